This design comes from an exercise in tuning for small area and a short achievable clock period on the open sky130 flow, not from production work.
The RTL was checked by simulation tests, not by an equivalence proof against the original design.
Runs are listed by start time; runs that overlapped did not see each other's results, and the first one shown may already differ from the original design.
The series may have gaps, and a smaller design here may also do less where the tests do not look.
Power is estimated from default activity; no workload was simulated.

==> design.v <==
package dps_pkg;
	localparam logic [31:0] TIMER_BASE = 32'h0000_0000;
	localparam logic [31:0] SCI_BASE   = 32'h0000_0100;
	localparam logic [3:0] TIMER_CTRL  = 4'h0;
	localparam logic [3:0] TIMER_COUNT = 4'h4;
	localparam logic [3:0] TIMER_CMP   = 4'h8;
	localparam logic [3:0] TIMER_MODE  = 4'hC;
	localparam logic [3:0] SCI_TXD  = 4'h0;
	localparam logic [3:0] SCI_RXD  = 4'h4;
	localparam logic [3:0] SCI_CFG  = 4'h8;
	localparam logic [3:0] SCI_STAT = 4'hC;
	localparam logic [5:0] IRQ_NUM_TIMER  = 6'd36;
	localparam logic [5:0] IRQ_NUM_SCI_RX = 6'd37;
	localparam int BAUD_DIV = 16;
	localparam int BAUD_W   = $clog2(BAUD_DIV);
	localparam logic [BAUD_W-1:0] BAUD_LAST = BAUD_W'(BAUD_DIV - 1);
	localparam logic [BAUD_W-1:0] BAUD_HALF = BAUD_W'(BAUD_DIV / 2 - 1);
	typedef enum logic [1:0] {
		BUS_IDLE,
		BUS_ACCESS,
		BUS_RESPOND
	} bus_state_t;
	typedef enum logic [1:0] {
		SCI_IDLE,
		SCI_START,
		SCI_DATA,
		SCI_STOP
	} sci_state_t;
endpackage
module dps_bus_ctrl (
	input  logic        clock,
	input  logic        rst,
	input  logic        req,
	input  logic        rw,
	input  logic [31:0] addr,
	input  logic [31:0] wdata,
	output logic        busy,
	output logic        valid,
	output logic [31:0] rdata,
	output logic        timer_sel,
	output logic        timer_we,
	output logic [3:0]  timer_offset,
	output logic [31:0] timer_wdata,
	input  logic [31:0] timer_rdata,
	output logic        sci_sel,
	output logic        sci_we,
	output logic [3:0]  sci_offset,
	output logic [31:0] sci_wdata,
	input  logic [31:0] sci_rdata
);
	dps_pkg::bus_state_t state;
	logic        rw_q;
	logic [3:0]  offset_q;
	logic [31:0] wdata_q;
	logic        timer_hit_q;
	logic        sci_hit_q;
	logic        first_cycle;
	logic        accept;
	logic        timer_hit;
	logic        sci_hit;
	assign busy   = (state == dps_pkg::BUS_ACCESS);
	assign accept = req && !busy;
	assign timer_hit = (addr[31:8] == dps_pkg::TIMER_BASE[31:8]);
	assign sci_hit   = (addr[31:8] == dps_pkg::SCI_BASE[31:8]);
	always_ff @(posedge clock) begin
		if (rst) begin
			state       <= dps_pkg::BUS_IDLE;
			first_cycle <= 1'b0;
		end else begin
			case (state)
				dps_pkg::BUS_ACCESS: begin
					if (first_cycle) begin
						first_cycle <= 1'b0;
					end else begin
						state <= dps_pkg::BUS_RESPOND;
					end
				end
				default: begin
					if (accept) begin
						state       <= dps_pkg::BUS_ACCESS;
						first_cycle <= 1'b1;
					end else begin
						state <= dps_pkg::BUS_IDLE;
					end
				end
			endcase
		end
	end
	always_ff @(posedge clock) begin
		if (accept) begin
			rw_q        <= rw;
			offset_q    <= addr[3:0];
			wdata_q     <= wdata;
			timer_hit_q <= timer_hit;
			sci_hit_q   <= sci_hit;
		end
	end
	assign timer_sel    = (state == dps_pkg::BUS_ACCESS) && first_cycle && timer_hit_q;
	assign timer_we     = rw_q;
	assign timer_offset = offset_q;
	assign timer_wdata  = wdata_q;
	assign sci_sel    = (state == dps_pkg::BUS_ACCESS) && first_cycle && sci_hit_q;
	assign sci_we     = rw_q;
	assign sci_offset = offset_q;
	assign sci_wdata  = wdata_q;
	assign valid = (state == dps_pkg::BUS_RESPOND) && !rw_q;
	assign rdata = timer_hit_q ? timer_rdata :
		sci_hit_q ? sci_rdata : 32'h0;
endmodule
module dps_timer (
	input  logic     clock,
	input  logic     rst,
	input  logic        bus_sel,
	input  logic        bus_we,
	input  logic [3:0]  bus_offset,
	input  logic [31:0] bus_wdata,
	output logic [31:0] bus_rdata,
	output logic     match
);
	logic        run;
	logic [31:0] count;
	logic [31:0] cmp;
	logic [1:0]  mode;
	logic        hit;
	logic        wr;
	assign wr  = bus_sel && bus_we;
	assign hit = run && (count == cmp);
	always_ff @(posedge clock) begin
		if (rst) begin
			run   <= 1'b0;
			count <= '0;
			mode  <= '0;
			match <= 1'b0;
		end else begin
			match <= hit && mode[0];
			if (hit) begin
				if (mode[1]) begin
					count <= '0;
				end else begin
					run <= 1'b0;
				end
			end else if (run) begin
				count <= count + 32'd1;
			end
			if (wr && bus_offset == dps_pkg::TIMER_CTRL) begin
				run <= bus_wdata[0];
				if (bus_wdata[0]) begin
					count <= '0;
				end
			end
			if (wr && bus_offset == dps_pkg::TIMER_MODE) begin
				mode <= bus_wdata[1:0];
			end
		end
	end
	always_ff @(posedge clock) begin
		if (rst) begin
			cmp <= '0;
		end else if (wr && bus_offset == dps_pkg::TIMER_CMP) begin
			cmp <= bus_wdata;
		end
	end
	always_ff @(posedge clock) begin
		if (bus_sel) begin
			case (bus_offset)
				dps_pkg::TIMER_CTRL:  bus_rdata <= {31'b0, run};
				dps_pkg::TIMER_COUNT: bus_rdata <= count;
				dps_pkg::TIMER_CMP:   bus_rdata <= cmp;
				dps_pkg::TIMER_MODE:  bus_rdata <= {30'b0, mode};
				default:              bus_rdata <= '0;
			endcase
		end
	end
endmodule
module dps_sci (
	input  logic     clock,
	input  logic     rst,
	input  logic     rxd,
	input  logic        bus_sel,
	input  logic        bus_we,
	input  logic [3:0]  bus_offset,
	input  logic [31:0] bus_wdata,
	output logic [31:0] bus_rdata,
	output logic     txd,
	output logic     rx_event
);
	dps_pkg::sci_state_t tx_state;
	dps_pkg::sci_state_t rx_state;
	logic [31:0]                cfg;
	logic [7:0]                 tx_shift;
	logic [2:0]                 tx_bit;
	logic [dps_pkg::BAUD_W-1:0] tx_cnt;
	logic                       tx_tick;
	logic                       tx_busy;
	logic                       tx_start;
	logic [7:0]                 rx_shift;
	logic [7:0]                 rx_data;
	logic [2:0]                 rx_bit;
	logic [dps_pkg::BAUD_W-1:0] rx_cnt;
	logic                       rx_tick;
	logic                       rx_take;
	logic                       rx_full;
	logic                       rxd_meta;
	logic                       rxd_sync;
	logic                       wr;
	logic                       rd_rxd;
	assign wr       = bus_sel && bus_we;
	assign rd_rxd   = bus_sel && !bus_we && (bus_offset == dps_pkg::SCI_RXD);
	assign tx_busy  = (tx_state != dps_pkg::SCI_IDLE);
	assign tx_start = wr && (bus_offset == dps_pkg::SCI_TXD) && cfg[0] && !tx_busy;
	always_ff @(posedge clock) begin
		if (rst) begin
			cfg <= '0;
		end else if (wr && bus_offset == dps_pkg::SCI_CFG) begin
			cfg <= bus_wdata;
		end
	end
	assign tx_tick = (tx_cnt == dps_pkg::BAUD_LAST);
	always_ff @(posedge clock) begin
		if (rst) begin
			tx_state <= dps_pkg::SCI_IDLE;
			tx_cnt   <= '0;
			tx_bit   <= '0;
		end else begin
			if (tx_state == dps_pkg::SCI_IDLE || tx_tick) begin
				tx_cnt <= '0;
			end else begin
				tx_cnt <= tx_cnt + 1'b1;
			end
			case (tx_state)
				dps_pkg::SCI_IDLE: begin
					if (tx_start) begin
						tx_state <= dps_pkg::SCI_START;
					end
				end
				dps_pkg::SCI_START: begin
					if (tx_tick) begin
						tx_state <= dps_pkg::SCI_DATA;
						tx_bit   <= '0;
					end
				end
				dps_pkg::SCI_DATA: begin
					if (tx_tick) begin
						tx_bit <= tx_bit + 1'b1;
						if (tx_bit == 3'd7) begin
							tx_state <= dps_pkg::SCI_STOP;
						end
					end
				end
				default: begin
					if (tx_tick) begin
						tx_state <= dps_pkg::SCI_IDLE;
					end
				end
			endcase
		end
	end
	always_ff @(posedge clock) begin
		if (tx_start) begin
			tx_shift <= bus_wdata[7:0];
		end else if (tx_state == dps_pkg::SCI_DATA && tx_tick) begin
			tx_shift <= {1'b0, tx_shift[7:1]};
		end
	end
	assign txd = (tx_state == dps_pkg::SCI_START) ? 1'b0 :
		(tx_state == dps_pkg::SCI_DATA) ? tx_shift[0] : 1'b1;
	always_ff @(posedge clock) begin
		if (rst) begin
			rxd_meta <= 1'b1;
			rxd_sync <= 1'b1;
		end else begin
			rxd_meta <= rxd;
			rxd_sync <= rxd_meta;
		end
	end
	assign rx_tick = (rx_state == dps_pkg::SCI_START) ? (rx_cnt == dps_pkg::BAUD_HALF) :
		(rx_cnt == dps_pkg::BAUD_LAST);
	assign rx_take = (rx_state == dps_pkg::SCI_STOP) && rx_tick;
	always_ff @(posedge clock) begin
		if (rst) begin
			rx_state <= dps_pkg::SCI_IDLE;
			rx_cnt   <= '0;
			rx_bit   <= '0;
			rx_full  <= 1'b0;
			rx_event <= 1'b0;
		end else begin
			if (rx_state == dps_pkg::SCI_IDLE || rx_tick) begin
				rx_cnt <= '0;
			end else begin
				rx_cnt <= rx_cnt + 1'b1;
			end
			case (rx_state)
				dps_pkg::SCI_IDLE: begin
					if (cfg[0] && !rxd_sync) begin
						rx_state <= dps_pkg::SCI_START;
					end
				end
				dps_pkg::SCI_START: begin
					if (rx_tick) begin
						rx_state <= rxd_sync ? dps_pkg::SCI_IDLE : dps_pkg::SCI_DATA;
						rx_bit   <= '0;
					end
				end
				dps_pkg::SCI_DATA: begin
					if (rx_tick) begin
						rx_bit <= rx_bit + 1'b1;
						if (rx_bit == 3'd7) begin
							rx_state <= dps_pkg::SCI_STOP;
						end
					end
				end
				default: begin
					if (rx_tick) begin
						rx_state <= dps_pkg::SCI_IDLE;
					end
				end
			endcase
			if (rx_take) begin
				rx_full <= 1'b1;
			end else if (rd_rxd) begin
				rx_full <= 1'b0;
			end
			rx_event <= rx_take && cfg[1];
		end
	end
	always_ff @(posedge clock) begin
		if (rx_state == dps_pkg::SCI_DATA && rx_tick) begin
			rx_shift <= {rxd_sync, rx_shift[7:1]};
		end
	end
	always_ff @(posedge clock) begin
		if (rst) begin
			rx_data <= '0;
		end else if (rx_take) begin
			rx_data <= rx_shift;
		end
	end
	always_ff @(posedge clock) begin
		if (bus_sel) begin
			case (bus_offset)
				dps_pkg::SCI_RXD:  bus_rdata <= {24'b0, rx_data};
				dps_pkg::SCI_CFG:  bus_rdata <= cfg;
				dps_pkg::SCI_STAT: bus_rdata <= {30'b0, rx_full, tx_busy};
				default:           bus_rdata <= '0;
			endcase
		end
	end
endmodule
module dps_irq_ctrl (
	input  logic        clock,
	input  logic        rst,
	input  logic        cfg_req,
	input  logic [5:0]  cfg_entry,
	input  logic        cfg_valid,
	input  logic        cfg_mask,
	input  logic [1:0]  cfg_level,
	input  logic [63:0] events,
	input  logic        ack,
	output logic        irq_req,
	output logic [5:0]  irq_num
);
	logic [63:0] ent_valid;
	logic [63:0] ent_mask;
	logic [1:0]  ent_level [64];
	logic [63:0] pending;
	logic [63:0] enabled;
	logic [63:0] served;
	logic        found;
	logic [5:0]  best_num;
	logic [1:0]  best_level;
	assign enabled = ent_valid & ent_mask;
	assign served  = (irq_req && ack) ? (64'd1 << irq_num) : '0;
	always_ff @(posedge clock) begin
		if (rst) begin
			ent_valid <= '0;
			ent_mask  <= '0;
		end else if (cfg_req) begin
			ent_valid[cfg_entry] <= cfg_valid;
			ent_mask[cfg_entry]  <= cfg_mask;
		end
	end
	always_ff @(posedge clock) begin
		if (cfg_req) begin
			ent_level[cfg_entry] <= cfg_level;
		end
	end
	always_comb begin
		found      = 1'b0;
		best_num   = '0;
		best_level = '0;
		for (int i = 63; i >= 0; i--) begin
			if (pending[i] && enabled[i] && (!found || ent_level[i] >= best_level)) begin
				found      = 1'b1;
				best_num   = 6'(i);
				best_level = ent_level[i];
			end
		end
	end
	always_ff @(posedge clock) begin
		if (rst) begin
			pending <= '0;
			irq_req <= 1'b0;
			irq_num <= '0;
		end else begin
			pending <= (pending & ~served) | events;
			if (irq_req) begin
				if (ack) begin
					irq_req <= 1'b0;
				end
			end else if (found) begin
				irq_req <= 1'b1;
				irq_num <= best_num;
			end
		end
	end
endmodule
module default_peripheral_system (
	input  logic        clock,
	input  logic        rst,
	input  logic        irq_cfg_req,
	input  logic [5:0]  irq_cfg_entry,
	input  logic        irq_cfg_valid,
	input  logic        irq_cfg_mask,
	input  logic [1:0]  irq_cfg_level,
	input  logic        req,
	input  logic        rw,
	input  logic [31:0] addr,
	input  logic [31:0] wdata,
	output logic        busy,
	output logic        valid,
	output logic [31:0] rdata,
	output logic        irq_req,
	output logic [5:0]  irq_num,
	input  logic        irq_ack,
	input  logic [63:0] irq_src,
	output logic        sci_txd,
	input  logic        sci_rxd
);
	logic        timer_match;
	logic        sci_rx_event;
	logic [63:0] irq_events;
	logic        timer_sel;
	logic        timer_we;
	logic [3:0]  timer_offset;
	logic [31:0] timer_wdata;
	logic [31:0] timer_rdata;
	logic        sci_sel;
	logic        sci_we;
	logic [3:0]  sci_offset;
	logic [31:0] sci_wdata;
	logic [31:0] sci_rdata;
	always_comb begin
		irq_events                          = irq_src;
		irq_events[dps_pkg::IRQ_NUM_TIMER]  = irq_src[dps_pkg::IRQ_NUM_TIMER] | timer_match;
		irq_events[dps_pkg::IRQ_NUM_SCI_RX] = irq_src[dps_pkg::IRQ_NUM_SCI_RX] | sci_rx_event;
	end
	dps_bus_ctrl bus_ctrl_i (
		.clock     (clock),
		.rst       (rst),
		.req       (req),
		.rw        (rw),
		.addr      (addr),
		.wdata     (wdata),
		.busy      (busy),
		.valid     (valid),
		.rdata     (rdata),
		.timer_sel    (timer_sel),
		.timer_we     (timer_we),
		.timer_offset (timer_offset),
		.timer_wdata  (timer_wdata),
		.timer_rdata  (timer_rdata),
		.sci_sel      (sci_sel),
		.sci_we       (sci_we),
		.sci_offset   (sci_offset),
		.sci_wdata    (sci_wdata),
		.sci_rdata    (sci_rdata)
	);
	dps_timer timer_i (
		.clock (clock),
		.rst   (rst),
		.bus_sel    (timer_sel),
		.bus_we     (timer_we),
		.bus_offset (timer_offset),
		.bus_wdata  (timer_wdata),
		.bus_rdata  (timer_rdata),
		.match (timer_match)
	);
	dps_sci sci_i (
		.clock    (clock),
		.rst      (rst),
		.rxd      (sci_rxd),
		.bus_sel    (sci_sel),
		.bus_we     (sci_we),
		.bus_offset (sci_offset),
		.bus_wdata  (sci_wdata),
		.bus_rdata  (sci_rdata),
		.txd      (sci_txd),
		.rx_event (sci_rx_event)
	);
	dps_irq_ctrl irq_ctrl_i (
		.clock     (clock),
		.rst       (rst),
		.cfg_req   (irq_cfg_req),
		.cfg_entry (irq_cfg_entry),
		.cfg_valid (irq_cfg_valid),
		.cfg_mask  (irq_cfg_mask),
		.cfg_level (irq_cfg_level),
		.events    (irq_events),
		.ack       (irq_ack),
		.irq_req   (irq_req),
		.irq_num   (irq_num)
	);
endmodule
==> run.sh <==
#!/bin/bash
# synth_recipe.tcl (not shown) runs the flow's synth.tcl, then flattens the netlist and writes it again
# the make line also repeats each setting of config.mk as NAME=value (left out here)
make -C /OpenROAD-flow-scripts/flow DESIGN_CONFIG=/design/flow/config.mk WORK_HOME=/design/flow/orfs CLKGATE_MAP_FILE= SYNTH_SCRIPT=/design/flow/synth_recipe.tcl finish
==> config.mk <==
export PLATFORM = sky130hd
export DESIGN_NAME = default_peripheral_system
export DESIGN_NICKNAME = default_peripheral_system
export VERILOG_FILES = /design/flow/design.v
export SDC_FILE = /design/flow/constraint.sdc
export NUM_CORES = 4
export LEC_CHECK = 0
export CAP_MARGIN = 20
export CORE_MARGIN = 2
export CORE_UTILIZATION = 40
export SLEW_MARGIN = 20
==> constraint.sdc <==
create_clock -name core_clock -period 85.0 [get_ports {clock}]
set_input_delay 17.0000 -clock core_clock [delete_from_list [all_inputs] [get_ports {clock}]]
set_output_delay 17.0000 -clock core_clock [all_outputs]
set_load 0.01 [all_outputs]
==> notes.md, run 1 <==
- CP Capture Type: flop
- Pre-Repair DR Iteration Count: 7
- Largest net degree at the start of global routing: 123
- Hold Crit Start: sci_i.rxd_meta
- Rel. slew slack: 31.03%
- CTS tree: done
- IO buf count: 182
- Site Rows: 99
- Starting Density: 40.35%
- DIE AREA: 75780 um2
- Fillcell total: around 7000
- CP Launch Type: flop
- Synth async-reset ratio: 0%
- Via count: 25830
- Number of global-route vias before repair: 23780
- Clk network pwr share: roughly 48%
- Worst Skew: 27.31 ps
- Most used DFF post-synth: dfxtp_1
- Non-Filler Instances: approximately 4500
- Hold path depth: 1
- CP Depth: 433
- Global route overflow: 0
- Commonest non-fill, non-tap cell in the layout: nand2_1
- CTS Buffer Depth: 3
- H-tree levels: 3
- DR DRC count: 0
- CP Buf/Inv Count: 9
- Worst path slowest cell: or4_4
- Final worst setup slack: 4709 ps
- Place WS: 432.4 ps
- Seq pwr share: 47.7%
- Post-synth EDFFs: 247
- Maximum clock rate: approximately 12 MHz
- Worst vdd ir: 0.01458 mV
- WP data required: 85540 ps
- Area grow syn2layout: 21.20%
- Synthesized area per cell: 8.909 um2
- P_leak: 0.01358 uW
- Fin area: around 36000 um2
- Seq/Total Area, Yosys: 47.77%
- Max-slew violations: 0
- Yosys warnings: 5
- Adder-cell area share of the yosys netlist: 4.012%
- Most numerous cell on the critical path: ha_1
- Fin crit share: 94.46%
- Crit-path max cell delay: between 500 and 600 ps
- Clock sink count: 579
- Post-Syn Nets: 3537
- Clk latency of the worst-skew pair: 620 ps
- Max cap viols: 0
- Cells after synthesis: 3304
- Reg-to-Reg Start: irq_ctrl_i.ent_valid[63]
- Worst Setup SP: irq_ctrl_i.ent_valid[63]
- Pint: 479.4 uW
- Die width: 275.3 um
- Simple-Gate Fraction of Synth Area: 22.98%
- Unique masters post-synth: 91
- First-pass GRT wire length: 142800 um
- P per Cell Area: 17.48 nW/um2
- GRT Total Usage: 24.73%
- Initial DRC count: 2360
- CP arrival: 80840 ps
- #FFs+latches synth: 579
- XOR/XNOR share of the synthesized area: 1.428%
- Mux share of post-synthesis cell area: 2.193%
- CTS Hold Bufs: 0
- Crit-path max FO: 7
- IO Count: 187
- Wirelength, routed: 97050 um
- Kind of critical path: flop to flop
- TritonCTS buffer count: 67
- Final Setup Violations: 0
- Layout Nets: about 3700
- Routability-driven placement congestion ratio: 0.9542
- Placed cell count: 4358
- Logic pwr share: 4.9%
- Final core utilization: 48.90%
- Sw Pwr: 144.3 uW
- Via-to-Cell Ratio: approximately 5.7
- Layout cell share with drive strength beyond 1: 11.73%
- Core ar.: 72960 um2
- Worst slew pin tran: 1027 ps
- Synthesized area: 29440 um2
- Height of the chip: 275.3 um
- Area after DPL: 32420 um2
- Status: no timing/DRC/antenna violations
- Cell family with most CP delay: compound AO/OA/AOI/OAI gates
- Post-synthesis compound-gate area fraction: 17.69%
- Wire length per cell: 21.45 um
- Clock slew at reported path FFs: 60 ps
- HP Class: flop to flop
- Largest family of logic cells by synthesized area: simple AND/OR/NAND/NOR gates
- Reg2Reg Depth: around 430
- Root Buffer: clkbuf_16
- Final HPWL DP: approximately 70000 um
- Final ANT Viol Nets: 0
- Hold Vio Cnt, Final: 0
- Tmin final: between 80000 and 90000 ps
- Initial antenna violation count: 1
- Most frequent cells in the layout: nand2_1 (427), nor2_1 (385), dfxtp_1 (331), edfxtp_1 (247), a21oi_1 (238)
- Switch share: 23.13%
==> synthesized netlist by cell type, types with 50 or more instances <==
| master | instances | area, um2 |
|---|---|---|
| nand2b_1 | 67 | 419.2 |
| nor2_1 | 398 | 1494 |
| dfxtp_1 | 332 | 6646 |
| clkbuf_1 | 151 | 566.8 |
| o21ai_0 | 127 | 635.6 |
| a22o_1 | 50 | 437.9 |
| nor3_1 | 71 | 355.3 |
| and3_1 | 103 | 644.4 |
| inv_1 | 151 | 566.8 |
| a22oi_1 | 124 | 930.9 |
| edfxtp_1 | 247 | 7417 |
| nand2_1 | 428 | 1607 |
| nand3_1 | 150 | 750.7 |
| ha_1 | 88 | 1101 |
| a21oi_1 | 251 | 1256 |
==> what timing repair did <==
item	in CTS	in global routing
setup buffers	0	42
resized for setup	1	156
setup endpoints to repair	2	6
pin swaps	0	54
hold endpoints to repair	0	0
==> logic make-up (layout without fill, tap and decap cells) <==
| family | Yosys count | in the layout |
|---|---|---|
| flip-flops | 579 | 579 |
| XOR/XNOR | 48 | 48 |
| buffers and inverters | 305 | 565 |
| AND/OR/NAND/NOR | 1434 | 1434 |
| AO/OA/AOI/OAI | 783 | 783 |
| other | 0 | 1 |
| adder cells (fa/ha/maj) | 96 | 96 |
| multiplexers | 59 | 59 |
==> per-stage QoR <==
| step | total power (uW) | TNS [ps] | hold slack, ps |
|---|---|---|---|
| final | 623.6 | 0 | 404.7 |
| after global routing | 639.9 | -3526 | 432.8 |
| after CTS | 627.0 | 0 | 406.7 |
| after detailed placement | 333.2 | 0 | 394.5 |
| after global placement | 332.9 | 0 | 399.0 |
| after floorplan | 315.6 | 0 | 389.5 |
==> layer usage <==
metal | global-route usage (%) | wire length [um] | up-vias | part of all wire [%]
met5 | 0 | 0 | - | 0
met4 | 9.829 | 4218 | 0 | 4.3
met3 | 3.045 | 6136 | 185 | 6.3
met2 | 40.10 | 44130 | 927 | 45
met1 | 33.60 | 42560 | 12350 | 44
li1 | - | - | 12370 | -
==> registers in the layout, summed over array words and instances (netlist names), 64 cells and up <==
register,count
irq_ctrl_i.ent_mask,64
irq_ctrl_i.pending,64
irq_ctrl_i.ent_level,128
irq_ctrl_i.ent_valid,64
==> worst paths after layout <==
kind,to,slack (ps)
setup / recovery,irq_ctrl_i.irq_num[4],4710
hold / removal,sci_i.rxd_sync,400
setup reg to reg,irq_ctrl_i.irq_num[4],4710
hold reg to reg,sci_i.rxd_sync,400
==> power by group through the flow <==
| stage | Combinational, uW | Clock, uW | Sequential [uW] |
|---|---|---|---|
| 2_1_floorplan | 13.9 | 0 | 302 |
| 3_3_place_gp | 29.7 | 0 | 303 |
| 3_5_place_dp | 29.9 | 0 | 303 |
| 4_1_cts | 30.0 | 300 | 297 |
| 5_1_grt | 32.3 | 310 | 298 |
| 6_report | 30.3 | 296 | 297 |
==> layout make-up <==
class | count | area, um2 | area share [%]
Antenna cell | 1 | 2.502 | 0.007014
Clock buffer | 97 | 1956 | 5.481
Clock inverter | 25 | 304.0 | 0.8522
Inverter | 151 | 566.8 | 1.589
Multi-Input combinational cell | 2420 | 14940 | 41.89
Sequential cell | 579 | 14060 | 39.42
Tap cell | 959 | 1200 | 3.363
Timing Repair Buffer | 292 | 2640 | 7.400
==> run 2: changes to the inputs <==
==> design.v (replaced) <==
package dps_pkg;
	localparam int IRQ_NUM_TIMER  = 36;
	localparam int IRQ_NUM_SCI_RX = 37;
	localparam logic [1:0] OFF_0 = 2'd0;
	localparam logic [1:0] OFF_4 = 2'd1;
	localparam logic [1:0] OFF_8 = 2'd2;
	localparam logic [1:0] OFF_C = 2'd3;
endpackage
module dps_bus_ctrl (
	input  logic        clock,
	input  logic        rst,
	input  logic        req,
	input  logic        rw,
	input  logic [31:0] addr,
	input  logic [31:0] wdata,
	output logic        busy,
	output logic        valid,
	output logic [31:0] rdata,
	output logic        timer_wr,
	output logic        sci_wr,
	output logic        sci_rd,
	output logic [1:0]  offset,
	output logic [31:0] wdata_q,
	input  logic [31:0] timer_rdata,
	input  logic [31:0] sci_rdata
);
	logic        first;
	logic        rw_q;
	logic        timer_q;
	logic        sci_q;
	logic [31:0] data_q;
	logic        aligned;
	logic [31:0] rd;
	assign aligned = (addr[31:9] == 23'd0) && (addr[1:0] == 2'd0);
	assign rd      = (timer_q ? timer_rdata : 32'd0) | (sci_q ? sci_rdata : 32'd0);
	always_ff @(posedge clock) begin
		if (rst) begin
			busy  <= 1'b0;
			valid <= 1'b0;
		end else begin
			busy  <= busy ? first : req;
			valid <= busy && !first && !rw_q;
		end
		first <= !busy;
	end
	always_ff @(posedge clock) begin
		if (!busy) begin
			rw_q    <= rw;
			offset  <= addr[3:2];
			timer_q <= aligned && !addr[8];
			sci_q   <= aligned && addr[8];
		end
	end
	always_ff @(posedge clock) begin
		if (!busy) begin
			data_q <= wdata;
		end else if (first) begin
			data_q <= rd;
		end
	end
	assign timer_wr = busy && first && timer_q && rw_q;
	assign sci_wr   = busy && first && sci_q && rw_q;
	assign sci_rd   = busy && first && sci_q && !rw_q;
	assign wdata_q  = data_q;
	assign rdata    = data_q;
endmodule
module dps_timer (
	input  logic        clock,
	input  logic        rst,
	input  logic        wr,
	input  logic [1:0]  offset,
	input  logic [31:0] wdata,
	output logic [31:0] rdata,
	output logic        match
);
	logic        run;
	logic [31:0] count;
	logic [31:0] cmp;
	logic [1:0]  mode;
	logic        hit;
	logic        start;
	assign hit   = run && (count == cmp);
	assign start = wr && (offset == dps_pkg::OFF_0) && wdata[0];
	always_ff @(posedge clock) begin
		if (rst) begin
			run   <= 1'b0;
			count <= '0;
			mode  <= '0;
			match <= 1'b0;
			cmp   <= '0;
		end else begin
			match <= hit && mode[0];
			if (start || (hit && mode[1])) begin
				count <= '0;
			end else if (run && !hit) begin
				count <= count + 32'd1;
			end
			if (wr && offset == dps_pkg::OFF_0) begin
				run <= wdata[0];
			end else if (hit && !mode[1]) begin
				run <= 1'b0;
			end
			if (wr && offset == dps_pkg::OFF_8) begin
				cmp <= wdata;
			end
			if (wr && offset == dps_pkg::OFF_C) begin
				mode <= wdata[1:0];
			end
		end
	end
	always_comb begin
		case (offset)
			dps_pkg::OFF_0: rdata = {31'b0, run};
			dps_pkg::OFF_4: rdata = count;
			dps_pkg::OFF_8: rdata = cmp;
			default:        rdata = {30'b0, mode};
		endcase
	end
endmodule
module dps_sci (
	input  logic        clock,
	input  logic        rst,
	input  logic        rxd,
	input  logic        wr,
	input  logic        rd,
	input  logic [1:0]  offset,
	input  logic [31:0] wdata,
	output logic [31:0] rdata,
	output logic        txd,
	output logic        rx_event
);
	logic [31:0] cfg;
	logic [9:0]  tx_sr;
	logic [3:0]  tx_cnt;
	logic        tx_busy;
	logic        rxd_meta;
	logic        rxd_sync;
	logic        rx_act;
	logic        rx_dat;
	logic [8:0]  rx_sr;
	logic [3:0]  rx_cnt;
	logic [7:0]  rx_data;
	logic        rx_full;
	logic        rx_tick;
	logic        rx_take;
	assign tx_busy = |tx_sr;
	assign txd     = tx_sr[0] | !tx_busy;
	always_ff @(posedge clock) begin
		if (rst) begin
			cfg <= '0;
		end else if (wr && offset == dps_pkg::OFF_8) begin
			cfg <= wdata;
		end
	end
	always_ff @(posedge clock) begin
		if (rst) begin
			tx_sr <= '0;
		end else if (wr && offset == dps_pkg::OFF_0 && cfg[0] && !tx_busy) begin
			tx_sr <= {1'b1, wdata[7:0], 1'b0};
		end else if (&tx_cnt) begin
			tx_sr <= {1'b0, tx_sr[9:1]};
		end
		tx_cnt <= tx_busy ? tx_cnt + 4'd1 : 4'd0;
	end
	always_ff @(posedge clock) begin
		rxd_meta <= rxd;
		rxd_sync <= rxd_meta;
	end
	assign rx_tick = &rx_cnt;
	assign rx_take = rx_act && rx_dat && rx_sr[0] && rx_tick;
	always_ff @(posedge clock) begin
		rx_cnt <= rx_act ? rx_cnt + 4'd1 : 4'd8;
		if (!rx_act) begin
			rx_dat <= 1'b0;
		end else if (rx_tick) begin
			if (!rx_dat) begin
				rx_dat <= 1'b1;
				rx_sr  <= 9'h100;
			end else if (!rx_sr[0]) begin
				rx_sr <= {rxd_sync, rx_sr[8:1]};
			end
		end
		if (rst) begin
			rx_act   <= 1'b0;
			rx_full  <= 1'b0;
			rx_event <= 1'b0;
			rx_data  <= '0;
		end else begin
			if (!rx_act) begin
				rx_act <= cfg[0] && !rxd_sync;
			end else if (rx_tick && (rx_dat ? rx_sr[0] : rxd_sync)) begin
				rx_act <= 1'b0;
			end
			if (rx_take) begin
				rx_full <= 1'b1;
				rx_data <= rx_sr[8:1];
			end else if (rd && offset == dps_pkg::OFF_4) begin
				rx_full <= 1'b0;
			end
			rx_event <= rx_take && cfg[1];
		end
	end
	always_comb begin
		case (offset)
			dps_pkg::OFF_4: rdata = {24'b0, rx_data};
			dps_pkg::OFF_8: rdata = cfg;
			dps_pkg::OFF_C: rdata = {30'b0, rx_full, tx_busy};
			default:        rdata = '0;
		endcase
	end
endmodule
module dps_irq_ctrl (
	input  logic        clock,
	input  logic        rst,
	input  logic        cfg_req,
	input  logic [5:0]  cfg_entry,
	input  logic        cfg_valid,
	input  logic        cfg_mask,
	input  logic [1:0]  cfg_level,
	input  logic [63:0] events,
	input  logic        ack,
	output logic        irq_req,
	output logic [5:0]  irq_num
);
	logic [63:0] enabled;
	logic [63:0] lvl1;
	logic [63:0] lvl0;
	logic [63:0] pending;
	logic [63:0] cand;
	logic [63:0] top1;
	logic [63:0] sel;
	logic        max1;
	logic        max0;
	logic        found;
	logic [5:0]  best_num;
	always_ff @(posedge clock) begin
		for (int i = 0; i < 64; i++) begin
			if (rst) begin
				enabled[i] <= 1'b0;
			end else if (cfg_req && cfg_entry == 6'(i)) begin
				enabled[i] <= cfg_valid && cfg_mask;
			end
			if (cfg_req && cfg_entry == 6'(i)) begin
				lvl1[i] <= cfg_level[1];
				lvl0[i] <= cfg_level[0];
			end
		end
	end
	assign cand  = pending & enabled;
	assign found = |cand;
	assign max1  = |(cand & lvl1);
	assign top1  = cand & (lvl1 | {64{!max1}});
	assign max0  = |(top1 & lvl0);
	assign sel   = top1 & (lvl0 | {64{!max0}});
	dps_prio_enc #(.W(6)) enc_i (
		.in  (sel),
		.any (),
		.idx (best_num)
	);
	always_ff @(posedge clock) begin
		for (int i = 0; i < 64; i++) begin
			if (rst) begin
				pending[i] <= 1'b0;
			end else begin
				pending[i] <= (pending[i] && !(irq_req && ack && irq_num == 6'(i))) || events[i];
			end
		end
		if (rst) begin
			irq_req <= 1'b0;
		end else begin
			irq_req <= irq_req ? !ack : found;
		end
		if (!irq_req) begin
			irq_num <= best_num;
		end
	end
endmodule
module dps_prio_enc #(
	parameter int W = 6
) (
	input  logic [(1<<W)-1:0] in,
	output logic              any,
	output logic [W-1:0]      idx
);
	generate
		if (W == 1) begin : g_leaf
			assign any = in[0] | in[1];
			assign idx = !in[0];
		end else begin : g_node
			logic            any_lo;
			logic            any_hi;
			logic [W-2:0]    idx_lo;
			logic [W-2:0]    idx_hi;
			dps_prio_enc #(.W(W-1)) lo_i (
				.in  (in[(1<<(W-1))-1:0]),
				.any (any_lo),
				.idx (idx_lo)
			);
			dps_prio_enc #(.W(W-1)) hi_i (
				.in  (in[(1<<W)-1:(1<<(W-1))]),
				.any (any_hi),
				.idx (idx_hi)
			);
			assign any = any_lo | any_hi;
			assign idx = any_lo ? {1'b0, idx_lo} : {1'b1, idx_hi};
		end
	endgenerate
endmodule
module default_peripheral_system (
	input  logic        clock,
	input  logic        rst,
	input  logic        irq_cfg_req,
	input  logic [5:0]  irq_cfg_entry,
	input  logic        irq_cfg_valid,
	input  logic        irq_cfg_mask,
	input  logic [1:0]  irq_cfg_level,
	input  logic        req,
	input  logic        rw,
	input  logic [31:0] addr,
	input  logic [31:0] wdata,
	output logic        busy,
	output logic        valid,
	output logic [31:0] rdata,
	output logic        irq_req,
	output logic [5:0]  irq_num,
	input  logic        irq_ack,
	input  logic [63:0] irq_src,
	output logic        sci_txd,
	input  logic        sci_rxd
);
	logic        timer_match;
	logic        sci_rx_event;
	logic [63:0] irq_events;
	logic        timer_wr;
	logic        sci_wr;
	logic        sci_rd;
	logic [1:0]  offset;
	logic [31:0] wdata_q;
	logic [31:0] timer_rdata;
	logic [31:0] sci_rdata;
	always_comb begin
		irq_events                          = irq_src;
		irq_events[dps_pkg::IRQ_NUM_TIMER]  = irq_src[dps_pkg::IRQ_NUM_TIMER] | timer_match;
		irq_events[dps_pkg::IRQ_NUM_SCI_RX] = irq_src[dps_pkg::IRQ_NUM_SCI_RX] | sci_rx_event;
	end
	dps_bus_ctrl bus_ctrl_i (
		.clock       (clock),
		.rst         (rst),
		.req         (req),
		.rw          (rw),
		.addr        (addr),
		.wdata       (wdata),
		.busy        (busy),
		.valid       (valid),
		.rdata       (rdata),
		.timer_wr    (timer_wr),
		.sci_wr      (sci_wr),
		.sci_rd      (sci_rd),
		.offset      (offset),
		.wdata_q     (wdata_q),
		.timer_rdata (timer_rdata),
		.sci_rdata   (sci_rdata)
	);
	dps_timer timer_i (
		.clock  (clock),
		.rst    (rst),
		.wr     (timer_wr),
		.offset (offset),
		.wdata  (wdata_q),
		.rdata  (timer_rdata),
		.match  (timer_match)
	);
	dps_sci sci_i (
		.clock    (clock),
		.rst      (rst),
		.rxd      (sci_rxd),
		.wr       (sci_wr),
		.rd       (sci_rd),
		.offset   (offset),
		.wdata    (wdata_q),
		.rdata    (sci_rdata),
		.txd      (sci_txd),
		.rx_event (sci_rx_event)
	);
	dps_irq_ctrl irq_ctrl_i (
		.clock     (clock),
		.rst       (rst),
		.cfg_req   (irq_cfg_req),
		.cfg_entry (irq_cfg_entry),
		.cfg_valid (irq_cfg_valid),
		.cfg_mask  (irq_cfg_mask),
		.cfg_level (irq_cfg_level),
		.events    (irq_events),
		.ack       (irq_ack),
		.irq_req   (irq_req),
		.irq_num   (irq_num)
	);
endmodule
==> notes.md, run 2 <==
- Status: no timing/DRC/antenna violations
- Initial antenna violation count: 4 (+3)
- TritonCTS buffer count: 49 (-27%)
- Clock sink count: 444 (-23%)
- Via count: 18010 (-30%)
- CP Launch Type: flop
- First-pass GRT wire length: 104800 um (-27%)
- Number of global-route vias before repair: 16930 (-29%)
- Hold Vio Cnt, Final: 0 (unchanged)
- Post-CTS setup buffers: 0 (unchanged)
- Wire length per cell: 22.73 um (+6.0%)
- Synth top area cells: edfxtp_1 (27%), dfxtp_1 (26%), nand2_1 (6.3%)
- Worst Skew: 39.32 ps (+12.01 ps)
- IO Count: 187 (unchanged)
- Final worst setup slack: 65490 ps (+60780 ps)
- Synth async-reset ratio: 0% (unchanged)
- WP data required: 68000 ps (-17540 ps)
- Final ANT Viol Nets: 0 (unchanged)
- CTS Hold Bufs: 0 (unchanged)
- Place WS: 65920 ps (+65480 ps)
- Via-to-Cell Ratio: 5.793 (+1.5%)
- Final HPWL DP: 49910 um (-28%)
- Final core utilization: 48.26% (-0.65 points)
- Pre-Repair DR Iteration Count: 6 (-1)
- Count leader, synth: nand2_1
- CTS Buffer Depth: 3 (unchanged)
- Worst slew pin tran: 1029 ps (+2.758 ps)
- Top cell type's share of synthesized area: 26.91% (+1.7 points)
- Post-Syn Nets: 2407 (-32%)
- Yosys top cell by area: edfxtp_1
- Maximum clock rate: 51.26 MHz (+310%)
- CP Capture Type: output port
- DR DRC count: 0 (unchanged)
- H-tree levels: 2 (-1)
- Wirelength, routed: 70670 um (-27%)
- Area grow syn2layout: 19.79%
- Root Buffer: clkbuf_16
- PostCTS Resize Cnt: 0 (-1)
- P per Cell Area: 19.91 nW/um2 (+14%)
- Worst path slowest cell: clkdlybuf4s50_1
- Crit-path max FO: 3 (-4)
- Yosys warnings: 5 (unchanged)
- Critical path cell sequence: or4_1 -> nor4_1 -> or2_2 -> clkdlybuf4s50_1
- Worst hold slack: 325.6 ps (-79.16 ps)
- Commonest non-fill, non-tap cell in the layout: nand2_1
- Worst vdd ir: 0.01446 mV (-0.84%)
- #FFs+latches synth: 444 (-23%)
- Unique masters post-synth: 63 (-31%)
- IO buf count: 182 (unchanged)
- Clk latency of the worst-skew pair: 620 ps (about the same)
- Cells after synthesis: 2259 (-32%)
- Site Rows: 82 (-17%)
- Synthesized area per cell: 8.892 um2 (-0.20%)
- GRT Total Usage: 26.38% (+1.6 points)
- Post-synth EDFFs: 180 (-27%)
- Max cap viols: 0 (unchanged)
- Largest net degree at the start of global routing: 84 (-32%)
- Core ar.: 49860 um2 (-32%)
- Routability-driven placement congestion ratio: 0.9848 (+3.2%)
- Final Setup Violations: 0 (unchanged)
- Most used DFF post-synth: dfxtp_1
- Kind of critical path: flop to output port
- Rel. slew slack: 31.38% (+0.34 points)
- DIE AREA: 52030 um2 (-31%)
- Layout Nets: 2543 (-32%)
- Unrepaired setup endpoints after global routing: false
- Die width: 228.1 um (-17%)
- Starting Density: 40.28% (-0.063 points)
- Tmin final: 19510 ps (-60780 ps)
- Most frequent cells in the layout: nand2_1 (335), nor2_1 (316), dfxtp_1 (264), a21oi_1 (210), edfxtp_1 (180)
- Seq/Total Area, Yosys: 53.22% (+5.4 points)
- Clock slew at reported path FFs: 60 ps (about the same)
- Synthesized area: 20090 um2 (-32%)
- Synth cell count leaders: nand2_1 (335), nor2_1 (317), dfxtp_1 (264)
- Fin crit share: 22.95% (-72 points)
- Cell family with most CP delay: simple AND/OR/NAND/NOR gates
- CP Buf/Inv Count: 1 (-8)
- Height of the chip: 228.1 um (-17%)
- CP arrival: 2510 ps (-78330 ps)
- CTS tree: done
- Setup TNS: 0 ps (unchanged)
- Layout cell share with drive strength beyond 1: 5.213% (-6.5 points)
- Initial DRC count: 1935 (-18%)
- Global route overflow: 0 (unchanged)
- P_leak: 0.008330 uW (-39%)
- Max-slew violations: 0 (unchanged)
- HP Class: flop to flop
- Crit-path max cell delay: 550 ps (about the same)
## run 2: through the flow
stage / total power [uW] / std cells / area, um2
after CTS: 481.6 / 3108 / 24060
after global routing: 493.4 / 3108 / 24060
after global placement: 267.2 / 3015 / 22390
after detailed placement: 267.6 / 3016 / 22400
final: 479.2 / 3109 / 24060
after floorplan: 248.1 / 2259 / 20090
## run 2: cells by family after synthesis
group	Yosys count	share of synthesized area, %
AOI/OAI and AO/OA	609	18.69
xor gates and xnor gates	63	2.747
DFF	444	53.22
and+or+nand+nor	928	20.32
buffers and inverters	199	4.117
muxes	13	0.7226
adders and majority gates	3	0.1869
## run 2: report_power, final
| part | switching (uW) | internal, uW | total [uW] |
|---|---|---|---|
| logic | 17.3 | 12.9 | 30.3 |
| registers | 5.94 | 227 | 233 |
| clock network | 91.8 | 124 | 216 |
## run 2: path summary, 6_finish.rpt
check / from / to / slack, ps / cells past startpoint
hold reg to reg: sci_i.rxd_meta / sci_i.rxd_sync / 330 / 0
setup / recovery: sci_i.tx_sr[5] / sci_txd / 65490 / 4
hold / removal: sci_i.rxd_meta / sci_i.rxd_sync / 330 / 0
setup reg to reg: irq_ctrl_i.lvl1[1] / irq_ctrl_i.irq_num[2] / 78200 / 15
## run 2: cell type report
| class | count | area (um2) |
|---|---|---|
| clock buffer | 64 | 1415 |
| sequential | 444 | 10690 |
| clock inverter | 28 | 241.5 |
| timing repair buffer | 203 | 1978 |
| tap | 672 | 840.8 |
| inverter | 81 | 304.0 |
| antenna | 1 | 2.502 |
| multi-input combinational | 1616 | 8589 |
| fill | 4796 | 25800 |
## run 2: routing by layer
layer | track usage [%] | routed length (um) | vias to the layer above
met5 | 0 | 0 | -
met4 | 10.09 | 2782 | 0
met3 | 4.538 | 5287 | 133
met2 | 43.70 | 33220 | 786
met1 | 34.47 | 29380 | 8687
li1 | - | - | 8405
==> run 3: changes to the inputs <==
--- a/design.v
+++ b/design.v
@@ -25,33 +25,38 @@
 	input  logic [31:0] sci_rdata
 );
+	logic        idle;
 	logic        first;
 	logic        rw_q;
+	logic        low_q;
+	logic        a8_q;
 	logic        timer_q;
 	logic        sci_q;
 	logic [31:0] data_q;
-	logic        aligned;
 	logic [31:0] rd;
-	assign aligned = (addr[31:9] == 23'd0) && (addr[1:0] == 2'd0);
+	assign timer_q = low_q && !a8_q;
+	assign sci_q   = low_q && a8_q;
 	assign rd      = (timer_q ? timer_rdata : 32'd0) | (sci_q ? sci_rdata : 32'd0);
 	always_ff @(posedge clock) begin
 		if (rst) begin
 			busy  <= 1'b0;
+			idle  <= 1'b1;
 			valid <= 1'b0;
 		end else begin
-			busy  <= busy ? first : req;
-			valid <= busy && !first && !rw_q;
+			busy  <= idle ? req : first;
+			idle  <= idle ? !req : !first;
+			valid <= !idle && !first && !rw_q;
 		end
-		first <= !busy;
+		first <= idle;
 	end
 	always_ff @(posedge clock) begin
-		if (!busy) begin
-			rw_q    <= rw;
-			offset  <= addr[3:2];
-			timer_q <= aligned && !addr[8];
-			sci_q   <= aligned && addr[8];
+		if (idle) begin
+			rw_q   <= rw;
+			offset <= addr[3:2];
+			low_q  <= (addr[31:9] == 23'd0) && (addr[1:0] == 2'd0);
+			a8_q   <= addr[8];
 		end
 	end
 	always_ff @(posedge clock) begin
-		if (!busy) begin
+		if (idle) begin
 			data_q <= wdata;
 		end else if (first) begin
@@ -59,7 +64,7 @@
 		end
 	end
-	assign timer_wr = busy && first && timer_q && rw_q;
-	assign sci_wr   = busy && first && sci_q && rw_q;
-	assign sci_rd   = busy && first && sci_q && !rw_q;
+	assign timer_wr = !idle && first && timer_q && rw_q;
+	assign sci_wr   = !idle && first && sci_q && rw_q;
+	assign sci_rd   = !idle && first && sci_q && !rw_q;
 	assign wdata_q  = data_q;
 	assign rdata    = data_q;
@@ -68,4 +73,5 @@
 	input  logic        clock,
 	input  logic        rst,
+	input  logic        rst_q,
 	input  logic        wr,
 	input  logic [1:0]  offset,
@@ -85,10 +91,20 @@
 		if (rst) begin
 			run   <= 1'b0;
+			match <= 1'b0;
+		end else begin
+			match <= hit && mode[0];
+			if (wr && offset == dps_pkg::OFF_0) begin
+				run <= wdata[0];
+			end else if (hit && !mode[1]) begin
+				run <= 1'b0;
+			end
+		end
+	end
+	always_ff @(posedge clock) begin
+		if (rst_q) begin
 			count <= '0;
 			mode  <= '0;
-			match <= 1'b0;
 			cmp   <= '0;
 		end else begin
-			match <= hit && mode[0];
 			if (start || (hit && mode[1])) begin
 				count <= '0;
@@ -96,9 +112,4 @@
 				count <= count + 32'd1;
 			end
-			if (wr && offset == dps_pkg::OFF_0) begin
-				run <= wdata[0];
-			end else if (hit && !mode[1]) begin
-				run <= 1'b0;
-			end
 			if (wr && offset == dps_pkg::OFF_8) begin
 				cmp <= wdata;
@@ -121,4 +132,5 @@
 	input  logic        clock,
 	input  logic        rst,
+	input  logic        rst_q,
 	input  logic        rxd,
 	input  logic        wr,
@@ -144,11 +156,25 @@
 	logic        rx_tick;
 	logic        rx_take;
+	logic [9:0]  tx_sr_next;
 	assign tx_busy = |tx_sr;
-	assign txd     = tx_sr[0] | !tx_busy;
 	always_ff @(posedge clock) begin
 		if (rst) begin
-			cfg <= '0;
+			cfg[0] <= 1'b0;
 		end else if (wr && offset == dps_pkg::OFF_8) begin
-			cfg <= wdata;
+			cfg[0] <= wdata[0];
+		end
+		if (rst_q) begin
+			cfg[31:1] <= '0;
+		end else if (wr && offset == dps_pkg::OFF_8) begin
+			cfg[31:1] <= wdata[31:1];
+		end
+	end
+	always_comb begin
+		if (wr && offset == dps_pkg::OFF_0 && cfg[0] && !tx_busy) begin
+			tx_sr_next = {1'b1, wdata[7:0], 1'b0};
+		end else if (&tx_cnt) begin
+			tx_sr_next = {1'b0, tx_sr[9:1]};
+		end else begin
+			tx_sr_next = tx_sr;
 		end
 	end
@@ -156,8 +182,8 @@
 		if (rst) begin
 			tx_sr <= '0;
-		end else if (wr && offset == dps_pkg::OFF_0 && cfg[0] && !tx_busy) begin
-			tx_sr <= {1'b1, wdata[7:0], 1'b0};
-		end else if (&tx_cnt) begin
-			tx_sr <= {1'b0, tx_sr[9:1]};
+			txd   <= 1'b1;
+		end else begin
+			tx_sr <= tx_sr_next;
+			txd   <= tx_sr_next[0] || !(|tx_sr_next);
 		end
 		tx_cnt <= tx_busy ? tx_cnt + 4'd1 : 4'd0;
@@ -183,7 +209,5 @@
 		if (rst) begin
 			rx_act   <= 1'b0;
-			rx_full  <= 1'b0;
 			rx_event <= 1'b0;
-			rx_data  <= '0;
 		end else begin
 			if (!rx_act) begin
@@ -192,4 +216,10 @@
 				rx_act <= 1'b0;
 			end
+			rx_event <= rx_take && cfg[1];
+		end
+		if (rst_q) begin
+			rx_full <= 1'b0;
+			rx_data <= '0;
+		end else begin
 			if (rx_take) begin
 				rx_full <= 1'b1;
@@ -198,5 +228,4 @@
 				rx_full <= 1'b0;
 			end
-			rx_event <= rx_take && cfg[1];
 		end
 	end
@@ -213,4 +242,5 @@
 	input  logic        clock,
 	input  logic        rst,
+	input  logic        rst_q,
 	input  logic        cfg_req,
 	input  logic [5:0]  cfg_entry,
@@ -260,9 +290,5 @@
 	always_ff @(posedge clock) begin
 		for (int i = 0; i < 64; i++) begin
-			if (rst) begin
-				pending[i] <= 1'b0;
-			end else begin
-				pending[i] <= (pending[i] && !(irq_req && ack && irq_num == 6'(i))) || events[i];
-			end
+			pending[i] <= (pending[i] && !rst_q && !(irq_req && ack && irq_num == 6'(i))) || events[i];
 		end
 		if (rst) begin
@@ -332,4 +358,5 @@
 	logic        sci_rx_event;
 	logic [63:0] irq_events;
+	logic        rst_q;
 	logic        timer_wr;
 	logic        sci_wr;
@@ -344,4 +371,7 @@
 		irq_events[dps_pkg::IRQ_NUM_SCI_RX] = irq_src[dps_pkg::IRQ_NUM_SCI_RX] | sci_rx_event;
 	end
+	always_ff @(posedge clock) begin
+		rst_q <= rst;
+	end
 	dps_bus_ctrl bus_ctrl_i (
 		.clock       (clock),
@@ -363,4 +393,5 @@
 	);
 	dps_timer timer_i (
+		.rst_q    (rst_q),
 		.clock  (clock),
 		.rst    (rst),
@@ -372,4 +403,5 @@
 	);
 	dps_sci sci_i (
+		.rst_q    (rst_q),
 		.clock    (clock),
 		.rst      (rst),
@@ -384,4 +416,5 @@
 	);
 	dps_irq_ctrl irq_ctrl_i (
+		.rst_q    (rst_q),
 		.clock     (clock),
 		.rst       (rst),
==> flow/run.sh (new file) <==
#!/bin/bash
set -euo pipefail
export BUFFER_PORTS_ARGS="-buffer_cell sky130_fd_sc_hd__buf_1"
export SETUP_SLACK_MARGIN=67
bash standard.sh > standard.log 2>&1
==> standard.sh (new file) <==
#!/bin/bash
# synth_recipe.tcl (not shown) runs the flow's synth.tcl, then flattens the netlist and writes it again
# the make line also repeats each setting of config.mk as NAME=value (left out here)
make -C /OpenROAD-flow-scripts/flow DESIGN_CONFIG=/design/flow/config.mk WORK_HOME=/design/flow/orfs CLKGATE_MAP_FILE= SYNTH_SCRIPT=/design/flow/synth_recipe.tcl "${@:-finish}"
removed: run.sh
==> notes.md, run 3 <==
- Status: no timing/DRC/antenna violations
- Initial antenna violation count: 5 (+1)
- Pint: 367.8 uW (+1.0%)
- Non-Filler Instances: 3121 (+0.39%)
- Reg-to-Reg Start: irq_ctrl_i.lvl1[51]
- H-tree levels: 2 (unchanged)
- Clock slew at reported path FFs: 60 ps (about the same)
- CTS tree: done
- CP Buf/Inv Count: 1 (unchanged)
- P per Cell Area: 20.42 nW/um2 (+2.5%)
- Clk network pwr share: 45.9% (+0.8 points)
- Routability-driven placement congestion ratio: 0.9461 (-3.9%)
- Pre-Repair DR Iteration Count: 5 (-1)
- Storage element area: 10760 um2 (+0.61%)
- Cell family with most CP delay: flip-flops
- P_leak: 0.007903 uW (-5.1%)
- Synth top area cells: edfxtp_1 (27%), dfxtp_1 (27%), nand2_1 (7.7%)
- Switch share: 24.24% (+0.23 points)
- Reg2Reg Depth: 15 (unchanged)
- Root Buffer: clkbuf_16
- Worst vdd ir: 0.01230 mV (-15%)
- Layout Nets: 2552 (+0.35%)
- Synth async-reset ratio: 0% (unchanged)
- Logic pwr share: 6.1% (-0.2 points)
- Worst Setup SP: irq_ctrl_i.irq_num[3]
- Max cap viols: 0 (unchanged)
- Critical path cell sequence: buf_1
- Setup TNS: 0 ps (unchanged)
- Reg2reg end: irq_ctrl_i.irq_num[0]
- Synthesized area per cell: 9.072 um2 (+2.0%)
- Most used DFF post-synth: dfxtp_1
- CTS Hold Bufs: 0 (unchanged)
- Worst slew pin tran: 1256 ps (+226.5 ps)
- Most frequent cells in the layout: nand2_1 (404), dfxtp_1 (263), nor2_1 (262), edfxtp_1 (180), a21oi_1 (167)
- Initial DRC count: 1952 (+0.88%)
- Synthesized area: 20140 um2 (+0.27%)
- HP Class: flop to flop
- Rel. slew slack: 15.82% (-16 points)
- Setup crit end: irq_num[3]
- Area grow syn2layout: 18.03%
- Final HPWL DP: 51980 um (+4.2%)
- Site Rows: 82 (unchanged)
- Yosys top cell by area: edfxtp_1
- Placed cell count: 2971 (-1.5%)
- Crit-path max cell delay: 450 ps (-100 ps)
- Maximum clock rate: 54.91 MHz (+7.1%)
- Max-slew violations: 0 (unchanged)
- Fin crit share: 21.43% (-1.5 points)
- Crit-path max FO: 2 (-1)
- First-pass GRT wire length: 107300 um (+2.4%)
- GRT Total Usage: 27.39% (+1.0 points)
- CP Depth: 1 (-3)
- TritonCTS buffer count: 49 (unchanged)
- Commonest non-fill, non-tap cell in the layout: nand2_1
- #FFs+latches synth: 447 (+0.68%)
- Count leader, synth: nand2_1
- Via count: 18230 (+1.2%)
- DIE AREA: 52160 um2 (+0.26%)
- Wire length per cell: 23.64 um (+4.0%)
- Tmin final: 18210 ps (-1296 ps)
- Sw Pwr: 117.7 uW (+2.3%)
- Starting Density: 40.31% (about the same)
- Clk latency of the worst-skew pair: 610 ps (about the same)
- CP Capture Type: output port
- Height of the chip: 228.4 um (+0.13%)
- Worst Skew: 20.85 ps (-18.47 ps)
- Unique masters post-synth: 75 (+19%)
- Via-to-Cell Ratio: 5.840 (+0.81%)
- WP data required: 68000 ps (about the same)
- Kind of critical path: flop to output port
- Wirelength, routed: 73770 um (+4.4%)
- Post-Syn Nets: 2368 (-1.6%)
- Top cell type's share of synthesized area: 26.84% (-0.072 points)
- Largest net degree at the start of global routing: 75 (-11%)
- Footprint of the multi-input gates: 9075 um2 (+5.7%)
- Seq/Total Area, Yosys: 53.38% (+0.16 points)
- Hold Vio Cnt, Final: 0 (unchanged)
- Final ANT Viol Nets: 0 (unchanged)
- IO Count: 187 (unchanged)
- Synth cell count leaders: nand2_1 (414), nor2_1 (282), dfxtp_1 (267)
- Cells after synthesis: 2220 (-1.7%)
- Worst path slowest cell: edfxtp_1
- Clock sink count: 447 (+0.68%)
- Post-synth EDFFs: 180 (unchanged)
- CTS Buffer Depth: 3 (unchanged)
- CP Launch Type: flop
- Number of global-route vias before repair: 16820 (-0.70%)
- Fillcell total: 4751 (-0.94%)
- Yosys warnings: 5 (unchanged)
- Global route overflow: 0 (unchanged)
- Unrepaired setup endpoints after global routing: true
- Core ar.: 49970 um2 (+0.21%)
- IO buf count: 182 (unchanged)
- CP arrival: 1210 ps (-1300 ps)
- DR DRC count: 0 (unchanged)
- Seq pwr share: 48.0% (-0.6 points)
- Layout cell share with drive strength beyond 1: 13.62% (+8.4 points)
- Die width: 228.4 um (+0.13%)
- Final Setup Violations: 0 (unchanged)
- Setup slack, reg-to-reg: 78260 ps (+60 ps)
==> run 3: cell count changes after synthesis, sizes merged, moves of 9 or more <==
| cell | previous run | this run |
|---|---|---|
| o21ai | 193 | 166 |
| inv | 81 | 19 |
| nor2 | 317 | 282 |
| a22o | 39 | 3 |
| nand2 | 335 | 414 |
| nand4 | 65 | 74 |
| a31o | 2 | 63 |
| a22oi | 3 | 38 |
| a21oi | 210 | 167 |
| a221oi | 34 | 2 |
==> run 3: worst min-delay path by stage <==
stage / depth (start not counted) / to / from / slack, ps
finish: 0 / sci_i.rxd_sync / sci_i.rxd_meta / 350
global placement: 0 / sci_i.rxd_sync / sci_i.rxd_meta / 340
global route: 0 / sci_i.rxd_sync / sci_i.rxd_meta / 360
floorplan: 0 / sci_i.rxd_sync / sci_i.rxd_meta / 310
detailed placement: 0 / sci_i.rxd_sync / sci_i.rxd_meta / 340
CTS: 0 / sci_i.rxd_sync / sci_i.rxd_meta / 350
==> run 3: repair_timing <==
| item | 4_1_cts | 5_1_grt |
|---|---|---|
| gates resized for setup | 18 | 49 |
| gates cloned | 0 | 1 |
| pin swaps | 2 | 1 |
| setup endpoints to repair | 143 | 220 |
| setup buffers | 44 | 9 |
==> run 3: through the flow <==
stage | hold WS [ps] | area (um2) | util [%] | setup WS [ps] | total power (uW)
floorplan | 309.6 | 20320 | - | 66890 | 250.1
global placement | 336.4 | 21420 | 42.87 | 65940 | 262.0
detailed placement | 338.2 | 21430 | 42.89 | 65930 | 262.6
CTS | 353.4 | 23540 | 47.12 | 66760 | 486.2
global route | 360.6 | 23760 | 47.56 | 66750 | 499.5
finish | 351.4 | 23770 | 47.58 | 66790 | 485.5
==> run 3: kinds of logic (layout without fill, tap and decap cells) <==
kind of cell             Yosys count  count (layout)  share of synthesized area (%)
AND/OR/NAND/NOR                  975             976                          21.25
AO/OA/AOI/OAI                    572             572                          18.23
flip-flops                       447             447                          53.38
buffers and inverters            139             363                          3.063
XOR/XNOR                          63              63                          2.740
multiplexers                      21              21                          1.162
adder cells (fa/ha/maj)            3               3                         0.1864
other                              0               4                              0
==> run 3: power groups by stage <==
stage                     clock [uW]  sequential [uW]  combinational, uW
after global placement             0              239               23.3
after CTS                        225              233               27.8
final                            223              233               29.4
after detailed placement           0              239               23.8
after global routing             234              234               31.3
after floorplan                    0              237               12.8
==> run 3: final cells by class <==
type,instances,area share (%)
inverters,19,0.3000
flip-flops and latches,447,45.24
clock inverters,29,1.132
well taps,672,3.537
clock buffers,63,6.037
diodes,4,0.04211
multi-input cells,1635,38.17
repair buffers,252,5.537
==> run 3: metal layers <==
layer / up-vias / track usage [%] / wire length, um
li1: 8452 / - / -
met1: 8761 / 37.27 / 30300
met2: 864 / 44.03 / 33730
met3: 146 / 4.965 / 7014
met4: 4 / 9.232 / 2705
met5: - / 0 / 25
==> run 4: changes to the inputs <==
==> flow/run.sh (replaced) <==
#!/bin/bash
# Standard layout, with plain buffers on the ports.
set -euo pipefail
export BUFFER_PORTS_ARGS="-buffer_cell sky130_fd_sc_hd__buf_1"
bash standard.sh > standard.log 2>&1
--- a/config.mk
+++ b/config.mk
@@ -9,3 +9,4 @@
 export CORE_MARGIN = 2
 export CORE_UTILIZATION = 40
+export CTS_BUF_LIST = sky130_fd_sc_hd__clkbuf_4 sky130_fd_sc_hd__clkbuf_8
 export SLEW_MARGIN = 20
==> notes.md, run 4 <==
- Status: no timing/DRC/antenna violations
- Met1 wire length: 29480 um (-2.7%)
- Cells after synthesis: 2220 (unchanged)
- CP Launch Type: flop
- Worst Skew: 53.07 ps (+32.23 ps)
- Initial DRC count: 1806 (-7.5%)
- DR DRC count: 0 (unchanged)
- Reg2Reg Depth: 16 (+1)
- First-pass GRT wire length: 105200 um (-2.0%)
- Count leader, synth: nand2_1
- Unique masters post-synth: 75 (unchanged)
- CTS tree: done
- Die width: 228.4 um (unchanged)
- IO buf count: 182 (unchanged)
- Setup TNS: 0 ps (unchanged)
- Yosys warnings: 5 (unchanged)
- Synth top area cells: edfxtp_1 (27%), dfxtp_1 (27%), nand2_1 (7.7%)
- Wirelength, routed: 71050 um (-3.7%)
- TritonCTS buffer count: 76 (+55%)
- Hold Crit Start: sci_i.rxd_meta
- Hold path depth: 0 (unchanged)
- Placed cell count: 2975 (+0.13%)
- Kind of critical path: flop to output port
- Root Buffer: clkbuf_8
- Height of the chip: 228.4 um (unchanged)
- Worst path slowest cell: edfxtp_1
- CP arrival: 1460 ps (+250 ps)
- Post-synth EDFFs: 180 (unchanged)
- Fin crit share: 21.72% (+0.29 points)
- Maximum clock rate: 54.16 MHz (-1.4%)
- Crit-path max FO: 8 (+6)
- Site Rows: 82 (unchanged)
- P per Cell Area: 20.47 nW/um2 (+0.23%)
- Final ANT Viol Nets: 0 (unchanged)
- Via count: 18060 (-0.90%)
- Top sig layer: met5
- Number of global-route vias before repair: 16880 (+0.37%)
- Crit-path max cell delay: 610 ps (+160 ps)
- Most frequent cells in the layout: nand2_1 (414), nor2_1 (280), dfxtp_1 (265), edfxtp_1 (180), buf_1 (179)
- Yosys top cell by area: edfxtp_1
- Setup slack, reg-to-reg: 77670 ps (-590 ps)
- Routability-driven placement congestion ratio: 0.9904 (+4.7%)
- CTS Hold Bufs: 0 (unchanged)
- Hold Vio Cnt, Final: 0 (unchanged)
- Hold path endpoint: sci_i.rxd_sync
- CP Capture Type: output port
- Global route overflow: 0 (unchanged)
- Synth async-reset ratio: 0% (unchanged)
- Core ar.: 49970 um2 (unchanged)
- Area grow syn2layout: 14.64%
- DIE AREA: 52160 um2 (unchanged)
- Seq/Total Area, Yosys: 53.38% (unchanged)
- Tmin final: 18460 ps (+250.7 ps)
- #FFs+latches synth: 447 (unchanged)
- Pre-Repair DR Iteration Count: 6 (+1)
- Synth cell count leaders: nand2_1 (414), nor2_1 (282), dfxtp_1 (267)
- Worst vdd ir: 0.01252 mV (+1.8%)
- Non-Filler Instances: 3120 (-0.032%)
- HP Class: flop to flop
- Worst slew pin tran: 1141 ps (-115.2 ps)
- Max-slew violations: 0 (unchanged)
- Layout Nets: 2530 (-0.86%)
- Commonest non-fill, non-tap cell in the layout: nand2_1
- Max cap viols: 0 (unchanged)
- Initial antenna violation count: 5 (unchanged)
- Final Setup Violations: 0 (unchanged)
- WP data required: 68000 ps (about the same)
- GRT Total Usage: 26.65% (-0.74 points)
- H-tree levels: 3 (+1)
- Reg-to-Reg Start: irq_ctrl_i.lvl1[4]
- Synthesized area: 20140 um2 (unchanged)
- Final HPWL DP: 50160 um (-3.5%)
- Largest net degree at the start of global routing: 75 (unchanged)
- Wire length per cell: 22.77 um (-3.7%)
- Clock sink count: 447 (unchanged)
- Rel. slew slack: 23.67% (+7.9 points)
- Clk latency of the worst-skew pair: 700 ps (+90 ps)
- Met3 wire len: 6114 um (-13%)
- Layout cell share with drive strength beyond 1: 10.63% (-3.0 points)
- Worst Setup SP: irq_ctrl_i.irq_num[3]
- Cell family with most CP delay: flip-flops
- Synthesized area per cell: 9.072 um2 (unchanged)
- Critical path cell sequence: buf_1
- IO Count: 187 (unchanged)
- Reg2reg end: irq_ctrl_i.irq_num[0]
- P_leak: 0.007586 uW (-4.0%)
- Unrepaired setup endpoints after global routing: false
- CP Buf/Inv Count: 1 (unchanged)
- Most used DFF post-synth: dfxtp_1
- Starting Density: 40.31% (unchanged)
- Met2 wire len: 32270 um (-4.3%)
- Via-to-Cell Ratio: 5.789 (-0.87%)
- CTS Buffer Depth: 3 (unchanged)
- Top cell type's share of synthesized area: 26.84% (unchanged)
- Post-CTS setup buffers: 0 (-100%)
- Post-Syn Nets: 2368 (unchanged)
- PostCTS Resize Cnt: 0 (-18)
- Clock slew at reported path FFs: 60 ps (about the same)
==> run 4: changes by cell type in the layout (fill, tap and decap cells not counted), moves of 15 or more <==
cell	delta
clkbuf_8	+90
buf_1	+31
clkbuf_2	-24
buf_4	-48
clkbuf_16	-54
nor2_4	-15
nor2_1	+18
clkbuf_4	+26
==> run 4: routing by layer <==
metal	GRT usage (%)	vias to the layer above
met5	0	-
met1	35.16	8682
met3	6.063	162
met2	42.11	824
li1	-	8389
met4	11.36	6
==> run 4: report_power, final <==
part / switching, uW / leakage, uW / internal [uW] / total, uW
sequential: 6.23 / 0.00384 / 228 / 235
combinational: 16.7 / 0.00285 / 6.88 / 23.6
clock: 92.7 / 0.000893 / 122 / 214
==> run 4: cell type report <==
type                       count  area (um2)
sequential                   447       10750
clock buffer                 120        1495
inverter                      19       71.32
multi-input combinational   1634        8855
fill                        4873       26880
antenna                        3       7.507
clock inverter                21       200.2
tap                          672       840.8
timing repair buffer         204       865.8
==> run 4: stage by stage <==
stage                     utilization, %  total power [uW]  worst slack [ps]  instance area [um2]  hold WS, ps
after floorplan                        -             249.6             66720                20140        309.6
after global routing               46.19             487.3             66490                23080        358.4
after CTS                          46.16             475.2             66510                23060        354.1
after global placement             42.69             261.6             66170                21330        345.2
final                              46.21             472.6             66540                23090        354.9
after detailed placement           42.76             262.3             66190                21370        348.8
==> run 4: logic make-up after synthesis <==
kind of cell / share of synthesized area, %
AND/OR/NAND/NOR: 21.25
AO/OA/AOI/OAI: 18.23
flip-flops: 53.38
buffers and inverters: 3.063
XOR/XNOR: 2.740
multiplexers: 1.162
adder cells (fa/ha/maj): 0.1864
==> run 4: how the worst max path moves through the flow <==
stage | end | slack [ps] | cells after the start
floorplan | irq_ctrl_i.lvl0[11] | 66720 | 4
global placement | irq_ctrl_i.pending[44] | 66170 | 5
detailed placement | irq_ctrl_i.pending[44] | 66190 | 5
CTS | irq_num[2] | 66510 | 1
global route | irq_num[2] | 66490 | 1
finish | irq_num[3] | 66540 | 1
==> run 5: changes to the inputs <==
==> flow/run.sh (replaced) <==
#!/bin/bash
# Standard layout, with plain buffers on the ports and a lighter clock tree
# (no dummy loads, larger sink clusters).
set -euo pipefail
export BUFFER_PORTS_ARGS="-buffer_cell sky130_fd_sc_hd__buf_1"
export CTS_ARGS="-sink_clustering_enable -repair_clock_nets -dont_use_dummy_load -buf_list {sky130_fd_sc_hd__clkbuf_8 sky130_fd_sc_hd__clkbuf_16} -sink_clustering_size 30 -sink_clustering_max_diameter 80"
bash standard.sh > standard.log 2>&1
--- a/config.mk
+++ b/config.mk
@@ -9,4 +9,3 @@
 export CORE_MARGIN = 2
 export CORE_UTILIZATION = 40
-export CTS_BUF_LIST = sky130_fd_sc_hd__clkbuf_4 sky130_fd_sc_hd__clkbuf_8
 export SLEW_MARGIN = 20
==> notes.md, run 5 <==
- Final HPWL DP: 50160 um (unchanged)
- HP Class: flop to flop
- CTS Hold Bufs: 0 (unchanged)
- PostCTS Resize Cnt: 0 (unchanged)
- Max cap viols: 0 (unchanged)
- Largest net degree at the start of global routing: 75 (unchanged)
- Synthesized area: 20140 um2 (unchanged)
- TritonCTS buffer count: 29 (-62%)
- Cells after synthesis: 2220 (unchanged)
- Synthesized area per cell: 9.072 um2 (unchanged)
- Synth cell count leaders: nand2_1 (414), nor2_1 (282), dfxtp_1 (267)
- Wirelength, routed: 69910 um (-1.6%)
- DR DRC count: 0 (unchanged)
- Final ANT Viol Nets: 0 (unchanged)
- Routability-driven placement congestion ratio: 0.9904 (unchanged)
- Worst slew pin tran: 1092 ps (-48.67 ps)
- Die width: 228.4 um (unchanged)
- Via-to-Cell Ratio: 5.923 (+2.3%)
- Height of the chip: 228.4 um (unchanged)
- Initial DRC count: 1942 (+7.5%)
- Maximum clock rate: 54.37 MHz (+0.40%)
- Site Rows: 82 (unchanged)
- CP Buf/Inv Count: 1 (unchanged)
- Pre-Repair DR Iteration Count: 6 (unchanged)
- Most frequent cells in the layout: nand2_1 (414), nor2_1 (280), dfxtp_1 (265), edfxtp_1 (180), buf_1 (179)
- Initial antenna violation count: 4 (-1)
- Critical path cell sequence: buf_1
- Unrepaired setup endpoints after global routing: false
- Starting Density: 40.31% (unchanged)
- CTS tree: done
- Area grow syn2layout: 9.772%
- Clock slew at reported path FFs: 60 ps (about the same)
- Post-CTS setup buffers: 0 (unchanged)
- Fin crit share: 21.64% (-0.086 points)
- Kind of critical path: flop to output port
- First-pass GRT wire length: 103500 um (-1.6%)
- Synth async-reset ratio: 0% (unchanged)
- Wire length per cell: 23.26 um (+2.1%)
- Unique masters post-synth: 75 (unchanged)
- CP Capture Type: output port
- Most used DFF post-synth: dfxtp_1
- Hold Vio Cnt, Final: 0 (unchanged)
- Worst Skew: 60.82 ps (+7.744 ps)
- IO Count: 187 (unchanged)
- GRT Total Usage: 26.01% (-0.65 points)
- Fillcell total: 4908 (+0.72%)
- CP arrival: 1390 ps (-70 ps)
- Post-synth EDFFs: 180 (unchanged)
- Synth top area cells: edfxtp_1 (27%), dfxtp_1 (27%), nand2_1 (7.7%)
- Post-Syn Nets: 2368 (unchanged)
- Number of global-route vias before repair: 16370 (-3.0%)
- Clock sink count: 447 (unchanged)
- Setup TNS: 0 ps (unchanged)
- #FFs+latches synth: 447 (unchanged)
- Top cell type's share of synthesized area: 26.84% (unchanged)
- Final Setup Violations: 0 (unchanged)
- Max-slew violations: 0 (unchanged)
- Place WS: 66190 ps (unchanged)
- Commonest non-fill, non-tap cell in the layout: nand2_1
- Core ar.: 49970 um2 (unchanged)
- Final core utilization: 44.25% (-2.0 points)
- Cell family with most CP delay: flip-flops
- Layout cell share with drive strength beyond 1: 6.772% (-3.9 points)
- Worst vdd ir: 0.01327 mV (+5.9%)
- Crit-path max FO: 8 (unchanged)
- Global route overflow: 0 (unchanged)
- Rel. slew slack: 27.12% (+3.4 points)
- Yosys warnings: 5 (unchanged)
- P_leak: 0.007050 uW (-7.1%)
- Worst hold slack: 359.0 ps (+4.100 ps)
- CTS Buffer Depth: 3 (unchanged)
- Worst path slowest cell: edfxtp_1
- Crit-path max cell delay: 610 ps (about the same)
- Clk latency of the worst-skew pair: 620 ps (-80 ps)
- IO buf count: 182 (unchanged)
- Seq/Total Area, Yosys: 53.38% (unchanged)
- Via count: 17810 (-1.4%)
- Layout Nets: 2483 (-1.9%)
- Status: no timing/DRC/antenna violations
- CP Launch Type: flop
- Final worst setup slack: 66610 ps (+73.20 ps)
- P per Cell Area: 17.59 nW/um2 (-14%)
- DIE AREA: 52160 um2 (unchanged)
- H-tree levels: 1 (-2)
- Root Buffer: clkbuf_16
- Tmin final: 18390 ps (-73.20 ps)
- Count leader, synth: nand2_1
- Yosys top cell by area: edfxtp_1
- WP data required: 68000 ps (about the same)
[run 5: cell counts after synthesis]
No cell type changed its count.
[run 5: kinds of logic (layout without fill, tap and decap cells)]
family	count (synthesis)	in the layout	share of synthesized area, %
other cells	0	1	0
fa+ha+maj	3	3	0.1864
flops	447	447	53.38
buf+inv	139	252	3.063
compound gates	572	572	18.23
mux	21	21	1.162
simple gates	975	975	21.25
xor+xnor	63	63	2.740
[run 5: area by class of cell]
cell class	count	area, um2	area share [%]
antenna	1	2.502	0.01132
multi-input combinational	1634	8850	40.03
clock buffer	29	725.7	3.282
tap	672	840.8	3.803
sequential	447	10750	48.64
inverter	19	71.32	0.3226
timing repair buffer	204	865.8	3.916
[run 5: power breakdown]
part | switching (uW) | total [uW] | internal, uW
Combinational | 16.7 | 23.5 | 6.88
Sequential | 6.19 | 234 | 228
Clock | 71.1 | 131 | 60.1
[run 5: per-stage QoR]
step,total power (uW),instance area (um2),std cells
5_1_grt,400.7,22110,3005
3_5_place_dp,262.3,21370,2975
4_1_cts,391.4,22090,3004
6_report,388.9,22110,3006
2_1_floorplan,249.6,20140,2220
3_3_place_gp,261.6,21330,2974
[run 5: per-layer routing]
metal / up-vias / GRT usage [%] / share of wire [%]
li1: 8252 / - / -
met1: 8592 / 35.26 / 42
met2: 807 / 41.90 / 46
met3: 148 / 3.917 / 7.7
met4: 6 / 10.17 / 4.5
met5: - / 0 / 0.063
[run 5: worst paths after layout]
path | from | end | slack [ps] | cells after the start
max | irq_ctrl_i.irq_num[2] | irq_num[2] | 66610 | 1
min | sci_i.rxd_meta | sci_i.rxd_sync | 360 | 0
max reg2reg | irq_ctrl_i.lvl1[4] | irq_ctrl_i.irq_num[0] | 77430 | 16
min reg2reg | sci_i.rxd_meta | sci_i.rxd_sync | 360 | 0
==> run 6: changes to the inputs <==
==> flow/run.sh (replaced) <==
#!/bin/bash
set -euo pipefail
export BUFFER_PORTS_ARGS="-buffer_cell sky130_fd_sc_hd__buf_1"
export CTS_ARGS="-sink_clustering_enable -repair_clock_nets -dont_use_dummy_load -buf_list {sky130_fd_sc_hd__clkbuf_8 sky130_fd_sc_hd__clkbuf_16} -sink_clustering_size 30 -sink_clustering_max_diameter 80"
export SETUP_SLACK_MARGIN=67.3
export SETUP_MOVE_SEQUENCE="sizeup,swap"
bash standard.sh > standard.log 2>&1
--- a/config.mk
+++ b/config.mk
@@ -8,4 +8,5 @@
 export CAP_MARGIN = 20
 export CORE_MARGIN = 2
-export CORE_UTILIZATION = 40
+export CORE_UTILIZATION = 65
+export PLACE_DENSITY = 0.75
 export SLEW_MARGIN = 20
==> notes.md, run 6 <==
- Met3 Use GR: 5.396% (+1.5 points)
- Clock slew at reported path FFs: 110 ps (+50 ps)
- CTS Buffer Depth: 3 (unchanged)
- Most used DFF post-synth: dfxtp_1
- Yosys top cell by area: edfxtp_1
- #FFs+latches synth: 447 (unchanged)
- Cell family with most CP delay: flip-flops
- Final ANT Viol Nets: 0 (unchanged)
- Max cap viols: 0 (unchanged)
- CP Launch Type: flop
- P per Cell Area: 16.27 nW/um2 (-7.5%)
- Crit-path max cell delay: 540 ps (-70 ps)
- Worst vdd ir: 0.01867 mV (+41%)
- Layout cell share with drive strength beyond 1: 14.32% (+7.5 points)
- Wirelength, routed: 63030 um (-9.8%)
- IO Count: 187 (unchanged)
- Met1 usage: 47.93% (+13 points)
- Layout Nets: 2469 (-0.56%)
- Post-CTS setup buffers: 0 (unchanged)
- Unrepaired setup endpoints after global routing: true
- Synthesized area: 20140 um2 (unchanged)
- Pre-Repair DR Iteration Count: 9 (+3)
- Height of the chip: 180.0 um (-21%)
- DIE AREA: 32410 um2 (-38%)
- Final HPWL DP: 45460 um (-9.4%)
- Synth cell count leaders: nand2_1 (414), nor2_1 (282), dfxtp_1 (267)
- GRT Total Usage: 37.41% (+11 points)
- Synth async-reset ratio: 0% (unchanged)
- IO buf count: 182 (unchanged)
- Routability-driven placement congestion ratio: 1.064 (+7.4%)
- Worst path slowest cell: edfxtp_1
- Largest net degree at the start of global routing: 85 (+13%)
- Yosys warnings: 5 (unchanged)
- CTS tree: done
- Worst slew pin tran: 1093 ps (+1.212 ps)
- Synth top area cells: edfxtp_1 (27%), dfxtp_1 (27%), nand2_1 (7.7%)
- Reg2Reg Depth: 16 (unchanged)
- Commonest non-fill, non-tap cell in the layout: nand2_1
- P_leak: 0.007258 uW (+3.0%)
- Seq/Total Area, Yosys: 53.38% (unchanged)
- Initial antenna violation count: 0 (-4)
- Tmin final: 18290 ps (-103.9 ps)
- Unique masters post-synth: 75 (unchanged)
- Worst Skew: 52.12 ps (-8.702 ps)
- Rel. slew slack: 26.56% (-0.56 points)
- Fin crit share: 21.51% (-0.12 points)
- Final core utilization: 73.76% (+30 points)
- HP Class: flop to flop
- Top cell type's share of synthesized area: 26.84% (unchanged)
- Hold path depth: 0 (unchanged)
- CP Depth: 1 (unchanged)
- Status: no timing/DRC/antenna violations
- Setup slack, reg-to-reg: 78040 ps (+610 ps)
- CP Buf/Inv Count: 1 (unchanged)
- Wire length per cell: 23.22 um (-0.18%)
- ANT cells: 0 (-1)
- Via-to-Cell Ratio: 6.565 (+11%)
- Critical path cell sequence: buf_1
- Initial DRC count: 2004 (+3.2%)
- Number of global-route vias before repair: 16360 (-0.079%)
- DR DRC count: 0 (unchanged)
- CP Capture Type: output port
- Core ar.: 30590 um2 (-39%)
- Clk latency of the worst-skew pair: 560 ps (-60 ps)
- Post-synth EDFFs: 180 (unchanged)
- Clock sink count: 447 (unchanged)
- Hold Vio Cnt, Final: 0 (unchanged)
- WP data required: 68000 ps (about the same)
- Setup TNS: 0 ps (unchanged)
- Die width: 180.0 um (-21%)
- Site Rows: 64 (-22%)
- First-pass GRT wire length: 93840 um (-9.3%)
- Cells after synthesis: 2220 (unchanged)
- CP arrival: 1290 ps (-100 ps)
- Busiest grt layer: met2
- Kind of critical path: flop to output port
- Root Buffer: clkbuf_16
- Crit-path max FO: 5 (-3)
- Post-Syn Nets: 2368 (unchanged)
- TritonCTS buffer count: 20 (-31%)
- Maximum clock rate: 54.68 MHz (+0.57%)
- CTS Hold Bufs: 0 (unchanged)
- Starting Density: 65.84% (+26 points)
- Synthesized area per cell: 9.072 um2 (unchanged)
- Global route overflow: 0 (unchanged)
- Count leader, synth: nand2_1
- GR Util met2: 61.46% (+20 points)
- Final Setup Violations: 0 (unchanged)
- Max-slew violations: 0 (unchanged)
- Area grow syn2layout: 12.03%
- H-tree levels: 1 (unchanged)
- Most frequent cells in the layout: nand2_1 (356), dfxtp_1 (263), nor2_1 (214), edfxtp_1 (180), a21oi_1 (154)
- Via count: 17820 (+0.10%)
run 6: changes by cell type in the layout (fill, tap and decap cells not counted), sizes merged:
cell / change
buf: -28
diode: -1
clkbuf: +14
run 6: per-layer routing:
metal,up-vias,wire [um]
met5,-,0
met4,0,4396
met3,191,6034
met2,1036,29060
met1,8363,23540
li1,8233,-
run 6: what timing repair did:
item                                    4_1_cts  5_1_grt
resized for setup                            73       59
pin swaps                                    44       34
endpoints found under the setup margin      298      212
hold endpoints to repair                      0        0
gates cloned                                  0        0
run 6: stage by stage:
| step | cell area [um2] | worst slack, ps | instances | power (uW) | hold slack, ps |
|---|---|---|---|---|---|
| floorplan | 21110 | 66900 | 2220 | 252.3 | 309.6 |
| global placement | 21710 | 66320 | 2695 | 262.3 | 330.2 |
| detailed placement | 21710 | 66240 | 2695 | 263.2 | 321.4 |
| CTS | 22380 | 66710 | 2715 | 365.2 | 347.2 |
| global route | 22560 | 66710 | 2715 | 375.6 | 364.3 |
| finish | 22560 | 66710 | 2715 | 367.1 | 353.5 |
run 6: layout make-up:
type                       count  area, um2
tap                          396      495.5
sequential                   447      10760
inverter                      19      71.32
fill                        2297       8026
timing repair buffer         199       1005
clock buffer                  20      500.5
multi-input combinational   1634       9731
run 6: final timing paths:
path / from / to
worst min-delay path: sci_i.rxd_meta / sci_i.rxd_sync
worst max-delay path: bus_ctrl_i.data_q[1] / rdata[1]
worst max register to register: irq_ctrl_i.lvl1[60] / irq_ctrl_i.irq_num[0]
worst min register to register: sci_i.rxd_meta / sci_i.rxd_sync
run 6: cells by family (layout without fill, tap and decap cells):
kind of cell	Yosys count	after routing	share of synthesized area, %
simple gates	975	975	21.25
compound gates	572	572	18.23
flops	447	447	53.38
buf+inv	139	238	3.063
xor+xnor	63	63	2.740
mux	21	21	1.162
fa+ha+maj	3	3	0.1864
run 6: report_power, final:
group | internal, uW | leakage [uW] | total [uW] | switching [uW]
Combinational | 8.43 | 0.00317 | 25.2 | 16.8
Sequential | 228 | 0.00384 | 236 | 7.54
Clock | 42.4 | 0.000246 | 106 | 63.8
Total | 279 | 0.00726 | 367 | 88.2
==> run 7: changes to the inputs <==
==> flow/run.sh (replaced) <==
#!/bin/bash
# Standard layout, with plain buffers on the ports and a lighter clock tree
# (no dummy loads, larger sink clusters).
set -euo pipefail
export BUFFER_PORTS_ARGS="-buffer_cell sky130_fd_sc_hd__buf_1"
export CTS_ARGS="-sink_clustering_enable -repair_clock_nets -dont_use_dummy_load -buf_list {sky130_fd_sc_hd__clkbuf_16} -sink_clustering_size 24 -sink_clustering_max_diameter 60"
bash standard.sh > standard.log 2>&1
==> notes.md, run 7 <==
- Status: no timing/DRC/antenna violations
- Top cell type's share of synthesized area: 26.84% (unchanged)
- ANT cells: 0 (unchanged)
- P per Cell Area: 18.42 nW/um2 (+13%)
- Crit-path max FO: 8 (+3)
- Power, Total: 403.0 uW (+9.8%)
- Hold Vio Cnt, Final: 0 (unchanged)
- Yosys top cell by area: edfxtp_1
- Final Setup Violations: 0 (unchanged)
- Largest net degree at the start of global routing: 85 (unchanged)
- Root Buffer: clkbuf_16
- Synth async-reset ratio: 0% (unchanged)
- Core ar.: 30590 um2 (unchanged)
- Synthesized area: 20140 um2 (unchanged)
- CTS Hold Bufs: 0 (unchanged)
- CTS Buffer Depth: 3 (unchanged)
- Tmin final: 18330 ps (+41.30 ps)
- Clock slew at reported path FFs: 80 ps (-30 ps)
- Storage element area: 10760 um2 (about the same)
- DR DRC count: 0 (unchanged)
- Most used DFF post-synth: dfxtp_1
- PostCTS Resize Cnt: 0 (-100%)
- Worst vdd ir: 0.01824 mV (-2.3%)
- Initial antenna violation count: 1 (+1)
- Post-Syn Nets: 2368 (unchanged)
- IO Count: 187 (unchanged)
- Max-slew violations: 0 (unchanged)
- Post-synth EDFFs: 180 (unchanged)
- Unrepaired setup endpoints after global routing: false
- Count leader, synth: nand2_1
- Via count: 18120 (+1.6%)
- Synthesized area per cell: 9.072 um2 (unchanged)
- Wirelength, routed: 64400 um (+2.2%)
- Final worst setup slack: 66670 ps (-41.30 ps)
- Most frequent cells in the layout: nand2_1 (413), nor2_1 (281), dfxtp_1 (265), edfxtp_1 (180), buf_1 (179)
- #FFs+latches synth: 447 (unchanged)
- Clk latency of the worst-skew pair: 530 ps (-30 ps)
- Layout Nets: 2487 (+0.73%)
- Fin crit share: 21.56% (+0.049 points)
- Met3 Use GR: 5.618% (+0.22 points)
- DIE AREA: 32410 um2 (unchanged)
- Pre-Repair DR Iteration Count: 6 (-3)
- Seq/Total Area, Yosys: 53.38% (unchanged)
- Die width: 180.0 um (unchanged)
- Worst Skew: 29.50 ps (-22.62 ps)
- GRT Total Usage: 38.77% (+1.4 points)
- Setup TNS: 0 ps (unchanged)
- Rel. slew slack: 15.25% (-11 points)
- H-tree levels: 2 (+1)
- Height of the chip: 180.0 um (unchanged)
- Commonest non-fill, non-tap cell in the layout: nand2_1
- Footprint of the multi-input gates: 8833 um2 (-9.2%)
- Yosys warnings: 5 (unchanged)
- WP data required: 85430 ps (+17430 ps)
- CP Launch Type: primary input
- Global route overflow: 0 (unchanged)
- Maximum clock rate: 54.56 MHz (-0.23%)
- Place WS: 66260 ps (+24.30 ps)
- CP arrival: 18760 ps (+17470 ps)
- CTS tree: done
- Final HPWL DP: 45200 um (-0.56%)
- First-pass GRT wire length: 96770 um (+3.1%)
- Worst slew pin tran: 1261 ps (+168.3 ps)
- TritonCTS buffer count: 36 (+80%)
- Max cap viols: 0 (unchanged)
- Number of global-route vias before repair: 16710 (+2.2%)
- Post-CTS setup buffers: 0 (unchanged)
- IO buf count: 182 (unchanged)
- Unique masters post-synth: 75 (unchanged)
- HP Class: flop to flop
- P_leak: 0.007096 uW (-2.2%)
- Final ANT Viol Nets: 0 (unchanged)
- Routability-driven placement congestion ratio: 1.047 (-1.6%)
- Via-to-Cell Ratio: 6.629 (+0.98%)
- Busiest grt layer: met2
- Area grow syn2layout: 8.666%
- CP Capture Type: flop
- Met1 usage: 50.06% (+2.1 points)
- Cells after synthesis: 2220 (unchanged)
- Synth cell count leaders: nand2_1 (414), nor2_1 (282), dfxtp_1 (267)
- Fillcell total: 2407 (+4.8%)
- Layout cell share with drive strength beyond 1: 6.932% (-7.4 points)
- Initial DRC count: 2353 (+17%)
- GR Util met2: 61.07% (-0.38 points)
- Site Rows: 64 (unchanged)
- Clock sink count: 447 (unchanged)
- Starting Density: 65.84% (unchanged)
- Synth top area cells: edfxtp_1 (27%), dfxtp_1 (27%), nand2_1 (7.7%)
- Kind of critical path: primary input to flop
- Wire length per cell: 23.56 um (+1.5%)
[run 7: cell count changes in the layout (fill, tap and decap cells not counted), sizes merged]
cell | previous run | this run
clkbuf | 44 | 37
buf | 175 | 200
[run 7: stage by stage]
| stage | cell area, um2 | utilization [%] | hold WS [ps] | instances |
|---|---|---|---|---|
| global route | 21890 | 71.55 | 335.0 | 2733 |
| floorplan | 20140 | - | 309.6 | 2220 |
| global placement | 20970 | 68.56 | 310.7 | 2697 |
| finish | 21890 | 71.55 | 309.8 | 2733 |
| CTS | 21880 | 71.52 | 309.9 | 2733 |
| detailed placement | 20980 | 68.58 | 312.8 | 2697 |
[run 7: critical path: stages]
cell and delay [ps]:
buf_1 170, nor2_1 260, nand3_1 610, nor2_1 460, nand2_1 100, a21oi_1 150
[run 7: final cells by class]
type                    count  share of cell area [%]
clock buffers              36                   4.116
well taps                 396                   2.264
inverters                  19                  0.3259
flip-flops and latches    447                   49.14
repair buffers            201                   3.790
multi-input cells        1634                   40.36
[run 7: worst paths after layout]
path | cells past startpoint | slack, ps | endpoint | from
worst max-delay path | 6 | 66670 | irq_ctrl_i.enabled[19] | irq_cfg_entry[3]
worst max register to register | 16 | 78190 | irq_ctrl_i.irq_num[0] | irq_ctrl_i.lvl1[40]
worst min register to register | 0 | 310 | sci_i.rxd_sync | sci_i.rxd_meta
worst min-delay path | 0 | 310 | sci_i.rxd_sync | sci_i.rxd_meta
[run 7: cell families (layout without fill, tap and decap cells)]
kind of cell / Yosys count / after routing / share of synthesized area (%)
muxes: 21 / 21 / 1.162
AOI/OAI and AO/OA: 572 / 572 / 18.23
DFF: 447 / 447 / 53.38
and+or+nand+nor: 975 / 975 / 21.25
xor gates and xnor gates: 63 / 63 / 2.740
adders and majority gates: 3 / 3 / 0.1864
buffers and inverters: 139 / 256 / 3.063
[run 7: routing by layer]
metal | share of wire, % | vias to the layer above
li1 | - | 8243
met1 | 37 | 8515
met2 | 45 | 1103
met3 | 10 | 254
met4 | 8.1 | 2
met5 | 0.017 | -
[run 7: where the power goes]
| part | internal [uW] | switching, uW |
|---|---|---|
| Sequential | 228 | 6.52 |
| Clock | 74.9 | 71.4 |
| Combinational | 6.78 | 15.4 |
| Total | 310 | 93.3 |
==> run 8: changes to the inputs <==
==> flow/run.sh (replaced) <==
#!/bin/bash
# Standard layout, with plain buffers on the ports and a lighter clock tree
# (no dummy loads, larger sink clusters).
set -euo pipefail
export BUFFER_PORTS_ARGS="-buffer_cell sky130_fd_sc_hd__buf_1"
export CTS_ARGS="-sink_clustering_enable -repair_clock_nets -dont_use_dummy_load -buf_list {sky130_fd_sc_hd__clkbuf_8 sky130_fd_sc_hd__clkbuf_16} -sink_clustering_size 30 -sink_clustering_max_diameter 80"
bash standard.sh > standard.log 2>&1
==> notes.md, run 8 <==
- Post-CTS setup buffers: 0 (unchanged)
- Routability-driven placement congestion ratio: 1.047 (unchanged)
- Synthesized area per cell: 9.072 um2 (unchanged)
- Setup TNS: 0 ps (unchanged)
- Area grow syn2layout: 6.678%
- Cells after synthesis: 2220 (unchanged)
- Critical path cell sequence: buf_1
- Simple-Gate Fraction of Synth Area: 21.25% (unchanged)
- Yosys warnings: 5 (unchanged)
- Adder-cell area share of the yosys netlist: 0.1864% (unchanged)
- Initial DRC count: 2374 (+0.89%)
- Final worst setup slack: 66710 ps (+42.70 ps)
- Commonest non-fill, non-tap cell in the layout: nand2_1
- Sw Pwr: 87.11 uW (-6.6%)
- Crit-path max cell delay: 540 ps (-70 ps)
- TritonCTS buffer count: 20 (-44%)
- WP data required: 68000 ps (-17430 ps)
- CP Launch Type: flop
- Unique masters post-synth: 75 (unchanged)
- Count leader, synth: nand2_1
- Max cap viols: 0 (unchanged)
- Most used DFF post-synth: dfxtp_1
- Final core utilization: 70.24% (-1.3 points)
- Top cell type's share of synthesized area: 26.84% (unchanged)
- Hold Vio Cnt, Final: 0 (unchanged)
- Post-synthesis compound-gate area fraction: 18.23% (unchanged)
- Layout cell share with drive strength beyond 1: 6.290% (-0.64 points)
- Synth async-reset ratio: 0% (unchanged)
- Clock slew at reported path FFs: 110 ps (+30 ps)
- IO Count: 187 (unchanged)
- Die width: 180.0 um (unchanged)
- Most frequent cells in the layout: nand2_1 (413), nor2_1 (281), dfxtp_1 (265), edfxtp_1 (180), buf_1 (179)
- Layout Nets: 2471 (-0.64%)
- Final Setup Violations: 0 (unchanged)
- Mux share of post-synthesis cell area: 1.162% (unchanged)
- Pre-Repair DR Iteration Count: 6 (unchanged)
- Largest net degree at the start of global routing: 85 (unchanged)
- Final HPWL DP: 45200 um (unchanged)
- Fin crit share: 21.51% (-0.050 points)
- Place WS: 66260 ps (unchanged)
- Worst slew pin tran: 1215 ps (-46.80 ps)
- HP Class: flop to flop
- Seq pwr share: 64.3% (+6.1 points)
- XOR/XNOR share of the synthesized area: 2.740% (unchanged)
- Synth cell count leaders: nand2_1 (414), nor2_1 (282), dfxtp_1 (267)
- ANT cells: 0 (unchanged)
- Final ANT Viol Nets: 0 (unchanged)
- Initial antenna violation count: 1 (unchanged)
- CP Capture Type: output port
- Unrepaired setup endpoints after global routing: false
- P_leak: 0.006899 uW (-2.8%)
- Global route overflow: 0 (unchanged)
- Clk network pwr share: 29.6% (-6.7 points)
- GRT Total Usage: 38.30% (-0.47 points)
- Via count: 17900 (-1.2%)
- H-tree levels: 1 (-1)
- Starting Density: 65.84% (unchanged)
- Tmin final: 18290 ps (-42.70 ps)
- CP arrival: 1290 ps (-17470 ps)
- Via-to-Cell Ratio: 6.589 (-0.61%)
- Wire length per cell: 23.43 um (-0.55%)
- Largest family of logic cells by synthesized area: simple AND/OR/NAND/NOR gates
- Site Rows: 64 (unchanged)
- Worst path slowest cell: edfxtp_1
- Height of the chip: 180.0 um (unchanged)
- First-pass GRT wire length: 95740 um (-1.1%)
- CTS Buffer Depth: 3 (unchanged)
- Pint: 277.3 uW (-10%)
- Post-Syn Nets: 2368 (unchanged)
- Crit-path max FO: 7 (-1)
- Yosys top cell by area: edfxtp_1
- IO buf count: 182 (unchanged)
- CP Buf/Inv Count: 1 (unchanged)
- Clock sink count: 447 (unchanged)
- Number of global-route vias before repair: 16330 (-2.2%)
- Clk latency of the worst-skew pair: 560 ps (+30 ps)
- Kind of critical path: flop to output port
- Status: no timing/DRC/antenna violations
- Switch share: 23.90% (+0.75 points)
- Root Buffer: clkbuf_16
- Worst hold slack: 340.7 ps (+30.96 ps)
- DIE AREA: 32410 um2 (unchanged)
- Worst vdd ir: 0.01461 mV (-20%)
- PostCTS Resize Cnt: 0 (unchanged)
- Wirelength, routed: 63670 um (-1.1%)
- Maximum clock rate: 54.69 MHz (+0.23%)
- Fillcell total: 2446 (+1.6%)
- Max-slew violations: 0 (unchanged)
- P per Cell Area: 16.96 nW/um2 (-7.9%)
- #FFs+latches synth: 447 (unchanged)
- DR DRC count: 0 (unchanged)
- CTS tree: done
- Post-synth EDFFs: 180 (unchanged)
- Synth top area cells: edfxtp_1 (27%), dfxtp_1 (27%), nand2_1 (7.7%)
- Rel. slew slack: 18.40% (+3.1 points)
- Cell family with most CP delay: flip-flops
- Synthesized area: 20140 um2 (unchanged)
- CTS Hold Bufs: 0 (unchanged)
- Core ar.: 30590 um2 (unchanged)
- Seq/Total Area, Yosys: 53.38% (unchanged)
- Logic pwr share: 6.1% (+0.6 points)
- Power, Total: 364.4 uW (-9.6%)
- Worst Skew: 38.40 ps (+8.902 ps)
-- run 8: cell counts after synthesis --
No cell type changed its count.
-- run 8: cell type report --
cell class | count | area, um2 | area share [%]
Timing Repair Buffer | 201 | 829.5 | 3.861
Sequential cell | 447 | 10760 | 50.06
Clock buffer | 20 | 500.5 | 2.329
Inverter | 19 | 71.32 | 0.3319
Multi-Input combinational cell | 1634 | 8833 | 41.11
Tap cell | 396 | 495.5 | 2.306
-- run 8: path summary, 6_finish.rpt --
kind | slack (ps) | to | from | cells past startpoint
max reg2reg | 78310 | irq_ctrl_i.irq_num[0] | irq_ctrl_i.lvl1[40] | 16
min | 340 | sci_i.rxd_sync | sci_i.rxd_meta | 0
min reg2reg | 340 | sci_i.rxd_sync | sci_i.rxd_meta | 0
max | 66710 | rdata[0] | bus_ctrl_i.data_q[0] | 1
-- run 8: metal layers --
metal / wire (um) / vias to the layer above / GRT usage (%)
li1: - / 8231 / -
met1: 24000 / 8411 / 49.83
met3: 6112 / 222 / 5.618
met4: 5164 / 2 / 25.19
met5: 11 / - / 0
met2: 28380 / 1035 / 60.17
-- run 8: cell families after synthesis --
family                   after synthesis
AND/OR/NAND/NOR                      975
AO/OA/AOI/OAI                        572
flip-flops                           447
buffers and inverters                139
XOR/XNOR                              63
multiplexers                          21
adder cells (fa/ha/maj)                3
-- run 8: metrics by stage --
step | instances | instance area [um2]
after global placement | 2697 | 20970
after CTS | 2717 | 21480
final | 2717 | 21490
after detailed placement | 2697 | 20980
after floorplan | 2220 | 20140
after global routing | 2717 | 21490
-- run 8: power groups by stage --
stage                     registers, uW  clock network (uW)  logic [uW]
after detailed placement            239                   0        21.6
after global routing                235                 114        23.6
after global placement              239                   0        21.0
after CTS                           234                 108        21.7
after floorplan                     237                   0        12.3
final                               234                 108        22.1
==> run 9: changes to the inputs <==
--- a/design.v
+++ b/design.v
@@ -266,8 +266,6 @@
 	always_ff @(posedge clock) begin
 		for (int i = 0; i < 64; i++) begin
-			if (rst) begin
-				enabled[i] <= 1'b0;
-			end else if (cfg_req && cfg_entry == 6'(i)) begin
-				enabled[i] <= cfg_valid && cfg_mask;
+			if (rst || (cfg_req && cfg_entry == 6'(i))) begin
+				enabled[i] <= cfg_valid && cfg_mask && !rst;
 			end
 			if (cfg_req && cfg_entry == 6'(i)) begin
==> flow/run.sh (replaced) <==
#!/bin/bash
# The standard layout (standard.sh) with these changes:
# - synthesis maps the logic with an area-oriented ABC script (flow/abc_area.script,
#   used in place of ORFS's abc_speed.script); the flops and their names are the
#   standard synthesis's, as only the combinational logic goes through ABC;
# - the ports get plain buf_1 buffers instead of the delay cell buffer_ports picks;
# - clock tree synthesis without dummy loads and with larger sink clusters.
# Each step's full output is in the logs under orfs/logs and in *.log here.
set -euo pipefail
here=$(pwd)
rm -rf "$here/abc_scripts"
cp -r "$FLOW_HOME/scripts" "$here/abc_scripts"
cp "$here/flow/abc_area.script" "$here/abc_scripts/abc_speed.script"
export BUFFER_PORTS_ARGS="-buffer_cell sky130_fd_sc_hd__buf_1"
export CTS_ARGS="-sink_clustering_enable -repair_clock_nets -dont_use_dummy_load -buf_list {sky130_fd_sc_hd__clkbuf_8 sky130_fd_sc_hd__clkbuf_16} -sink_clustering_size 30 -sink_clustering_max_diameter 80"
SCRIPTS_DIR="$here/abc_scripts" bash standard.sh synth > synth.log 2>&1
bash standard.sh > standard.log 2>&1
==> flow/abc_area.script (new file) <==
&get -n
&st
&deepsyn -T 60
&dch -f
&nf -R 1000 -p -F 8 -A 4 -a
&st
&deepsyn -T 60
&dch -f
&nf -R 1000 -p -F 8 -A 4 -a
&put
buffer -c
topo
stime -c
upsize -c
dnsize -c
--- a/config.mk
+++ b/config.mk
@@ -8,5 +8,5 @@
 export CAP_MARGIN = 20
 export CORE_MARGIN = 2
-export CORE_UTILIZATION = 65
-export PLACE_DENSITY = 0.75
+export CORE_UTILIZATION = 80
+export PLACE_DENSITY = 0.88
 export SLEW_MARGIN = 20
==> notes.md, run 9 <==
- Status: no timing/DRC/antenna violations
- CTS tree: done
- Maximum clock rate: 53.17 MHz (-2.8%)
- Reg-to-Reg Start: irq_ctrl_i.enabled[18]
- IO buf count: 182 (unchanged)
- Initial DRC count: 3361 (+42%)
- Hold path endpoint: sci_i.rxd_sync
- Simple-Gate Fraction of Synth Area: 20.85% (-0.39 points)
- Setup TNS: 0 ps (unchanged)
- Final worst setup slack: 66190 ps (-522.6 ps)
- Commonest non-fill, non-tap cell in the layout: nand2_1
- Worst slew pin tran: 1111 ps (-103.3 ps)
- Synth cell count leaders: nand2_1 (290), edfxtp_1 (244), dfxtp_1 (203)
- PostCTS Resize Cnt: 0 (unchanged)
- Clock slew at reported path FFs: 110 ps (about the same)
- Rel. slew slack: 25.12% (+6.7 points)
- DR DRC count: 0 (unchanged)
- Hold Vio Cnt, Final: 0 (unchanged)
- Largest net degree at the start of global routing: 79 (-7.1%)
- CP arrival: 19080 ps (+17790 ps)
- Largest family of logic cells by synthesized area: simple AND/OR/NAND/NOR gates
- CP Capture Type: flop
- Height of the chip: 158.3 um (-12%)
- Initial antenna violation count: 2 (+1)
- Most frequent cells in the layout: nand2_1 (290), edfxtp_1 (244), dfxtp_1 (203), buf_1 (179), nor2_1 (172)
- GRT Total Usage: 49.04% (+11 points)
- DIE AREA: 25060 um2 (-23%)
- Hold Crit Start: sci_i.rxd_meta
- XOR/XNOR share of the synthesized area: 0.6437% (-2.1 points)
- Unique masters post-synth: 67 (-11%)
- Max-slew violations: 0 (unchanged)
- Synthesized area: 19050 um2 (-5.4%)
- WP data required: 85270 ps (+17270 ps)
- Kind of critical path: primary input to flop
- Synth top area cells: edfxtp_1 (38%), dfxtp_1 (21%), nand2_1 (5.7%)
- Synthesized area per cell: 10.45 um2 (+15%)
- Hold path depth: 0 (unchanged)
- Via-to-Cell Ratio: 7.330 (+11%)
- Final HPWL DP: 40780 um (-9.8%)
- Routability-driven placement congestion ratio: 1.122 (+7.2%)
- Adder-cell area share of the yosys netlist: 0.1970% (+0.011 points)
- Final Setup Violations: 0 (unchanged)
- Clock sink count: 447 (unchanged)
- #FFs+latches synth: 447 (unchanged)
- Yosys top cell by area: edfxtp_1
- Post-CTS setup buffers: 0 (unchanged)
- Core ar.: 23400 um2 (-23%)
- Critical path cell sequence: buf_1 -> nor3b_1 -> nand3_1 -> nor2_1 -> or2_2
- Fin crit share: 22.13% (+0.61 points)
- Die width: 158.3 um (-12%)
- Crit-path max cell delay: 690 ps (+150 ps)
- Layout Nets: 2125 (-14%)
- Most used DFF post-synth: edfxtp_1
- Starting Density: 81.40% (+16 points)
- Root Buffer: clkbuf_16
- Post-synthesis compound-gate area fraction: 16.22% (-2.0 points)
- H-tree levels: 1 (unchanged)
- Synth async-reset ratio: 0% (unchanged)
- Unrepaired setup endpoints after global routing: false
- Reg2Reg Depth: 26 (+10)
- Yosys warnings: 5 (unchanged)
- CTS Buffer Depth: 3 (unchanged)
- Cells after synthesis: 1823 (-18%)
- Wirelength, routed: 60420 um (-5.1%)
- Clk latency of the worst-skew pair: 540 ps (-20 ps)
- Post-synth EDFFs: 244 (+36%)
- Wire length per cell: 26.34 um (+12%)
- Mux share of post-synthesis cell area: 0.1051% (-1.1 points)
- Worst vdd ir: 0.01919 mV (+31%)
- Post-Syn Nets: 1971 (-17%)
- Count leader, synth: nand2_1
- Worst path slowest cell: nand3_1
- Tmin final: 18810 ps (+522.6 ps)
- Fillcell total: 1152 (-53%)
- Number of global-route vias before repair: 15860 (-2.9%)
- Top cell type's share of synthesized area: 38.46% (+12 points)
- Max cap viols: 0 (unchanged)
- HP Class: flop to flop
- IO Count: 187 (unchanged)
- Crit-path max FO: 4 (-3)
- Final ANT Viol Nets: 0 (unchanged)
- Worst Skew: 13.49 ps (-24.91 ps)
- Pre-Repair DR Iteration Count: 13 (+7)
- Area grow syn2layout: 7.967%
- Reg2reg end: irq_ctrl_i.irq_num[0]
- Seq/Total Area, Yosys: 59.80% (+6.4 points)
- P_leak: 0.007700 uW (+12%)
- P per Cell Area: 18.61 nW/um2 (+9.7%)
- Via count: 16820 (-6.1%)
- CTS Hold Bufs: 0 (unchanged)
- ANT cells: 0 (unchanged)
- Setup slack, reg-to-reg: 77490 ps (-820 ps)
- Place WS: 66060 ps (-206.1 ps)
- CP Launch Type: primary input
- Site Rows: 56 (-13%)
- First-pass GRT wire length: 90700 um (-5.3%)
- Global route overflow: 0 (unchanged)
- TritonCTS buffer count: 18 (-10%)
- Layout cell share with drive strength beyond 1: 7.494% (+1.2 points)
run 9: cell types whose count changed after synthesis, moves of 43 or more:
cell	previous run	this run
nor2_1	282	177
or2_2	2	67
dfxtp_1	267	203
edfxtp_1	180	244
o2111ai_1	66	7
a31o_2	62	0
a21o_1	1	64
o21ai_0	142	50
a21oi_1	167	54
nand2_1	414	290
clkbuf_1	98	55
a22o_1	3	75
run 9: area by class of cell:
cell class | count | area (um2) | share of cell area (%)
sequential | 447 | 11390 | 55.38
multi-input combinational | 1271 | 7346 | 35.72
clock buffer | 18 | 450.4 | 2.190
inverter | 38 | 143.9 | 0.6996
timing repair buffer | 201 | 837.1 | 4.070
tap | 319 | 399.1 | 1.941
run 9: kinds of logic after synthesis:
logic type,after synthesis
multiplexers,2
buffers and inverters,105
AND/OR/NAND/NOR,833
adder cells (fa/ha/maj),3
flip-flops,447
XOR/XNOR,14
AO/OA/AOI/OAI,419
run 9: worst max-delay path, delay by kind of cell:
family / cells / cell delay, ps
buf+inv: 1 / 210
simple gates: 4 / 1860
run 9: through the flow:
step | hold WS, ps | power [uW] | area, um2 | utilization, % | instances
after floorplan | 309.6 | 266.2 | 19050 | - | 1823
after detailed placement | 315.7 | 282.8 | 20070 | 85.75 | 2274
after global placement | 312.5 | 280.8 | 20070 | 85.75 | 2274
final | 342.0 | 382.7 | 20570 | 87.88 | 2294
after global routing | 346.8 | 389.8 | 20570 | 87.88 | 2294
after CTS | 339.5 | 377.7 | 20520 | 87.67 | 2292
run 9: power breakdown:
part	total (uW)	switching (uW)	internal, uW
combinational	37.2	24.8	12.4
sequential	244	8.28	236
clock	101	62.7	38.6
run 9: worst max path at each step:
| stage | from | to | slack, ps | depth (start not counted) |
|---|---|---|---|---|
| global placement | irq_ack | irq_ctrl_i.pending[23] | 66200 | 6 |
| finish | irq_cfg_req | irq_ctrl_i.enabled[60] | 66190 | 5 |
| detailed placement | irq_ack | irq_ctrl_i.pending[23] | 66060 | 6 |
| global route | irq_cfg_req | irq_ctrl_i.enabled[60] | 66240 | 5 |
| floorplan | rst | irq_ctrl_i.enabled[0] | 65470 | 4 |
| CTS | irq_ack | irq_ctrl_i.pending[23] | 66670 | 6 |
run 9: metal layers:
metal	global-route usage [%]	part of all wire, %
met1	57.76	31
met2	76.23	45
met3	15.16	15
met4	36.55	9.9
met5	0	0.048
==> run 10: changes to the inputs <==
--- a/config.mk
+++ b/config.mk
@@ -8,5 +8,5 @@
 export CAP_MARGIN = 20
 export CORE_MARGIN = 2
-export CORE_UTILIZATION = 80
-export PLACE_DENSITY = 0.88
-export SLEW_MARGIN = 20
+export CORE_UTILIZATION = 65
+export PLACE_DENSITY = 0.75
+export SLEW_MARGIN = 70
==> notes.md, run 10 <==
- Status: no timing/DRC/antenna violations
- Synth async-reset ratio: 0% (unchanged)
- Commonest non-fill, non-tap cell in the layout: nand2_1
- Synth cell count leaders: nand2_1 (290), edfxtp_1 (244), dfxtp_1 (203)
- Seq/Total Area, Yosys: 59.80% (unchanged)
- Critical path cell sequence: buf_1
- Tmin final: 18270 ps (-535.5 ps)
- Largest net degree at the start of global routing: 65 (-18%)
- Rel. slew slack: 68.58% (+43 points)
- Storage element area: 11390 um2 (about the same)
- CTS Hold Bufs: 0 (unchanged)
- Most frequent cells in the layout: nand2_1 (280), edfxtp_1 (244), dfxtp_1 (202), buf_1 (182), nor2_1 (165)
- CP Buf/Inv Count: 1 (unchanged)
- CTS Buffer Depth: 3 (unchanged)
- Setup TNS: 0 ps (unchanged)
- Number of global-route vias before repair: 15210 (-4.1%)
- P_leak: 0.007851 uW (+2.0%)
- Area grow syn2layout: 10.33%
- CTS tree: done
- Cell family with most CP delay: flip-flops
- Area after DPL: 20480 um2 (+2.0%)
- Final Setup Violations: 0 (unchanged)
- P per Cell Area: 18.41 nW/um2 (-1.1%)
- TritonCTS buffer count: 19 (+1)
- Final HPWL DP: 43350 um (+6.3%)
- Core ar.: 28780 um2 (+23%)
- Initial DRC count: 2041 (-39%)
- ANT cells: 0 (unchanged)
- Via count: 15800 (-6.0%)
- Max-slew violations: 0 (unchanged)
- Most used DFF post-synth: edfxtp_1
- Fin crit share: 21.50% (-0.63 points)
- Worst Skew: 51.23 ps (+37.74 ps)
- Height of the chip: 175.2 um (+11%)
- Unique masters post-synth: 67 (unchanged)
- Routability-driven placement congestion ratio: 0.9965 (-11%)
- Reg2Reg Depth: 28 (+7.7%)
- Root Buffer: clkbuf_16
- IO buf count: 182 (unchanged)
- Max cap viols: 0 (unchanged)
- Final worst setup slack: 66730 ps (+535.5 ps)
- Crit-path max cell delay: 480 ps (-210 ps)
- Pre-Repair DR Iteration Count: 8 (-5)
- CP Launch Type: flop
- Site Rows: 62 (+11%)
- Via-to-Cell Ratio: 6.642 (-9.4%)
- WP data required: 68000 ps (-17270 ps)
- Fin area: 21020 um2 (+2.2%)
- Post-synth EDFFs: 244 (unchanged)
- DIE AREA: 30690 um2 (+22%)
- Unrepaired setup endpoints after global routing: false
- Synthesized area per cell: 10.45 um2 (unchanged)
- Footprint of the multi-input gates: 7501 um2 (+2.1%)
- Fillcell total: 2096 (+82%)
- Crit-path max FO: 5 (+1)
- Synth top area cells: edfxtp_1 (38%), dfxtp_1 (21%), nand2_1 (5.7%)
- Yosys warnings: 5 (unchanged)
- DR DRC count: 0 (unchanged)
- Maximum clock rate: 54.73 MHz (+2.9%)
- Yosys top cell by area: edfxtp_1
- Final ANT Viol Nets: 0 (unchanged)
- First-pass GRT wire length: 88820 um (-2.1%)
- #FFs+latches synth: 447 (unchanged)
- Clk latency of the worst-skew pair: 560 ps (+20 ps)
- Count leader, synth: nand2_1
- Layout cell share with drive strength beyond 1: 9.825% (+2.3 points)
- Wire length per cell: 25.17 um (-4.4%)
- Post-CTS setup buffers: 0 (unchanged)
- Global route overflow: 0 (unchanged)
- Synthesized area: 19050 um2 (unchanged)
- Layout Nets: 2145 (+0.94%)
- Clock slew at reported path FFs: 110 ps (about the same)
- Starting Density: 66.19% (-15 points)
- GRT Total Usage: 38.43% (-11 points)
- HP Class: flop to flop
- Worst path slowest cell: edfxtp_1
- Wirelength, routed: 59890 um (-0.88%)
- H-tree levels: 1 (unchanged)
- Hold path depth: 0 (unchanged)
- Worst slew pin tran: 469.6 ps (-641.8 ps)
- CP Depth: 1 (-4)
- Initial antenna violation count: 3 (+1)
- Post-Syn Nets: 1971 (unchanged)
- Clock sink count: 447 (unchanged)
- Place WS: 66210 ps (+158.2 ps)
- Kind of critical path: flop to output port
- Cells after synthesis: 1823 (unchanged)
- Top cell type's share of synthesized area: 38.46% (unchanged)
- Hold Vio Cnt, Final: 0 (unchanged)
- PostCTS Resize Cnt: 0 (unchanged)
- Worst vdd ir: 0.01583 mV (-17%)
- CP Capture Type: output port
- IO Count: 187 (unchanged)
- CP arrival: 1270 ps (-17810 ps)
- Die width: 175.2 um (+11%)
[run 10: cell counts after synthesis]
No cell type changed its count.
[run 10: final cells by class]
class | count | share of cell area [%]
flip-flops and latches | 447 | 54.22
clock buffers | 19 | 2.262
multi-input cells | 1271 | 35.69
inverters | 38 | 0.6966
well taps | 384 | 2.286
repair buffers | 220 | 4.846
[run 10: worst paths after layout]
kind / from / endpoint / slack [ps]
worst max-delay path: bus_ctrl_i.data_q[1] / rdata[1] / 66730
worst min-delay path: sci_i.rxd_meta / sci_i.rxd_sync / 340
worst max register to register: irq_ctrl_i.enabled[18] / irq_ctrl_i.irq_num[0] / 77560
worst min register to register: sci_i.rxd_meta / sci_i.rxd_sync / 340
[run 10: kinds of logic (layout without fill, tap and decap cells)]
logic type,after synthesis,in the layout,synth area share [%]
AO/OA/AOI/OAI,419,419,16.22
XOR/XNOR,14,14,0.6437
adder cells (fa/ha/maj),3,3,0.1971
buffers and inverters,105,277,2.181
flip-flops,447,447,59.80
multiplexers,2,2,0.1051
AND/OR/NAND/NOR,833,833,20.85
[run 10: power by group]
group | internal (uW) | leakage [uW] | switching, uW | total, uW
Combinational | 13.3 | 0.00366 | 25.1 | 38.4
Clock | 40.5 | 0.000234 | 64.1 | 105
Sequential | 236 | 0.00395 | 7.89 | 244
[run 10: stage by stage]
step / power [uW] / hold slack, ps / utilization (%) / instances
final: 386.9 / 339.4 / 73.02 / 2379
after global placement: 282.5 / 311.8 / 70.01 / 2339
after detailed placement: 285.5 / 317.9 / 71.15 / 2357
after CTS: 385.2 / 343.1 / 72.80 / 2376
after global routing: 396.7 / 348.9 / 73.02 / 2379
after floorplan: 266.2 / 309.6 / - / 1823
[run 10: layer usage]
layer / wire length [um] / track usage, %
met5: 13 / 0
met4: 3362 / 19.20
met3: 5685 / 6.201
met2: 28950 / 65.14
met1: 21880 / 47.93
==> run 11: changes to the inputs <==
--- a/config.mk
+++ b/config.mk
@@ -10,3 +10,3 @@
 export CORE_UTILIZATION = 65
 export PLACE_DENSITY = 0.75
-export SLEW_MARGIN = 70
+export SLEW_MARGIN = 20
==> notes.md, run 11 <==
- Status: no timing/DRC/antenna violations
- Pre-Repair DR Iteration Count: 11 (+3)
- Fin area: 20670 um2 (-1.7%)
- PostCTS Resize Cnt: 0 (unchanged)
- Layout Nets: 2125 (-0.93%)
- First-pass GRT wire length: 88440 um (-0.42%)
- Final HPWL DP: 42660 um (-1.6%)
- Synth cell count leaders: nand2_1 (290), edfxtp_1 (244), dfxtp_1 (203)
- Post-CTS setup buffers: 0 (unchanged)
- Worst path slowest cell: nand2b_1
- Synth top area cells: edfxtp_1 (38%), dfxtp_1 (21%), nand2_1 (5.7%)
- Top sig layer: met5
- Most used DFF post-synth: edfxtp_1
- Number of global-route vias before repair: 14940 (-1.7%)
- Initial DRC count: 2054 (+0.64%)
- Met1 wire length: 21480 um (-1.8%)
- GRT Total Usage: 38.24% (-0.19 points)
- Synthesized area per cell: 10.45 um2 (unchanged)
- Final Setup Violations: 0 (unchanged)
- #FFs+latches synth: 447 (unchanged)
- Hold Vio Cnt, Final: 0 (unchanged)
- Footprint of the multi-input gates: 7333 um2 (-2.2%)
- Synthesized area: 19050 um2 (unchanged)
- Via-to-Cell Ratio: 6.712 (+1.0%)
- Layout cell share with drive strength beyond 1: 7.494% (-2.3 points)
- CP Launch Type: primary input
- Initial antenna violation count: 2 (-1)
- Root Buffer: clkbuf_16
- Global route overflow: 0 (unchanged)
- Fin crit share: 21.60% (+0.10 points)
- Synth async-reset ratio: 0% (unchanged)
- Clk latency of the worst-skew pair: 560 ps (about the same)
- Die width: 175.2 um (unchanged)
- Commonest non-fill, non-tap cell in the layout: nand2_1
- Starting Density: 66.19% (unchanged)
- Worst slew pin tran: 1046 ps (+576.4 ps)
- Top cell type's share of synthesized area: 38.46% (unchanged)
- CP arrival: 18670 ps (+17400 ps)
- CP Buf/Inv Count: 1 (unchanged)
- Kind of critical path: primary input to flop
- Height of the chip: 175.2 um (unchanged)
- DIE AREA: 30690 um2 (unchanged)
- Area after DPL: 20150 um2 (-1.6%)
- Count leader, synth: nand2_1
- P_leak: 0.007711 uW (-1.8%)
- WP data required: 85310 ps (+17310 ps)
- TritonCTS buffer count: 20 (+1)
- Met2 wire len: 28390 um (-1.9%)
- P per Cell Area: 18.71 nW/um2 (+1.6%)
- Unique masters post-synth: 67 (unchanged)
- Core ar.: 28780 um2 (unchanged)
- Largest net degree at the start of global routing: 79 (+22%)
- Site Rows: 62 (unchanged)
- Crit-path max FO: 16 (+11)
- Storage element area: 11390 um2 (about the same)
- Area grow syn2layout: 8.486%
- Clock sink count: 447 (unchanged)
- Fillcell total: 2116 (+0.95%)
- CTS tree: done
- Post-synth EDFFs: 244 (unchanged)
- Yosys top cell by area: edfxtp_1
- Unrepaired setup endpoints after global routing: false
- HP Class: flop to flop
- Seq/Total Area, Yosys: 59.80% (unchanged)
- Cells after synthesis: 1823 (unchanged)
- Cell family with most CP delay: simple AND/OR/NAND/NOR gates
- Crit-path max cell delay: 830 ps (+350 ps)
- IO Count: 187 (unchanged)
- Rel. slew slack: 30.26% (-38 points)
- Clock slew at reported path FFs: 110 ps (about the same)
- CTS Hold Bufs: 0 (unchanged)
- Wirelength, routed: 59020 um (-1.5%)
- DR DRC count: 0 (unchanged)
- Most frequent cells in the layout: nand2_1 (289), edfxtp_1 (244), dfxtp_1 (203), buf_1 (179), nor2_1 (172)
- Post-Syn Nets: 1971 (unchanged)
- CP Capture Type: flop
- Wire length per cell: 25.01 um (-0.66%)
- CTS Buffer Depth: 3 (unchanged)
- H-tree levels: 1 (unchanged)
- Setup TNS: 0 ps (unchanged)
- IO buf count: 182 (unchanged)
- Final ANT Viol Nets: 0 (unchanged)
- Met3 wire len: 5447 um (-4.2%)
- Max-slew violations: 0 (unchanged)
- Yosys warnings: 5 (unchanged)
- Routability-driven placement congestion ratio: 0.9965 (unchanged)
- Max cap viols: 0 (unchanged)
- Via count: 15840 (+0.24%)
- Worst vdd ir: 0.01835 mV (+16%)
- Tmin final: 18360 ps (+85.60 ps)
- Critical path cell sequence: buf_1 -> nand2b_1 -> nor2_1 -> or2_2
- Maximum clock rate: 54.47 MHz (-0.47%)
- Worst Skew: 68.70 ps (+17.47 ps)
[run 11: cell counts after synthesis]
No cell type changed its count.
[run 11: kinds of logic after synthesis]
group	count (synthesis)	synth area share, %
and+or+nand+nor	833	20.85
DFF	447	59.80
AOI/OAI and AO/OA	419	16.22
buffers and inverters	105	2.181
xor gates and xnor gates	14	0.6437
adders and majority gates	3	0.1971
muxes	2	0.1051
[run 11: through the flow]
stage	std cells	power, uW	util [%]	hold slack, ps	setup WS, ps
finish	2360	386.6	71.81	338.0	66640
global route	2359	397.6	71.80	352.3	66620
CTS	2359	386.0	71.75	340.5	66650
detailed placement	2339	283.9	70.01	315.7	66070
global placement	2339	282.5	70.01	311.8	66140
floorplan	1823	266.2	-	309.6	65470
[run 11: power by group]
group / internal (uW) / switching, uW
sequential: 236 / 7.70
clock: 42.4 / 63.9
combinational: 12.3 / 24.3
[run 11: final cells by class]
cell class                 instances  area share (%)
sequential                       447           55.12
multi-input combinational       1271           35.48
timing repair buffer             199           3.941
clock buffer                      20           2.422
tap                              384           2.325
inverter                          38          0.6963
antenna                            1         0.01211
[run 11: per-layer routing]
layer | up-vias | track usage [%]
met5 | - | 0
li1 | 7042 | -
met4 | 2 | 19.69
met1 | 7664 | 48.74
met3 | 191 | 5.135
met2 | 941 | 64.16
[run 11: worst register-to-register path, cell delays in order, from the launching register on]
cell and delay, ps:
edfxtp_1 440, nand3_1 160, nand4_1 230, or4_1 690
nor4_1 390, and3_1 340, inv_2 70, a31oi_4 720
buf_4 580, o211ai_1 440, nor2b_1 330, a21oi_1 120
nand4_1 100, nor2_1 50, nand3_1 160, nor2b_4 50
buf_4 300, o21ai_0 570, nand2_1 160, nor2_1 170
a21boi_1 210, nand3_1 200, a211o_1 340, nor2_1 200
nand4_1 290, nor2b_1 350, a21oi_1 160
[run 11: worst paths after layout]
| path | from | end | slack, ps | cells after the start |
|---|---|---|---|---|
| worst min register to register | sci_i.rxd_meta | sci_i.rxd_sync | 340 | 0 |
| worst min-delay path | sci_i.rxd_meta | sci_i.rxd_sync | 340 | 0 |
| worst max-delay path | irq_cfg_entry[3] | irq_ctrl_i.enabled[54] | 66640 | 4 |
| worst max register to register | irq_ctrl_i.enabled[18] | irq_ctrl_i.irq_num[0] | 76910 | 26 |
==> run 12: changes to the inputs <==
--- a/flow/run.sh
+++ b/flow/run.sh
@@ -14,4 +14,6 @@
 export BUFFER_PORTS_ARGS="-buffer_cell sky130_fd_sc_hd__buf_1"
 export CTS_ARGS="-sink_clustering_enable -repair_clock_nets -dont_use_dummy_load -buf_list {sky130_fd_sc_hd__clkbuf_8 sky130_fd_sc_hd__clkbuf_16} -sink_clustering_size 30 -sink_clustering_max_diameter 80"
+export SETUP_SLACK_MARGIN=66.8
+export SETUP_MOVE_SEQUENCE="sizeup,swap"
 SCRIPTS_DIR="$here/abc_scripts" bash standard.sh synth > synth.log 2>&1
 bash standard.sh > standard.log 2>&1
==> notes.md, run 12 <==
- Status: no timing/DRC/antenna violations
- Synth cell count leaders: nand2_1 (290), edfxtp_1 (244), dfxtp_1 (203)
- Placed cell count: 2341 (+0.086%)
- IO Count: 187 (unchanged)
- First-pass GRT wire length: 86610 um (-2.1%)
- Routability-driven placement congestion ratio: 0.9792 (-1.7%)
- Non-Filler Instances: 2362 (+0.085%)
- Post-synth EDFFs: 244 (unchanged)
- CP Launch Type: flop
- CP Depth: 1 (-3)
- Maximum clock rate: 54.73 MHz (+0.48%)
- Hold Crit Start: sci_i.rxd_meta
- P_leak: 0.007745 uW (+0.44%)
- Post-CTS setup buffers: 0 (unchanged)
- Pre-Repair DR Iteration Count: 9 (-2)
- Die width: 175.2 um (unchanged)
- Initial DRC count: 1973 (-3.9%)
- Synth top area cells: edfxtp_1 (38%), dfxtp_1 (21%), nand2_1 (5.7%)
- Kind of critical path: flop to output port
- Pint: 290.9 uW (about the same)
- Top cell type's share of synthesized area: 38.46% (unchanged)
- Hold path endpoint: sci_i.rxd_sync
- CP Buf/Inv Count: 1 (unchanged)
- Final ANT Viol Nets: 0 (unchanged)
- Unrepaired setup endpoints after global routing: true
- Final worst setup slack: 66730 ps (+88.20 ps)
- Clk network pwr share: 27.5% (about the same)
- H-tree levels: 1 (unchanged)
- Count leader, synth: nand2_1
- Layout Nets: 2127 (+0.094%)
- Final Setup Violations: 0 (unchanged)
- Fin crit share: 21.49% (-0.10 points)
- Global route overflow: 0 (unchanged)
- Most frequent cells in the layout: nand2_1 (289), edfxtp_1 (244), dfxtp_1 (203), buf_1 (172), nor2_1 (159)
- Via-to-Cell Ratio: 6.597 (-1.7%)
- GRT Total Usage: 37.63% (-0.61 points)
- CTS tree: done
- Root Buffer: clkbuf_16
- Logic pwr share: 9.4% (about the same)
- Worst path slowest cell: edfxtp_1
- Post-Syn Nets: 1971 (unchanged)
- Wirelength, routed: 58780 um (-0.40%)
- Sw Pwr: 96.15 uW (+0.25%)
- Clock slew at reported path FFs: 110 ps (about the same)
- Yosys top cell by area: edfxtp_1
- Core ar.: 28780 um2 (unchanged)
- Worst vdd ir: 0.02007 mV (+9.4%)
- Unique masters post-synth: 67 (unchanged)
- Setup TNS: 0 ps (unchanged)
- Area grow syn2layout: 8.893%
- Starting Density: 66.19% (unchanged)
- Setup slack, reg-to-reg: 77250 ps (+340 ps)
- P per Cell Area: 18.66 nW/um2 (-0.26%)
- Synth async-reset ratio: 0% (unchanged)
- HP Class: flop to flop
- Largest net degree at the start of global routing: 79 (unchanged)
- Max-slew violations: 0 (unchanged)
- Cells after synthesis: 1823 (unchanged)
- CP arrival: 1270 ps (-17400 ps)
- Crit-path max cell delay: 530 ps (-300 ps)
- Tmin final: 18270 ps (-88.20 ps)
- Number of global-route vias before repair: 14770 (-1.2%)
- Yosys warnings: 5 (unchanged)
- Height of the chip: 175.2 um (unchanged)
- Synthesized area per cell: 10.45 um2 (unchanged)
- Wire length per cell: 24.89 um (-0.48%)
- Hold path depth: 0 (unchanged)
- Switch share: 24.84% (+0.032 points)
- Cell family with most CP delay: flip-flops
- Worst Skew: 55.44 ps (-13.26 ps)
- Crit-path max FO: 6 (-10)
- DIE AREA: 30690 um2 (unchanged)
- Clk latency of the worst-skew pair: 570 ps (about the same)
- WP data required: 68000 ps (-17310 ps)
- Rel. slew slack: 30.43% (+0.16 points)
- Place WS: 66090 ps (+17.50 ps)
- Most used DFF post-synth: edfxtp_1
- TritonCTS buffer count: 20 (unchanged)
- Hold Vio Cnt, Final: 0 (unchanged)
- DR DRC count: 0 (unchanged)
- Seq/Total Area, Yosys: 59.80% (unchanged)
- Clock sink count: 447 (unchanged)
- Layout cell share with drive strength beyond 1: 8.902% (+1.4 points)
- Fillcell total: 2145 (+1.4%)
- Site Rows: 62 (unchanged)
- Synthesized area: 19050 um2 (unchanged)
- Worst slew pin tran: 1041 ps (-4.978 ps)
- Reg2Reg Depth: 27 (+3.8%)
- Initial antenna violation count: 2 (unchanged)
- Reg2reg end: irq_ctrl_i.irq_num[0]
- CP Capture Type: output port
- Commonest non-fill, non-tap cell in the layout: nand2_1
- Final HPWL DP: 42190 um (-1.1%)
- Seq pwr share: 63.0% (about the same)
- Max cap viols: 0 (unchanged)
- IO buf count: 182 (unchanged)
- CTS Buffer Depth: 3 (unchanged)
- #FFs+latches synth: 447 (unchanged)
- Critical path cell sequence: buf_1
- Reg-to-Reg Start: irq_ctrl_i.enabled[46]
- Via count: 15580 (-1.6%)
-- run 12: changes by cell type in the layout (fill, tap and decap cells not counted), sizes merged --
cell / change
buf: -5
clkbuf: +7
-- run 12: worst max-delay path by stage --
stage | from | to | slack, ps
after floorplan | rst | irq_ctrl_i.enabled[0] | 66730
after global placement | irq_cfg_entry[3] | irq_ctrl_i.enabled[22] | 66070
after detailed placement | irq_cfg_req | irq_ctrl_i.enabled[52] | 66090
after CTS | bus_ctrl_i.data_q[0] | rdata[0] | 66720
after global routing | bus_ctrl_i.data_q[0] | rdata[0] | 66700
final | bus_ctrl_i.data_q[0] | rdata[0] | 66730
-- run 12: cells by family after synthesis --
kind of cell    count (synthesis)  share of synthesized area, %
compound gates                419                         16.22
xor+xnor                       14                        0.6437
fa+ha+maj                       3                        0.1971
buf+inv                       105                         2.181
flops                         447                         59.80
mux                             2                        0.1051
simple gates                  833                         20.85
-- run 12: cell type report --
cell class | instances | area, um2 | area share (%)
Tap cell | 384 | 480.5 | 2.316
Inverter | 38 | 143.9 | 0.6937
Multi-Input combinational cell | 1271 | 7383 | 35.59
Timing Repair Buffer | 201 | 842.1 | 4.059
Antenna cell | 1 | 2.502 | 0.01206
Clock buffer | 20 | 500.5 | 2.413
Sequential cell | 447 | 11390 | 54.91
-- run 12: timing repair --
item | in CTS | in global routing
resized for setup | 6 | 14
setup endpoints to repair | 59 | 38
pin swaps | 0 | 0
hold buffers | 0 | 0
-- run 12: worst reg2reg max path, stage by stage, from the launching register on --
cell and delay, ps:
edfxtp_1 360, and2_1 200, a32o_1 230, a31oi_1 160, nand4_1 110, nor4_1 740
and3_1 400, inv_2 80, a31oi_4 130, buf_4 620, o211ai_1 550, nor2b_1 390
a21oi_1 150, nand4_1 100, nor2_1 40, nand3_1 150, nor2b_4 180, buf_4 290
o21ai_0 550, nand2_1 160, nor2_1 170, a21boi_1 240, nand3_1 170, a211o_1 320
nor2_1 200, nand4_1 260, o31ai_1 400, a21oi_1 110
-- run 12: power by group through the flow --
| stage | Clock (uW) | Sequential [uW] | Combinational, uW |
|---|---|---|---|
| after floorplan | 0 | 247 | 19.8 |
| after global placement | 0 | 248 | 34.7 |
| after detailed placement | 0 | 248 | 35.4 |
| after CTS | 106 | 244 | 35.8 |
| after global routing | 113 | 245 | 39.1 |
| final | 107 | 244 | 36.6 |
-- run 12: per-stage QoR --
step | area, um2 | utilization, % | hold slack [ps] | power (uW)
3_5_place_dp | 20180 | 70.10 | 318.6 | 283.9
5_1_grt | 20740 | 72.07 | 348.6 | 396.9
6_report | 20740 | 72.08 | 333.1 | 387.0
4_1_cts | 20700 | 71.93 | 337.7 | 385.6
3_3_place_gp | 20180 | 70.10 | 312.7 | 282.6
2_1_floorplan | 19130 | - | 309.6 | 266.5
-- run 12: metal layers --
layer	track usage, %	routed length [um]	part of all wire, %
met4	18.09	3233	5.5
met2	63.96	28480	48
met3	5.157	4765	8.1
met1	47.69	22290	38
met5	0	13	0.022
==> run 13: changes to the inputs <==
--- a/flow/run.sh
+++ b/flow/run.sh
@@ -13,7 +13,5 @@
 cp "$here/flow/abc_area.script" "$here/abc_scripts/abc_speed.script"
 export BUFFER_PORTS_ARGS="-buffer_cell sky130_fd_sc_hd__buf_1"
-export CTS_ARGS="-sink_clustering_enable -repair_clock_nets -dont_use_dummy_load -buf_list {sky130_fd_sc_hd__clkbuf_8 sky130_fd_sc_hd__clkbuf_16} -sink_clustering_size 30 -sink_clustering_max_diameter 80"
-export SETUP_SLACK_MARGIN=66.8
-export SETUP_MOVE_SEQUENCE="sizeup,swap"
+export CTS_ARGS="-sink_clustering_enable -repair_clock_nets -dont_use_dummy_load -buf_list {sky130_fd_sc_hd__clkbuf_16} -sink_clustering_size 30 -sink_clustering_max_diameter 80"
 SCRIPTS_DIR="$here/abc_scripts" bash standard.sh synth > synth.log 2>&1
 bash standard.sh > standard.log 2>&1
--- a/config.mk
+++ b/config.mk
@@ -8,5 +8,5 @@
 export CAP_MARGIN = 20
 export CORE_MARGIN = 2
-export CORE_UTILIZATION = 65
-export PLACE_DENSITY = 0.75
+export CORE_UTILIZATION = 70
+export PLACE_DENSITY = 0.78
 export SLEW_MARGIN = 20
==> notes.md, run 13 <==
- CTS tree: done
- Rel. slew slack: 26.49% (-3.9 points)
- Maximum clock rate: 54.45 MHz (-0.53%)
- Reg-to-Reg Start: irq_ctrl_i.enabled[46]
- Non-Filler Instances: 2318 (-1.9%)
- Synthesized area per cell: 10.45 um2 (unchanged)
- Site Rows: 60 (-3.2%)
- Initial antenna violation count: 1 (-1)
- Fillcell total: 1809 (-16%)
- Status: no timing/DRC/antenna violations
- Top cell type's share of synthesized area: 38.46% (unchanged)
- Height of the chip: 169.0 um (-3.6%)
- Synth top area cells: edfxtp_1 (38%), dfxtp_1 (21%), nand2_1 (5.7%)
- P per Cell Area: 18.65 nW/um2 (about the same)
- Layout cell share with drive strength beyond 1: 7.439% (-1.5 points)
- Storage element area: 11390 um2 (unchanged)
- Post-CTS setup buffers: 0 (unchanged)
- Worst vdd ir: 0.01430 mV (-29%)
- Simple-Gate Fraction of Synth Area: 20.85% (unchanged)
- Yosys top cell by area: edfxtp_1
- Number of global-route vias before repair: 15220 (+3.1%)
- Clock sink count: 447 (unchanged)
- Hold Vio Cnt, Final: 0 (unchanged)
- Wire length per cell: 25.17 um (+1.1%)
- Placed cell count: 2298 (-1.8%)
- Seq/Total Area, Yosys: 59.80% (unchanged)
- Final core utilization: 76.79% (+4.7 points)
- Tmin final: 18370 ps (+96.80 ps)
- DR DRC count: 0 (unchanged)
- Final HPWL DP: 41920 um (-0.66%)
- IO Count: 187 (unchanged)
- Routability-driven placement congestion ratio: 1.007 (+2.9%)
- Final Setup Violations: 0 (unchanged)
- Synthesized area: 19050 um2 (unchanged)
- Commonest non-fill, non-tap cell in the layout: nand2_1
- Max-slew violations: 0 (unchanged)
- Crit-path max cell delay: 470 ps (-60 ps)
- CP arrival: 18640 ps (+17370 ps)
- GRT Total Usage: 40.44% (+2.8 points)
- P_leak: 0.007705 uW (-0.52%)
- Mux share of post-synthesis cell area: 0.1051% (unchanged)
- Worst Skew: 50.07 ps (-5.373 ps)
- Starting Density: 71.08% (+4.9 points)
- TritonCTS buffer count: 19 (-5.0%)
- Worst Setup SP: irq_cfg_req
- Kind of critical path: primary input to flop
- Adder-cell area share of the yosys netlist: 0.1970% (unchanged)
- CP Buf/Inv Count: 1 (unchanged)
- Post-Syn Nets: 1971 (unchanged)
- CTS Hold Bufs: 0 (unchanged)
- Hold Crit Start: sci_i.rxd_meta
- Synth cell count leaders: nand2_1 (290), edfxtp_1 (244), dfxtp_1 (203)
- Clk latency of the worst-skew pair: 560 ps (about the same)
- Post-synthesis compound-gate area fraction: 16.22% (unchanged)
- Die width: 169.0 um (-3.6%)
- H-tree levels: 1 (unchanged)
- Clock slew at reported path FFs: 110 ps (about the same)
- HP Class: flop to flop
- Pre-Repair DR Iteration Count: 8 (-1)
- Fin crit share: 21.61% (+0.11 points)
- Wirelength, routed: 58340 um (-0.76%)
- Cells after synthesis: 1823 (unchanged)
- Post-synth EDFFs: 244 (unchanged)
- Crit-path max FO: 4 (-2)
- Worst slew pin tran: 1100 ps (+58.95 ps)
- Worst path slowest cell: nor3b_1
- Largest family of logic cells by synthesized area: simple AND/OR/NAND/NOR gates
- IO buf count: 182 (unchanged)
- Global route overflow: 0 (unchanged)
- Synth async-reset ratio: 0% (unchanged)
- Root Buffer: clkbuf_16
- DIE AREA: 28550 um2 (-7.0%)
- Count leader, synth: nand2_1
- First-pass GRT wire length: 86970 um (+0.41%)
- PostCTS Resize Cnt: 0 (-6)
- Core ar.: 26800 um2 (-6.9%)
- WP data required: 85270 ps (+17270 ps)
- Most used DFF post-synth: edfxtp_1
- CP Launch Type: primary input
- Via-to-Cell Ratio: 6.852 (+3.9%)
- Area grow syn2layout: 8.033%
- Largest net degree at the start of global routing: 79 (unchanged)
- Most frequent cells in the layout: nand2_1 (290), edfxtp_1 (244), dfxtp_1 (203), buf_1 (179), nor2_1 (172)
- Setup TNS: 0 ps (unchanged)
- Initial DRC count: 2359 (+20%)
- Via count: 15880 (+1.9%)
- Unique masters post-synth: 67 (unchanged)
- Critical path cell sequence: buf_1 -> nor3b_1 -> nand3_1 -> nor2_1 -> or2_2
- Unrepaired setup endpoints after global routing: false
- Layout Nets: 2126 (-0.047%)
- CP Capture Type: flop
- XOR/XNOR share of the synthesized area: 0.6437% (unchanged)
- Yosys warnings: 5 (unchanged)
- Final ANT Viol Nets: 0 (unchanged)
- CTS Buffer Depth: 3 (unchanged)
- Max cap viols: 0 (unchanged)
- Footprint of the multi-input gates: 7311 um2 (-0.98%)
- Cell family with most CP delay: simple AND/OR/NAND/NOR gates
- #FFs+latches synth: 447 (unchanged)
## run 13: cell counts after synthesis
Identical to the previous run, type by type.
## run 13: worst paths after layout
path                                 end  slack [ps]  cells after the start
setup / recovery  irq_ctrl_i.enabled[52]       66630                      5
hold reg to reg           sci_i.rxd_sync         320                      0
setup reg to reg   irq_ctrl_i.irq_num[0]       77560                     27
hold / removal            sci_i.rxd_sync         320                      0
## run 13: layout make-up
type	count	area share (%)
Sequential cell	447	55.35
Multi-Input combinational cell	1271	35.52
Timing Repair Buffer	201	4.031
Clock buffer	19	2.310
Tap cell	341	2.073
Inverter	38	0.6992
Antenna cell	1	0.01216
## run 13: report_power, final
group          switching, uW  total (uW)  internal, uW  leakage, uW
clock                   63.2         104          40.5     0.000234
combinational           23.9        36.2          12.3      0.00352
sequential              8.02         244           236      0.00395
total                   95.1         384           289      0.00770
## run 13: logic make-up (layout without fill, tap and decap cells)
kind of cell | Yosys count | count (layout)
mux | 2 | 2
flops | 447 | 447
buf+inv | 105 | 258
simple gates | 833 | 833
xor+xnor | 14 | 14
other cells | 0 | 1
compound gates | 419 | 419
fa+ha+maj | 3 | 3
## run 13: stage by stage
step | power (uW) | hold slack, ps | setup WS (ps) | cell area, um2
3_5_place_dp | 283.5 | 314.4 | 66120 | 20100
5_1_grt | 393.0 | 328.5 | 66610 | 20580
4_1_cts | 382.4 | 317.6 | 66700 | 20570
6_report | 383.8 | 315.5 | 66630 | 20580
3_3_place_gp | 282.0 | 313.1 | 66220 | 20100
2_1_floorplan | 266.2 | 309.6 | 65470 | 19050
## run 13: metal layers
layer	wire, um	up-vias	global-route usage (%)	part of all wire (%)
met5	0	-	0	0
met4	3850	0	22.00	6.6
met3	5188	209	5.845	8.9
met2	28140	1027	69.28	48
met1	21160	7597	49.78	36
li1	-	7050	-	-
==> run 14: changes to the inputs <==
--- a/design.v
+++ b/design.v
@@ -264,12 +264,20 @@
 	logic        found;
 	logic [5:0]  best_num;
+	logic [7:0]  wsel_hi;
+	logic [7:0]  wsel_lo;
+	logic        ent_valid;
+	assign ent_valid = cfg_valid && cfg_mask && !rst;
+	always_comb begin
+		for (int j = 0; j < 8; j++) begin
+			wsel_hi[j] = rst || (cfg_req && cfg_entry[5:3] == 3'(j));
+			wsel_lo[j] = rst || (cfg_entry[2:0] == 3'(j));
+		end
+	end
 	always_ff @(posedge clock) begin
 		for (int i = 0; i < 64; i++) begin
-			if (rst || (cfg_req && cfg_entry == 6'(i))) begin
-				enabled[i] <= cfg_valid && cfg_mask && !rst;
-			end
-			if (cfg_req && cfg_entry == 6'(i)) begin
-				lvl1[i] <= cfg_level[1];
-				lvl0[i] <= cfg_level[0];
+			if (wsel_hi[i / 8] && wsel_lo[i % 8]) begin
+				enabled[i] <= ent_valid;
+				lvl1[i]    <= cfg_level[1];
+				lvl0[i]    <= cfg_level[0];
 			end
 		end
@@ -286,7 +294,15 @@
 		.idx (best_num)
 	);
+	logic [7:0]  kill_hi;
+	logic [7:0]  kill_lo;
+	always_comb begin
+		for (int j = 0; j < 8; j++) begin
+			kill_hi[j] = rst_q || (irq_req && ack && irq_num[5:3] == 3'(j));
+			kill_lo[j] = rst_q || (irq_num[2:0] == 3'(j));
+		end
+	end
 	always_ff @(posedge clock) begin
 		for (int i = 0; i < 64; i++) begin
-			pending[i] <= (pending[i] && !rst_q && !(irq_req && ack && irq_num == 6'(i))) || events[i];
+			pending[i] <= (pending[i] && !(kill_hi[i / 8] && kill_lo[i % 8])) || events[i];
 		end
 		if (rst) begin
--- a/flow/run.sh
+++ b/flow/run.sh
@@ -13,5 +13,7 @@
 cp "$here/flow/abc_area.script" "$here/abc_scripts/abc_speed.script"
 export BUFFER_PORTS_ARGS="-buffer_cell sky130_fd_sc_hd__buf_1"
-export CTS_ARGS="-sink_clustering_enable -repair_clock_nets -dont_use_dummy_load -buf_list {sky130_fd_sc_hd__clkbuf_16} -sink_clustering_size 30 -sink_clustering_max_diameter 80"
+export CTS_ARGS="-sink_clustering_enable -repair_clock_nets -dont_use_dummy_load -buf_list {sky130_fd_sc_hd__clkbuf_8} -sink_clustering_size 20 -sink_clustering_max_diameter 60"
+export SETUP_SLACK_MARGIN=66.8
+export SETUP_MOVE_SEQUENCE="sizeup,swap"
 SCRIPTS_DIR="$here/abc_scripts" bash standard.sh synth > synth.log 2>&1
 bash standard.sh > standard.log 2>&1
--- a/config.mk
+++ b/config.mk
@@ -8,5 +8,5 @@
 export CAP_MARGIN = 20
 export CORE_MARGIN = 2
-export CORE_UTILIZATION = 70
-export PLACE_DENSITY = 0.78
+export CORE_UTILIZATION = 65
+export PLACE_DENSITY = 0.75
 export SLEW_MARGIN = 20
==> notes.md, run 14 <==
- Crit-path max cell delay: 610 ps (+140 ps)
- Initial DRC count: 2139 (-9.3%)
- Tmin final: 18440 ps (+77.50 ps)
- DIE AREA: 29950 um2 (+4.9%)
- IO buf count: 182 (unchanged)
- Core ar.: 27930 um2 (+4.2%)
- Height of the chip: 173.1 um (+2.4%)
- Kind of critical path: flop to output port
- Synth cell count leaders: edfxtp_1 (244), nand2_1 (236), nor2_1 (209)
- #FFs+latches synth: 447 (unchanged)
- Root Buffer: clkbuf_8
- Non-Filler Instances: 2295 (-0.99%)
- Reg2reg end: irq_ctrl_i.irq_num[2]
- Synthesized area: 18580 um2 (-2.5%)
- Final HPWL DP: 40760 um (-2.8%)
- Final core utilization: 72.81% (-4.0 points)
- Top cell type's share of synthesized area: 39.44% (+0.98 points)
- Max cap viols: 0 (unchanged)
- H-tree levels: 1 (unchanged)
- Worst path slowest cell: edfxtp_1
- Power, Total: 422.7 uW (+10%)
- Final Setup Violations: 0 (unchanged)
- Seq/Total Area, Yosys: 61.32% (+1.5 points)
- Routability-driven placement congestion ratio: 0.9731 (-3.4%)
- Reg2Reg Depth: 26 (-3.7%)
- P_leak: 0.007542 uW (-2.1%)
- Critical path cell sequence: clkbuf_2
- DR DRC count: 0 (unchanged)
- Worst vdd ir: 0.02252 mV (+57%)
- Worst slew pin tran: 1157 ps (+57.22 ps)
- CP Buf/Inv Count: 1 (unchanged)
- Rel. slew slack: 22.49% (-4.0 points)
- Post-Syn Nets: 1868 (-5.2%)
- WP data required: 68000 ps (-17270 ps)
- Worst Setup SP: irq_ctrl_i.irq_num[0]
- Area grow syn2layout: 9.484%
- Synthesized area per cell: 10.80 um2 (+3.4%)
- CTS Buffer Depth: 3 (unchanged)
- Max-slew violations: 0 (unchanged)
- Clock sink count: 447 (unchanged)
- Wirelength, routed: 56680 um (-2.8%)
- Hold Crit Start: sci_i.rxd_meta
- Cell family with most CP delay: flip-flops
- CP Depth: 1 (-4)
- Number of global-route vias before repair: 14580 (-4.2%)
- Clk latency of the worst-skew pair: 650 ps (+90 ps)
- Yosys top cell by area: edfxtp_1
- Setup TNS: 0 ps (unchanged)
- IO Count: 187 (unchanged)
- Fillcell total: 2031 (+12%)
- CTS Hold Bufs: 0 (unchanged)
- Layout Nets: 2066 (-2.8%)
- Crit-path max FO: 9 (+5)
- Initial antenna violation count: 1 (unchanged)
- Post-synth EDFFs: 244 (unchanged)
- Starting Density: 66.50% (-4.6 points)
- Hold Vio Cnt, Final: 0 (unchanged)
- Final ANT Viol Nets: 0 (unchanged)
- Most used DFF post-synth: edfxtp_1
- Maximum clock rate: 54.22 MHz (-0.42%)
- Setup crit end: irq_num[0]
- First-pass GRT wire length: 85450 um (-1.7%)
- Largest net degree at the start of global routing: 65 (-18%)
- Pint: 301.8 uW (+4.5%)
- Most frequent cells in the layout: edfxtp_1 (244), nand2_1 (235), nor2_1 (203), dfxtp_1 (202), buf_1 (160)
- CP Launch Type: flop
- Unique masters post-synth: 77 (+15%)
- GRT Total Usage: 37.34% (-3.1 points)
- CP Capture Type: output port
- Yosys warnings: 5 (unchanged)
- Logic pwr share: 15.9% (+6.5 points)
- P per Cell Area: 20.78 nW/um2 (+11%)
- Synth top area cells: edfxtp_1 (39%), dfxtp_1 (22%), nand2_1 (4.8%)
- Placed cell count: 2263 (-1.5%)
- Fin crit share: 21.70% (+0.091 points)
- Pre-Repair DR Iteration Count: 13 (+5)
- Site Rows: 61 (+1.7%)
- HP Class: flop to flop
- Count leader, synth: edfxtp_1
- Status: no timing/DRC/antenna violations
- Reg-to-Reg Start: irq_ctrl_i.lvl1[51]
- Die width: 173.1 um (+2.4%)
- Place WS: 66070 ps (-49.50 ps)
- Final worst setup slack: 66560 ps (-77.50 ps)
- Setup slack, reg-to-reg: 77800 ps (+240 ps)
- Commonest non-fill, non-tap cell in the layout: edfxtp_1
- Clock slew at reported path FFs: 120 ps (about the same)
- Worst Skew: 54.23 ps (+4.164 ps)
- Wire length per cell: 24.70 um (-1.9%)
- CTS tree: done
- Via count: 15210 (-4.2%)
- Layout cell share with drive strength beyond 1: 7.724% (+0.29 points)
- Global route overflow: 0 (unchanged)
- TritonCTS buffer count: 31 (+12)
- Sw Pwr: 120.9 uW (+27%)
- CP arrival: 1440 ps (-17200 ps)
- Switch share: 28.61% (+3.8 points)
- Cells after synthesis: 1720 (-5.7%)
- Synth async-reset ratio: 0% (unchanged)
- Via-to-Cell Ratio: 6.629 (-3.3%)
- Unrepaired setup endpoints after global routing: true
- Seq pwr share: 61.5% (-2.1 points)
- Clk network pwr share: 22.7% (-4.3 points)
[run 14: changes by cell type after synthesis, moves of 8 or more]
| cell | delta |
|---|---|
| or2_2 | -66 |
| a22oi_1 | -20 |
| o21ai_1 | +28 |
| o21ai_0 | -16 |
| clkbuf_1 | -22 |
| nand3_1 | -30 |
| a31oi_1 | +8 |
| nor2_1 | +32 |
| xnor2_1 | +9 |
| nand2_1 | -54 |
[run 14: area by class of cell]
| class | instances | area [um2] | share of cell area (%) |
|---|---|---|---|
| diodes | 1 | 2.502 | 0.01230 |
| clock buffers | 31 | 426.7 | 2.098 |
| inverters | 44 | 167.7 | 0.8244 |
| multi-input cells | 1183 | 6945 | 34.15 |
| flip-flops and latches | 447 | 11390 | 56.03 |
| well taps | 378 | 473.0 | 2.325 |
| repair buffers | 211 | 928.4 | 4.565 |
[run 14: cell families (layout without fill, tap and decap cells)]
| family | count (synthesis) | count (layout) | share of synthesized area, % |
|---|---|---|---|
| AOI/OAI and AO/OA | 418 | 418 | 16.46 |
| xor gates and xnor gates | 20 | 20 | 0.9430 |
| adders and majority gates | 3 | 3 | 0.2021 |
| buffers and inverters | 90 | 286 | 2.041 |
| DFF | 447 | 447 | 61.32 |
| muxes | 2 | 2 | 0.1078 |
| other | 0 | 1 | 0 |
| and+or+nand+nor | 740 | 740 | 18.93 |
[run 14: how the worst min path moves through the flow]
stage | end | slack (ps) | cells past startpoint
2_1_floorplan | sci_i.rxd_sync | 310 | 0
3_3_place_gp | sci_i.rxd_sync | 310 | 0
3_5_place_dp | sci_i.rxd_sync | 320 | 0
4_1_cts | sci_i.rxd_sync | 350 | 0
5_1_grt | sci_i.rxd_sync | 360 | 0
6_report | sci_i.rxd_sync | 340 | 0
[run 14: per-layer routing]
metal	share of wire (%)	GRT usage, %
met5	0	0
met4	6.3	19.10
met3	9.5	5.475
met2	48	62.63
met1	36	47.49
[run 14: power by group through the flow]
stage / registers (uW) / clock network, uW / logic, uW
6_report: 260 / 95.8 / 67.0
5_1_grt: 262 / 104 / 72.5
4_1_cts: 259 / 96.4 / 65.4
3_5_place_dp: 264 / 0 / 65.2
3_3_place_gp: 263 / 0 / 63.2
2_1_floorplan: 261 / 0 / 38.9
[run 14: per-stage QoR]
step | hold slack [ps] | area, um2
CTS | 346.1 | 20280
floorplan | 309.6 | 18590
finish | 341.8 | 20340
detailed placement | 317.8 | 19840
global placement | 309.6 | 19820
global route | 357.2 | 20340
[run 14: timing repair]
action	in CTS	in global routing
setup buffers	0	0
pin swaps	0	0
resized for setup	5	22
gates cloned	0	0
endpoints found under the setup margin	49	51
==> run 15: changes to the inputs <==
--- a/flow/run.sh
+++ b/flow/run.sh
@@ -13,7 +13,7 @@
 cp "$here/flow/abc_area.script" "$here/abc_scripts/abc_speed.script"
 export BUFFER_PORTS_ARGS="-buffer_cell sky130_fd_sc_hd__buf_1"
-export CTS_ARGS="-sink_clustering_enable -repair_clock_nets -dont_use_dummy_load -buf_list {sky130_fd_sc_hd__clkbuf_8} -sink_clustering_size 20 -sink_clustering_max_diameter 60"
-export SETUP_SLACK_MARGIN=66.8
-export SETUP_MOVE_SEQUENCE="sizeup,swap"
+export CTS_ARGS="-sink_clustering_enable -repair_clock_nets -dont_use_dummy_load -buf_list {sky130_fd_sc_hd__clkbuf_8 sky130_fd_sc_hd__clkbuf_16} -sink_clustering_size 30 -sink_clustering_max_diameter 80"
+export SETUP_SLACK_MARGIN=66.85
+export SETUP_MOVE_SEQUENCE="sizeup,swap,buffer,split"
 SCRIPTS_DIR="$here/abc_scripts" bash standard.sh synth > synth.log 2>&1
 bash standard.sh > standard.log 2>&1
==> notes.md, run 15 <==
- Status: no timing/DRC/antenna violations
- Wirelength, routed: 57410 um (+1.3%)
- Worst Skew: 57.60 ps (+3.369 ps)
- Final HPWL DP: 40720 um (-0.10%)
- Setup TNS: 0 ps (unchanged)
- IO Count: 187 (unchanged)
- Yosys top cell by area: edfxtp_1
- Crit-path max cell delay: 460 ps (-150 ps)
- CP Capture Type: output port
- Site Rows: 61 (unchanged)
- TritonCTS buffer count: 20 (-35%)
- Met1 usage: 47.89% (+0.40 points)
- Post-Syn Nets: 1868 (unchanged)
- Busiest grt layer: met2
- Unrepaired setup endpoints after global routing: true
- DR DRC count: 0 (unchanged)
- Seq/Total Area, Yosys: 61.32% (unchanged)
- Pre-Repair DR Iteration Count: 8 (-5)
- Post-synth EDFFs: 244 (unchanged)
- Layout Nets: 2089 (+1.1%)
- Cell family with most CP delay: flip-flops
- Synthesized area per cell: 10.80 um2 (unchanged)
- Number of global-route vias before repair: 14580 (unchanged)
- CP Launch Type: flop
- Global route overflow: 0 (unchanged)
- Initial DRC count: 2052 (-4.1%)
- Crit-path max FO: 2 (-7)
- Commonest non-fill, non-tap cell in the layout: edfxtp_1
- Layout cell share with drive strength beyond 1: 8.716% (+0.99 points)
- Root Buffer: clkbuf_16
- IO buf count: 182 (unchanged)
- Synthesized area: 18580 um2 (unchanged)
- Most used DFF post-synth: edfxtp_1
- Tmin final: 18170 ps (-272.0 ps)
- Starting Density: 66.50% (unchanged)
- Synth async-reset ratio: 0% (unchanged)
- Unique masters post-synth: 77 (unchanged)
- Height of the chip: 173.1 um (unchanged)
- GR Util met2: 64.98% (+2.4 points)
- ANT cells: 0 (-1)
- H-tree levels: 1 (unchanged)
- Clk latency of the worst-skew pair: 550 ps (-100 ps)
- Via-to-Cell Ratio: 6.652 (+0.35%)
- Maximum clock rate: 55.03 MHz (+1.5%)
- Met3 Use GR: 4.464% (-1.0 points)
- Count leader, synth: edfxtp_1
- CP arrival: 1170 ps (-270 ps)
- Final Setup Violations: 0 (unchanged)
- Power, Total: 435.8 uW (+3.1%)
- Most frequent cells in the layout: edfxtp_1 (244), nand2_1 (235), nor2_1 (202), dfxtp_1 (202), buf_1 (169)
- CP Buf/Inv Count: 1 (unchanged)
- Yosys warnings: 5 (unchanged)
- Via count: 15410 (+1.3%)
- #FFs+latches synth: 447 (unchanged)
- First-pass GRT wire length: 85570 um (+0.14%)
- Max-slew violations: 0 (unchanged)
- CTS Buffer Depth: 3 (unchanged)
- Largest net degree at the start of global routing: 65 (unchanged)
- Initial antenna violation count: 1 (unchanged)
- HP Class: flop to flop
- Critical path cell sequence: clkbuf_2
- Core ar.: 27930 um2 (unchanged)
- P_leak: 0.007715 uW (+2.3%)
- Hold Vio Cnt, Final: 0 (unchanged)
- CTS Hold Bufs: 0 (unchanged)
- DIE AREA: 29950 um2 (unchanged)
- Final core utilization: 74.07% (+1.3 points)
- Synth top area cells: edfxtp_1 (39%), dfxtp_1 (22%), nand2_1 (4.8%)
- Fin crit share: 21.38% (-0.32 points)
- Wire length per cell: 24.78 um (+0.34%)
- GRT Total Usage: 37.56% (+0.21 points)
- Cells after synthesis: 1720 (unchanged)
- Max cap viols: 0 (unchanged)
- Worst slew pin tran: 1017 ps (-139.9 ps)
- Clock sink count: 447 (unchanged)
- Top cell type's share of synthesized area: 39.44% (unchanged)
- Synth cell count leaders: edfxtp_1 (244), nand2_1 (236), nor2_1 (209)
- Worst path slowest cell: edfxtp_1
- WP data required: 68000 ps (about the same)
- Clock slew at reported path FFs: 110 ps (about the same)
- Final ANT Viol Nets: 0 (unchanged)
- Area grow syn2layout: 11.38%
- Rel. slew slack: 31.66% (+9.2 points)
- Kind of critical path: flop to output port
- Worst vdd ir: 0.02199 mV (-2.3%)
- P per Cell Area: 21.06 nW/um2 (+1.3%)
- Die width: 173.1 um (unchanged)
- CTS tree: done
- Routability-driven placement congestion ratio: 1.005 (+3.3%)
==> run 15: changes by cell type in the layout (fill, tap and decap cells not counted), moves of 3 or more <==
| cell | previous run | this run |
|---|---|---|
| buf_4 | 29 | 63 |
| clkbuf_8 | 31 | 0 |
| clkbuf_16 | 0 | 20 |
| clkbuf_2 | 21 | 11 |
| buf_1 | 160 | 169 |
| o31ai_2 | 1 | 4 |
==> run 15: power breakdown <==
| group | switching (uW) | total (uW) | internal (uW) |
|---|---|---|---|
| Clock | 63.9 | 106 | 42.5 |
| Combinational | 46.0 | 71.1 | 25.1 |
| Sequential | 12.0 | 258 | 246 |
==> run 15: per-layer routing <==
| metal | vias up | routed length, um |
|---|---|---|
| met5 | - | 0 |
| met1 | 7483 | 21180 |
| li1 | 6869 | - |
| met2 | 923 | 28250 |
| met4 | 0 | 2859 |
| met3 | 137 | 5131 |
==> run 15: cell families (layout without fill, tap and decap cells) <==
kind of cell	after synthesis	count (layout)	synth area share, %
compound gates	418	418	16.46
xor+xnor	20	20	0.9430
fa+ha+maj	3	3	0.2021
buf+inv	90	309	2.041
flops	447	447	61.32
mux	2	2	0.1078
simple gates	740	740	18.93
==> run 15: worst reg2reg max path, stage by stage, from the launching register on <==
cell and delay [ps]:
edfxtp_1 410, nand3_1 170, nand4_1 120, a31oi_1 240, nand4_1 270, nor4_1 700
and3_1 360, inv_2 60, a31oi_4 130, buf_4 640, nor2_1 160, nor2_1 410
a22oi_1 210, nand4_1 200, nor3_1 70, nand4_1 190, a21oi_4 150, buf_4 320
o21ai_1 360, nand2_1 140, nor3b_1 270, nand2_1 200, a21oi_1 210, nand2_1 110
nor3_1 260, nand2_1 220, o32ai_1 600, a21oi_1 70
==> run 15: final cells by class <==
cell class                 count  area, um2
timing repair buffer         245       1179
clock buffer                  20      500.5
fill                        1972       7243
multi-input combinational   1183       6977
inverter                      44      167.7
tap                          378      473.0
sequential                   447      11390
==> run 15: final timing paths <==
check | start | end | slack [ps] | cells past startpoint
setup / recovery | bus_ctrl_i.data_q[6] | rdata[6] | 66830 | 1
hold / removal | sci_i.rxd_meta | sci_i.rxd_sync | 350 | 0
setup reg to reg | irq_ctrl_i.lvl1[51] | irq_ctrl_i.irq_num[2] | 77440 | 27
hold reg to reg | sci_i.rxd_meta | sci_i.rxd_sync | 350 | 0
==> run 15: timing repair <==
action / in CTS / in global routing
gates cloned: 0 / 0
resized for setup: 9 / 18
setup endpoints to repair: 70 / 89
setup buffers: 17 / 16
==> run 15: through the flow <==
| stage | instance area (um2) | worst slack (ps) | hold WS, ps | cells |
|---|---|---|---|---|
| after floorplan | 18620 | 66850 | 309.6 | 1720 |
| after detailed placement | 19840 | 66120 | 315.4 | 2264 |
| final | 20690 | 66830 | 346.6 | 2317 |
| after global placement | 19830 | 66070 | 310.8 | 2263 |
| after CTS | 20520 | 66670 | 348.2 | 2301 |
| after global routing | 20690 | 66800 | 357.0 | 2317 |
==> run 16: changes to the inputs <==
--- a/flow/run.sh
+++ b/flow/run.sh
@@ -14,6 +14,6 @@
 export BUFFER_PORTS_ARGS="-buffer_cell sky130_fd_sc_hd__buf_1"
 export CTS_ARGS="-sink_clustering_enable -repair_clock_nets -dont_use_dummy_load -buf_list {sky130_fd_sc_hd__clkbuf_8 sky130_fd_sc_hd__clkbuf_16} -sink_clustering_size 30 -sink_clustering_max_diameter 80"
-export SETUP_SLACK_MARGIN=66.85
-export SETUP_MOVE_SEQUENCE="sizeup,swap,buffer,split"
+export SETUP_SLACK_MARGIN=66.8
+export SETUP_MOVE_SEQUENCE="sizeup,swap"
 SCRIPTS_DIR="$here/abc_scripts" bash standard.sh synth > synth.log 2>&1
 bash standard.sh > standard.log 2>&1
==> notes.md, run 16 <==
- Worst vdd ir: 0.02089 mV (-5.0%)
- Global route overflow: 0 (unchanged)
- Seq/Total Area, Yosys: 61.32% (unchanged)
- Core ar.: 27930 um2 (unchanged)
- CP Capture Type: output port
- CTS tree: done
- Clock sink count: 447 (unchanged)
- DIE AREA: 29950 um2 (unchanged)
- Root Buffer: clkbuf_16
- Kind of critical path: flop to output port
- DR DRC count: 0 (unchanged)
- Crit-path max FO: 9 (+7)
- Synth top area cells: edfxtp_1 (39%), dfxtp_1 (22%), nand2_1 (4.8%)
- Synth cell count leaders: edfxtp_1 (244), nand2_1 (236), nor2_1 (209)
- Fin crit share: 21.58% (+0.20 points)
- Via-to-Cell Ratio: 6.685 (+0.50%)
- Yosys top cell by area: edfxtp_1
- Layout Nets: 2054 (-1.7%)
- CTS Buffer Depth: 3 (unchanged)
- Reg2Reg Depth: 26 (-3.7%)
- #FFs+latches synth: 447 (unchanged)
- IO buf count: 182 (unchanged)
- Synth async-reset ratio: 0% (unchanged)
- CP arrival: 1350 ps (+180 ps)
- Initial antenna violation count: 1 (unchanged)
- Final ANT Viol Nets: 0 (unchanged)
- Count leader, synth: edfxtp_1
- Pre-Repair DR Iteration Count: 17 (+9)
- HP Class: flop to flop
- Fin area: 20400 um2 (-1.4%)
- Tmin final: 18350 ps (+173.2 ps)
- Area grow syn2layout: 9.800%
- Height of the chip: 173.1 um (unchanged)
- Post-synth EDFFs: 244 (unchanged)
- Rel. slew slack: 27.60% (-4.1 points)
- Setup TNS: 0 ps (unchanged)
- Cell family with most CP delay: flip-flops
- Area after DPL: 19840 um2 (about the same)
- Hold path depth: 0 (unchanged)
- WP data required: 68000 ps (about the same)
- Synthesized area per cell: 10.80 um2 (unchanged)
- Wire length per cell: 24.99 um (+0.84%)
- Post-Syn Nets: 1868 (unchanged)
- Yosys warnings: 5 (unchanged)
- IO Count: 187 (unchanged)
- Worst slew pin tran: 1077 ps (+59.41 ps)
- Cells after synthesis: 1720 (unchanged)
- P_leak: 0.007513 uW (-2.6%)
- CTS Hold Bufs: 0 (unchanged)
- First-pass GRT wire length: 85420 um (-0.18%)
- Routability-driven placement congestion ratio: 0.9731 (-3.2%)
- H-tree levels: 1 (unchanged)
- Crit-path max cell delay: 610 ps (+150 ps)
- Final worst setup slack: 66650 ps (-173.2 ps)
- Final HPWL DP: 40760 um (+0.10%)
- Commonest non-fill, non-tap cell in the layout: edfxtp_1
- Largest net degree at the start of global routing: 65 (unchanged)
- Site Rows: 61 (unchanged)
- Worst Skew: 66.14 ps (+8.542 ps)
- Initial DRC count: 2162 (+5.4%)
- Most frequent cells in the layout: edfxtp_1 (244), nand2_1 (235), nor2_1 (203), dfxtp_1 (202), buf_1 (174)
- CP Buf/Inv Count: 1 (unchanged)
- Die width: 173.1 um (unchanged)
- Critical path cell sequence: clkbuf_2
- Number of global-route vias before repair: 14530 (-0.32%)
- Via count: 15260 (-0.97%)
- Place WS: 66070 ps (-44.50 ps)
- Synthesized area: 18580 um2 (unchanged)
- Hold Vio Cnt, Final: 0 (unchanged)
- Clk latency of the worst-skew pair: 550 ps (about the same)
- Fillcell total: 2002 (+1.5%)
- Layout cell share with drive strength beyond 1: 6.513% (-2.2 points)
- Most used DFF post-synth: edfxtp_1
- CP Launch Type: flop
- Wirelength, routed: 57050 um (-0.64%)
- Starting Density: 66.50% (unchanged)
- Maximum clock rate: 54.51 MHz (-0.94%)
- Power, Total: 430.5 uW (-1.2%)
- P per Cell Area: 21.11 nW/um2 (+0.22%)
- Final Setup Violations: 0 (unchanged)
- Max cap viols: 0 (unchanged)
- CP Depth: 1 (unchanged)
- GRT Total Usage: 37.34% (-0.22 points)
- Unique masters post-synth: 77 (unchanged)
- Clock slew at reported path FFs: 110 ps (about the same)
- Unrepaired setup endpoints after global routing: true
- Worst path slowest cell: edfxtp_1
- Max-slew violations: 0 (unchanged)
- TritonCTS buffer count: 19 (-5.0%)
- Top cell type's share of synthesized area: 39.44% (unchanged)
- Status: no timing/DRC/antenna violations
## run 16: cell counts after synthesis
Identical to the previous run, type by type.
## run 16: what timing repair did
item                       in CTS  in global routing
hold endpoints to repair        0                  0
setup buffers                   0                  0
setup endpoints to repair      69                 55
resized for setup               6                 10
## run 16: area by class of cell
type / count / area, um2 / area share [%]
Antenna cell: 1 / 2.502 / 0.01227
Clock buffer: 19 / 475.5 / 2.331
Inverter: 44 / 167.7 / 0.8220
Multi-Input combinational cell: 1183 / 6975 / 34.20
Sequential cell: 447 / 11390 / 55.85
Tap cell: 378 / 473.0 / 2.319
Timing Repair Buffer: 211 / 910.9 / 4.466
## run 16: path summary, 6_finish.rpt
| kind | startpoint | to | slack [ps] |
|---|---|---|---|
| setup / recovery | irq_ctrl_i.irq_num[0] | irq_num[0] | 66650 |
| hold / removal | sci_i.rxd_meta | sci_i.rxd_sync | 340 |
| setup reg to reg | irq_ctrl_i.enabled[51] | irq_ctrl_i.irq_num[2] | 77820 |
| hold reg to reg | sci_i.rxd_meta | sci_i.rxd_sync | 340 |
## run 16: through the flow
stage | std cells | utilization (%) | hold WS, ps
2_1_floorplan | 1720 | - | 309.6
3_3_place_gp | 2262 | 70.95 | 309.6
3_5_place_dp | 2263 | 71.01 | 317.8
4_1_cts | 2282 | 72.85 | 344.1
5_1_grt | 2282 | 73.01 | 356.6
6_report | 2283 | 73.02 | 340.8
## run 16: cells by family after synthesis
family                     Yosys count  share of synthesized area, %
AOI/OAI and AO/OA                  418                         16.46
xor gates and xnor gates            20                        0.9430
adders and majority gates            3                        0.2021
buffers and inverters               90                         2.041
DFF                                447                         61.32
muxes                                2                        0.1078
and+or+nand+nor                    740                         18.93
## run 16: routing by layer
metal  track usage [%]  routed length (um)  vias to the layer above
met5                 0                   0                        -
met1             47.38               20620                     7346
met3             5.057                5433                      182
met2             63.17               27540                      932
met4             18.86                3456                        0
li1                  -                   -                     6802
## run 16: where the power goes
part / internal (uW) / switching, uW / total (uW)
sequential: 246 / 13.6 / 260
clock: 40.5 / 63.0 / 104
combinational: 22.8 / 44.3 / 67.1
==> run 17: changes to the inputs <==
--- a/design.v
+++ b/design.v
@@ -278,6 +278,6 @@
 			if (wsel_hi[i / 8] && wsel_lo[i % 8]) begin
 				enabled[i] <= ent_valid;
-				lvl1[i]    <= cfg_level[1];
-				lvl0[i]    <= cfg_level[0];
+				lvl1[i]    <= cfg_level[1] && ent_valid;
+				lvl0[i]    <= cfg_level[0] && ent_valid;
 			end
 		end
@@ -285,6 +285,6 @@
 	assign cand  = pending & enabled;
 	assign found = |cand;
-	assign max1  = |(cand & lvl1);
-	assign top1  = cand & (lvl1 | {64{!max1}});
+	assign max1  = |(pending & lvl1);
+	assign top1  = max1 ? (pending & lvl1) : cand;
 	assign max0  = |(top1 & lvl0);
 	assign sel   = top1 & (lvl0 | {64{!max0}});
==> notes.md, run 17 <==
- Die width: 171.9 um (-0.69%)
- Clock slew at reported path FFs: 110 ps (about the same)
- IO buf count: 182 (unchanged)
- Yosys top cell by area: edfxtp_1
- Post-Syn Nets: 1825 (-2.3%)
- Area grow syn2layout: 10.00%
- Via-to-Cell Ratio: 6.575 (-1.6%)
- Wirelength, routed: 55580 um (-2.6%)
- H-tree levels: 1 (unchanged)
- Height of the chip: 171.9 um (-0.69%)
- DIE AREA: 29540 um2 (-1.4%)
- Non-Filler Instances: 2239 (-1.9%)
- Maximum clock rate: 54.57 MHz (+0.11%)
- Synth async-reset ratio: 0% (unchanged)
- Layout Nets: 2010 (-2.1%)
- IO Count: 187 (unchanged)
- Largest net degree at the start of global routing: 67 (+3.1%)
- Core ar.: 27780 um2 (-0.55%)
- Clock sink count: 447 (unchanged)
- Site Rows: 61 (unchanged)
- Tmin final: 18320 ps (-20.60 ps)
- Max-slew violations: 0 (unchanged)
- Worst vdd ir: 0.01897 mV (-9.2%)
- Final Setup Violations: 0 (unchanged)
- Final ANT Viol Nets: 0 (unchanged)
- Layout cell share with drive strength beyond 1: 6.774% (+0.26 points)
- Final worst setup slack: 66680 ps (+20.60 ps)
- P per Cell Area: 20.38 nW/um2 (-3.5%)
- Place WS: 65870 ps (-203.6 ps)
- Initial DRC count: 2332 (+7.9%)
- Count leader, synth: nand2_1
- Most used DFF post-synth: edfxtp_1
- Placed cell count: 2218 (-2.0%)
- Unique masters post-synth: 74 (-3.9%)
- Synth cell count leaders: nand2_1 (325), edfxtp_1 (244), dfxtp_1 (203)
- Synthesized area per cell: 10.92 um2 (+1.1%)
- Initial antenna violation count: 3 (+2)
- Synthesized area: 18320 um2 (-1.4%)
- CP arrival: 1320 ps (-30 ps)
- Number of global-route vias before repair: 13730 (-5.5%)
- Worst Skew: 43.51 ps (-22.63 ps)
- Crit-path max FO: 9 (unchanged)
- Seq/Total Area, Yosys: 62.19% (+0.88 points)
- Post-synth EDFFs: 244 (unchanged)
- Max cap viols: 0 (unchanged)
- Global route overflow: 0 (unchanged)
- Starting Density: 65.93% (-0.58 points)
- DR DRC count: 0 (unchanged)
- Rel. slew slack: 27.23% (-0.37 points)
- CTS tree: done
- Fin crit share: 21.56% (-0.024 points)
- #FFs+latches synth: 447 (unchanged)
- Hold Vio Cnt, Final: 0 (unchanged)
- Crit-path max cell delay: 590 ps (-20 ps)
- Cells after synthesis: 1677 (-2.5%)
- First-pass GRT wire length: 80940 um (-5.2%)
- CTS Buffer Depth: 3 (unchanged)
- Status: no timing/DRC/antenna violations
- Top cell type's share of synthesized area: 40.01% (+0.56 points)
- CP Capture Type: output port
- Final HPWL DP: 39320 um (-3.5%)
- HP Class: flop to flop
- GRT Total Usage: 37.22% (-0.12 points)
- Worst slew pin tran: 1085 ps (+8.298 ps)
- CP Buf/Inv Count: 1 (unchanged)
- WP data required: 68000 ps (about the same)
- Setup TNS: 0 ps (unchanged)
- P_leak: 0.007513 uW (about the same)
- Critical path cell sequence: buf_1
- Yosys warnings: 5 (unchanged)
- Via count: 14720 (-3.5%)
- Kind of critical path: flop to output port
- CP Launch Type: flop
- TritonCTS buffer count: 19 (unchanged)
- Routability-driven placement congestion ratio: 0.9739 (about the same)
- Most frequent cells in the layout: nand2_1 (324), edfxtp_1 (244), dfxtp_1 (203), buf_1 (171), o21ai_0 (106)
- Cell family with most CP delay: flip-flops
- Wire length per cell: 24.82 um (-0.66%)
- Synth top area cells: edfxtp_1 (40%), dfxtp_1 (22%), nand2_1 (6.7%)
- Commonest non-fill, non-tap cell in the layout: nand2_1
- Clk latency of the worst-skew pair: 560 ps (about the same)
- Root Buffer: clkbuf_16
- Pre-Repair DR Iteration Count: 9 (-8)
- Unrepaired setup endpoints after global routing: true
- Worst path slowest cell: edfxtp_1
## run 17: cell types whose count changed in the layout (fill, tap and decap cells not counted), sizes merged, moves of 7 or more
cell and delta:
nor2 -105, nand2 +91, nand3 -72, o21ai +70, a222oi +9, o211ai -7
## run 17: where the power goes
part / internal (uW) / switching (uW)
sequential: 243 / 9.94
clock: 40.5 / 62.8
combinational: 17.3 / 37.0
total: 301 / 110
## run 17: logic make-up after synthesis
| kind of cell | after synthesis | share of synthesized area [%] |
|---|---|---|
| AOI/OAI and AO/OA | 464 | 17.71 |
| xor gates and xnor gates | 15 | 0.7173 |
| adders and majority gates | 3 | 0.2050 |
| buffers and inverters | 93 | 2.145 |
| DFF | 447 | 62.19 |
| muxes | 2 | 0.1093 |
| and+or+nand+nor | 653 | 16.91 |
## run 17: final timing paths
path	start	endpoint	slack [ps]	cells after the start
setup reg to reg	irq_ctrl_i.pending[59]	irq_ctrl_i.irq_num[2]	77890	25
setup / recovery	irq_ctrl_i.irq_num[0]	irq_num[0]	66680	1
hold / removal	sci_i.rxd_meta	sci_i.rxd_sync	350	0
hold reg to reg	sci_i.rxd_meta	sci_i.rxd_sync	350	0
## run 17: through the flow
stage | instance area, um2 | util [%] | hold slack, ps | power [uW]
2_1_floorplan | 18370 | - | 309.6 | 285.5
3_3_place_gp | 19550 | 70.37 | 310.7 | 307.5
3_5_place_dp | 19560 | 70.41 | 329.3 | 309.3
5_1_grt | 20140 | 72.51 | 358.4 | 422.4
6_report | 20150 | 72.52 | 352.1 | 410.5
4_1_cts | 20070 | 72.23 | 352.6 | 407.8
## run 17: routing by layer
metal / up-vias / GRT usage [%] / wire [um]
met5: - / 0 / 34
met4: 4 / 19.07 / 3243
met3: 171 / 5.974 / 5088
met2: 852 / 63.56 / 27030
met1: 7038 / 46.04 / 20180
li1: 6656 / - / -
## run 17: cell type report
| cell class | instances | area [um2] |
|---|---|---|
| inverter | 45 | 168.9 |
| tap | 378 | 473.0 |
| sequential | 447 | 11390 |
| fill | 2045 | 7635 |
| multi-input combinational | 1137 | 6676 |
| clock buffer | 19 | 475.5 |
| timing repair buffer | 212 | 959.7 |
| antenna | 1 | 2.502 |
## run 17: repair_timing
action	CTS	global route
resized for setup	6	20
pin swaps	1	3
setup endpoints to repair	166	166
hold buffers	0	0
setup buffers	0	0
==> run 18: changes to the inputs <==
--- a/design.v
+++ b/design.v
@@ -28,4 +28,5 @@
 	logic        first;
 	logic        rw_q;
+	logic        read_q;
 	logic        low_q;
 	logic        a8_q;
@@ -39,21 +40,21 @@
 	always_ff @(posedge clock) begin
 		if (rst) begin
-			busy  <= 1'b0;
-			idle  <= 1'b1;
-			valid <= 1'b0;
+			busy    <= 1'b0;
+			idle    <= 1'b1;
+			read_q  <= 1'b0;
+			valid   <= 1'b0;
 		end else begin
-			busy  <= idle ? req : first;
-			idle  <= idle ? !req : !first;
-			valid <= !idle && !first && !rw_q;
+			busy    <= idle ? req : first;
+			idle    <= idle ? !req : !first;
+			read_q  <= !idle && first && !rw_q;
+			valid   <= read_q;
 		end
 		first <= idle;
 	end
 	always_ff @(posedge clock) begin
-		if (idle) begin
-			rw_q   <= rw;
-			offset <= addr[3:2];
-			low_q  <= (addr[31:9] == 23'd0) && (addr[1:0] == 2'd0);
-			a8_q   <= addr[8];
-		end
+		rw_q   <= rw;
+		offset <= addr[3:2];
+		low_q  <= (addr[31:9] == 23'd0) && (addr[1:0] == 2'd0);
+		a8_q   <= addr[8];
 	end
 	always_ff @(posedge clock) begin
--- a/flow/run.sh
+++ b/flow/run.sh
@@ -13,5 +13,5 @@
 cp "$here/flow/abc_area.script" "$here/abc_scripts/abc_speed.script"
 export BUFFER_PORTS_ARGS="-buffer_cell sky130_fd_sc_hd__buf_1"
-export CTS_ARGS="-sink_clustering_enable -repair_clock_nets -dont_use_dummy_load -buf_list {sky130_fd_sc_hd__clkbuf_8 sky130_fd_sc_hd__clkbuf_16} -sink_clustering_size 30 -sink_clustering_max_diameter 80"
+export CTS_ARGS="-sink_clustering_enable -repair_clock_nets -dont_use_dummy_load -buf_list {sky130_fd_sc_hd__clkbuf_16} -root_buf sky130_fd_sc_hd__clkbuf_16 -sink_clustering_buffer sky130_fd_sc_hd__clkbuf_8 -sink_clustering_size 20 -sink_clustering_max_diameter 50"
 export SETUP_SLACK_MARGIN=66.8
 export SETUP_MOVE_SEQUENCE="sizeup,swap"
==> notes.md, run 18 <==
- Yosys top cell by area: edfxtp_1
- Via count: 14850 (+0.85%)
- P per Cell Area: 21.01 nW/um2 (+3.1%)
- Placed cell count: 2213 (-0.23%)
- Via-to-Cell Ratio: 6.592 (+0.27%)
- Kind of critical path: primary input to flop
- DR DRC count: 0 (unchanged)
- Die width: 171.5 um (-0.21%)
- #FFs+latches synth: 448 (+0.22%)
- Count leader, synth: nand2_1
- Worst Skew: 67.36 ps (+23.84 ps)
- XOR/XNOR share of the synthesized area: 0.6243% (-0.093 points)
- Worst slew pin tran: 1109 ps (+23.93 ps)
- Routability-driven placement congestion ratio: 0.9859 (+1.2%)
- Number of global-route vias before repair: 13820 (+0.68%)
- Site Rows: 61 (unchanged)
- Largest family of logic cells by synthesized area: compound AO/OA/AOI/OAI gates
- Hold Vio Cnt, Final: 0 (unchanged)
- Reg2Reg Depth: 27 (+8.0%)
- Root Buffer: clkbuf_16
- Post-CTS setup buffers: 0 (unchanged)
- Most frequent cells in the layout: nand2_1 (315), edfxtp_1 (239), dfxtp_1 (209), buf_1 (178), o21ai_0 (102)
- TritonCTS buffer count: 38 (+19)
- Synthesized area per cell: 10.89 um2 (-0.30%)
- GRT Total Usage: 37.08% (-0.14 points)
- Clock slew at reported path FFs: 90 ps (-20 ps)
- Cells after synthesis: 1675 (-0.12%)
- Wire length per cell: 24.54 um (-1.1%)
- Post-synth EDFFs: 239 (-2.0%)
- Hold path endpoint: sci_i.rxd_sync
- Clock sink count: 448 (+0.22%)
- WP data required: 85180 ps (+17180 ps)
- Wirelength, routed: 55270 um (-0.55%)
- Cell family with most CP delay: simple AND/OR/NAND/NOR gates
- Unrepaired setup endpoints after global routing: true
- Pre-Repair DR Iteration Count: 8 (-1)
- CTS tree: done
- Core ar.: 27710 um2 (-0.27%)
- Rel. slew slack: 25.09% (-2.1 points)
- Reg-to-Reg Start: irq_ctrl_i.pending[57]
- Hold Crit Start: sci_i.rxd_meta
- Simple-Gate Fraction of Synth Area: 16.37% (-0.55 points)
- DIE AREA: 29410 um2 (-0.41%)
- Commonest non-fill, non-tap cell in the layout: nand2_1
- Yosys warnings: 5 (unchanged)
- Top cell type's share of synthesized area: 39.35% (-0.65 points)
- Max cap viols: 0 (unchanged)
- Critical path cell sequence: buf_6 -> buf_12 -> nor2_4 -> buf_12 -> and2_4
- Most numerous cell on the critical path: buf_12
- Clk latency of the worst-skew pair: 530 ps (-30 ps)
- Final ANT Viol Nets: 0 (unchanged)
- Setup TNS: 0 ps (unchanged)
- Largest net degree at the start of global routing: 67 (unchanged)
- Initial antenna violation count: 1 (-2)
- Final core utilization: 72.84% (+0.32 points)
- P_leak: 0.007450 uW (-0.85%)
- IO Count: 187 (unchanged)
- Crit-path max cell delay: 690 ps (+100 ps)
- H-tree levels: 2 (+1)
- Synthesized area: 18240 um2 (-0.42%)
- Final Setup Violations: 0 (unchanged)
- Synth top area cells: edfxtp_1 (39%), dfxtp_1 (23%), nand2_1 (6.5%)
- Synth cell count leaders: nand2_1 (315), edfxtp_1 (239), dfxtp_1 (209)
- Global route overflow: 0 (unchanged)
- Hold path depth: 0 (unchanged)
- Seq/Total Area, Yosys: 62.29% (+0.10 points)
- Final HPWL DP: 39440 um (+0.32%)
- CTS Hold Bufs: 0 (unchanged)
- Tmin final: 18290 ps (-32.70 ps)
- Worst path slowest cell: and2_4
- CP arrival: 18480 ps (+17160 ps)
- Most used DFF post-synth: edfxtp_1
- HP Class: flop to flop
- CP Launch Type: primary input
- Layout cell share with drive strength beyond 1: 6.781% (about the same)
- Adder-cell area share of the yosys netlist: 0.2058% (+0.00087 points)
- CP Capture Type: flop
- Power, Total: 423.9 uW (+3.3%)
- Height of the chip: 171.5 um (-0.21%)
- Non-Filler Instances: 2252 (+0.58%)
- Initial DRC count: 2113 (-9.4%)
- IO buf count: 182 (unchanged)
- Crit-path max FO: 66 (+57)
- Fin crit share: 21.52% (-0.038 points)
- Synth async-reset ratio: 0% (unchanged)
- Post-Syn Nets: 1823 (-0.11%)
- CP Buf/Inv Count: 3 (+2)
- First-pass GRT wire length: 80310 um (-0.78%)
- Reg2reg end: irq_ctrl_i.irq_num[0]
- Maximum clock rate: 54.67 MHz (+0.18%)
- Mux share of post-synthesis cell area: 0.1098% (+0.00046 points)
- Status: no timing/DRC/antenna violations
- Area grow syn2layout: 10.65%
- Setup slack, reg-to-reg: 77930 ps (+40 ps)
- Worst vdd ir: 0.02256 mV (+19%)
- Post-synthesis compound-gate area fraction: 18.36% (+0.64 points)
- Starting Density: 65.83% (-0.098 points)
- Unique masters post-synth: 66 (-11%)
- Layout Nets: 2023 (+0.65%)
- Max-slew violations: 0 (unchanged)
- CTS Buffer Depth: 3 (unchanged)
==> run 18: area by class of cell <==
class / count / area (um2)
sequential: 448 / 11360
fill: 2028 / 7526
multi-input combinational: 1131 / 6666
timing repair buffer: 207 / 913.4
clock buffer: 38 / 579.3
tap: 378 / 473.0
inverter: 49 / 183.9
antenna: 1 / 2.502
==> run 18: power breakdown <==
group	internal [uW]	leakage (uW)	switching, uW	total, uW
clock network	45.6	0.000299	65.9	111
registers	244	0.00383	10.6	255
logic	18.7	0.00332	39.0	57.7
total	308	0.00745	115	424
==> run 18: cell families after synthesis <==
| logic type | Yosys count |
|---|---|
| AOI/OAI and AO/OA | 481 |
| buffers and inverters | 96 |
| muxes | 2 |
| and+or+nand+nor | 632 |
| adders and majority gates | 3 |
| xor gates and xnor gates | 13 |
| DFF | 448 |
==> run 18: repair_timing <==
action                                  in CTS  in global routing
gates resized for setup                     12                  9
hold endpoints to repair                     0                  0
pin swaps                                    1                  0
endpoints found under the setup margin     149                180
gates cloned                                 0                  0
==> run 18: metrics by stage <==
stage	area, um2	hold slack [ps]	setup slack, ps
after floorplan	18280	309.6	66400
after global placement	19480	311.5	65860
after detailed placement	19490	315.7	65810
after CTS	20130	369.1	66740
after global routing	20180	381.0	66650
final	20180	362.0	66710
==> run 18: how the worst max path moves through the flow <==
stage,from,end,slack [ps],depth (start not counted)
4_1_cts,bus_ctrl_i.data_q[0],rdata[0],66740,1
3_3_place_gp,rst,irq_ctrl_i.lvl1[16],65860,5
2_1_floorplan,rst,irq_ctrl_i.lvl0[0],66400,4
6_report,rst,irq_ctrl_i.lvl1[62],66710,5
5_1_grt,rst,irq_ctrl_i.lvl1[24],66650,5
3_5_place_dp,rst,irq_ctrl_i.lvl1[16],65810,5
==> run 18: metal layers <==
layer | share of wire (%) | global-route usage, %
met2 | 48 | 62.28
met1 | 37 | 46.60
met5 | 0 | 0
met3 | 9.3 | 5.637
met4 | 5.8 | 19.57
==> run 19: changes to the inputs <==
--- a/flow/run.sh
+++ b/flow/run.sh
@@ -13,5 +13,5 @@
 cp "$here/flow/abc_area.script" "$here/abc_scripts/abc_speed.script"
 export BUFFER_PORTS_ARGS="-buffer_cell sky130_fd_sc_hd__buf_1"
-export CTS_ARGS="-sink_clustering_enable -repair_clock_nets -dont_use_dummy_load -buf_list {sky130_fd_sc_hd__clkbuf_16} -root_buf sky130_fd_sc_hd__clkbuf_16 -sink_clustering_buffer sky130_fd_sc_hd__clkbuf_8 -sink_clustering_size 20 -sink_clustering_max_diameter 50"
+export CTS_ARGS="-sink_clustering_enable -repair_clock_nets -dont_use_dummy_load -buf_list {sky130_fd_sc_hd__clkbuf_8 sky130_fd_sc_hd__clkbuf_16} -sink_clustering_size 30 -sink_clustering_max_diameter 80"
 export SETUP_SLACK_MARGIN=66.8
 export SETUP_MOVE_SEQUENCE="sizeup,swap"
==> notes.md, run 19 <==
- Status: no timing/DRC/antenna violations
- Fin area: 20060 um2 (-0.59%)
- Critical path cell sequence: buf_1
- Cell family with most CP delay: flip-flops
- WP data required: 68000 ps (-17180 ps)
- Clock sink count: 448 (unchanged)
- Non-Filler Instances: 2233 (-0.84%)
- Synthesized area per cell: 10.89 um2 (unchanged)
- Wire length per cell: 24.67 um (+0.51%)
- Largest net degree at the start of global routing: 67 (unchanged)
- Rel. slew slack: 23.77% (-1.3 points)
- Area grow syn2layout: 9.996%
- IO buf count: 182 (unchanged)
- Initial antenna violation count: 1 (unchanged)
- Worst hold slack: 339.2 ps (-22.75 ps)
- Worst path slowest cell: edfxtp_1
- Kind of critical path: flop to output port
- Site Rows: 61 (unchanged)
- Layout cell share with drive strength beyond 1: 5.825% (-0.96 points)
- Placed cell count: 2213 (unchanged)
- IO Count: 187 (unchanged)
- Post-synth EDFFs: 239 (unchanged)
- Seq/Total Area, Yosys: 62.29% (unchanged)
- DR DRC count: 0 (unchanged)
- Layout Nets: 2004 (-0.94%)
- Wirelength, routed: 55080 um (-0.34%)
- CTS tree: done
- Power, Total: 416.3 uW (-1.8%)
- Fin crit share: 21.52% (about the same)
- Hold Vio Cnt, Final: 0 (unchanged)
- Clock slew at reported path FFs: 110 ps (+20 ps)
- Maximum clock rate: 54.67 MHz (about the same)
- CP Capture Type: output port
- Worst slew pin tran: 1137 ps (+27.71 ps)
- Die width: 171.5 um (unchanged)
- Core ar.: 27710 um2 (unchanged)
- Commonest non-fill, non-tap cell in the layout: nand2_1
- Final ANT Viol Nets: 0 (unchanged)
- DIE AREA: 29410 um2 (unchanged)
- Post-Syn Nets: 1823 (unchanged)
- Starting Density: 65.83% (unchanged)
- Post-CTS setup buffers: 0 (unchanged)
- Pre-Repair DR Iteration Count: 10 (+2)
- Clk latency of the worst-skew pair: 550 ps (+20 ps)
- Synthesized area: 18240 um2 (unchanged)
- Most frequent cells in the layout: nand2_1 (315), edfxtp_1 (239), dfxtp_1 (208), buf_1 (176), o21ai_0 (102)
- CP Launch Type: flop
- Routability-driven placement congestion ratio: 0.9859 (unchanged)
- P per Cell Area: 20.75 nW/um2 (-1.2%)
- Initial DRC count: 2178 (+3.1%)
- Tmin final: 18290 ps (-0.2000 ps)
- Most used DFF post-synth: edfxtp_1
- Yosys warnings: 5 (unchanged)
- Synth cell count leaders: nand2_1 (315), edfxtp_1 (239), dfxtp_1 (209)
- #FFs+latches synth: 448 (unchanged)
- Setup TNS: 0 ps (unchanged)
- Unique masters post-synth: 66 (unchanged)
- CP arrival: 1290 ps (-17190 ps)
- HP Class: flop to flop
- GRT Total Usage: 36.94% (-0.13 points)
- Worst Skew: 40.02 ps (-27.33 ps)
- Number of global-route vias before repair: 13690 (-0.91%)
- Max-slew violations: 0 (unchanged)
- Global route overflow: 0 (unchanged)
- Crit-path max cell delay: 550 ps (-140 ps)
- Max cap viols: 0 (unchanged)
- Worst vdd ir: 0.02611 mV (+16%)
- Unrepaired setup endpoints after global routing: true
- Top cell type's share of synthesized area: 39.35% (unchanged)
- Synth async-reset ratio: 0% (unchanged)
- First-pass GRT wire length: 80530 um (+0.27%)
- Area after DPL: 19490 um2 (unchanged)
- Crit-path max FO: 6 (-91%)
- H-tree levels: 1 (-1)
- CTS Hold Bufs: 0 (unchanged)
- CP Buf/Inv Count: 1 (-2)
- Height of the chip: 171.5 um (unchanged)
- Cells after synthesis: 1675 (unchanged)
- Final Setup Violations: 0 (unchanged)
- P_leak: 0.007387 uW (-0.83%)
- TritonCTS buffer count: 19 (-50%)
- Root Buffer: clkbuf_16
- Via count: 14770 (-0.51%)
- Via-to-Cell Ratio: 6.615 (+0.34%)
- Count leader, synth: nand2_1
- CTS Buffer Depth: 3 (unchanged)
- Final HPWL DP: 39440 um (unchanged)
- Synth top area cells: edfxtp_1 (39%), dfxtp_1 (23%), nand2_1 (6.5%)
- Yosys top cell by area: edfxtp_1
run 19: cell counts after synthesis:
No cell type changed its count.
run 19: layout make-up:
cell class | instances | area, um2
well taps | 378 | 473.0
flip-flops and latches | 448 | 11360
diodes | 1 | 2.502
repair buffers | 207 | 915.9
fillers | 2036 | 7645
inverters | 49 | 183.9
clock buffers | 19 | 475.5
multi-input cells | 1131 | 6648
run 19: timing repair:
item / in CTS / in global routing
cloned: 0 / 0
resized for setup: 11 / 10
pin swaps: 1 / 1
setup endpoints to repair: 141 / 166
run 19: cells by family after synthesis:
kind of cell             Yosys count  synth area share, %
flip-flops                       448                62.29
AO/OA/AOI/OAI                    481                18.36
adder cells (fa/ha/maj)            3               0.2058
AND/OR/NAND/NOR                  632                16.37
XOR/XNOR                          13               0.6243
buffers and inverters             96                2.038
multiplexers                       2               0.1098
run 19: path summary, 6_finish.rpt:
check	startpoint	end	slack, ps	cells past startpoint
worst max-delay path	bus_ctrl_i.data_q[0]	rdata[0]	66710	1
worst max register to register	irq_ctrl_i.pending[57]	irq_ctrl_i.irq_num[0]	77880	26
worst min register to register	sci_i.rxd_meta	sci_i.rxd_sync	340	0
worst min-delay path	sci_i.rxd_meta	sci_i.rxd_sync	340	0
run 19: report_power, final:
part	internal (uW)	switching (uW)	leakage (uW)
Sequential	244	10.6	0.00383
Clock	40.5	63.4	0.000234
Combinational	18.7	38.9	0.00332
Total	303	113	0.00739
run 19: metrics by stage:
| step | util, % | setup WS [ps] |
|---|---|---|
| 2_1_floorplan | - | 66400 |
| 6_report | 72.41 | 66710 |
| 4_1_cts | 72.28 | 66720 |
| 3_5_place_dp | 70.36 | 65810 |
| 5_1_grt | 72.40 | 66680 |
| 3_3_place_gp | 70.30 | 65860 |
run 19: layer usage:
metal  GRT usage [%]  vias to the layer above  routed length (um)
met5               0                        -                   0
met4           16.65                        0                2691
met3           4.717                      143                4964
met2           63.31                      826               27050
met1           47.12                     7159               20380
li1                -                     6643                   -
==> run 20: changes to the inputs <==
--- a/config.mk
+++ b/config.mk
@@ -6,7 +6,7 @@
 export NUM_CORES = 4
 export LEC_CHECK = 0
-export CAP_MARGIN = 20
+export CAP_MARGIN = 0
 export CORE_MARGIN = 2
 export CORE_UTILIZATION = 65
 export PLACE_DENSITY = 0.75
-export SLEW_MARGIN = 20
+export SLEW_MARGIN = 0
==> notes.md, run 20 <==
- Initial DRC count: 2098 (-3.7%)
- Count leader, synth: nand2_1
- Cells after synthesis: 1675 (unchanged)
- Clock slew at reported path FFs: 110 ps (about the same)
- Status: no timing/DRC/antenna violations
- Hold Vio Cnt, Final: 0 (unchanged)
- Wirelength, routed: 54880 um (-0.38%)
- Pre-Repair DR Iteration Count: 13 (+3)
- Post-Syn Nets: 1823 (unchanged)
- CTS Buffer Depth: 3 (unchanged)
- Final Setup Violations: 0 (unchanged)
- First-pass GRT wire length: 79900 um (-0.79%)
- Yosys warnings: 5 (unchanged)
- Area grow syn2layout: 9.941% (about the same)
- Crit-path max cell delay: 560 ps (about the same)
- Worst path slowest cell: edfxtp_1
- Synth top area cells: edfxtp_1 (39%), dfxtp_1 (23%), nand2_1 (6.5%)
- TritonCTS buffer count: 19 (unchanged)
- Via count: 14830 (+0.38%)
- Wire length per cell: 24.59 um (-0.33%)
- Unrepaired setup endpoints after global routing: true
- P_leak: 0.007383 uW (about the same)
- Synth cell count leaders: nand2_1 (315), edfxtp_1 (239), dfxtp_1 (209)
- Maximum clock rate: 54.66 MHz (about the same)
- Critical path cell sequence: buf_1
- Yosys top cell by area: edfxtp_1
- Synth async-reset ratio: 0% (unchanged)
- Root Buffer: clkbuf_16
- Rel. slew slack: 6.422% (-17 points)
- Unique masters post-synth: 66 (unchanged)
- Setup TNS: 0 ps (unchanged)
- WP data required: 68000 ps (about the same)
- Fin crit share: 21.52% (about the same)
- Worst slew pin tran: 1392 ps (+255.1 ps)
- IO buf count: 182 (unchanged)
- DR DRC count: 0 (unchanged)
- Max-slew violations: 0 (unchanged)
- Clock sink count: 448 (unchanged)
- ANT cells: 0 (-1)
- Layout cell share with drive strength beyond 1: 5.825% (unchanged)
- Most used DFF post-synth: edfxtp_1
- Synthesized area: 18240 um2 (unchanged)
- Commonest non-fill, non-tap cell in the layout: nand2_1
- GRT Total Usage: 36.79% (-0.15 points)
- CP Capture Type: output port
- Max cap viols: 0 (unchanged)
- Height of the chip: 171.5 um (unchanged)
- Die width: 171.5 um (unchanged)
- DIE AREA: 29410 um2 (unchanged)
- Worst Skew: 40.91 ps (+0.8835 ps)
- Via-to-Cell Ratio: 6.643 (+0.42%)
- CP Launch Type: flop
- Worst hold slack: 340.0 ps (+0.7900 ps)
- #FFs+latches synth: 448 (unchanged)
- Post-CTS setup buffers: 0 (unchanged)
- Initial antenna violation count: 0 (-1)
- IO Count: 187 (unchanged)
- HP Class: flop to flop
- Cell family with most CP delay: flip-flops
- Starting Density: 65.83% (unchanged)
- Seq/Total Area, Yosys: 62.29% (unchanged)
- CTS Hold Bufs: 0 (unchanged)
- Layout Nets: 2004 (unchanged)
- Clk latency of the worst-skew pair: 550 ps (about the same)
- Number of global-route vias before repair: 13630 (-0.47%)
- Top cell type's share of synthesized area: 39.35% (unchanged)
- CP arrival: 1290 ps (about the same)
- Kind of critical path: flop to output port
- Final HPWL DP: 39470 um (about the same)
- Crit-path max FO: 6 (unchanged)
- CP Buf/Inv Count: 1 (unchanged)
- Worst vdd ir: 0.02050 mV (-21%)
- P per Cell Area: 20.70 nW/um2 (-0.25%)
- Final ANT Viol Nets: 0 (unchanged)
- Post-synth EDFFs: 239 (unchanged)
- Site Rows: 61 (unchanged)
- CTS tree: done
- Routability-driven placement congestion ratio: 0.9859 (unchanged)
- Largest net degree at the start of global routing: 67 (unchanged)
- Most frequent cells in the layout: nand2_1 (315), edfxtp_1 (239), dfxtp_1 (209), buf_1 (175), o21ai_0 (102)
- H-tree levels: 1 (unchanged)
- Final core utilization: 72.37% (about the same)
- Tmin final: 18290 ps (+2.300 ps)
- Global route overflow: 0 (unchanged)
- Core ar.: 27710 um2 (unchanged)
- Synthesized area per cell: 10.89 um2 (unchanged)
==> run 20: changes by cell type in the layout (fill, tap and decap cells not counted), sizes merged <==
cell    previous run  this run
diode              1         0
buf              203       202
clkbuf            23        24
==> run 20: cell type report <==
type,count,area (um2)
flip-flops and latches,448,11360
fillers,2043,7655
multi-input cells,1131,6640
repair buffers,207,917.1
clock buffers,19,475.5
well taps,378,473.0
inverters,49,183.9
==> run 20: path summary, 6_finish.rpt <==
kind | from | endpoint | slack (ps) | cells after the start
setup / recovery | bus_ctrl_i.data_q[0] | rdata[0] | 66710 | 1
setup reg to reg | irq_ctrl_i.pending[19] | irq_ctrl_i.irq_num[0] | 77560 | 27
hold reg to reg | sci_i.rxd_meta | sci_i.rxd_sync | 340 | 0
hold / removal | sci_i.rxd_meta | sci_i.rxd_sync | 340 | 0
==> run 20: report_power, final <==
| part | internal, uW | switching [uW] |
|---|---|---|
| registers | 244 | 10.4 |
| logic | 18.7 | 39.2 |
| clock network | 40.5 | 62.2 |
==> run 20: repair_timing <==
action,in CTS,in global routing
endpoints found under the setup margin,173,191
hold endpoints to repair,0,0
pin swaps,1,1
gates resized for setup,12,13
==> run 20: metrics by stage <==
stage	power, uW	area (um2)	setup slack, ps	std cells
after global routing	428.2	20050	66690	2232
final	415.0	20050	66710	2232
after floorplan	289.9	18280	66400	1675
after CTS	413.8	20010	66720	2232
after detailed placement	314.8	19480	65810	2213
after global placement	312.5	19480	65860	2213
==> run 20: cells by family after synthesis <==
logic type / synth area share, %
xor+xnor: 0.6243
buf+inv: 2.038
flops: 62.29
mux: 0.1098
simple gates: 16.37
fa+ha+maj: 0.2058
compound gates: 18.36
==> run 20: metal layers <==
layer  vias to the layer above  global-route usage [%]  share of wire (%)
met5                         -                       0                  0
met4                         0                   18.09                5.6
met3                       142                   4.556                8.0
met2                       811                   62.27                 49
met1                      7221                   47.11                 38
li1                       6653                       -                  -
==> run 21: changes to the inputs <==
--- a/flow/run.sh
+++ b/flow/run.sh
@@ -13,5 +13,5 @@
 cp "$here/flow/abc_area.script" "$here/abc_scripts/abc_speed.script"
 export BUFFER_PORTS_ARGS="-buffer_cell sky130_fd_sc_hd__buf_1"
-export CTS_ARGS="-sink_clustering_enable -repair_clock_nets -dont_use_dummy_load -buf_list {sky130_fd_sc_hd__clkbuf_8 sky130_fd_sc_hd__clkbuf_16} -sink_clustering_size 30 -sink_clustering_max_diameter 80"
+export CTS_ARGS="-sink_clustering_enable -repair_clock_nets -dont_use_dummy_load -buf_list {sky130_fd_sc_hd__clkbuf_8 sky130_fd_sc_hd__clkbuf_16} -sink_clustering_size 36 -sink_clustering_max_diameter 70"
 export SETUP_SLACK_MARGIN=66.8
 export SETUP_MOVE_SEQUENCE="sizeup,swap"
--- a/config.mk
+++ b/config.mk
@@ -6,7 +6,7 @@
 export NUM_CORES = 4
 export LEC_CHECK = 0
-export CAP_MARGIN = 0
+export CAP_MARGIN = 20
 export CORE_MARGIN = 2
 export CORE_UTILIZATION = 65
 export PLACE_DENSITY = 0.75
-export SLEW_MARGIN = 0
+export SLEW_MARGIN = 20
==> notes.md, run 21 <==
- Initial antenna violation count: 1 (+1)
- CTS Buffer Depth: 3 (unchanged)
- Cell family with most CP delay: flip-flops
- Seq/Total Area, Yosys: 62.29% (unchanged)
- Root Buffer: clkbuf_16
- Rel. slew slack: 22.73% (+16 points)
- Pre-Repair DR Iteration Count: 9 (-4)
- Routability-driven placement congestion ratio: 0.9859 (unchanged)
- Most frequent cells in the layout: nand2_1 (315), edfxtp_1 (239), dfxtp_1 (209), buf_1 (175), o21ai_0 (102)
- Worst path slowest cell: edfxtp_1
- Top cell type's share of synthesized area: 39.35% (unchanged)
- Die width: 171.5 um (unchanged)
- Worst vdd ir: 0.02281 mV (+11%)
- CTS Hold Bufs: 0 (unchanged)
- Max-slew violations: 0 (unchanged)
- DIE AREA: 29410 um2 (unchanged)
- Number of global-route vias before repair: 13800 (+1.3%)
- Crit-path max FO: 5 (-1)
- Unique masters post-synth: 66 (unchanged)
- Worst slew pin tran: 1144 ps (-247.8 ps)
- Unrepaired setup endpoints after global routing: true
- P per Cell Area: 20.96 nW/um2 (+1.3%)
- Layout cell share with drive strength beyond 1: 6.085% (+0.26 points)
- Clk latency of the worst-skew pair: 560 ps (about the same)
- IO Count: 187 (unchanged)
- Count leader, synth: nand2_1
- Storage element area: 11360 um2 (unchanged)
- Maximum clock rate: 54.70 MHz (about the same)
- Synth top area cells: edfxtp_1 (39%), dfxtp_1 (23%), nand2_1 (6.5%)
- IO buf count: 182 (unchanged)
- Worst hold slack: 341.8 ps (+1.761 ps)
- CTS tree: done
- P_leak: 0.007431 uW (+0.65%)
- Wire length per cell: 24.74 um (+0.62%)
- Post-synth EDFFs: 239 (unchanged)
- Critical path cell sequence: buf_1
- Final Setup Violations: 0 (unchanged)
- Largest net degree at the start of global routing: 67 (unchanged)
- Final core utilization: 72.74% (+0.37 points)
- CP Capture Type: output port
- CP arrival: 1280 ps (about the same)
- Fillcell total: 2015 (-1.4%)
- Most used DFF post-synth: edfxtp_1
- Layout Nets: 2007 (+0.15%)
- Placed cell count: 2213 (unchanged)
- Global route overflow: 0 (unchanged)
- H-tree levels: 1 (unchanged)
- TritonCTS buffer count: 22 (+3)
- #FFs+latches synth: 448 (unchanged)
- Synthesized area: 18240 um2 (unchanged)
- Synth cell count leaders: nand2_1 (315), edfxtp_1 (239), dfxtp_1 (209)
- Synthesized area per cell: 10.89 um2 (unchanged)
- Max cap viols: 0 (unchanged)
- Worst Skew: 54.94 ps (+14.04 ps)
- Post-Syn Nets: 1823 (unchanged)
- Fin crit share: 21.51% (about the same)
- Clock sink count: 448 (unchanged)
- Commonest non-fill, non-tap cell in the layout: nand2_1
- HP Class: flop to flop
- CP Launch Type: flop
- Via count: 14710 (-0.81%)
- Initial DRC count: 2123 (+1.2%)
- Yosys warnings: 5 (unchanged)
- Hold Vio Cnt, Final: 0 (unchanged)
- Non-Filler Instances: 2236 (+0.18%)
- DR DRC count: 0 (unchanged)
- Tmin final: 18280 ps (-13.10 ps)
- Area grow syn2layout: 10.50%
- GRT Total Usage: 37.19% (+0.39 points)
- Crit-path max cell delay: 540 ps (-20 ps)
- Height of the chip: 171.5 um (unchanged)
- Starting Density: 65.83% (unchanged)
- Kind of critical path: flop to output port
- Site Rows: 61 (unchanged)
- First-pass GRT wire length: 80640 um (+0.93%)
- Status: no timing/DRC/antenna violations
- Final ANT Viol Nets: 0 (unchanged)
- Footprint of the multi-input gates: 6664 um2 (+0.36%)
- WP data required: 68000 ps (about the same)
- Synth async-reset ratio: 0% (unchanged)
- Cells after synthesis: 1675 (unchanged)
- Yosys top cell by area: edfxtp_1
- Setup TNS: 0 ps (unchanged)
- Wirelength, routed: 55320 um (+0.80%)
- Clock slew at reported path FFs: 120 ps (about the same)
- Final HPWL DP: 39440 um (about the same)
- Via-to-Cell Ratio: 6.577 (-0.99%)
- CP Buf/Inv Count: 1 (unchanged)
- Core ar.: 27710 um2 (unchanged)
## run 21: cell counts after synthesis
No cell type changed its count.
## run 21: report_power, final
group | switching, uW | total (uW) | internal (uW)
sequential | 10.7 | 255 | 244
clock | 63.3 | 110 | 46.4
combinational | 39.1 | 57.9 | 18.8
total | 113 | 422 | 309
## run 21: worst paths after layout
kind | start | to | slack, ps | depth (start not counted)
worst max-delay path | bus_ctrl_i.data_q[1] | rdata[1] | 66720 | 1
worst max register to register | irq_ctrl_i.pending[19] | irq_ctrl_i.irq_num[0] | 77970 | 27
worst min register to register | sci_i.rxd_meta | sci_i.rxd_sync | 340 | 0
worst min-delay path | sci_i.rxd_meta | sci_i.rxd_sync | 340 | 0
## run 21: what timing repair did
action,4_1_cts,5_1_grt
cloned,0,0
resized for setup,10,12
setup buffers,0,0
setup endpoints to repair,138,194
pin swaps,1,0
## run 21: kinds of logic (layout without fill, tap and decap cells)
logic type | count (synthesis) | in the layout | share of synthesized area, %
AO/OA/AOI/OAI | 481 | 481 | 18.36
AND/OR/NAND/NOR | 632 | 632 | 16.37
multiplexers | 2 | 2 | 0.1098
buffers and inverters | 96 | 278 | 2.038
adder cells (fa/ha/maj) | 3 | 3 | 0.2058
flip-flops | 448 | 448 | 62.29
XOR/XNOR | 13 | 13 | 0.6243
other | 0 | 1 | 0
## run 21: area by class of cell
type                    instances  area share, %
repair buffers                207          4.551
multi-input cells            1131          33.07
inverters                      49         0.9127
diodes                          1        0.01242
well taps                     378          2.347
flip-flops and latches        448          56.38
clock buffers                  22          2.732
## run 21: metal layers
layer  routed length (um)  part of all wire, %  track usage (%)  vias to the layer above
met4                 2832                  5.1            16.54                        0
li1                     -                    -                -                     6637
met2                27080                   49            63.56                      840
met3                 4926                  8.9            5.361                      139
met1                20480                   37            47.27                     7091
met5                    0                    0                0                        -
## run 21: metrics by stage
stage / total power [uW] / worst slack [ps] / cell area, um2
detailed placement: 314.8 / 65810 / 19490
CTS: 420.6 / 66720 / 20090
floorplan: 289.9 / 66400 / 18280
global route: 435.3 / 66680 / 20150
finish: 422.4 / 66720 / 20150
global placement: 312.5 / 65860 / 19480

## re-timing with driven ports
In the flow no input, the clock included, has a driving cell. The finished layouts below were timed again as built, in two steps. Step 1: set_driving_cell puts a clkbuf_16 on clock and a buf_2 on each other input, an assumption about the parent block. Step 2 also shifts input and output timing later by t, the mid clock arrival at the registers, as if the neighbouring blocks saw the same clock. a / b / c = no drivers / after step 1 / after step 2; a / b = the first two.
run | t (ns) | setup WS [ns] | clock arrival spread, ns
run 1 | 0.671 | 4.709 / 4.709 / 4.709 | 0.031 / 0.031
run 2 | 0.665 | 65.491 / 65.426 / 65.834 | 0.041 / 0.041
run 3 | 0.661 | 66.787 / 66.722 / 66.267 | 0.021 / 0.021
run 4 | 0.733 | 66.536 / 66.479 / 66.107 | 0.055 / 0.056
run 5 | 0.651 | 66.609 / 66.548 / 66.134 | 0.061 / 0.061
run 6 | 0.582 | 66.713 / 66.658 / 66.534 | 0.087 / 0.087
run 7 | 0.565 | 66.672 / 66.694 / 66.139 | 0.043 / 0.042
run 8 | 0.596 | 66.714 / 66.661 / 66.146 | 0.040 / 0.040
run 9 | 0.593 | 66.192 / 66.224 / 65.630 | 0.017 / 0.017
run 10 | 0.589 | 66.727 / 66.672 / 66.166 | 0.061 / 0.061
run 11 | 0.581 | 66.642 / 66.660 / 66.091 | 0.069 / 0.069
run 12 | 0.585 | 66.730 / 66.676 / 66.237 | 0.068 / 0.068
run 13 | 0.581 | 66.633 / 66.646 / 66.065 | 0.053 / 0.052
run 14 | 0.668 | 66.556 / 66.506 / 66.156 | 0.055 / 0.056
run 15 | 0.580 | 66.828 / 66.773 / 66.334 | 0.058 / 0.058
run 16 | 0.575 | 66.655 / 66.601 / 66.262 | 0.068 / 0.069
run 17 | 0.591 | 66.675 / 66.619 / 66.208 | 0.046 / 0.046
run 18 | 0.547 | 66.708 / 66.677 / 66.175 | 0.070 / 0.070
run 19 | 0.587 | 66.708 / 66.655 / 66.210 | 0.041 / 0.040
run 20 | 0.585 | 66.706 / 66.651 / 66.203 | 0.041 / 0.041
run 21 | 0.591 | 66.719 / 66.666 / 66.168 | 0.060 / 0.060
After both steps every run listed still meets setup and hold.
